Context: an optimization exercise on an open-source flow, tuned for small area, a short achievable clock period and few clock cycles per item. The choices shown serve that exercise and are no tape-out recipe. Only simulation tests tie the RTL to the original design; equivalence was not proved. Order is by start time. A run may have started before the one above it ended, and the first run may already hold edits. Some runs may be left out. An edit can pass the tests and still lose a function that they never use.

==> design.v <==
`timescale 1ns / 1ps
package vaca_pkg;
    typedef enum logic [1:0] {
        ADJ_NONE = 2'd0,
        ADJ_DIV  = 2'd1,
        ADJ_MOD  = 2'd2,
        ADJ_ADD  = 2'd3
    } adjust_kind_t;
    typedef enum logic [3:0] {
        OP_ADD   = 4'd0,
        OP_SUB   = 4'd1,
        OP_SMIN  = 4'd2,
        OP_SMAX  = 4'd3,
        OP_UMIN  = 4'd4,
        OP_UMAX  = 4'd5,
        OP_SDIV  = 4'd6,
        OP_SMOD  = 4'd7,
        OP_UDIV  = 4'd8,
        OP_UMOD  = 4'd9,
        OP_MUL   = 4'd10,
        OP_AND   = 4'd11,
        OP_OR    = 4'd12,
        OP_XOR   = 4'd13,
        OP_PASS  = 4'd14,
        OP_PASS2 = 4'd15
    } alu_op_t;
    typedef enum logic [1:0] {
        SZ_BYTE  = 2'd0,
        SZ_WORD  = 2'd1,
        SZ_DWORD = 2'd2,
        SZ_WIDE  = 2'd3
    } operand_size_t;
    typedef enum logic [3:0] {
        ST_IDLE,
        ST_SHIFT,
        ST_ADJ_ADD,
        ST_ADJ_SETUP,
        ST_DIV_RUN,
        ST_DIV_FIX,
        ST_ALU_SETUP,
        ST_DONE
    } state_t;
    localparam int unsigned DataWidth  = 32;
    localparam int unsigned StepWidth  = $clog2(DataWidth);
    localparam int unsigned ShiftDigit = 4;
    typedef struct packed {
        logic [31:0] variable_value;
        logic [4:0]  shift_count;
        logic [31:0] value_mask;
        logic [31:0] add_value;
        logic [31:0] divmod_value;
        logic [1:0]  adjust_kind;
        logic [3:0]  operation;
        logic [1:0]  operand_size;
        logic        chain_start;
        logic [31:0] start_value;
    } vaca_in_t;
    typedef struct packed {
        logic [31:0] result;
        logic        divide_by_zero;
    } vaca_out_t;
endpackage
`timescale 1ns / 1ps
import vaca_pkg::*;
module variable_adjust_chain_alu
(
    input  logic                clk,
    input  logic                rst_n,
    input  logic                in_valid,
    output logic                in_ready,
    input  logic [173:0]        in_data_bits,
    output logic                out_valid,
    input  logic                out_ready,
    output logic [32:0]         out_data_bits
);
    vaca_pkg::vaca_in_t        in_data;
    vaca_pkg::vaca_out_t       out_data;
    assign in_data       = in_data_bits;
    assign out_data_bits = out_data;
    vaca_pkg::state_t          state_reg, state_next;
    vaca_pkg::vaca_in_t        item_reg;
    logic [31:0]     acc_reg;
    logic [31:0]     v_reg;         
    logic [4:0]      cnt_reg;       
    logic [31:0]     dvd_reg;       
    logic [31:0]     rem_reg;       
    logic [31:0]     dvs_reg;       
    logic [StepWidth-1:0] step_reg;
    logic            mul_mode_reg;
    logic            want_rem_reg;
    logic            neg_reg;
    logic            alu_phase_reg;
    logic            dz_reg;
    logic [31:0]     r_reg;
    logic            out_valid_reg;
    vaca_pkg::vaca_out_t       out_data_reg;
    logic            accept;
    logic            out_free;
    logic [31:0]     mask;
    logic [31:0]     a_val, b_val, a_sx, b_sx;
    logic [31:0]     num, den, num_mag, den_mag;
    logic            num_s, den_s, ld_want_rem, ld_neg;
    logic            alu_is_div, alu_is_mul;
    logic [31:0]     alu_simple;
    logic [32:0]     trial;
    logic            trial_ge;
    logic [32:0]     trial_diff;
    logic [31:0]     fix_mag, fix_val;
    assign accept    = in_valid && in_ready;
    assign in_ready  = (state_reg == ST_IDLE);
    assign out_free  = !out_valid_reg || out_ready;
    assign out_valid = out_valid_reg;
    assign out_data  = out_data_reg;
    function logic [31:0] size_mask(input logic [1:0] size);
        logic [31:0] m;
        case (size)
            SZ_BYTE: m = 32'h0000_00FF;
            SZ_WORD: m = 32'h0000_FFFF;
            default: m = 32'hFFFF_FFFF;
        endcase
        size_mask = m;
    endfunction
    function logic [31:0] sext_size(input logic [31:0] v, input logic [1:0] size);
        logic [31:0] s;
        case (size)
            SZ_BYTE: s = {{24{v[7]}}, v[7:0]};
            SZ_WORD: s = {{16{v[15]}}, v[15:0]};
            default: s = v;
        endcase
        sext_size = s;
    endfunction
    always_comb
    begin
        mask        = size_mask(item_reg.operand_size);
        a_val       = acc_reg & mask;
        b_val       = v_reg & mask;
        a_sx        = sext_size(a_val, item_reg.operand_size);
        b_sx        = sext_size(b_val, item_reg.operand_size);
        alu_is_div  = (item_reg.operation == OP_SDIV || item_reg.operation == OP_SMOD || item_reg.operation == OP_UDIV || item_reg.operation == OP_UMOD);
        alu_is_mul  = (item_reg.operation == OP_MUL);
        num         = v_reg;
        num_s       = 1'b0;
        den         = 32'd0;
        den_s       = 1'b0;
        ld_want_rem = 1'b0;
        if (state_reg == ST_ADJ_SETUP)
        begin
            if (item_reg.adjust_kind == ADJ_DIV)
            begin
                num   = v_reg;
                num_s = v_reg[31];
                den   = sext_size(item_reg.divmod_value, item_reg.operand_size);
                den_s = den[31];
            end
            else
            begin
                num         = v_reg;
                num_s       = !((item_reg.operand_size == SZ_DWORD || item_reg.operand_size == SZ_WIDE)) && v_reg[31];
                den         = item_reg.divmod_value & mask;
                ld_want_rem = 1'b1;
            end
        end
        else
        begin
            if ((item_reg.operation == OP_SDIV || item_reg.operation == OP_SMOD))
            begin
                num   = a_sx;
                num_s = a_sx[31];
                den   = b_sx;
                den_s = b_sx[31];
            end
            else
            begin
                num = a_val;
                den = b_val;
            end
            ld_want_rem = (item_reg.operation == OP_SMOD || item_reg.operation == OP_UMOD);
        end
        num_mag = num_s ? (32'd0 - num) : num;
        den_mag = den_s ? (32'd0 - den) : den;
        ld_neg  = ld_want_rem ? num_s : (num_s ^ den_s);
    end
    always_comb
    begin
        case (item_reg.operation)
            OP_ADD:  alu_simple = a_val + b_val;
            OP_SUB:  alu_simple = a_val - b_val;
            OP_SMIN: alu_simple = ($signed(a_sx) < $signed(b_sx)) ? a_val : b_val;
            OP_SMAX: alu_simple = ($signed(a_sx) > $signed(b_sx)) ? a_val : b_val;
            OP_UMIN: alu_simple = (a_val < b_val) ? a_val : b_val;
            OP_UMAX: alu_simple = (a_val > b_val) ? a_val : b_val;
            OP_AND:  alu_simple = a_val & b_val;
            OP_OR:   alu_simple = a_val | b_val;
            OP_XOR:  alu_simple = a_val ^ b_val;
            default: alu_simple = b_val;
        endcase
    end
    always_comb
    begin
        trial      = {rem_reg, dvd_reg[31]};
        trial_ge   = (trial >= {1'b0, dvs_reg});
        trial_diff = trial - {1'b0, dvs_reg};
        fix_mag    = want_rem_reg ? rem_reg : dvd_reg;
        fix_val    = neg_reg ? (32'd0 - fix_mag) : fix_mag;
    end
    always_comb
    begin
        state_next = state_reg;
        case (state_reg)
            ST_IDLE:
            begin
                if (accept)
                begin
                    state_next = ST_SHIFT;
                end
            end
            ST_SHIFT:
            begin
                if (cnt_reg == 5'd0)
                begin
                    state_next = ST_ADJ_ADD;
                end
            end
            ST_ADJ_ADD:
            begin
                if ((item_reg.adjust_kind == ADJ_DIV || item_reg.adjust_kind == ADJ_MOD))
                begin
                    state_next = ST_ADJ_SETUP;
                end
                else
                begin
                    state_next = ST_ALU_SETUP;
                end
            end
            ST_ADJ_SETUP:
            begin
                state_next = (den == 32'd0) ? ST_ALU_SETUP : ST_DIV_RUN;
            end
            ST_DIV_RUN:
            begin
                if (step_reg == '0)
                begin
                    state_next = ST_DIV_FIX;
                end
            end
            ST_DIV_FIX:
            begin
                state_next = alu_phase_reg ? ST_DONE : ST_ALU_SETUP;
            end
            ST_ALU_SETUP:
            begin
                if (alu_is_mul || (alu_is_div && den != 32'd0))
                begin
                    state_next = ST_DIV_RUN;
                end
                else
                begin
                    state_next = ST_DONE;
                end
            end
            ST_DONE:
            begin
                if (out_free)
                begin
                    state_next = ST_IDLE;
                end
            end
            default: state_next = ST_IDLE;
        endcase
    end
    always_ff @(posedge clk or negedge rst_n)
    begin
        if (!rst_n)
        begin
            state_reg <= ST_IDLE;
        end
        else
        begin
            state_reg <= state_next;
        end
    end
    always_ff @(posedge clk or negedge rst_n)
    begin
        if (!rst_n)
        begin
            acc_reg       <= 32'd0;
            out_valid_reg <= 1'b0;
        end
        else
        begin
            if (accept && in_data.chain_start)
            begin
                acc_reg <= in_data.start_value;
            end
            else if (state_reg == ST_DONE && out_free)
            begin
                acc_reg <= r_reg & mask;
            end
            if (state_reg == ST_DONE && out_free)
            begin
                out_valid_reg <= 1'b1;
            end
            else if (out_ready)
            begin
                out_valid_reg <= 1'b0;
            end
        end
    end
    always_ff @(posedge clk)
    begin
        if (state_reg == ST_DONE && out_free)
        begin
            out_data_reg.result         <= r_reg & mask;
            out_data_reg.divide_by_zero <= dz_reg;
        end
    end
    always_ff @(posedge clk)
    begin
        case (state_reg)
            ST_IDLE:
            begin
                if (accept)
                begin
                    item_reg <= in_data;
                    v_reg    <= in_data.variable_value;
                    cnt_reg  <= in_data.shift_count;
                    dz_reg   <= 1'b0;
                end
            end
            ST_SHIFT:
            begin
                if (cnt_reg == 5'd0)
                begin
                    v_reg <= v_reg & item_reg.value_mask;
                end
                else if (cnt_reg >= 5'(ShiftDigit))
                begin
                    v_reg   <= {{ShiftDigit{v_reg[31]}}, v_reg[31:ShiftDigit]};
                    cnt_reg <= cnt_reg - 5'(ShiftDigit);
                end
                else
                begin
                    v_reg   <= {v_reg[31], v_reg[31:1]};
                    cnt_reg <= cnt_reg - 5'd1;
                end
            end
            ST_ADJ_ADD:
            begin
                if (item_reg.adjust_kind != ADJ_NONE)
                begin
                    v_reg <= v_reg + sext_size(item_reg.add_value, item_reg.operand_size);
                end
            end
            ST_ADJ_SETUP:
            begin
                if (den == 32'd0)
                begin
                    v_reg  <= 32'd0;
                    dz_reg <= 1'b1;
                end
                else
                begin
                    dvd_reg       <= num_mag;
                    dvs_reg       <= den_mag;
                    rem_reg       <= 32'd0;
                    step_reg      <= StepWidth'(DataWidth - 1);
                    mul_mode_reg  <= 1'b0;
                    want_rem_reg  <= ld_want_rem;
                    neg_reg       <= ld_neg;
                    alu_phase_reg <= 1'b0;
                end
            end
            ST_DIV_RUN:
            begin
                step_reg <= step_reg - StepWidth'(1);
                if (mul_mode_reg)
                begin
                    if (dvd_reg[0])
                    begin
                        rem_reg <= rem_reg + dvs_reg;
                    end
                    dvs_reg <= {dvs_reg[30:0], 1'b0};
                    dvd_reg <= {1'b0, dvd_reg[31:1]};
                end
                else
                begin
                    rem_reg <= trial_ge ? trial_diff[31:0] : trial[31:0];
                    dvd_reg <= {dvd_reg[30:0], trial_ge};
                end
            end
            ST_DIV_FIX:
            begin
                if (alu_phase_reg)
                begin
                    r_reg <= fix_val;
                end
                else
                begin
                    v_reg <= fix_val;
                end
            end
            ST_ALU_SETUP:
            begin
                alu_phase_reg <= 1'b1;
                step_reg      <= StepWidth'(DataWidth - 1);
                rem_reg       <= 32'd0;
                if (alu_is_mul)
                begin
                    dvd_reg      <= b_val;
                    dvs_reg      <= a_val;
                    mul_mode_reg <= 1'b1;
                    want_rem_reg <= 1'b1;
                    neg_reg      <= 1'b0;
                end
                else if (alu_is_div)
                begin
                    if (den == 32'd0)
                    begin
                        r_reg  <= 32'd0;
                        dz_reg <= 1'b1;
                    end
                    else
                    begin
                        dvd_reg      <= num_mag;
                        dvs_reg      <= den_mag;
                        mul_mode_reg <= 1'b0;
                        want_rem_reg <= ld_want_rem;
                        neg_reg      <= ld_neg;
                    end
                end
                else
                begin
                    r_reg <= alu_simple;
                end
            end
            default:
            begin
            end
        endcase
    end
endmodule
==> run.sh <==
#!/bin/bash
# synth_recipe.tcl (not shown) runs the flow's synth.tcl, then flattens the netlist and writes it again
# the make line also repeats each setting of config.mk as NAME=value (left out here)
make -C /OpenROAD-flow-scripts/flow DESIGN_CONFIG=/design/flow/config.mk WORK_HOME=/design/flow/orfs CLKGATE_MAP_FILE= SYNTH_SCRIPT=/design/flow/synth_recipe.tcl finish
==> config.mk <==
export PLATFORM = sky130hd
export DESIGN_NAME = variable_adjust_chain_alu
export DESIGN_NICKNAME = variable_adjust_chain_alu
export VERILOG_FILES = /design/flow/design.v
export SDC_FILE = /design/flow/constraint.sdc
export NUM_CORES = 4
export LEC_CHECK = 0
export CAP_MARGIN = 20
export CORE_MARGIN = 2
export CORE_UTILIZATION = 40
export PLACE_DENSITY = 0.6
export SLEW_MARGIN = 20
==> constraint.sdc <==
create_clock -name core_clock -period 7.0 [get_ports {clk}]
set_input_delay 1.4000 -clock core_clock [delete_from_list [all_inputs] [get_ports {clk}]]
set_output_delay 1.4000 -clock core_clock [all_outputs]
set_load 0.01 [all_outputs]
==> results of run 1 <==
## area by class of cell
class                      instances  area, um2  area share
clock inverter                    35      392.9     0.01052
clock buffer                      51       1211     0.03244
tap                             1060       1326     0.03552
antenna                           12      30.03   0.0008043
multi-input combinational       3027      20390      0.5462
inverter                         214      804.5     0.02155
sequential                       348      10270      0.2751
timing repair buffer             314       2908     0.07788
## critical path: cells and delay by family, from the launching register on
family	cells	cell delay, ns
DFF	1	0.42
AOI/OAI and AO/OA	3	1.21
adders and majority gates	1	0.52
muxes	1	0.40
buffers and inverters	2	0.58
and+or+nand+nor	7	2.43
## worst paths after layout
kind / from / endpoint / slack [ns] / depth (start not counted)
worst min register to register: r_reg[2]$_DFFE_PP_ / out_data_reg[3]$_DFFE_PP_ / 0.54 / 0
min in group asynchronous: rst_n / acc_reg[27]$_DFFE_PN0P_ / 0.90 / 2
worst max-delay path: item_reg[34]$_DFFE_PP_ / r_reg[17]$_DFFE_PP_ / 1.13 / 14
worst min-delay path: r_reg[2]$_DFFE_PP_ / out_data_reg[3]$_DFFE_PP_ / 0.54 / 0
worst max register to register: item_reg[34]$_DFFE_PP_ / r_reg[17]$_DFFE_PP_ / 1.13 / 14
max in group asynchronous: rst_n / state_reg[1]$_DFFE_PN0P_ / 5.58 / 2
## metal layers
metal / global-route usage / vias up / part of all wire
met1: 0.4298 / 15648 / 0.37
met5: 0 / - / 0.0012
met2: 0.5603 / 2009 / 0.44
met4: 0.2512 / 16 / 0.085
met3: 0.07836 / 572 / 0.10
li1: - / 14657 / -
## cell families after synthesis
kind of cell,count (synthesis)
mux,132
xor+xnor,180
simple gates,1106
compound gates,1382
buf+inv,447
fa+ha+maj,227
flops,348
## cells in the final DEF, fill, tap and decap left out, types with 29 or more instances in the layout
cell,netlist,final
a21oi_1,353,350
nand2_1,349,347
edfxtp_1,312,312
nor2_1,312,308
o21ai_0,265,264
ha_1,222,222
clkdlybuf4s50_1,0,211
inv_1,209,209
xnor2_1,119,116
mux2i_1,112,112
buf_4,11,100
o22ai_1,85,85
a211oi_1,82,81
nor3_1,81,80
a21o_1,66,66
xor2_1,61,61
a31oi_1,60,59
nand3_1,53,53
and2_1,52,52
o211ai_1,49,49
nand2b_1,47,47
clkbuf_16,0,47
a221oi_1,44,44
o221ai_1,38,38
o31ai_1,35,35
dfrtp_1,36,35
a22oi_1,34,34
nor2b_1,32,31
and3_1,31,29
## through the flow
stage,worst slack [ns],cell area [um2],std cells,hold slack (ns),util
final,1.132,37330,5061,0.5422,0.4650
after global routing,0.9268,37300,5049,0.5268,0.4646
after CTS,1.309,37270,5049,0.5325,0.4642
after detailed placement,1.316,35660,4963,0.5021,0.4442
after global placement,1.427,35660,4963,0.5212,0.4442
after floorplan,1.226,32360,3822,0.4268,-
==> flow_summary.ini, run 1 <==
[run_status]
status = finished clean

[timing]
rsz0062_at_grt = no
finalSetupViolations = 0
finalCritPeriodShare = 0.8383
final.setup_skew_ns = 0.03126
fin_crit_ns = 5.868
fmax_mhz = 170.4
slew_viol_final = 0
timing.setup.tns_ns = 0
slew_headroom = 0.02446
hold_viol = 0
max_slew.worst_pin.slew_ns = 1.458

[global_routing]
grt_pass1_vias = 31280
grt_overflow = 0
grt_max_degree = 93
grt_pass1_wl_um = 215300
grtUsageTotal = 0.3550
antenna_found_initial = 17

[setup_path]
slowest_stage = ha_1
cp.required_ns = 7.36
cp.arrival_ns = 6.23
start_kind = register
crit_path_max_fanout = 92
crit_path_end_kind = register
worstSetupPathType = register to register
path_cells = buf_12 -> and2_1 -> inv_1 -> ha_1 -> nand4bb_1 -> or3_1 -> nor4_1 -> a21boi_1 -> or2_1 -> mux2i_2 -> nand2_2 -> a221oi_2 -> nand4b_1 -> a221o_1
slowest_delay_ns = 0.52

[yosys]
synth-compound-area-share = 0.2830
synth_comb_area_leader = compound AO/OA/AOI/OAI gates
synth-xor-area-share = 0.04872
yosys-top-cells-area = edfxtp_1, ha_1, a21oi_1
yosysTopAreaCell = edfxtp_1
ys_seq_area_frac = 0.3174
async_flop_share = 0.1034
synthAdderAreaFrac = 0.08893
synth_top_area_share = 0.2895
yosysMostFrequentCell = a21oi_1
synth_enable_flop_cells = 312
yosys_warnings = 1
synth_mux_area_frac = 0.04188
synth_area_per_cell_um2 = 8.466
ys_ff_latch = 348
synth_simple_gate_area_frac = 0.1638
netlist_top_cells_count = a21oi_1, nand2_1, edfxtp_1, nor2_1, o21ai_0
synth_flop_cell = edfxtp_1
synthCells = 3822
synthesis.area_um2 = 32360
syn-num-nets = 4227
ys_types = 104

[floorplanning]
initial_core_util = 0.4030
row_count = 104
io_pins = 213
die_height_um = 288.4
core-area_um2 = 80290
dieArea_um2 = 83190
die_x_um = 288.4

[placed_design]
gp_congestion = 1.063
port_buffers = 212
dpl.hpwl_um = 116200

[clock_tree]
cts_max_level = 2
clk_pin_slew_ns = 0.06
hold_buffers = 0
cts_tree = done
clock_sinks = 348
cts_root_buf = clkbuf_16
ctsLongestPathBuffers = 3
clkLatencyLatePin_ns = 0.62
post_cts_resized = 0
postCtsSetupBuffers = 0
cts_buffers = 46

[routing]
first_pass_iters = 10
vias = 32902
detail-route-antenna-nets = 0
wl_per_cell_um = 29.96
wl_um = 151600
drtIter0Drc = 4157
drcViolationCount = 0
avgViaCountPerCell = 6.501

[hold_path]
worst_hold_path_type = register to register

[final_layout]
drive_gt1_frac = 0.07420
largest_reg_flops = 104
fin_nets = 4356
fillers = 7930
area_delta_synth_final_pct = 15.38

[job]
maxCapViolCount = 0
Testbench counts, summed over its fixed seeds: cycles 99,938, items 3,200.
Power of run 1 is not shown: the default activity estimate is doubtful for this run.
==> inputs of run 2 (changes only) <==
==> design.v (replaced) <==
`timescale 1ns / 1ps
package vaca_pkg;
    localparam logic [1:0] ADJ_NONE = 2'd0;
    localparam logic [1:0] ADJ_DIV  = 2'd1;
    localparam logic [1:0] ADJ_MOD  = 2'd2;
    localparam logic [1:0] ADJ_ADD  = 2'd3;
    localparam logic [3:0] OP_ADD   = 4'd0;
    localparam logic [3:0] OP_SUB   = 4'd1;
    localparam logic [3:0] OP_SMIN  = 4'd2;
    localparam logic [3:0] OP_SMAX  = 4'd3;
    localparam logic [3:0] OP_UMIN  = 4'd4;
    localparam logic [3:0] OP_UMAX  = 4'd5;
    localparam logic [3:0] OP_SDIV  = 4'd6;
    localparam logic [3:0] OP_SMOD  = 4'd7;
    localparam logic [3:0] OP_UDIV  = 4'd8;
    localparam logic [3:0] OP_UMOD  = 4'd9;
    localparam logic [3:0] OP_MUL   = 4'd10;
    localparam logic [3:0] OP_AND   = 4'd11;
    localparam logic [3:0] OP_OR    = 4'd12;
    localparam logic [3:0] OP_XOR   = 4'd13;
    localparam logic [1:0] SZ_BYTE  = 2'd0;
    localparam logic [1:0] SZ_WORD  = 2'd1;
    localparam logic [2:0] ST_IDLE  = 3'd0;
    localparam logic [2:0] ST_ADD   = 3'd1;
    localparam logic [2:0] ST_ALIGN = 3'd2;
    localparam logic [2:0] ST_ITER  = 3'd3;
    localparam logic [2:0] ST_FIX   = 3'd4;
    localparam logic [2:0] ST_ALU   = 3'd5;
endpackage
`timescale 1ns / 1ps
import vaca_pkg::*;
module variable_adjust_chain_alu
(
    input  logic                clk,
    input  logic                rst_n,
    input  logic                in_valid,
    output logic                in_ready,
    input  logic [173:0]        in_data_bits,
    output logic                out_valid,
    input  logic                out_ready,
    output logic [32:0]         out_data_bits
);
    logic [31:0] f_value, f_mask, f_add, f_divmod, f_start;
    logic [4:0]  f_shift;
    logic [1:0]  f_kind, f_size;
    logic [3:0]  f_op;
    logic        f_chain;
    assign {f_value, f_shift, f_mask, f_add, f_divmod, f_kind, f_op, f_size, f_chain, f_start} = in_data_bits;
    logic [2:0]  state_reg, state_next;
    logic [31:0] acc_reg;
    logic        outv_reg;
    logic [31:0] out_r_reg;
    logic        out_dz_reg;
    logic [31:0] x_reg, r_reg, d_reg;
    logic [1:0]  kind_reg, size_reg;
    logic [3:0]  op_reg;
    logic [4:0]  cnt_reg;
    logic        neg_reg, wrem_reg, phase_reg, mul_reg, dz_reg, sd_reg, sgn_reg;
    assign out_valid     = outv_reg;
    assign out_data_bits = {out_r_reg, out_dz_reg};
    function logic [31:0] sext_size(input logic [31:0] v, input logic [1:0] size);
        logic [31:0] s;
        case (size)
            SZ_BYTE: s = {{24{v[7]}}, v[7:0]};
            SZ_WORD: s = {{16{v[15]}}, v[15:0]};
            default: s = v;
        endcase
        sext_size = s;
    endfunction
    logic [31:0] msk;
    logic        narrow;        
    logic        op_div, op_sgn, op_rem, op_mul, op_simple;
    logic        is_final, out_free, accept, done;
    always_comb
    begin
        case (size_reg)
            SZ_BYTE: msk = 32'h0000_00FF;
            SZ_WORD: msk = 32'h0000_FFFF;
            default: msk = 32'hFFFF_FFFF;
        endcase
        narrow    = (size_reg == SZ_BYTE) || (size_reg == SZ_WORD);
        op_div    = (op_reg == OP_SDIV) || (op_reg == OP_SMOD) || (op_reg == OP_UDIV) || (op_reg == OP_UMOD);
        op_sgn    = (op_reg == OP_SDIV) || (op_reg == OP_SMOD);
        op_rem    = (op_reg == OP_SMOD) || (op_reg == OP_UMOD);
        op_mul    = (op_reg == OP_MUL);
        op_simple = !op_div && !op_mul;
    end
    assign is_final = ((state_reg == ST_ALU) && op_simple) || ((state_reg == ST_FIX) && phase_reg);
    assign out_free = !outv_reg || out_ready;
    assign in_ready = (state_reg == ST_IDLE) || (is_final && !outv_reg);
    assign accept   = in_valid && in_ready;
    assign done     = is_final && out_free;
    logic [31:0] in_shifted;
    assign in_shifted = $signed(f_value) >>> f_shift;
    logic [31:0] a_val, b_val, a_sx, b_sx, a_op, b_op;
    logic        a_top, b_top, cmp_sgn;
    always_comb
    begin
        a_val   = acc_reg & msk;
        b_val   = x_reg & msk;
        a_sx    = sext_size(a_val, size_reg);
        b_sx    = sext_size(b_val, size_reg);
        cmp_sgn = (op_reg == OP_SMIN) || (op_reg == OP_SMAX) || op_sgn;
        a_op    = cmp_sgn ? a_sx : a_val;
        b_op    = cmp_sgn ? b_sx : b_val;
        a_top   = cmp_sgn & a_sx[31];
        b_top   = cmp_sgn & b_sx[31];
    end
    logic        aux_sub;
    logic [32:0] aux_l, aux_r, aux_sum;
    always_comb
    begin
        aux_sub = (state_reg != ST_ADD) && (op_reg != OP_ADD);
        if (state_reg == ST_ADD)
        begin
            aux_l = {1'b0, r_reg};
            aux_r = {1'b0, x_reg};
        end
        else
        begin
            aux_l = {a_top, a_op};
            aux_r = {b_top, b_op};
        end
        aux_sum = aux_l + (aux_sub ? ~aux_r : aux_r) + {32'd0, aux_sub};
    end
    logic        lt, eq, pick_a;
    logic [31:0] alu_res;
    always_comb
    begin
        lt     = aux_sum[32];
        eq     = (a_val == b_val);
        pick_a = ((op_reg == OP_SMIN) || (op_reg == OP_UMIN)) ? lt : (!lt && !eq);
        case (op_reg)
            OP_ADD, OP_SUB:                     alu_res = aux_sum[31:0];
            OP_SMIN, OP_SMAX, OP_UMIN, OP_UMAX: alu_res = pick_a ? a_val : b_val;
            OP_AND:                             alu_res = a_val & b_val;
            OP_OR:                              alu_res = a_val | b_val;
            OP_XOR:                             alu_res = a_val ^ b_val;
            default:                            alu_res = b_val;
        endcase
    end
    logic [31:0] nx_out, nd_in, nd_out, nf_in, nf_out, dext;
    logic        nx_s, nd_s;
    always_comb
    begin
        nx_s   = sgn_reg && x_reg[31];
        nx_out = nx_s ? (32'd0 - x_reg) : x_reg;
        dext = (kind_reg == ADJ_DIV) ? sext_size(d_reg, size_reg) : (d_reg & msk);
        if (state_reg == ST_ALU)
        begin
            nd_in = b_op;
            nd_s  = b_top;
        end
        else
        begin
            nd_in = dext;
            nd_s  = (kind_reg == ADJ_DIV) && dext[31];
        end
        nd_out = nd_s ? (32'd0 - nd_in) : nd_in;
        nf_in  = wrem_reg ? r_reg : x_reg;
        nf_out = neg_reg ? (32'd0 - nf_in) : nf_in;
    end
    logic [31:0] lzx_in;
    logic [5:0]  lz_x, lz_n, lz_d, k_full;
    logic        no_iter, d_zero;
    always_comb
    begin
        lzx_in = x_reg ^ {32{nx_s}};
        lz_x = 6'd32;
        for (int i = 0; i < 32; i++)
            if (lzx_in[i]) lz_x = 6'(31 - i);
        lz_n = lz_x - {5'd0, nx_s};
        lz_d = 6'd32;
        for (int i = 0; i < 32; i++)
            if (d_reg[i]) lz_d = 6'(31 - i);
        no_iter = (lz_n > lz_d);
        k_full  = lz_d - lz_n;
        d_zero  = (d_reg == 32'd0);
    end
    logic [31:0] m_add;
    logic [32:0] m_sum;
    logic        ge;
    always_comb
    begin
        m_add = mul_reg ? (x_reg & {32{d_reg[0]}}) : ~d_reg;
        m_sum = {1'b0, r_reg} + {1'b0, m_add} + {32'd0, !mul_reg};
        ge    = m_sum[32];
    end
    logic        b_zero;
    assign b_zero = (b_val == 32'd0);
    always_comb
    begin
        state_next = state_reg;
        case (state_reg)
            ST_IDLE:  state_next = !accept ? ST_IDLE : (f_kind == ADJ_NONE) ? ST_ALU : ST_ADD;
            ST_ADD:   state_next = ((kind_reg == ADJ_DIV) || (kind_reg == ADJ_MOD)) ? ST_ALIGN : ST_ALU;
            ST_ALIGN: state_next = (d_zero || no_iter) ? ST_FIX : ST_ITER;
            ST_ITER:
            begin
                if (mul_reg ? (d_reg[31:1] == 31'd0) : (cnt_reg == 5'd0))
                    state_next = ST_FIX;
            end
            ST_FIX:
            begin
                if (!phase_reg)
                    state_next = ST_ALU;
                else if (out_free)
                    state_next = !accept ? ST_IDLE : (f_kind == ADJ_NONE) ? ST_ALU : ST_ADD;
            end
            default:  
            begin
                if (op_mul)
                    state_next = ST_ITER;
                else if (op_div)
                    state_next = b_zero ? ST_FIX : ST_ALIGN;
                else if (out_free)
                    state_next = !accept ? ST_IDLE : (f_kind == ADJ_NONE) ? ST_ALU : ST_ADD;
            end
        endcase
    end
    always_ff @(posedge clk or negedge rst_n)
    begin
        if (!rst_n)
            state_reg <= ST_IDLE;
        else
            state_reg <= state_next;
    end
    logic [31:0] res_val;
    assign res_val = ((state_reg == ST_FIX) ? nf_out : alu_res) & msk;
    always_ff @(posedge clk or negedge rst_n)
    begin
        if (!rst_n)
        begin
            acc_reg  <= 32'd0;
            outv_reg <= 1'b0;
        end
        else
        begin
            if (accept && f_chain)
                acc_reg <= f_start;
            else if (done)
                acc_reg <= res_val;
            if (done)
                outv_reg <= 1'b1;
            else if (out_ready)
                outv_reg <= 1'b0;
        end
    end
    always_ff @(posedge clk)
    begin
        if (done)
        begin
            out_r_reg  <= res_val;
            out_dz_reg <= dz_reg;
        end
    end
    always_ff @(posedge clk)
    begin
        if (in_ready)
        begin
            x_reg    <= in_shifted & f_mask;
            r_reg    <= sext_size(f_add, f_size);
            d_reg    <= f_divmod;
            kind_reg <= f_kind;
            op_reg   <= f_op;
            size_reg <= f_size;
            dz_reg   <= 1'b0;
        end
        else
        begin
            case (state_reg)
                ST_ADD:
                begin
                    x_reg     <= aux_sum[31:0];
                    d_reg     <= nd_out;
                    sd_reg    <= nd_s;
                    sgn_reg   <= (kind_reg == ADJ_DIV) || narrow;
                    wrem_reg  <= (kind_reg == ADJ_MOD);
                    phase_reg <= 1'b0;
                    mul_reg   <= 1'b0;
                end
                ST_ALIGN:
                begin
                    x_reg   <= 32'd0;
                    d_reg   <= d_reg << k_full[4:0];
                    cnt_reg <= k_full[4:0];
                    if (d_zero)
                    begin
                        dz_reg  <= 1'b1;
                        r_reg   <= 32'd0;
                        neg_reg <= 1'b0;
                    end
                    else
                    begin
                        r_reg   <= nx_out;
                        neg_reg <= wrem_reg ? nx_s : (nx_s ^ sd_reg);
                    end
                end
                ST_ITER:
                begin
                    d_reg   <= {1'b0, d_reg[31:1]};
                    cnt_reg <= cnt_reg - 5'd1;
                    if (mul_reg)
                    begin
                        r_reg <= m_sum[31:0];
                        x_reg <= {x_reg[30:0], 1'b0};
                    end
                    else
                    begin
                        if (ge)
                            r_reg <= m_sum[31:0];
                        x_reg <= {x_reg[30:0], ge};
                    end
                end
                ST_FIX:
                begin
                    if (!phase_reg)
                        x_reg <= nf_out;
                end
                default:  
                if (!op_simple)
                begin
                    phase_reg <= 1'b1;
                    mul_reg   <= op_mul;
                    wrem_reg  <= op_rem || op_mul;
                    sgn_reg   <= op_sgn;
                    sd_reg    <= nd_s;
                    x_reg     <= a_op;
                    d_reg     <= nd_out;
                    if (op_mul)
                    begin
                        r_reg   <= 32'd0;
                        neg_reg <= 1'b0;
                    end
                    else if (b_zero)
                    begin
                        dz_reg  <= 1'b1;
                        r_reg   <= 32'd0;
                        x_reg   <= 32'd0;
                        neg_reg <= 1'b0;
                    end
                end
            endcase
        end
    end
endmodule
--- a/config.mk
+++ b/config.mk
@@ -7,2 +7,3 @@
 export LEC_CHECK = 0
+export ABC_CLOCK_PERIOD_IN_PS = 3000
 export CAP_MARGIN = 20
@@ -11,2 +12,3 @@
 export PLACE_DENSITY = 0.6
+export SETUP_SLACK_MARGIN = 3.5
 export SLEW_MARGIN = 20
==> flow_summary.ini, run 2 <==
[run_status]
status = finished clean

[final_layout]
final_common_cell = nand2_1
final_cell_mix = nand2_1, a21oi_1, buf_4
drive_gt1_frac = 0.2475
fin_cells = 4721
fin_nets = 4175
area_delta_synth_final_pct = 35.96
final_core_util = 0.5469

[floorplanning]
die_x_um = 257.9
die_height_um = 257.9
io_pins = 213
dieArea_um2 = 66530
core-area_um2 = 64120
initial_core_util = 0.4023
row_count = 93

[setup_path]
start_kind = register
crit_path_end_kind = register
cp.arrival_ns = 5.41
cp.required_ns = 7.26
rr_worst_depth = 24
worstSetupPathType = register to register
crit_path_max_fanout = 5

[global_routing]
grt_pass1_vias = 28259
antenna_found_initial = 5
grt_max_degree = 105
grt_pass1_wl_um = 181600
grtUsageTotal = 0.3593
grt_overflow = 0

[yosys]
async_flop_share = 0.1946
synthCells = 3538
ys_seq_area_frac = 0.2080
synth-compound-area-share = 0.2934
yosys_warnings = 1
synthesis.area_um2 = 25790
syn-num-nets = 3864
synth_comb_area_leader = compound AO/OA/AOI/OAI gates
synth_flop_cell = edfxtp_1
ys_ff_latch = 185
synth_top_area_share = 0.1723
synthAdderAreaFrac = 0.07296
synth_area_per_cell_um2 = 7.290
yosys-top-cells-area = edfxtp_1, nand2_1, ha_1
yosysMostFrequentCell = nand2_1
synth_simple_gate_area_frac = 0.2133
yosysTopAreaCell = edfxtp_1
ys_types = 107
synth_enable_flop_cells = 148
synth_mux_area_frac = 0.09334
synth-xor-area-share = 0.05298
netlist_top_cells_count = nand2_1, a21oi_1, o21ai_0, nor2_1, clkbuf_1

[timing]
slew_viol_final = 0
hold_viol = 0
fin_crit_ns = 5.157
final.setup_skew_ns = 0.02349
timing.setup.tns_ns = 0
rsz0062_at_grt = yes
fmax_mhz = 193.9
max_slew.worst_pin.slew_ns = 1.289
finalHoldWorstSlack_ns = 0.5490
finalSetupViolations = 0
slew_headroom = 0.1376
finalCritPeriodShare = 0.7368

[clock_tree]
ctsLongestPathBuffers = 2
cts_buffers = 17
hold_buffers = 0
cts_root_buf = clkbuf_16
clock_sinks = 185
cts_tree = done
cts_max_level = 4
clk_pin_slew_ns = 0.09
clkLatencyLatePin_ns = 0.53

[placed_design]
place_inst = 4388
gp_congestion = 1.017
dpl.hpwl_um = 89780
port_buffers = 212

[routing]
drtIter0Drc = 4433
avgViaCountPerCell = 6.645
vias = 31372
drcViolationCount = 0
first_pass_iters = 6
wl_per_cell_um = 27.04
detail-route-antenna-nets = 0
wl_um = 127600

[job]
maxCapViolCount = 0

[hold_path]
hold_depth = 0
worst_hold_path_type = register to register
==> run 2: layer usage <==
metal / GRT usage / routed length (um) / vias up
met5: 0 / 15 / -
li1: - / - / 13667
met3: 0.08009 / 14770 / 503
met4: 0.2060 / 8842 / 2
met2: 0.5395 / 54620 / 2242
met1: 0.4749 / 49400 / 14958
==> run 2: stage by stage <==
step                setup slack (ns)  area [um2]
floorplan                      2.479       26510
global route                   1.690       35060
global placement               1.097       28990
finish                         1.843       35070
CTS                            2.019       32520
detailed placement             1.044       28990
==> run 2: worst paths after layout <==
kind                                     start                       end  slack (ns)
setup / recovery           x_reg[31]$_DFFE_PP_       d_reg[28]$_DFFE_PP_        1.84
hold / removal             dz_reg$_SDFFE_PN0P_      out_dz_reg$_DFFE_PP_        0.55
setup reg to reg           x_reg[31]$_DFFE_PP_       d_reg[28]$_DFFE_PP_        1.84
hold reg to reg            dz_reg$_SDFFE_PN0P_      out_dz_reg$_DFFE_PP_        0.55
max in group asynchronous                rst_n  state_reg[1]$_DFFE_PN0P_        5.36
min in group asynchronous                rst_n   acc_reg[25]$_DFFE_PN0P_        0.98
==> run 2: critical path: stages (launching register included) <==
cell and delay [ns]:
edfxtp_1 0.48, and2_4 0.24, nand4_1 0.13, o41ai_4 0.11, o22ai_2 0.23, o211ai_1 0.18, a2111oi_2 0.34, o22ai_1 0.12
nand2_1 0.16, a31oi_1 0.12, a21oi_2 0.25, ha_4 0.20, inv_4 0.04, fa_2 0.67, buf_12 0.16, buf_12 0.11
mux2i_4 0.26, mux2i_2 0.11, nand2_1 0.10, o21ai_2 0.08, or2_4 0.26, nand3_1 0.11, a21oi_1 0.09, a221oi_1 0.28
o21ai_1 0.08
==> run 2: kinds of logic after synthesis <==
group / Yosys count
AOI/OAI and AO/OA: 1206
adders and majority gates: 148
xor gates and xnor gates: 156
DFF: 185
buffers and inverters: 436
and+or+nand+nor: 1208
muxes: 199
==> run 2: area by class of cell <==
type	instances	area [um2]
fillers	5924	29050
clock inverters	13	173.9
well taps	855	1070
flip-flops and latches	185	5366
multi-input cells	2923	21650
clock buffers	19	464.2
diodes	4	10.01
repair inverters	1	5.005
repair buffers	595	5831
inverters	126	495.5
==> run 2: repair_timing <==
action,CTS,global route
setup buffers,168,113
gates cloned,11,5
gates resized for setup,301,329
setup endpoints to repair,221,216
pin swaps,123,200
Testbench counts for the RTL of run 2, summed over its fixed seeds: cycles 26,983, items 3,200.
Power of run 2 is not shown: default switching activity piles up to over one toggle a cycle in this logic, so the estimate is an artifact.
==> inputs of run 3 (changes only) <==
--- a/config.mk
+++ b/config.mk
@@ -7,3 +7,3 @@
 export LEC_CHECK = 0
-export ABC_CLOCK_PERIOD_IN_PS = 3000
+export ABC_CLOCK_PERIOD_IN_PS = 4000
 export CAP_MARGIN = 20
@@ -12,3 +12,3 @@
 export PLACE_DENSITY = 0.6
-export SETUP_SLACK_MARGIN = 3.5
+export SETUP_SLACK_MARGIN = 2.5
 export SLEW_MARGIN = 20
==> flow_summary.ini, run 3 <==
[run_status]
status = finished clean

[yosys]
synth_flop_cell = edfxtp_1
ys_seq_area_frac = 0.2080
synth-xor-area-share = 0.05298
yosysMostFrequentCell = nand2_1
synthAdderAreaFrac = 0.07296
ys_ff_latch = 185
syn-num-nets = 3864
yosys-top-cells-area = edfxtp_1, nand2_1, ha_1
synthCells = 3538
synth_area_per_cell_um2 = 7.290
synth-compound-area-share = 0.2934
synth_enable_flop_cells = 148
yosysTopAreaCell = edfxtp_1
async_flop_share = 0.1946
yosys_warnings = 1
synth_mux_area_frac = 0.09334
synthesis.area_um2 = 25790
synth_simple_gate_area_frac = 0.2133
synth_comb_area_leader = compound AO/OA/AOI/OAI gates
synth_top_area_share = 0.1723
ys_types = 107
netlist_top_cells_count = nand2_1, a21oi_1, o21ai_0, nor2_1, clkbuf_1

[setup_path]
crit_path_end_kind = register
start_kind = register
rr_worst_depth = 24
startpoint = sgn_reg$_DFFE_PP_
worstSetupPathType = register to register
crit_end = d_reg[12]$_DFFE_PP_
worst-r2r-setup-slack_ns = 1.95
r2r_end = d_reg[12]$_DFFE_PP_
cp.required_ns = 7.23
cp.arrival_ns = 5.28
r2r-start = sgn_reg$_DFFE_PP_
crit_path_max_fanout = 25

[hold_path]
worst_hold_path_type = register to register

[timing]
final.setup_skew_ns = 0.02381
rsz0062_at_grt = yes
hold_viol = 0
timing.setup.tns_ns = 0
fin_crit_ns = 5.051
max_slew.worst_pin.slew_ns = 1.252
fmax_mhz = 198.0
finalSetupViolations = 0
slew_headroom = 0.1625
finalHoldWorstSlack_ns = 0.5341
slew_viol_final = 0
finalCritPeriodShare = 0.7215
worst_slack_ns = 1.949

[clock_tree]
clkLatencyLatePin_ns = 0.53
cts_root_buf = clkbuf_16
cts_max_level = 4
cts_buffers = 17
ctsLongestPathBuffers = 2
clock_sinks = 185
clk_pin_slew_ns = 0.08
cts_tree = done
hold_buffers = 0

[floorplanning]
io_pins = 213
dieArea_um2 = 66530
die_x_um = 257.9
initial_core_util = 0.4023
core-area_um2 = 64120
row_count = 93
die_height_um = 257.9

[global_routing]
grt_max_degree = 63
grt_pass1_vias = 28111
grt_pass1_wl_um = 179600
grt_overflow = 0
antenna_found_initial = 5
grtUsageTotal = 0.3553

[routing]
vias = 30911
wl_um = 125400
drtIter0Drc = 4121
drcViolationCount = 0
detail-route-antenna-nets = 0
first_pass_iters = 6
avgViaCountPerCell = 6.630
wl_per_cell_um = 26.90

[final_layout]
multi_input_area_um2 = 20670
regArea_um2 = 5365
fillers = 6261
final_core_util = 0.5195
drive_gt1_frac = 0.2020
area_delta_synth_final_pct = 29.14
fin_nets = 4119
final_cell_mix = nand2_1, a21oi_1, nor2_1
final_common_cell = nand2_1

[job]
maxCapViolCount = 0

[placed_design]
dp_worst_setup_slack_ns = 0.8982
port_buffers = 212
gp_congestion = 1.018
dpl.hpwl_um = 90340
-- run 3: changes by cell type in the layout (fill, tap and decap cells not counted), moves of 12 or more --
cell / change
o21ai_0: +25
buf_6: -31
xnor2_1: +13
buf_4: -12
o21ai_1: -14
a21oi_2: -19
a21oi_1: +23
-- run 3: layout make-up --
class	instances	share of cell area
Timing Repair Buffer	543	0.1542
Sequential cell	185	0.1611
Tap cell	855	0.03212
Multi-Input combinational cell	2919	0.6206
Antenna cell	1	0.00007513
Inverter	126	0.01454
Clock inverter	14	0.003982
Clock buffer	18	0.01319
Timing Repair inverter	1	0.0001878
-- run 3: logic make-up after synthesis --
family          Yosys count
compound gates         1206
xor+xnor                156
fa+ha+maj               148
buf+inv                 436
flops                   185
mux                     199
simple gates           1208
-- run 3: what timing repair did --
item	4_1_cts	5_1_grt
gates cloned	5	4
setup buffers	154	75
gates resized for setup	253	239
pin swaps	128	167
setup endpoints to repair	158	148
-- run 3: how the worst min path moves through the flow --
stage / slack [ns] / depth (start not counted) / startpoint / end
4_1_cts: 0.54 / 0 / dz_reg$_SDFFE_PN0P_ / out_dz_reg$_DFFE_PP_
3_3_place_gp: 0.52 / 0 / dz_reg$_SDFFE_PN0P_ / out_dz_reg$_DFFE_PP_
5_1_grt: 0.52 / 0 / dz_reg$_SDFFE_PN0P_ / out_dz_reg$_DFFE_PP_
6_report: 0.53 / 0 / dz_reg$_SDFFE_PN0P_ / out_dz_reg$_DFFE_PP_
3_5_place_dp: 0.52 / 0 / dz_reg$_SDFFE_PN0P_ / out_dz_reg$_DFFE_PP_
2_1_floorplan: 0.41 / 0 / dz_reg$_SDFFE_PN0P_ / out_dz_reg$_DFFE_PP_
-- run 3: stage by stage --
step	instances	area, um2
5_1_grt	4661	33300
3_5_place_dp	4391	28630
2_1_floorplan	3538	25980
6_report	4662	33310
4_1_cts	4582	31570
3_3_place_gp	4391	28630
-- run 3: worst max-delay path, cell delays in order, from the launching register on --
cell and delay [ns]:
edfxtp_1 0.46, and2_4 0.24, buf_4 0.13, buf_8 0.17, nand3_2 0.13, o22ai_2 0.23, a2111oi_2 0.09, o22ai_1 0.17
nand2_1 0.13, a211oi_2 0.20, a21oi_1 0.09, ha_2 0.43, inv_2 0.06, fa_2 0.67, buf_12 0.16, buf_6 0.11
mux2i_4 0.23, mux2i_1 0.12, nand2_1 0.11, o21ai_2 0.10, or2_4 0.26, a32oi_1 0.17, nor2_1 0.06, a21oi_1 0.15
a21oi_1 0.08
-- run 3: layer usage --
metal / global-route usage / routed length, um
met5: 0 / 28
met4: 0.2081 / 8785
met3: 0.06743 / 13150
met2: 0.5509 / 55060
met1: 0.4610 / 48370
Power of run 3 is left out for the same reason.
==> inputs of run 4 (changes only) <==
--- a/design.v
+++ b/design.v
@@ -22,8 +22,9 @@
     localparam logic [1:0] SZ_WORD  = 2'd1;
-    localparam logic [2:0] ST_IDLE  = 3'd0;
-    localparam logic [2:0] ST_ADD   = 3'd1;
-    localparam logic [2:0] ST_ALIGN = 3'd2;
-    localparam logic [2:0] ST_ITER  = 3'd3;
-    localparam logic [2:0] ST_FIX   = 3'd4;
-    localparam logic [2:0] ST_ALU   = 3'd5;
+    localparam logic [2:0] ST_IDLE  = 3'd0;    
+    localparam logic [2:0] ST_ADD   = 3'd1;    
+    localparam logic [2:0] ST_LZ    = 3'd2;    
+    localparam logic [2:0] ST_SHL   = 3'd3;    
+    localparam logic [2:0] ST_ITER  = 3'd4;    
+    localparam logic [2:0] ST_FIX   = 3'd5;    
+    localparam logic [2:0] ST_ALU   = 3'd6;    
 endpackage
@@ -54,3 +55,2 @@
     logic [31:0] x_reg, r_reg, d_reg;
-    logic [1:0]  kind_reg, size_reg;
     logic [3:0]  op_reg;
@@ -58,16 +58,36 @@
     logic        neg_reg, wrem_reg, phase_reg, mul_reg, dz_reg, sd_reg, sgn_reg;
+    logic        byte_q, word_q, kdiv_q, kmod_q, kany_q;
+    logic        div_q, sgn_q, rem_q, mul_q, max_q, csgn_q, sub_q;
     assign out_valid     = outv_reg;
     assign out_data_bits = {out_r_reg, out_dz_reg};
-    function logic [31:0] sext_size(input logic [31:0] v, input logic [1:0] size);
+    function logic [31:0] sext_size(input logic [31:0] v, input logic is_byte, input logic is_word);
         logic [31:0] s;
-        case (size)
-            SZ_BYTE: s = {{24{v[7]}}, v[7:0]};
-            SZ_WORD: s = {{16{v[15]}}, v[15:0]};
-            default: s = v;
-        endcase
+        if (is_byte)
+            s = {{24{v[7]}}, v[7:0]};
+        else if (is_word)
+            s = {{16{v[15]}}, v[15:0]};
+        else
+            s = v;
         sext_size = s;
     endfunction
+    function logic [31:0] cneg(input logic [31:0] v, input logic s);
+        logic [31:0] y;
+        logic        seen;
+        seen = 1'b0;
+        for (int i = 0; i < 32; i++)
+        begin
+            y[i] = v[i] ^ (s & seen);
+            seen = seen | v[i];
+        end
+        cneg = y;
+    endfunction
+    function logic [5:0] lzc(input logic [31:0] v);
+        logic [5:0] z;
+        z = 6'd32;
+        for (int i = 0; i < 32; i++)
+            if (v[i]) z = 6'(31 - i);
+        lzc = z;
+    endfunction
     logic [31:0] msk;
-    logic        narrow;        
-    logic        op_div, op_sgn, op_rem, op_mul, op_simple;
+    logic        narrow, op_simple;
     logic        is_final, out_free, accept, done;
@@ -75,13 +95,5 @@
     begin
-        case (size_reg)
-            SZ_BYTE: msk = 32'h0000_00FF;
-            SZ_WORD: msk = 32'h0000_FFFF;
-            default: msk = 32'hFFFF_FFFF;
-        endcase
-        narrow    = (size_reg == SZ_BYTE) || (size_reg == SZ_WORD);
-        op_div    = (op_reg == OP_SDIV) || (op_reg == OP_SMOD) || (op_reg == OP_UDIV) || (op_reg == OP_UMOD);
-        op_sgn    = (op_reg == OP_SDIV) || (op_reg == OP_SMOD);
-        op_rem    = (op_reg == OP_SMOD) || (op_reg == OP_UMOD);
-        op_mul    = (op_reg == OP_MUL);
-        op_simple = !op_div && !op_mul;
+        narrow    = byte_q || word_q;
+        msk       = {{16{!narrow}}, {8{!byte_q}}, 8'hFF};
+        op_simple = !div_q && !mul_q;
     end
@@ -94,17 +106,14 @@
     assign in_shifted = $signed(f_value) >>> f_shift;
-    logic [31:0] a_val, b_val, a_sx, b_sx, a_op, b_op;
-    logic        a_top, b_top, cmp_sgn;
+    logic [31:0] a_val, b_val, a_op, b_op;
+    logic        a_top, b_top;
     always_comb
     begin
-        a_val   = acc_reg & msk;
-        b_val   = x_reg & msk;
-        a_sx    = sext_size(a_val, size_reg);
-        b_sx    = sext_size(b_val, size_reg);
-        cmp_sgn = (op_reg == OP_SMIN) || (op_reg == OP_SMAX) || op_sgn;
-        a_op    = cmp_sgn ? a_sx : a_val;
-        b_op    = cmp_sgn ? b_sx : b_val;
-        a_top   = cmp_sgn & a_sx[31];
-        b_top   = cmp_sgn & b_sx[31];
+        a_val = acc_reg & msk;
+        b_val = x_reg & msk;
+        a_op  = csgn_q ? sext_size(a_val, byte_q, word_q) : a_val;
+        b_op  = csgn_q ? sext_size(b_val, byte_q, word_q) : b_val;
+        a_top = csgn_q & a_op[31];
+        b_top = csgn_q & b_op[31];
     end
-    logic        aux_sub;
+    logic        aux_sub, in_add;
     logic [32:0] aux_l, aux_r, aux_sum;
@@ -112,4 +121,5 @@
     begin
-        aux_sub = (state_reg != ST_ADD) && (op_reg != OP_ADD);
-        if (state_reg == ST_ADD)
+        in_add  = (state_reg == ST_ADD);
+        aux_sub = !in_add && sub_q;
+        if (in_add)
         begin
@@ -123,5 +133,5 @@
         end
-        aux_sum = aux_l + (aux_sub ? ~aux_r : aux_r) + {32'd0, aux_sub};
+        aux_sum = aux_l + (aux_sub ? ~aux_r : aux_r) + {32'd0, aux_sub && !max_q};
     end
-    logic        lt, eq, pick_a;
+    logic        pick_a;
     logic [31:0] alu_res;
@@ -129,5 +139,3 @@
     begin
-        lt     = aux_sum[32];
-        eq     = (a_val == b_val);
-        pick_a = ((op_reg == OP_SMIN) || (op_reg == OP_UMIN)) ? lt : (!lt && !eq);
+        pick_a = aux_sum[32] ^ max_q;
         case (op_reg)
@@ -141,25 +149,34 @@
     end
-    logic [31:0] nx_out, nd_in, nd_out, nf_in, nf_out, dext;
-    logic        nx_s, nd_s;
+    logic [31:0] ng_in, ng_out, dext;
+    logic        ng_s, nx_s, nd_s;
     always_comb
     begin
-        nx_s   = sgn_reg && x_reg[31];
-        nx_out = nx_s ? (32'd0 - x_reg) : x_reg;
-        dext = (kind_reg == ADJ_DIV) ? sext_size(d_reg, size_reg) : (d_reg & msk);
-        if (state_reg == ST_ALU)
-        begin
-            nd_in = b_op;
-            nd_s  = b_top;
-        end
-        else
-        begin
-            nd_in = dext;
-            nd_s  = (kind_reg == ADJ_DIV) && dext[31];
-        end
-        nd_out = nd_s ? (32'd0 - nd_in) : nd_in;
-        nf_in  = wrem_reg ? r_reg : x_reg;
-        nf_out = neg_reg ? (32'd0 - nf_in) : nf_in;
+        dext = kdiv_q ? sext_size(d_reg, byte_q, word_q) : (d_reg & msk);
+        nx_s = sgn_reg && x_reg[31];
+        nd_s = (state_reg == ST_ALU) ? b_top : (kdiv_q && dext[31]);
+        case (state_reg)
+            ST_ADD:
+            begin
+                ng_in = dext;
+                ng_s  = nd_s;
+            end
+            ST_ALU:
+            begin
+                ng_in = b_op;
+                ng_s  = nd_s;
+            end
+            ST_FIX:
+            begin
+                ng_in = wrem_reg ? r_reg : x_reg;
+                ng_s  = neg_reg;
+            end
+            default:
+            begin
+                ng_in = x_reg;
+                ng_s  = nx_s;
+            end
+        endcase
+        ng_out = cneg(ng_in, ng_s);
     end
-    logic [31:0] lzx_in;
-    logic [5:0]  lz_x, lz_n, lz_d, k_full;
+    logic [5:0]  lz_p, lz_n, lz_d, lz_x, k_full;
     logic        no_iter, d_zero;
@@ -167,12 +184,8 @@
     begin
-        lzx_in = x_reg ^ {32{nx_s}};
-        lz_x = 6'd32;
-        for (int i = 0; i < 32; i++)
-            if (lzx_in[i]) lz_x = 6'(31 - i);
-        lz_n = lz_x - {5'd0, nx_s};
-        lz_d = 6'd32;
-        for (int i = 0; i < 32; i++)
-            if (d_reg[i]) lz_d = 6'(31 - i);
-        no_iter = (lz_n > lz_d);
-        k_full  = lz_d - lz_n;
+        lz_p    = lzc(x_reg);
+        lz_n    = lzc(~x_reg);
+        lz_d    = lzc(d_reg);
+        lz_x    = nx_s ? (lz_n - 6'd1) : lz_p;
+        no_iter = (lz_x > lz_d);
+        k_full  = lz_d - lz_x;
         d_zero  = (d_reg == 32'd0);
@@ -190,2 +203,4 @@
     assign b_zero = (b_val == 32'd0);
+    logic [2:0] st_take;
+    assign st_take = !accept ? ST_IDLE : (f_kind == ADJ_NONE) ? ST_ALU : ST_ADD;
     always_comb
@@ -194,5 +209,6 @@
         case (state_reg)
-            ST_IDLE:  state_next = !accept ? ST_IDLE : (f_kind == ADJ_NONE) ? ST_ALU : ST_ADD;
-            ST_ADD:   state_next = ((kind_reg == ADJ_DIV) || (kind_reg == ADJ_MOD)) ? ST_ALIGN : ST_ALU;
-            ST_ALIGN: state_next = (d_zero || no_iter) ? ST_FIX : ST_ITER;
+            ST_IDLE:  state_next = st_take;
+            ST_ADD:   state_next = (kdiv_q || kmod_q) ? ST_LZ : ST_ALU;
+            ST_LZ:    state_next = (d_zero || no_iter) ? ST_FIX : ST_SHL;
+            ST_SHL:   state_next = ST_ITER;
             ST_ITER:
@@ -207,3 +223,3 @@
                 else if (out_free)
-                    state_next = !accept ? ST_IDLE : (f_kind == ADJ_NONE) ? ST_ALU : ST_ADD;
+                    state_next = st_take;
             end
@@ -211,8 +227,8 @@
             begin
-                if (op_mul)
+                if (mul_q)
                     state_next = ST_ITER;
-                else if (op_div)
-                    state_next = b_zero ? ST_FIX : ST_ALIGN;
+                else if (div_q)
+                    state_next = b_zero ? ST_FIX : ST_LZ;
                 else if (out_free)
-                    state_next = !accept ? ST_IDLE : (f_kind == ADJ_NONE) ? ST_ALU : ST_ADD;
+                    state_next = st_take;
             end
@@ -228,3 +244,3 @@
     logic [31:0] res_val;
-    assign res_val = ((state_reg == ST_FIX) ? nf_out : alu_res) & msk;
+    assign res_val = ((state_reg == ST_FIX) ? ng_out : alu_res) & msk;
     always_ff @(posedge clk or negedge rst_n)
@@ -261,7 +277,17 @@
             x_reg    <= in_shifted & f_mask;
-            r_reg    <= sext_size(f_add, f_size);
+            r_reg    <= sext_size(f_add, f_size == SZ_BYTE, f_size == SZ_WORD);
             d_reg    <= f_divmod;
-            kind_reg <= f_kind;
             op_reg   <= f_op;
-            size_reg <= f_size;
+            byte_q   <= (f_size == SZ_BYTE);
+            word_q   <= (f_size == SZ_WORD);
+            kdiv_q   <= (f_kind == ADJ_DIV);
+            kmod_q   <= (f_kind == ADJ_MOD);
+            kany_q   <= (f_kind != ADJ_NONE);
+            div_q    <= (f_op == OP_SDIV) || (f_op == OP_SMOD) || (f_op == OP_UDIV) || (f_op == OP_UMOD);
+            sgn_q    <= (f_op == OP_SDIV) || (f_op == OP_SMOD);
+            rem_q    <= (f_op == OP_SMOD) || (f_op == OP_UMOD);
+            mul_q    <= (f_op == OP_MUL);
+            max_q    <= (f_op == OP_SMAX) || (f_op == OP_UMAX);
+            csgn_q   <= (f_op == OP_SMIN) || (f_op == OP_SMAX) || (f_op == OP_SDIV) || (f_op == OP_SMOD);
+            sub_q    <= (f_op != OP_ADD);
             dz_reg   <= 1'b0;
@@ -274,6 +300,6 @@
                     x_reg     <= aux_sum[31:0];
-                    d_reg     <= nd_out;
+                    d_reg     <= ng_out;
                     sd_reg    <= nd_s;
-                    sgn_reg   <= (kind_reg == ADJ_DIV) || narrow;
-                    wrem_reg  <= (kind_reg == ADJ_MOD);
+                    sgn_reg   <= kdiv_q || narrow;
+                    wrem_reg  <= kmod_q;
                     phase_reg <= 1'b0;
@@ -281,6 +307,5 @@
                 end
-                ST_ALIGN:
+                ST_LZ:
                 begin
                     x_reg   <= 32'd0;
-                    d_reg   <= d_reg << k_full[4:0];
                     cnt_reg <= k_full[4:0];
@@ -294,3 +319,3 @@
                     begin
-                        r_reg   <= nx_out;
+                        r_reg   <= ng_out;
                         neg_reg <= wrem_reg ? nx_s : (nx_s ^ sd_reg);
@@ -298,2 +323,6 @@
                 end
+                ST_SHL:
+                begin
+                    d_reg <= d_reg << cnt_reg;
+                end
                 ST_ITER:
@@ -317,3 +346,3 @@
                     if (!phase_reg)
-                        x_reg <= nf_out;
+                        x_reg <= ng_out;
                 end
@@ -323,9 +352,9 @@
                     phase_reg <= 1'b1;
-                    mul_reg   <= op_mul;
-                    wrem_reg  <= op_rem || op_mul;
-                    sgn_reg   <= op_sgn;
+                    mul_reg   <= mul_q;
+                    wrem_reg  <= rem_q || mul_q;
+                    sgn_reg   <= sgn_q;
                     sd_reg    <= nd_s;
                     x_reg     <= a_op;
-                    d_reg     <= nd_out;
-                    if (op_mul)
+                    d_reg     <= ng_out;
+                    if (mul_q)
                     begin
--- a/config.mk
+++ b/config.mk
@@ -7,3 +7,2 @@
 export LEC_CHECK = 0
-export ABC_CLOCK_PERIOD_IN_PS = 4000
 export CAP_MARGIN = 20
==> flow_summary.ini, run 4 <==
[run_status]
status = finished clean

[setup_path]
r2r-start = state_reg[0]$_DFFE_PN0P_
crit_path_end_kind = register
worstSetupPathType = register to register
cp.arrival_ns = 5.18
rr_worst_depth = 21
cp.required_ns = 7.44
r2r_end = acc_reg[13]$_DFFE_PN0P_
start_kind = register
crit_path_max_fanout = 44
worst-r2r-setup-slack_ns = 2.27

[routing]
wl_um = 120200
wl_per_cell_um = 29.44
vias = 27577
avgViaCountPerCell = 6.752
first_pass_iters = 8
detail-route-antenna-nets = 0
drtIter0Drc = 3977
drcViolationCount = 0

[floorplanning]
initial_core_util = 0.4022
die_x_um = 249.7
die_height_um = 249.7
core-area_um2 = 60020
io_pins = 213
dieArea_um2 = 62330
row_count = 90

[timing]
worst_slack_ns = 2.266
max_slew.worst_pin.slew_ns = 1.282
finalHoldWorstSlack_ns = 0.4498
finalSetupViolations = 0
fmax_mhz = 211.2
rsz0062_at_grt = yes
timing.setup.tns_ns = 0
finalCritPeriodShare = 0.6763
slew_viol_final = 0
fin_crit_ns = 4.734
hold_viol = 0
final.setup_skew_ns = 0.01413
slew_headroom = 0.1378

[global_routing]
grtUsageTotal = 0.3704
antenna_found_initial = 2
grt_overflow = 0
grt_pass1_wl_um = 171800
grt_max_degree = 66
grt_pass1_vias = 25899

[placed_design]
gp_congestion = 1.041
port_buffers = 212
dpl-instance-area_um2 = 26910
dpl.hpwl_um = 89940
dp_worst_setup_slack_ns = 1.338

[final_layout]
multi_input_area_um2 = 18110
fin_nets = 3613
design_area_um2 = 29890
n_antenna_cell = 0
area_delta_synth_final_pct = 23.84
regArea_um2 = 5575
fillers = 5920
final_cell_mix = nand2_1, a21oi_1, o21ai_0
drive_gt1_frac = 0.1605
final_common_cell = nand2_1

[clock_tree]
cts_tree = done
clkLatencyLatePin_ns = 0.52
cts_root_buf = clkbuf_16
cts_max_level = 4
cts_buffers = 17
ctsLongestPathBuffers = 2
clk_pin_slew_ns = 0.08
clock_sinks = 192

[hold_path]
worst_hold_path_type = register to register
hold_depth = 0
min_to = out_dz_reg$_DFFE_PP_
min_from = dz_reg$_SDFFE_PN0P_

[yosys]
synth_flop_cell = edfxtp_1
synth_area_per_cell_um2 = 7.700
async_flop_share = 0.1875
netlist_top_cells_count = nand2_1, a21oi_1, o21ai_0, nor2_1, clkbuf_1
synthesis.area_um2 = 24140
ys_seq_area_frac = 0.2310
synth_enable_flop_cells = 155
yosys-top-cells-area = edfxtp_1, ha_1, a21oi_1
yosys_warnings = 1
yosysTopAreaCell = edfxtp_1
ys_ff_latch = 192
synthCells = 3135
syn-num-nets = 3459
synth_top_area_share = 0.1928
yosysMostFrequentCell = nand2_1
ys_types = 105

[job]
maxCapViolCount = 0
## run 4: cell type report
type                            instances  area share
Sequential cell                       192      0.1865
Multi-Input combinational cell       2536      0.6058
Timing Repair Buffer                  413      0.1360
Inverter                              128     0.01666
Clock buffer                           18     0.01507
Timing Repair inverter                  1   0.0002093
Tap cell                              782     0.03273
Clock inverter                         14    0.007031
## run 4: worst max-delay path: stages (launching register included)
cell and delay [ns]:
dfrtp_1 0.41, buf_12 0.12, nor3b_4 0.25, bufinv_8 0.27, buf_12 0.18, a22o_1 0.22, a221o_1 0.32, ha_1 0.42
o21ai_2 0.21, nand2b_1 0.16, nand4_1 0.13, a21o_1 0.13, nand3_1 0.21, o21ai_2 0.16, o31ai_4 0.10, buf_12 0.17
buf_6 0.12, buf_8 0.13, nor3_2 0.13, a311oi_2 0.09, or4_1 0.51, a21oi_1 0.15
## run 4: worst max-delay path by stage
stage | slack, ns | end | from
finish | 2.27 | acc_reg[13]$_DFFE_PN0P_ | state_reg[0]$_DFFE_PN0P_
global route | 2.11 | acc_reg[13]$_DFFE_PN0P_ | state_reg[0]$_DFFE_PN0P_
CTS | 2.38 | acc_reg[22]$_DFFE_PN0P_ | state_reg[0]$_DFFE_PN0P_
floorplan | 2.13 | acc_reg[10]$_DFFE_PN0P_ | state_reg[2]$_DFFE_PN0P_
global placement | 1.48 | acc_reg[24]$_DFFE_PN0P_ | csgn_q$_DFFE_PN_
detailed placement | 1.34 | acc_reg[24]$_DFFE_PN0P_ | csgn_q$_DFFE_PN_
## run 4: cells by family after synthesis
logic type | share of synthesized area
xor+xnor | 0.03944
compound gates | 0.3220
simple gates | 0.1792
buf+inv | 0.06779
flops | 0.2310
mux | 0.08345
fa+ha+maj | 0.07723
## run 4: repair_timing
item | CTS | global route
setup buffers | 71 | 44
resized for setup | 128 | 128
setup endpoints to repair | 146 | 131
hold buffers | 0 | 0
pin swaps | 35 | 76
gates cloned | 5 | 2
## run 4: layer usage
| metal | share of wire | vias up | global-route usage |
|---|---|---|---|
| met5 | 0.00011 | - | 0 |
| met4 | 0.075 | 2 | 0.2356 |
| met3 | 0.10 | 413 | 0.08031 |
| met2 | 0.44 | 1777 | 0.5722 |
| met1 | 0.38 | 13304 | 0.4689 |
| li1 | - | 12081 | - |
## run 4: metrics by stage
stage                     instances    util
after floorplan                3135       -
after global placement         3929  0.4481
after detailed placement       3930  0.4483
after CTS                      4038  0.4812
after global routing           4084  0.4981
final                          4084  0.4981
Testbench counts for the RTL of run 4, summed over its fixed seeds: cycles 28,104, items 3,200.
Power of run 4 is not shown: the default activity estimate is doubtful for this run.
==> inputs of run 5 (changes only) <==
--- a/design.v
+++ b/design.v
@@ -24,4 +24,3 @@
     localparam logic [2:0] ST_ADD   = 3'd1;    
-    localparam logic [2:0] ST_LZ    = 3'd2;    
-    localparam logic [2:0] ST_SHL   = 3'd3;    
+    localparam logic [2:0] ST_ALIGN = 3'd2;    
     localparam logic [2:0] ST_ITER  = 3'd4;    
@@ -135,3 +134,4 @@
     end
-    logic        pick_a;
+    logic        pick_a, a_lt_b;
+    assign a_lt_b = aux_sum[32];
     logic [31:0] alu_res;
@@ -210,5 +210,12 @@
             ST_IDLE:  state_next = st_take;
-            ST_ADD:   state_next = (kdiv_q || kmod_q) ? ST_LZ : ST_ALU;
-            ST_LZ:    state_next = (d_zero || no_iter) ? ST_FIX : ST_SHL;
-            ST_SHL:   state_next = ST_ITER;
+            ST_ADD:   state_next = (kdiv_q || kmod_q) ? ST_ALIGN : ST_ALU;
+            ST_ALIGN:
+            begin
+                if (d_zero)
+                    state_next = ST_FIX;
+                else if (no_iter)
+                    state_next = phase_reg ? ST_FIX : ST_ALU;
+                else
+                    state_next = ST_ITER;
+            end
             ST_ITER:
@@ -216,3 +223,3 @@
                 if (mul_reg ? (d_reg[31:1] == 31'd0) : (cnt_reg == 5'd0))
-                    state_next = ST_FIX;
+                    state_next = (!phase_reg && !wrem_reg && !neg_reg) ? ST_ALU : ST_FIX;
             end
@@ -230,3 +237,3 @@
                 else if (div_q)
-                    state_next = b_zero ? ST_FIX : ST_LZ;
+                    state_next = b_zero ? ST_FIX : ST_ALIGN;
                 else if (out_free)
@@ -307,5 +314,7 @@
                 end
-                ST_LZ:
+                ST_ALIGN:
                 begin
-                    x_reg   <= 32'd0;
+                    if (d_zero || !(no_iter && wrem_reg && !phase_reg))
+                        x_reg <= 32'd0;
+                    d_reg   <= d_reg << k_full[4:0];
                     cnt_reg <= k_full[4:0];
@@ -323,6 +332,2 @@
                 end
-                ST_SHL:
-                begin
-                    d_reg <= d_reg << cnt_reg;
-                end
                 ST_ITER:
@@ -360,2 +365,7 @@
                     begin
+                        if (a_lt_b)
+                        begin
+                            x_reg <= b_val;
+                            d_reg <= a_val;
+                        end
                         r_reg   <= 32'd0;
==> flow_summary.ini, run 5 <==
[run_status]
status = finished clean

[routing]
first_pass_iters = 7
vias = 32772
wl_per_cell_um = 32.31
drtIter0Drc = 5117
wl_um = 149700
drcViolationCount = 0
detail-route-antenna-nets = 0
avgViaCountPerCell = 7.074

[timing]
worst_slack_ns = 1.561
rsz0062_at_grt = yes
slew_viol_final = 0
finalSetupViolations = 0
hold_viol = 0
fmax_mhz = 183.8
finalCritPeriodShare = 0.7770
slew_headroom = 0.1187
final.setup_skew_ns = 0.01926
fin_crit_ns = 5.439
max_slew.worst_pin.slew_ns = 1.317
timing.setup.tns_ns = 0

[yosys]
ys_ff_latch = 192
synthesis.area_um2 = 25630
synthCells = 3443
ys_seq_area_frac = 0.2176
async_flop_share = 0.1875
yosys_warnings = 1
netlist_top_cells_count = nand2_1, o21ai_0, a21oi_1, nor2_1, clkbuf_1
ys_types = 107
yosysMostFrequentCell = nand2_1
synth_flop_cell = edfxtp_1
synth_top_area_share = 0.1816
syn-num-nets = 3765
synth_enable_flop_cells = 155
yosys-top-cells-area = edfxtp_1, ha_1, o21ai_0
synth_area_per_cell_um2 = 7.443
yosysTopAreaCell = edfxtp_1

[clock_tree]
clkLatencyLatePin_ns = 0.53
cts_tree = done
hold_buffers = 0
clk_pin_slew_ns = 0.09
cts_buffers = 17
ctsLongestPathBuffers = 2
cts_root_buf = clkbuf_16
cts_max_level = 4
clock_sinks = 192

[placed_design]
port_buffers = 212
dpl.hpwl_um = 102600
dp_worst_setup_slack_ns = 0.6517
gp_congestion = 1.046
dpl-instance-area_um2 = 28920

[global_routing]
grt_pass1_vias = 30120
grt_overflow = 0
grt_pass1_wl_um = 210500
grtUsageTotal = 0.4313
antenna_found_initial = 2
grt_max_degree = 69

[setup_path]
crit_path_end_kind = register
cp.arrival_ns = 5.72
crit_path_max_fanout = 14
start_kind = register
r2r-start = byte_q$_DFFE_PN_
cp.required_ns = 7.28
worstSetupPathType = register to register
startpoint = byte_q$_DFFE_PN_

[final_layout]
fillers = 5873
final_common_cell = nand2_1
drive_gt1_frac = 0.2466
area_delta_synth_final_pct = 35.93
final_core_util = 0.5512
final_cell_mix = nand2_1, a21oi_1, buf_4
fin_nets = 4093
design_area_um2 = 34840

[floorplanning]
die_x_um = 257.1
initial_core_util = 0.4055
core-area_um2 = 63200
die_height_um = 257.1
dieArea_um2 = 66110
row_count = 92
io_pins = 213

[job]
maxCapViolCount = 0

[hold_path]
min_from = acc_reg[18]$_DFFE_PN0P_
worst_hold_path_type = register to register
[run 5: final cells by class]
class | count | area [um2] | share of cell area
Timing Repair Buffer | 597 | 5996 | 0.1721
Multi-Input combinational cell | 2829 | 21100 | 0.6056
Tap cell | 846 | 1059 | 0.03039
Timing Repair inverter | 2 | 17.52 | 0.0005028
Antenna cell | 3 | 7.507 | 0.0002155
Clock inverter | 14 | 121.4 | 0.003484
Sequential cell | 192 | 5575 | 0.1600
Inverter | 132 | 524.3 | 0.01505
Clock buffer | 18 | 439.2 | 0.01261
[run 5: worst max-delay path: stages (launching register included)]
cell and delay, ns:
edfxtp_1 0.42, buf_6 0.15, buf_12 0.13, and4bb_2 0.33, a31oi_4 0.06, buf_12 0.19, buf_16 0.13, and3_4 0.21
a221o_1 0.29, ha_1 0.32, and4_4 0.26, nand4_1 0.28, buf_4 0.26, nor4b_4 0.22, nor2_2 0.07, and3_4 0.20
buf_6 0.12, o211ai_1 0.29, buf_4 0.19, nand3_4 0.17, buf_6 0.22, nand3_4 0.09, nand2_8 0.14, buf_4 0.18
a21oi_2 0.16, nor2_1 0.08
[run 5: worst paths after layout]
check                                          end  depth (start not counted)  slack [ns]
setup reg to reg               d_reg[13]$_DFFE_PP_                         25        1.56
min in group asynchronous   acc_reg[1]$_DFFE_PN0P_                          1        0.87
hold / removal             acc_reg[18]$_DFFE_PN0P_                          2        0.55
hold reg to reg            acc_reg[18]$_DFFE_PN0P_                          2        0.55
setup / recovery               d_reg[13]$_DFFE_PP_                         25        1.56
max in group asynchronous  acc_reg[17]$_DFFE_PN0P_                          1        5.71
[run 5: stage by stage]
| step | hold slack [ns] | std cells |
|---|---|---|
| 2_1_floorplan | 0.4089 | 3443 |
| 3_3_place_gp | 0.5342 | 4326 |
| 3_5_place_dp | 0.5348 | 4326 |
| 4_1_cts | 0.5482 | 4562 |
| 5_1_grt | 0.5767 | 4630 |
| 6_report | 0.5484 | 4633 |
[run 5: metal layers]
metal | GRT usage | vias up | share of wire | wire length, um
met3 | 0.1479 | 861 | 0.14 | 21220
met1 | 0.5268 | 15502 | 0.36 | 53150
met4 | 0.3277 | 4 | 0.097 | 14550
met5 | 0 | - | 0.00035 | 53
li1 | - | 13643 | - | -
met2 | 0.6229 | 2762 | 0.41 | 60710
[run 5: what timing repair did]
| action | CTS | global route |
|---|---|---|
| pin swaps | 203 | 139 |
| setup buffers | 187 | 63 |
| setup endpoints to repair | 213 | 211 |
| cloned | 17 | 4 |
| gates resized for setup | 431 | 218 |
[run 5: logic make-up (layout without fill, tap and decap cells)]
logic type      after synthesis  in the layout  share of synthesized area
flops                       192            192                     0.2176
compound gates             1327           1329                     0.3400
other cells                   0              3                          0
fa+ha+maj                   144            144                    0.07177
mux                         147            147                    0.06908
simple gates               1105           1110                     0.1996
buf+inv                     429            763                    0.06684
xor+xnor                     99             99                    0.03515
Testbench counts for the RTL of run 5, summed over its fixed seeds: cycles 24,984, items 3,200.
Power of run 5 is not shown: default switching activity piles up to over one toggle a cycle in this logic, so the estimate is an artifact.
==> inputs of run 6 (changes only) <==
==> design.v (replaced) <==
`timescale 1ns / 1ps
package vaca_pkg;
    localparam logic [1:0] ADJ_NONE = 2'd0;
    localparam logic [1:0] ADJ_DIV  = 2'd1;
    localparam logic [1:0] ADJ_MOD  = 2'd2;
    localparam logic [1:0] ADJ_ADD  = 2'd3;
    localparam logic [3:0] OP_ADD   = 4'd0;
    localparam logic [3:0] OP_SUB   = 4'd1;
    localparam logic [3:0] OP_SMIN  = 4'd2;
    localparam logic [3:0] OP_SMAX  = 4'd3;
    localparam logic [3:0] OP_UMIN  = 4'd4;
    localparam logic [3:0] OP_UMAX  = 4'd5;
    localparam logic [3:0] OP_SDIV  = 4'd6;
    localparam logic [3:0] OP_SMOD  = 4'd7;
    localparam logic [3:0] OP_UDIV  = 4'd8;
    localparam logic [3:0] OP_UMOD  = 4'd9;
    localparam logic [3:0] OP_MUL   = 4'd10;
    localparam logic [3:0] OP_AND   = 4'd11;
    localparam logic [3:0] OP_OR    = 4'd12;
    localparam logic [3:0] OP_XOR   = 4'd13;
    localparam logic [1:0] SZ_BYTE  = 2'd0;
    localparam logic [1:0] SZ_WORD  = 2'd1;
    localparam int S_ADD   = 0;    
    localparam int S_ALIGN = 1;    
    localparam int S_ITER  = 2;    
    localparam int S_FIX   = 3;    
    localparam int S_ALU   = 4;    
endpackage
`timescale 1ns / 1ps
import vaca_pkg::*;
module variable_adjust_chain_alu
(
    input  logic                clk,
    input  logic                rst_n,
    input  logic                in_valid,
    output logic                in_ready,
    input  logic [173:0]        in_data_bits,
    output logic                out_valid,
    input  logic                out_ready,
    output logic [32:0]         out_data_bits
);
    logic [31:0] f_value, f_mask, f_add, f_divmod, f_start;
    logic [4:0]  f_shift;
    logic [1:0]  f_kind, f_size;
    logic [3:0]  f_op;
    logic        f_chain;
    assign {f_value, f_shift, f_mask, f_add, f_divmod, f_kind, f_op, f_size, f_chain, f_start} = in_data_bits;
    logic [4:0]  state_reg, state_next;
    logic [31:0] acc_reg;
    logic        outv_reg;
    logic [31:0] out_r_reg;
    logic        out_dz_reg;
    logic [31:0] x_reg, r_reg, d_reg;
    logic [3:0]  op_reg;
    logic [4:0]  cnt_reg;
    logic        neg_reg, wrem_reg, phase_reg, mul_reg, dz_reg, sd_reg, sgn_reg;
    logic        byte_q, word_q, kdiv_q, kmod_q;
    logic        div_q, sgn_q, rem_q, mul_q, max_q, csgn_q, sub_q;
    assign out_valid     = outv_reg;
    assign out_data_bits = {out_r_reg, out_dz_reg};
    logic s_idle, s_add, s_align, s_iter, s_fix, s_alu;
    assign s_add   = state_reg[S_ADD];
    assign s_align = state_reg[S_ALIGN];
    assign s_iter  = state_reg[S_ITER];
    assign s_fix   = state_reg[S_FIX];
    assign s_alu   = state_reg[S_ALU];
    assign s_idle  = (state_reg == 5'd0);
    function logic [31:0] sext_size(input logic [31:0] v, input logic is_byte, input logic is_word);
        logic [31:0] s;
        if (is_byte)
            s = {{24{v[7]}}, v[7:0]};
        else if (is_word)
            s = {{16{v[15]}}, v[15:0]};
        else
            s = v;
        sext_size = s;
    endfunction
    function logic [31:0] cneg(input logic [31:0] v, input logic s);
        logic [31:0] y;
        logic        seen;
        seen = 1'b0;
        for (int i = 0; i < 32; i++)
        begin
            y[i] = v[i] ^ (s & seen);
            seen = seen | v[i];
        end
        cneg = y;
    endfunction
    function logic [5:0] lzc(input logic [31:0] v);
        logic [5:0] z;
        z = 6'd32;
        for (int i = 0; i < 32; i++)
            if (v[i]) z = 6'(31 - i);
        lzc = z;
    endfunction
    logic [31:0] msk;
    logic        narrow, op_simple;
    logic        is_final, out_free, accept, done;
    always_comb
    begin
        narrow    = byte_q || word_q;
        msk       = {{16{!narrow}}, {8{!byte_q}}, 8'hFF};
        op_simple = !div_q && !mul_q;
    end
    assign is_final = (s_alu && op_simple) || (s_fix && phase_reg);
    assign out_free = !outv_reg || out_ready;
    assign in_ready = s_idle || (is_final && !outv_reg);
    assign accept   = in_valid && in_ready;
    assign done     = is_final && out_free;
    logic [31:0] in_shifted;
    assign in_shifted = $signed(f_value) >>> f_shift;
    logic [31:0] a_val, b_val, a_op, b_op;
    logic        a_top, b_top;
    always_comb
    begin
        a_val = acc_reg & msk;
        b_val = x_reg & msk;
        a_op  = csgn_q ? sext_size(a_val, byte_q, word_q) : a_val;
        b_op  = csgn_q ? sext_size(b_val, byte_q, word_q) : b_val;
        a_top = csgn_q & a_op[31];
        b_top = csgn_q & b_op[31];
    end
    logic [32:0] aux_sum;
    assign aux_sum = {a_top, a_op} + ({b_top, b_op} ^ {33{sub_q}}) + {32'd0, sub_q && !max_q};
    logic        pick_a, a_lt_b;
    logic [31:0] alu_res;
    always_comb
    begin
        a_lt_b = aux_sum[32];
        pick_a = aux_sum[32] ^ max_q;
        case (op_reg)
            OP_ADD, OP_SUB:                     alu_res = aux_sum[31:0];
            OP_SMIN, OP_SMAX, OP_UMIN, OP_UMAX: alu_res = pick_a ? a_val : b_val;
            OP_AND:                             alu_res = a_val & b_val;
            OP_OR:                              alu_res = a_val | b_val;
            OP_XOR:                             alu_res = a_val ^ b_val;
            default:                            alu_res = b_val;
        endcase
    end
    logic [31:0] ng_in, ng_out, dext;
    logic        ng_s, nx_s, nd_s;
    always_comb
    begin
        dext = kdiv_q ? sext_size(d_reg, byte_q, word_q) : (d_reg & msk);
        nx_s = sgn_reg && x_reg[31];
        nd_s = s_alu ? b_top : (kdiv_q && dext[31]);
        if (s_add)
        begin
            ng_in = dext;
            ng_s  = nd_s;
        end
        else if (s_alu)
        begin
            ng_in = b_op;
            ng_s  = nd_s;
        end
        else if (s_fix)
        begin
            ng_in = wrem_reg ? r_reg : x_reg;
            ng_s  = neg_reg;
        end
        else
        begin
            ng_in = x_reg;
            ng_s  = nx_s;
        end
        ng_out = cneg(ng_in, ng_s);
    end
    logic [5:0]  lz_p, lz_n, lz_d, lz_x, k_full;
    logic        no_iter, d_zero;
    always_comb
    begin
        lz_p    = lzc(x_reg);
        lz_n    = lzc(~x_reg);
        lz_d    = lzc(d_reg);
        lz_x    = nx_s ? (lz_n - 6'd1) : lz_p;
        no_iter = (lz_x > lz_d);
        k_full  = lz_d - lz_x;
        d_zero  = (d_reg == 32'd0);
    end
    logic [31:0] m_add;
    logic [32:0] m_sum;
    logic        ge;
    always_comb
    begin
        m_add = mul_reg ? (x_reg & {32{d_reg[0] || s_add}}) : ~d_reg;
        m_sum = {1'b0, r_reg} + {1'b0, m_add} + {32'd0, !mul_reg};
        ge    = m_sum[32];
    end
    logic        b_zero;
    assign b_zero = (b_val == 32'd0);
    logic        take, iter_end;
    assign take     = accept;
    assign iter_end = mul_reg ? (d_reg[31:1] == 31'd0) : (cnt_reg == 5'd0);
    always_comb
    begin
        state_next = '0;
        if (s_idle || done)
        begin
            state_next[S_ADD] = take && (f_kind != ADJ_NONE);
            state_next[S_ALU] = take && (f_kind == ADJ_NONE);
        end
        else if (s_add)
        begin
            state_next[S_ALIGN] = kdiv_q || kmod_q;
            state_next[S_ALU]   = !(kdiv_q || kmod_q);
        end
        else if (s_align)
        begin
            state_next[S_FIX]  = d_zero || (no_iter && phase_reg);
            state_next[S_ALU]  = !d_zero && no_iter && !phase_reg;
            state_next[S_ITER] = !d_zero && !no_iter;
        end
        else if (s_iter)
        begin
            state_next[S_ITER] = !iter_end;
            state_next[S_ALU]  = iter_end && !phase_reg && !wrem_reg && !neg_reg;
            state_next[S_FIX]  = iter_end && (phase_reg || wrem_reg || neg_reg);
        end
        else if (s_fix)
        begin
            state_next[S_ALU] = !phase_reg;
            state_next[S_FIX] = phase_reg;
        end
        else
        begin
            state_next[S_ITER]  = mul_q;
            state_next[S_FIX]   = div_q && b_zero;
            state_next[S_ALIGN] = div_q && !b_zero;
            state_next[S_ALU]   = op_simple;
        end
    end
    always_ff @(posedge clk or negedge rst_n)
    begin
        if (!rst_n)
            state_reg <= '0;
        else
            state_reg <= state_next;
    end
    logic [31:0] res_val;
    assign res_val = (s_fix ? ng_out : alu_res) & msk;
    always_ff @(posedge clk or negedge rst_n)
    begin
        if (!rst_n)
        begin
            acc_reg  <= 32'd0;
            outv_reg <= 1'b0;
        end
        else
        begin
            if (accept && f_chain)
                acc_reg <= f_start;
            else if (done)
                acc_reg <= res_val;
            if (done)
                outv_reg <= 1'b1;
            else if (out_ready)
                outv_reg <= 1'b0;
        end
    end
    always_ff @(posedge clk)
    begin
        if (done)
        begin
            out_r_reg  <= res_val;
            out_dz_reg <= dz_reg;
        end
    end
    always_ff @(posedge clk)
    begin
        if (in_ready)
        begin
            x_reg    <= in_shifted & f_mask;
            r_reg    <= sext_size(f_add, f_size == SZ_BYTE, f_size == SZ_WORD);
            d_reg    <= f_divmod;
            op_reg   <= f_op;
            byte_q   <= (f_size == SZ_BYTE);
            word_q   <= (f_size == SZ_WORD);
            kdiv_q   <= (f_kind == ADJ_DIV);
            kmod_q   <= (f_kind == ADJ_MOD);
            div_q    <= (f_op == OP_SDIV) || (f_op == OP_SMOD) || (f_op == OP_UDIV) || (f_op == OP_UMOD);
            sgn_q    <= (f_op == OP_SDIV) || (f_op == OP_SMOD);
            rem_q    <= (f_op == OP_SMOD) || (f_op == OP_UMOD);
            mul_q    <= (f_op == OP_MUL);
            max_q    <= (f_op == OP_SMAX) || (f_op == OP_UMAX);
            csgn_q   <= (f_op == OP_SMIN) || (f_op == OP_SMAX) || (f_op == OP_SDIV) || (f_op == OP_SMOD);
            sub_q    <= (f_op != OP_ADD);
            mul_reg  <= 1'b1;      
            dz_reg   <= 1'b0;
        end
        else
        begin
            if (s_add)
            begin
                x_reg     <= m_sum[31:0];
                d_reg     <= ng_out;
                sd_reg    <= nd_s;
                sgn_reg   <= kdiv_q || narrow;
                wrem_reg  <= kmod_q;
                phase_reg <= 1'b0;
                mul_reg   <= 1'b0;
            end
            if (s_align)
            begin
                if (d_zero || !(no_iter && wrem_reg && !phase_reg))
                    x_reg <= 32'd0;
                d_reg   <= d_reg << k_full[4:0];
                cnt_reg <= k_full[4:0];
                if (d_zero)
                begin
                    dz_reg  <= 1'b1;
                    r_reg   <= 32'd0;
                    neg_reg <= 1'b0;
                end
                else
                begin
                    r_reg   <= ng_out;
                    neg_reg <= wrem_reg ? nx_s : (nx_s ^ sd_reg);
                end
            end
            if (s_iter)
            begin
                d_reg   <= {1'b0, d_reg[31:1]};
                cnt_reg <= cnt_reg - 5'd1;
                if (mul_reg)
                begin
                    r_reg <= m_sum[31:0];
                    x_reg <= {x_reg[30:0], 1'b0};
                end
                else
                begin
                    if (ge)
                        r_reg <= m_sum[31:0];
                    x_reg <= {x_reg[30:0], ge};
                end
            end
            if (s_fix && !phase_reg)
                x_reg <= ng_out;
            if (s_alu && !op_simple)
            begin
                phase_reg <= 1'b1;
                mul_reg   <= mul_q;
                wrem_reg  <= rem_q || mul_q;
                sgn_reg   <= sgn_q;
                sd_reg    <= nd_s;
                x_reg     <= a_op;
                d_reg     <= ng_out;
                if (mul_q)
                begin
                    r_reg   <= 32'd0;
                    neg_reg <= 1'b0;
                    if (a_lt_b)
                    begin
                        x_reg <= b_val;
                        d_reg <= a_val;
                    end
                end
                else if (b_zero)
                begin
                    dz_reg  <= 1'b1;
                    r_reg   <= 32'd0;
                    x_reg   <= 32'd0;
                    neg_reg <= 1'b0;
                end
            end
        end
    end
endmodule
==> flow_summary.ini, run 6 <==
[routing]
wl_per_cell_um = 31.73
wl_um = 149800
first_pass_iters = 10
drtIter0Drc = 5065
vias = 32594
detail-route-antenna-nets = 0
drcViolationCount = 0
avgViaCountPerCell = 6.906

[final_layout]
fin_cells = 4720
final_common_cell = nand2_1
fin_nets = 4180
final_cell_mix = nand2_1, buf_4, a21oi_1
area_delta_synth_final_pct = 37.88
drive_gt1_frac = 0.2572
design_area_um2 = 34700

[yosys]
yosys-top-cells-area = edfxtp_1, nand2_1, a21oi_1
synth_enable_flop_cells = 98
async_flop_share = 0.1959
syn-num-nets = 3834
yosys_warnings = 1
yosysTopAreaCell = edfxtp_1
synthCells = 3513
synth_top_area_share = 0.1169
ys_ff_latch = 194
ys_types = 106
synthesis.area_um2 = 25170
synth_flop_cell = edfxtp_1
synth_area_per_cell_um2 = 7.164
ys_seq_area_frac = 0.2009
netlist_top_cells_count = nand2_1, a21oi_1, o21ai_0, nor2_1, clkbuf_1
yosysMostFrequentCell = nand2_1

[placed_design]
dpl.hpwl_um = 103800
dpl-instance-area_um2 = 28350
port_buffers = 212
gp_congestion = 1.078
place_inst = 4386

[global_routing]
grt_overflow = 0
grt_max_degree = 49
antenna_found_initial = 11
grt_pass1_vias = 29413
grt_pass1_wl_um = 207100
grtUsageTotal = 0.4434

[clock_tree]
cts_tree = done
cts_root_buf = clkbuf_16
clkLatencyLatePin_ns = 0.54
cts_buffers = 17
cts_max_level = 4
clk_pin_slew_ns = 0.10
clock_sinks = 194
hold_buffers = 0
ctsLongestPathBuffers = 2

[floorplanning]
die_x_um = 254.8
core-area_um2 = 61940
row_count = 91
io_pins = 213
initial_core_util = 0.4063
dieArea_um2 = 64940
die_height_um = 254.8

[timing]
fin_crit_ns = 5.172
final.setup_skew_ns = 0.01900
fmax_mhz = 193.3
slew_headroom = 0.03952
timing.setup.tns_ns = 0
hold_viol = 0
finalCritPeriodShare = 0.7389
rsz0062_at_grt = yes
finalHoldWorstSlack_ns = 0.5171
slew_viol_final = 0
finalSetupViolations = 0
max_slew.worst_pin.slew_ns = 1.436

[job]
maxCapViolCount = 0

[setup_path]
crit_path_max_fanout = 7
r2r-start = x_reg[0]$_DFFE_PP_
slowest_delay_ns = 0.67
crit_top_cell = nor3_1
rr_worst_depth = 21
r2r_end = d_reg[30]$_DFFE_PP_
start_kind = register
crit_path_end_kind = register
cp.arrival_ns = 5.46
critPathTopFamily = compound AO/OA/AOI/OAI gates
cp.required_ns = 7.29
worst-r2r-setup-slack_ns = 1.83
critical_path_buf_inv_count = 3
slowest_stage = fa_2
worstSetupPathType = register to register
path_cells = buf_6 -> nor2_4 -> nor3_4 -> o311ai_2 -> a211oi_2 -> nor3_2 -> o31ai_2 -> a211oi_1 -> nor3_1 -> nor3_1 -> o31a_1 -> o32ai_4 -> fa_2 -> buf_12 -> clkbuf_16 -> mux4_2 -> o211ai_1 -> nand3_2 -> a41oi_2 -> o221ai_1 -> o22a_1

[hold_path]
min_to = out_dz_reg$_DFFE_PP_
min_from = dz_reg$_SDFF_PN0_
worst_hold_path_type = register to register
hold_depth = 0

[run_status]
status = finished clean
==> run 6: cell count changes in the layout (fill, tap and decap cells not counted), moves of 22 or more <==
cell      change
a21oi_1      +29
edfxtp_1     -57
dfxtp_1      +51
o21ai_0      -50
o211ai_1     +36
a22o_1       -25
a221oi_2     -22
buf_4        +54
nand2_1      +72
==> run 6: routing by layer <==
layer  global-route usage  routed length (um)  vias up
li1                     -                   -    13743
met5                    0                  24        -
met2               0.6231               59230     2753
met4               0.3171               13650        4
met1               0.5407               53800    15326
met3               0.1883               23060      768
==> run 6: how the worst max path moves through the flow <==
stage                      startpoint             endpoint  slack [ns]  cells after the start
5_1_grt            x_reg[1]$_DFFE_PP_  d_reg[27]$_DFFE_PP_        1.65                     25
2_1_floorplan  state_reg[0]$_DFF_PN0_    r_reg[27]$_DFF_P_        2.43                     22
3_3_place_gp       x_reg[7]$_DFFE_PP_    x_reg[13]$_DFF_P_        0.80                     20
6_report           x_reg[0]$_DFFE_PP_  d_reg[30]$_DFFE_PP_        1.83                     21
3_5_place_dp       x_reg[7]$_DFFE_PP_    x_reg[13]$_DFF_P_        0.83                     20
4_1_cts            x_reg[0]$_DFFE_PP_  d_reg[31]$_DFFE_PP_        1.95                     22
==> run 6: area by class of cell <==
type                    count  area, um2
diodes                     11      27.53
clock buffers              17      425.4
clock inverters            15      221.5
fillers                  5859      27240
inverters                 128      503.0
multi-input cells        2889      21280
flip-flops and latches    194       5077
well taps                 837       1047
repair buffers            629       6115
==> run 6: kinds of logic (layout without fill, tap and decap cells) <==
family                   after synthesis  in the layout  synth area share
adder cells (fa/ha/maj)              143            143           0.07259
other                                  0             11                 0
XOR/XNOR                             131            131           0.04679
multiplexers                         152            152           0.07110
buffers and inverters                434            789           0.06767
flip-flops                           194            194            0.2009
AND/OR/NAND/NOR                     1150           1151            0.2081
AO/OA/AOI/OAI                       1309           1312            0.3329
==> run 6: stage by stage <==
stage | utilization | setup slack (ns)
after floorplan | - | 2.430
after global placement | 0.4577 | 0.7996
after detailed placement | 0.4577 | 0.8304
after CTS | 0.5258 | 1.947
after global routing | 0.5598 | 1.646
final | 0.5602 | 1.828
==> run 6: timing repair <==
| action | 4_1_cts | 5_1_grt |
|---|---|---|
| resized for setup | 450 | 310 |
| endpoints found under the setup margin | 175 | 175 |
| setup buffers | 187 | 84 |
| pin swaps | 151 | 192 |
| gates cloned | 12 | 8 |
Testbench counts for the RTL of run 6, summed over its fixed seeds: cycles 24,984, items 3,200.
Power of run 6 is left out for the same reason.
==> inputs of run 7 (changes only) <==
--- a/design.v
+++ b/design.v
@@ -124,3 +124,3 @@
     assign aux_sum = {a_top, a_op} + ({b_top, b_op} ^ {33{sub_q}}) + {32'd0, sub_q && !max_q};
-    logic        pick_a, a_lt_b;
+    logic        pick_a;
     logic [31:0] alu_res;
@@ -128,3 +128,2 @@
     begin
-        a_lt_b = aux_sum[32];
         pick_a = aux_sum[32] ^ max_q;
@@ -351,7 +350,2 @@
                     neg_reg <= 1'b0;
-                    if (a_lt_b)
-                    begin
-                        x_reg <= b_val;
-                        d_reg <= a_val;
-                    end
                 end
==> flow_summary.ini, run 7 <==
[run_status]
status = finished clean

[final_layout]
drive_gt1_frac = 0.1981
fin_nets = 3731
area_delta_synth_final_pct = 29.03
final_cell_mix = nand2_1, a21oi_1, nor2_1
fillers = 5722
final_common_cell = nand2_1
fin_cells = 4199

[setup_path]
worstSetupPathType = register to register
cp.required_ns = 7.36
cp.arrival_ns = 5.54
crit_path_end_kind = register
start_kind = register
crit_path_max_fanout = 5

[routing]
drcViolationCount = 0
drtIter0Drc = 3939
vias = 28652
detail-route-antenna-nets = 0
dr_wl_met2_um = 56060
wl_per_cell_um = 31.56
wl_um = 132500
routed.top_layer = met5
m1WireLength_um = 49660
first_pass_iters = 6
avgViaCountPerCell = 6.824
met3_length_um = 17390

[floorplanning]
io_pins = 213
die_height_um = 247.2
die_x_um = 247.2
core-area_um2 = 58800
row_count = 89
dieArea_um2 = 61130
initial_core_util = 0.4025

[global_routing]
grt_max_degree = 79
grt_pass1_vias = 26382
grt_pass1_wl_um = 182900
antenna_found_initial = 11
grtUsageTotal = 0.4159
grt_overflow = 0

[timing]
finalSetupViolations = 0
final.setup_skew_ns = 0.01146
slew_headroom = 0.1233
fin_crit_ns = 5.182
finalCritPeriodShare = 0.7404
rsz0062_at_grt = yes
hold_viol = 0
slew_viol_final = 0
max_slew.worst_pin.slew_ns = 1.309
fmax_mhz = 193.0
timing.setup.tns_ns = 0

[placed_design]
gp_congestion = 1.063
port_buffers = 212
dpl.hpwl_um = 97580
place_inst = 3997

[yosys]
synth_top_area_share = 0.1142
synth_simple_gate_area_frac = 0.2024
synth_flop_cell = edfxtp_1
synth_enable_flop_cells = 90
yosys_warnings = 1
synth-xor-area-share = 0.04901
synth_mux_area_frac = 0.08618
synthCells = 3183
async_flop_share = 0.1959
synth-compound-area-share = 0.3070
synth_comb_area_leader = compound AO/OA/AOI/OAI gates
synth_area_per_cell_um2 = 7.435
netlist_top_cells_count = nand2_1, a21oi_1, o21ai_0, nor2_1, clkbuf_1
synthAdderAreaFrac = 0.07719
ys_seq_area_frac = 0.2102
syn-num-nets = 3504
ys_types = 105
yosysTopAreaCell = edfxtp_1
yosysMostFrequentCell = nand2_1
synthesis.area_um2 = 23670
ys_ff_latch = 194
yosys-top-cells-area = edfxtp_1, ha_1, nand2_1

[clock_tree]
clk_pin_slew_ns = 0.09
clkLatencyLatePin_ns = 0.52
ctsLongestPathBuffers = 2
cts_tree = done
clock_sinks = 194
cts_root_buf = clkbuf_16
cts_max_level = 4
cts_buffers = 17
hold_buffers = 0

[job]
maxCapViolCount = 0

[hold_path]
worst_hold_path_type = register to register
==> run 7: cell types whose count changed in the layout (fill, tap and decap cells not counted), moves of 14 or more <==
cell,previous run,this run
o21ai_2,47,18
nand3_1,73,102
o21a_1,26,44
nand2_2,37,20
buf_4,312,197
a21oi_1,288,235
o211ai_1,77,45
nand2_1,441,399
a22oi_1,33,17
o21ai_1,74,44
inv_1,103,117
nor2_1,244,230
buf_6,55,37
==> run 7: worst max-delay path: stages, from the launching register on <==
cell and delay (ns):
edfxtp_1 0.41, buf_6 0.15, buf_4 0.16, a21oi_1 0.13, o21bai_1 0.08, a21oi_1 0.17
o21bai_1 0.10, a21oi_1 0.22, o21bai_1 0.12, a21oi_1 0.27, a21oi_1 0.14, o31ai_2 0.32
ha_2 0.26, fa_2 0.53, buf_6 0.16, buf_6 0.11, buf_16 0.14, mux2i_4 0.19
mux2i_2 0.26, mux2i_1 0.17, buf_4 0.18, buf_4 0.12, o22ai_1 0.35, a221oi_2 0.11
o21ai_0 0.18
==> run 7: cells by family after synthesis <==
family                   count (synthesis)
flip-flops                             194
AND/OR/NAND/NOR                       1046
adder cells (fa/ha/maj)                143
buffers and inverters                  404
AO/OA/AOI/OAI                         1103
XOR/XNOR                               129
multiplexers                           164
==> run 7: final timing paths <==
check / start / endpoint / slack, ns / depth (start not counted)
worst min-delay path: dz_reg$_SDFF_PN0_ / out_dz_reg$_DFFE_PP_ / 0.47 / 0
min in group asynchronous: rst_n / acc_reg[9]$_DFFE_PN0P_ / 1.00 / 1
worst max-delay path: d_reg[0]$_DFFE_PP_ / d_reg[19]$_DFFE_PP_ / 1.82 / 24
max in group asynchronous: rst_n / state_reg[0]$_DFF_PN0_ / 5.35 / 1
worst max register to register: d_reg[0]$_DFFE_PP_ / d_reg[19]$_DFFE_PP_ / 1.82 / 24
worst min register to register: dz_reg$_SDFF_PN0_ / out_dz_reg$_DFFE_PP_ / 0.47 / 0
==> run 7: timing repair <==
item | CTS | global route
pin swaps | 90 | 85
gates resized for setup | 254 | 176
setup endpoints to repair | 166 | 162
cloned | 12 | 3
setup buffers | 97 | 54
==> run 7: layer usage <==
| metal | up-vias | GRT usage |
|---|---|---|
| met4 | 10 | 0.2480 |
| met2 | 2038 | 0.6173 |
| met5 | - | 0 |
| li1 | 12255 | - |
| met3 | 496 | 0.1438 |
| met1 | 13853 | 0.5183 |
==> run 7: cell type report <==
cell class	instances	area [um2]	share of cell area
Inverter	128	484.2	0.01586
Tap cell	773	967.2	0.03168
Sequential cell	194	5002	0.1638
Clock buffer	18	450.4	0.01475
Clock inverter	14	212.7	0.006966
Timing Repair Buffer	480	4711	0.1543
Multi-Input combinational cell	2589	18700	0.6124
Antenna cell	3	7.507	0.0002459
==> run 7: through the flow <==
step | instance area (um2) | hold WS, ns | util | setup slack (ns)
4_1_cts | 29160 | 0.4650 | 0.4960 | 2.034
2_1_floorplan | 23700 | 0.4090 | - | 2.444
3_3_place_gp | 26550 | 0.4628 | 0.4515 | 1.041
6_report | 30530 | 0.4660 | 0.5193 | 1.818
3_5_place_dp | 26550 | 0.4415 | 0.4516 | 1.014
5_1_grt | 30530 | 0.4847 | 0.5193 | 1.682
Testbench counts for the RTL of run 7, summed over its fixed seeds: cycles 26,315, items 3,200.
Power of run 7 is left out for the same reason.
==> inputs of run 8 (changes only) <==
--- a/design.v
+++ b/design.v
@@ -27,2 +27,3 @@
     localparam int S_ALU   = 4;    
+    localparam int S_SHL   = 5;    
 endpackage
@@ -47,3 +48,3 @@
     assign {f_value, f_shift, f_mask, f_add, f_divmod, f_kind, f_op, f_size, f_chain, f_start} = in_data_bits;
-    logic [4:0]  state_reg, state_next;
+    logic [5:0]  state_reg, state_next;
     logic [31:0] acc_reg;
@@ -60,3 +61,3 @@
     assign out_data_bits = {out_r_reg, out_dz_reg};
-    logic s_idle, s_add, s_align, s_iter, s_fix, s_alu;
+    logic s_idle, s_add, s_align, s_iter, s_fix, s_alu, s_shl;
     assign s_add   = state_reg[S_ADD];
@@ -66,3 +67,4 @@
     assign s_alu   = state_reg[S_ALU];
-    assign s_idle  = (state_reg == 5'd0);
+    assign s_shl   = state_reg[S_SHL];
+    assign s_idle  = (state_reg == 6'd0);
     function logic [31:0] sext_size(input logic [31:0] v, input logic is_byte, input logic is_word);
@@ -210,3 +212,7 @@
             state_next[S_ALU]  = !d_zero && no_iter && !phase_reg;
-            state_next[S_ITER] = !d_zero && !no_iter;
+            state_next[S_SHL]  = !d_zero && !no_iter;
+        end
+        else if (s_shl)
+        begin
+            state_next[S_ITER] = 1'b1;
         end
@@ -305,3 +311,2 @@
                     x_reg <= 32'd0;
-                d_reg   <= d_reg << k_full[4:0];
                 cnt_reg <= k_full[4:0];
@@ -319,2 +324,4 @@
             end
+            if (s_shl)
+                d_reg <= d_reg << cnt_reg;
             if (s_iter)
==> flow_summary.ini, run 8 <==
[setup_path]
r2r-start = byte_q$_DFFE_PN_
crit_path_max_fanout = 14
worstSetupPathType = register to register
start_kind = register
startpoint = byte_q$_DFFE_PN_
rr_worst_depth = 16
crit_top_cell = a21oi_1
slowest_delay_ns = 0.51
worst-r2r-setup-slack_ns = 2.41
cp.arrival_ns = 5.06
crit_end = acc_reg[31]$_DFFE_PN0P_
slowest_stage = a21oi_1
cp.required_ns = 7.47
crit_path_end_kind = register
r2r_end = acc_reg[31]$_DFFE_PN0P_
path_cells = buf_4 -> nor2_4 -> buf_8 -> nand2_1 -> a21oi_1 -> ha_2 -> and4_4 -> o2111a_1 -> a21bo_2 -> a21oi_1 -> a21oi_2 -> o31ai_1 -> xor2_1 -> a21oi_1 -> nor3_2 -> a21o_1

[clock_tree]
cts_root_buf = clkbuf_16
cts_tree = done
clkLatencyLatePin_ns = 0.54
clk_pin_slew_ns = 0.09
cts_max_level = 4
cts_buffers = 17
clock_sinks = 195
ctsLongestPathBuffers = 2

[placed_design]
dpl.hpwl_um = 97300
port_buffers = 212
dpl-instance-area_um2 = 26650
gp_congestion = 1.029
place_inst = 4001

[routing]
drcViolationCount = 0
detail-route-antenna-nets = 0
avgViaCountPerCell = 6.791
first_pass_iters = 8
vias = 28120
drtIter0Drc = 4195
wl_per_cell_um = 31.94
wl_um = 132200

[global_routing]
antenna_found_initial = 4
grt_overflow = 0
grt_max_degree = 66
busiest_layer = met2
grt_pass1_vias = 26028
grt_pass1_wl_um = 185300
grtUsageMet3 = 0.1302
grtUsageTotal = 0.4204
grt_use_met1 = 0.5426
grt_util_met2 = 0.6036

[yosys]
yosys_warnings = 1
synth_area_per_cell_um2 = 7.427
netlist_top_cells_count = nand2_1, a21oi_1, o21ai_0, nor2_1, clkbuf_1
syn-num-nets = 3504
yosys-top-cells-area = edfxtp_1, ha_1, a21oi_1
async_flop_share = 0.2000
ys_types = 101
yosysTopAreaCell = edfxtp_1
synth_flop_cell = edfxtp_1
synth_top_area_share = 0.1143
yosysMostFrequentCell = nand2_1
ys_seq_area_frac = 0.2115
synthCells = 3183
ys_ff_latch = 195
synthesis.area_um2 = 23640
synth_enable_flop_cells = 90

[timing]
timing.setup.tns_ns = 0
slew_headroom = 0.1610
finalCritPeriodShare = 0.6551
final.setup_skew_ns = 0.01979
slew_viol_final = 0
hold_viol = 0
finalHoldWorstSlack_ns = 0.5803
fmax_mhz = 218.1
rsz0062_at_grt = yes
finalSetupViolations = 0
max_slew.worst_pin.slew_ns = 1.254
fin_crit_ns = 4.586

[hold_path]
min_from = dz_reg$_SDFF_PN0_
worst_hold_path_type = register to register

[final_layout]
final_cell_mix = nand2_1, a21oi_1, o21ai_0
design_area_um2 = 29060
drive_gt1_frac = 0.1578
fin_cells = 4141
final_common_cell = nand2_1
fin_nets = 3672
area_delta_synth_final_pct = 22.95

[floorplanning]
initial_core_util = 0.4028
die_height_um = 247.1
row_count = 89
io_pins = 213
die_x_um = 247.1
core-area_um2 = 58690
dieArea_um2 = 61060

[run_status]
status = finished clean

[job]
maxCapViolCount = 0
run 8: repair_timing:
item | CTS | global route
gates resized for setup | 126 | 150
gates cloned | 5 | 4
hold buffers | 0 | 0
endpoints found under the setup margin | 147 | 135
setup buffers | 52 | 42
pin swaps | 43 | 85
run 8: through the flow:
step                      setup slack (ns)  utilization
after global routing                 2.224       0.4952
after floorplan                      2.485            -
after CTS                            2.364       0.4800
final                                2.414       0.4953
after detailed placement             1.425       0.4541
after global placement               1.418       0.4538
run 8: area by class of cell:
type	instances	area (um2)
Fill cell	5760	29620
Multi-Input combinational cell	2584	18010
Sequential cell	195	5042
Timing Repair Buffer	419	3895
Tap cell	773	967.2
Inverter	134	529.3
Clock buffer	18	429.2
Clock inverter	14	181.4
Antenna cell	4	10.01
run 8: worst min-delay path by stage:
stage / cells past startpoint / slack, ns / to
5_1_grt: 0 / 0.57 / out_dz_reg$_DFFE_PP_
2_1_floorplan: 0 / 0.41 / out_dz_reg$_DFFE_PP_
3_3_place_gp: 2 / 0.54 / acc_reg[26]$_DFFE_PN0P_
3_5_place_dp: 2 / 0.55 / acc_reg[26]$_DFFE_PN0P_
4_1_cts: 0 / 0.57 / out_dz_reg$_DFFE_PP_
6_report: 0 / 0.58 / out_dz_reg$_DFFE_PP_
run 8: worst max-delay path: cells and delay by family (launching register included):
| kind | cells | cell delay [ns] |
|---|---|---|
| AOI/OAI and AO/OA | 8 | 1.95 |
| xor gates and xnor gates | 1 | 0.50 |
| buffers and inverters | 2 | 0.39 |
| and+or+nand+nor | 4 | 0.89 |
| adders and majority gates | 1 | 0.36 |
| DFF | 1 | 0.41 |
run 8: routing by layer:
metal / part of all wire / up-vias / routed length, um
li1: - / 12122 / -
met1: 0.39 / 13554 / 51490
met2: 0.41 / 2018 / 54480
met3: 0.12 / 418 / 16490
met4: 0.072 / 8 / 9587
met5: 0.0015 / - / 203
run 8: kinds of logic (layout without fill, tap and decap cells):
kind of cell	Yosys count	after routing	synth area share
AOI/OAI and AO/OA	1148	1150	0.3140
xor gates and xnor gates	127	127	0.04817
adders and majority gates	143	143	0.07728
buffers and inverters	408	585	0.06849
DFF	195	195	0.2115
muxes	181	181	0.09400
other	0	4	0
and+or+nand+nor	981	983	0.1866
Testbench counts for the RTL of run 8, summed over its fixed seeds: cycles 27,436, items 3,200.
Power of run 8 is left out for the same reason.
==> inputs of run 9 (changes only) <==
--- a/design.v
+++ b/design.v
@@ -27,3 +27,2 @@
     localparam int S_ALU   = 4;    
-    localparam int S_SHL   = 5;    
 endpackage
@@ -48,3 +47,3 @@
     assign {f_value, f_shift, f_mask, f_add, f_divmod, f_kind, f_op, f_size, f_chain, f_start} = in_data_bits;
-    logic [5:0]  state_reg, state_next;
+    logic [4:0]  state_reg, state_next;
     logic [31:0] acc_reg;
@@ -61,3 +60,3 @@
     assign out_data_bits = {out_r_reg, out_dz_reg};
-    logic s_idle, s_add, s_align, s_iter, s_fix, s_alu, s_shl;
+    logic s_idle, s_add, s_align, s_iter, s_fix, s_alu;
     assign s_add   = state_reg[S_ADD];
@@ -67,4 +66,3 @@
     assign s_alu   = state_reg[S_ALU];
-    assign s_shl   = state_reg[S_SHL];
-    assign s_idle  = (state_reg == 6'd0);
+    assign s_idle  = (state_reg == 5'd0);
     function logic [31:0] sext_size(input logic [31:0] v, input logic is_byte, input logic is_word);
@@ -212,7 +210,3 @@
             state_next[S_ALU]  = !d_zero && no_iter && !phase_reg;
-            state_next[S_SHL]  = !d_zero && !no_iter;
-        end
-        else if (s_shl)
-        begin
-            state_next[S_ITER] = 1'b1;
+            state_next[S_ITER] = !d_zero && !no_iter;
         end
@@ -311,2 +305,3 @@
                     x_reg <= 32'd0;
+                d_reg   <= d_reg << k_full[4:0];
                 cnt_reg <= k_full[4:0];
@@ -324,4 +319,2 @@
             end
-            if (s_shl)
-                d_reg <= d_reg << cnt_reg;
             if (s_iter)
--- a/config.mk
+++ b/config.mk
@@ -13 +13,2 @@
 export SLEW_MARGIN = 20
+export TNS_END_PERCENT = 5
==> flow_summary.ini, run 9 <==
[run_status]
status = finished clean

[final_layout]
design_area_um2 = 29380
fin_nets = 3695
area_delta_synth_final_pct = 24.14
fin_cells = 4163
final_common_cell = nand2_1
drive_gt1_frac = 0.1562
final_cell_mix = nand2_1, a21oi_1, nor2_1

[yosys]
ys_types = 105
yosysTopAreaCell = edfxtp_1
ys_seq_area_frac = 0.2102
synth_top_area_share = 0.1142
synth_area_per_cell_um2 = 7.435
yosys_warnings = 1
syn-num-nets = 3504
yosysMostFrequentCell = nand2_1
synthesis.area_um2 = 23670
ys_ff_latch = 194
synth_flop_cell = edfxtp_1
netlist_top_cells_count = nand2_1, a21oi_1, o21ai_0, nor2_1, clkbuf_1
synthCells = 3183
synth_enable_flop_cells = 90
yosys-top-cells-area = edfxtp_1, ha_1, nand2_1
async_flop_share = 0.1959

[timing]
slew_viol_final = 0
slew_headroom = 0.1439
finalCritPeriodShare = 0.7093
hold_viol = 0
fmax_mhz = 201.4
final.setup_skew_ns = 0.01985
rsz0062_at_grt = yes
timing.setup.tns_ns = 0
finalSetupViolations = 0
fin_crit_ns = 4.965
max_slew.worst_pin.slew_ns = 1.278

[placed_design]
dpl-instance-area_um2 = 26630
dpl.hpwl_um = 103300
place_inst = 4001
port_buffers = 212
gp_congestion = 1.038

[routing]
vias = 28701
drcViolationCount = 0
wl_per_cell_um = 33.21
first_pass_iters = 8
detail-route-antenna-nets = 0
avgViaCountPerCell = 6.894
wl_um = 138300
drtIter0Drc = 4271

[setup_path]
cp.arrival_ns = 5.32
start_kind = register
cp.required_ns = 7.36
worstSetupPathType = register to register
crit_path_end_kind = register
crit_path_max_fanout = 26

[clock_tree]
cts_buffers = 17
cts_max_level = 4
cts_tree = done
cts_root_buf = clkbuf_16
clk_pin_slew_ns = 0.09
ctsLongestPathBuffers = 2
clock_sinks = 194
clkLatencyLatePin_ns = 0.53

[floorplanning]
die_height_um = 247.2
die_x_um = 247.2
row_count = 89
initial_core_util = 0.4025
io_pins = 213
dieArea_um2 = 61130
core-area_um2 = 58800

[global_routing]
grt_pass1_vias = 26220
antenna_found_initial = 7
grt_overflow = 0
grt_max_degree = 75
grtUsageTotal = 0.4409
grt_pass1_wl_um = 191800

[job]
maxCapViolCount = 0

[hold_path]
worst_hold_path_type = register to register
==> run 9: worst paths after layout <==
path                       slack, ns                       to  cells past startpoint               start
max                             2.03        r_reg[31]$_DFF_P_                     18  d_reg[0]$_DFFE_PP_
min                             0.49     out_dz_reg$_DFFE_PP_                      0   dz_reg$_SDFF_PN0_
max reg2reg                     2.03        r_reg[31]$_DFF_P_                     18  d_reg[0]$_DFFE_PP_
min reg2reg                     0.49     out_dz_reg$_DFFE_PP_                      0   dz_reg$_SDFF_PN0_
max in group asynchronous       5.30   state_reg[2]$_DFF_PN0_                      1               rst_n
min in group asynchronous       1.02  acc_reg[29]$_DFFE_PN0P_                      1               rst_n
==> run 9: cell type report <==
class	instances	area (um2)
Clock inverter	15	203.9
Sequential cell	194	5009
Multi-Input combinational cell	2588	18030
Fill cell	5822	29420
Antenna cell	3	7.507
Tap cell	773	967.2
Clock buffer	17	425.4
Timing Repair Buffer	445	4245
Inverter	128	488.0
==> run 9: layer usage <==
layer / vias up / wire, um / GRT usage
met5: - / 47 / 0
met4: 6 / 10350 / 0.2770
met3: 442 / 18190 / 0.1392
met2: 2214 / 55200 / 0.6136
met1: 13868 / 54470 / 0.5855
li1: 12171 / - / -
==> run 9: through the flow <==
step	hold slack (ns)	setup WS, ns	util
2_1_floorplan	0.4090	2.437	-
3_3_place_gp	0.4472	0.4506	0.4523
4_1_cts	0.4821	2.206	0.4893
6_report	0.4867	2.035	0.4996
5_1_grt	0.5111	1.900	0.4995
3_5_place_dp	0.4532	0.4466	0.4529
==> run 9: kinds of logic (layout without fill, tap and decap cells) <==
family,count (synthesis),in the layout,synth area share
XOR/XNOR,129,129,0.04901
multiplexers,164,164,0.08618
other,0,3,0
AND/OR/NAND/NOR,1046,1049,0.2024
flip-flops,194,194,0.2102
AO/OA/AOI/OAI,1103,1103,0.3070
adder cells (fa/ha/maj),143,143,0.07719
buffers and inverters,404,605,0.06799
==> run 9: critical path, stage by stage (launching register included) <==
cell      delay, ns
edfxtp_1       0.38
buf_4          0.28
nor2_4         0.12
nor2_2         0.31
buf_4          0.40
nand2_1        0.08
o21ai_0        0.24
ha_1           0.41
a21o_1         0.22
a21o_1         0.19
a21o_1         0.21
a311o_1        0.37
o31a_1         0.27
nor2_1         0.21
a21oi_1        0.16
a221oi_1       0.44
xnor2_1        0.22
mux2i_1        0.18
o22ai_1        0.10
==> run 9: what timing repair did <==
item / CTS / global route
pin swaps: 50 / 34
hold buffers: 0 / 0
gates resized for setup: 143 / 80
gates cloned: 7 / 1
setup endpoints to repair: 166 / 163
setup buffers: 97 / 19
Testbench counts for the RTL of run 9, summed over its fixed seeds: cycles 26,315, items 3,200.
Power of run 9 is left out for the same reason.
==> inputs of run 10 (changes only) <==
--- a/design.v
+++ b/design.v
@@ -27,2 +27,3 @@
     localparam int S_ALU   = 4;    
+    localparam int S_SHL   = 5;    
 endpackage
@@ -47,3 +48,3 @@
     assign {f_value, f_shift, f_mask, f_add, f_divmod, f_kind, f_op, f_size, f_chain, f_start} = in_data_bits;
-    logic [4:0]  state_reg, state_next;
+    logic [5:0]  state_reg, state_next;
     logic [31:0] acc_reg;
@@ -60,3 +61,3 @@
     assign out_data_bits = {out_r_reg, out_dz_reg};
-    logic s_idle, s_add, s_align, s_iter, s_fix, s_alu;
+    logic s_idle, s_add, s_align, s_iter, s_fix, s_alu, s_shl;
     assign s_add   = state_reg[S_ADD];
@@ -66,3 +67,4 @@
     assign s_alu   = state_reg[S_ALU];
-    assign s_idle  = (state_reg == 5'd0);
+    assign s_shl   = state_reg[S_SHL];
+    assign s_idle  = (state_reg == 6'd0);
     function logic [31:0] sext_size(input logic [31:0] v, input logic is_byte, input logic is_word);
@@ -210,3 +212,7 @@
             state_next[S_ALU]  = !d_zero && no_iter && !phase_reg;
-            state_next[S_ITER] = !d_zero && !no_iter;
+            state_next[S_SHL]  = !d_zero && !no_iter;
+        end
+        else if (s_shl)
+        begin
+            state_next[S_ITER] = 1'b1;
         end
@@ -305,3 +311,2 @@
                     x_reg <= 32'd0;
-                d_reg   <= d_reg << k_full[4:0];
                 cnt_reg <= k_full[4:0];
@@ -319,2 +324,4 @@
             end
+            if (s_shl)
+                d_reg <= d_reg << cnt_reg;
             if (s_iter)
==> flow_summary.ini, run 10 <==
[run_status]
status = finished clean

[setup_path]
slowest_delay_ns = 0.72
start_kind = register
cp.required_ns = 5.60
path_cells = nor2_2 -> inv_1 -> nor3_1 -> nand2_1 -> o21ai_4 -> clkdlybuf4s50_1
cp.arrival_ns = 3.41
rr_worst_depth = 25
slowest_stage = dfrtp_1
crit_path_end_kind = primary output
crit_path_max_fanout = 18
worstSetupPathType = register to primary output

[timing]
fin_crit_ns = 4.812
finalCritPeriodShare = 0.6874
finalSetupViolations = 0
hold_viol = 0
final.setup_skew_ns = 0.02617
fmax_mhz = 207.8
worst_slack_ns = 2.188
slew_viol_final = 0
max_slew.worst_pin.slew_ns = 1.339
timing.setup.tns_ns = 0
rsz0062_at_grt = yes
slew_headroom = 0.1011
finalHoldWorstSlack_ns = 0.5375

[yosys]
yosys_warnings = 1
synth_top_area_share = 0.1143
ys_ff_latch = 195
syn-num-nets = 3504
synth-xor-area-share = 0.04817
netlist_top_cells_count = nand2_1, a21oi_1, o21ai_0, nor2_1, clkbuf_1
synth_mux_area_frac = 0.09400
synth_simple_gate_area_frac = 0.1866
synth-compound-area-share = 0.3140
synth_area_per_cell_um2 = 7.427
ys_types = 101
ys_seq_area_frac = 0.2115
synth_enable_flop_cells = 90
yosys-top-cells-area = edfxtp_1, ha_1, a21oi_1
synthCells = 3183
yosysTopAreaCell = edfxtp_1
async_flop_share = 0.2000
synth_comb_area_leader = compound AO/OA/AOI/OAI gates
synth_flop_cell = edfxtp_1
synthesis.area_um2 = 23640
synthAdderAreaFrac = 0.07728
yosysMostFrequentCell = nand2_1

[routing]
avgViaCountPerCell = 6.808
first_pass_iters = 8
drtIter0Drc = 4171
vias = 28295
drcViolationCount = 0
wl_um = 132100
wl_per_cell_um = 31.78
detail-route-antenna-nets = 0

[clock_tree]
clock_sinks = 195
clkLatencyLatePin_ns = 0.55
cts_max_level = 4
cts_root_buf = clkbuf_16
ctsLongestPathBuffers = 2
cts_buffers = 17
cts_tree = done
clk_pin_slew_ns = 0.09

[floorplanning]
die_height_um = 247.1
die_x_um = 247.1
row_count = 89
core-area_um2 = 58690
initial_core_util = 0.4028
io_pins = 213
dieArea_um2 = 61060

[hold_path]
worst_hold_path_type = register to register
hold_depth = 2

[global_routing]
grt_pass1_vias = 25478
grt_max_degree = 62
grtUsageTotal = 0.4165
grt_overflow = 0
antenna_found_initial = 6
grt_pass1_wl_um = 183300

[placed_design]
port_buffers = 212
dp_worst_setup_slack_ns = 0.9235
dpl.hpwl_um = 98200
gp_congestion = 1.084

[final_layout]
fin_nets = 3686
fillers = 5745
final_common_cell = nand2_1
drive_gt1_frac = 0.1492
final_cell_mix = nand2_1, a21oi_1, o21ai_0
regArea_um2 = 5027
area_delta_synth_final_pct = 22.74
multi_input_area_um2 = 17780

[job]
maxCapViolCount = 0
## run 10: cell types whose count changed after synthesis, sizes merged, moves of 14 or more
cell | before | now
nand3 | 109 | 85
o32ai | 4 | 18
mux2 | 22 | 38
o21ai | 276 | 301
o21a | 44 | 22
a21oi | 275 | 324
## run 10: metrics by stage
step,area (um2),std cells,utilization
2_1_floorplan,23770,3183,-
3_3_place_gp,26670,4009,0.4545
3_5_place_dp,26680,4009,0.4546
4_1_cts,27850,4077,0.4746
5_1_grt,29010,4153,0.4943
6_report,29010,4156,0.4944
## run 10: per-layer routing
layer	routed length (um)	global-route usage	vias to the layer above	part of all wire
met5	55	0	-	0.00042
met4	8525	0.2523	2	0.065
met3	17190	0.1269	420	0.13
met2	54150	0.5893	2120	0.41
met1	52130	0.5511	13600	0.39
li1	-	-	12153	-
## run 10: final timing paths
check | end | slack [ns] | from
max | in_ready | 2.19 | state_reg[5]$_DFF_PN0_
min | acc_reg[26]$_DFFE_PN0P_ | 0.54 | acc_reg[26]$_DFFE_PN0P_
max reg2reg | x_reg[8]$_DFF_P_ | 2.20 | x_reg[22]$_DFF_P_
min reg2reg | acc_reg[26]$_DFFE_PN0P_ | 0.54 | acc_reg[26]$_DFFE_PN0P_
max in group asynchronous | state_reg[3]$_DFF_PN0_ | 5.61 | rst_n
min in group asynchronous | acc_reg[24]$_DFFE_PN0P_ | 0.90 | rst_n
## run 10: critical path, delay by kind of cell, from the launching register on
family,cells,cell delay [ns]
simple gates,3,0.94
buf+inv,2,0.93
flops,1,0.72
compound gates,1,0.26
## run 10: kinds of logic (layout without fill, tap and decap cells)
family | after synthesis | in the layout
flip-flops | 195 | 195
other | 0 | 5
XOR/XNOR | 127 | 127
AND/OR/NAND/NOR | 981 | 981
buffers and inverters | 408 | 603
AO/OA/AOI/OAI | 1148 | 1148
adder cells (fa/ha/maj) | 143 | 143
multiplexers | 181 | 181
## run 10: final cells by class
class,count,share of cell area
antenna,5,0.0004312
timing repair buffer,437,0.1418
inverter,134,0.01751
clock buffer,17,0.01466
clock inverter,15,0.006253
sequential,195,0.1733
tap,773,0.03333
multi-input combinational,2580,0.6127
## run 10: timing repair
action                                  4_1_cts  5_1_grt
pin swaps                                    19       64
gates cloned                                  0        8
endpoints found under the setup margin      145      140
gates resized for setup                      85      100
setup buffers                                36       66
hold buffers                                  0        0
Testbench counts for the RTL of run 10, summed over its fixed seeds: cycles 27,436, items 3,200.
Power of run 10 is left out for the same reason.
==> inputs of run 11 (changes only) <==
--- a/config.mk
+++ b/config.mk
@@ -11,3 +11,3 @@
 export PLACE_DENSITY = 0.6
-export SETUP_SLACK_MARGIN = 2.5
+export SETUP_SLACK_MARGIN = 3.0
 export SLEW_MARGIN = 20
==> flow_summary.ini, run 11 <==
[placed_design]
port_buffers = 212
dpl.hpwl_um = 101800
gp_congestion = 1.046
dp_worst_setup_slack_ns = 1.090

[job]
maxCapViolCount = 0

[final_layout]
final_core_util = 0.5070
final_common_cell = nand2_1
regArea_um2 = 5036
drive_gt1_frac = 0.1791
fillers = 5715
area_delta_synth_final_pct = 25.87
final_cell_mix = nand2_1, a21oi_1, o21ai_0
multi_input_area_um2 = 18210
fin_nets = 3736

[yosys]
synth_enable_flop_cells = 90
yosysTopAreaCell = edfxtp_1
synthCells = 3183
yosys-top-cells-area = edfxtp_1, ha_1, a21oi_1
yosysMostFrequentCell = nand2_1
ys_ff_latch = 195
ys_types = 101
synthesis.area_um2 = 23640
netlist_top_cells_count = nand2_1, a21oi_1, o21ai_0, nor2_1, clkbuf_1
synth_flop_cell = edfxtp_1
async_flop_share = 0.2000
yosys_warnings = 1
synth_area_per_cell_um2 = 7.427
ys_seq_area_frac = 0.2115
synth_top_area_share = 0.1143
syn-num-nets = 3504

[floorplanning]
initial_core_util = 0.4028
die_height_um = 247.1
die_x_um = 247.1
row_count = 89
io_pins = 213
dieArea_um2 = 61060
core-area_um2 = 58690

[timing]
finalCritPeriodShare = 0.6666
hold_viol = 0
slew_headroom = 0.2080
final.setup_skew_ns = 0.02847
rsz0062_at_grt = yes
fmax_mhz = 214.3
finalSetupViolations = 0
worst_slack_ns = 2.334
max_slew.worst_pin.slew_ns = 1.180
timing.setup.tns_ns = 0
fin_crit_ns = 4.666
slew_viol_final = 0

[global_routing]
grt_max_degree = 65
grtUsageTotal = 0.4423
antenna_found_initial = 14
grt_pass1_vias = 26829
grt_overflow = 0
grt_pass1_wl_um = 194000

[routing]
routed.top_layer = met5
drcViolationCount = 0
wl_um = 137800
avgViaCountPerCell = 6.831
wl_per_cell_um = 32.77
m1WireLength_um = 52630
vias = 28738
detail-route-antenna-nets = 0
met3_length_um = 18270
first_pass_iters = 8
drtIter0Drc = 3979
dr_wl_met2_um = 57030

[hold_path]
hold_depth = 2
worst_hold_path_type = register to register

[setup_path]
path_cells = nand4_1 -> a21oi_1 -> nor2_1 -> o21ai_0 -> a311o_1 -> nand3_1 -> xnor2_1 -> o22ai_1 -> ha_1 -> nand4_1 -> o22ai_1 -> a21oi_2 -> nand2b_1 -> o32a_4 -> buf_12 -> buf_4 -> nor2_2 -> a21oi_1 -> o21ai_1 -> a22oi_1 -> o21ai_1
rr_worst_depth = 21
start_kind = register
crit_path_end_kind = register
crit_path_max_fanout = 11
slowest_stage = dfxtp_2
cp.arrival_ns = 5.11
slowest_delay_ns = 0.56
worstSetupPathType = register to register
cp.required_ns = 7.44

[clock_tree]
cts_buffers = 17
cts_max_level = 4
clkLatencyLatePin_ns = 0.53
hold_buffers = 0
clock_sinks = 195
ctsLongestPathBuffers = 2
cts_tree = done
clk_pin_slew_ns = 0.08
cts_root_buf = clkbuf_16

[run_status]
status = finished clean
[run 11: layer usage]
layer | GRT usage | vias up
met5 | 0 | -
li1 | - | 12265
met2 | 0.6435 | 2122
met1 | 0.5645 | 13826
met4 | 0.2736 | 14
met3 | 0.1418 | 511
[run 11: through the flow]
stage	cells	hold WS (ns)	cell area [um2]
after floorplan	3183	0.4090	23870
after global placement	4012	0.5518	26800
after detailed placement	4012	0.5569	26810
after CTS	4180	0.5788	29300
after global routing	4205	0.6043	29750
final	4207	0.5808	29750
[run 11: kinds of logic after synthesis]
kind of cell | count (synthesis) | share of synthesized area
xor gates and xnor gates | 127 | 0.04817
muxes | 181 | 0.09400
AOI/OAI and AO/OA | 1148 | 0.3140
DFF | 195 | 0.2115
and+or+nand+nor | 981 | 0.1866
buffers and inverters | 408 | 0.06849
adders and majority gates | 143 | 0.07728
[run 11: area by class of cell]
cell class | count | share of cell area
Sequential cell | 195 | 0.1693
Inverter | 134 | 0.01783
Tap cell | 773 | 0.03250
Clock inverter | 15 | 0.003658
Antenna cell | 6 | 0.0005046
Timing Repair Buffer | 481 | 0.1501
Multi-Input combinational cell | 2586 | 0.6118
Clock buffer | 17 | 0.01430
[run 11: worst paths after layout]
kind | endpoint | from | slack, ns
worst min register to register | acc_reg[12]$_DFFE_PN0P_ | acc_reg[12]$_DFFE_PN0P_ | 0.58
max in group asynchronous | state_reg[5]$_DFF_PN0_ | rst_n | 5.49
worst min-delay path | acc_reg[12]$_DFFE_PN0P_ | acc_reg[12]$_DFFE_PN0P_ | 0.58
worst max register to register | x_reg[6]$_DFF_P_ | x_reg[9]$_DFF_P_ | 2.33
worst max-delay path | x_reg[6]$_DFF_P_ | x_reg[9]$_DFF_P_ | 2.33
min in group asynchronous | acc_reg[14]$_DFFE_PN0P_ | rst_n | 1.01
[run 11: worst max-delay path, delay by kind of cell (launching register included)]
kind	cells	cell delay, ns
XOR/XNOR	1	0.23
AO/OA/AOI/OAI	11	2.22
AND/OR/NAND/NOR	6	0.86
buffers and inverters	2	0.32
adder cells (fa/ha/maj)	1	0.36
flip-flops	1	0.56
[run 11: what timing repair did]
action / CTS / global route
pin swaps: 83 / 52
setup endpoints to repair: 163 / 157
setup buffers: 129 / 20
hold endpoints to repair: 0 / 0
resized for setup: 213 / 57
gates cloned: 7 / 1
Power of run 11 is left out for the same reason.
==> inputs of run 12 (changes only) <==
--- a/design.v
+++ b/design.v
@@ -309,3 +309,3 @@
             begin
-                if (d_zero || !(no_iter && wrem_reg && !phase_reg))
+                if (!wrem_reg || phase_reg)
                     x_reg <= 32'd0;
--- a/config.mk
+++ b/config.mk
@@ -7,2 +7,3 @@
 export LEC_CHECK = 0
+export ABC_AREA = 1
 export CAP_MARGIN = 20
@@ -11,4 +12,3 @@
 export PLACE_DENSITY = 0.6
-export SETUP_SLACK_MARGIN = 3.0
+export SETUP_SLACK_MARGIN = 2.5
 export SLEW_MARGIN = 20
-export TNS_END_PERCENT = 5
==> flow_summary.ini, run 12 <==
[timing]
finalCritPeriodShare = 0.6582
rsz0062_at_grt = yes
hold_viol = 0
slew_headroom = 0.1661
max_slew.worst_pin.slew_ns = 1.242
final.setup_skew_ns = 0.01603
fmax_mhz = 217.1
fin_crit_ns = 4.607
finalSetupViolations = 0
timing.setup.tns_ns = 0
slew_viol_final = 0

[placed_design]
gp_congestion = 1.027
place_inst = 4466
dpl.hpwl_um = 83960
port_buffers = 212

[yosys]
yosys-top-cells-area = nand2_1, edfxtp_1, o21ai_0
netlist_top_cells_count = nand2_1, o21ai_0, a21oi_1, inv_1, nor2_1
yosys_warnings = 1
ys_ff_latch = 195
synth_area_per_cell_um2 = 6.286
synthCells = 3653
yosysTopAreaCell = nand2_1
synth_top_area_share = 0.1388
synth_enable_flop_cells = 90
async_flop_share = 0.2000
yosysMostFrequentCell = nand2_1
syn-num-nets = 3974
synthesis.area_um2 = 22960
ys_types = 68
synth_flop_cell = edfxtp_1
ys_seq_area_frac = 0.2177

[setup_path]
start_kind = register
cp.required_ns = 7.40
worstSetupPathType = register to register
slowest_delay_ns = 0.40
crit_path_end_kind = register
slowest_stage = edfxtp_1
crit_path_max_fanout = 7
cp.arrival_ns = 5.01

[routing]
vias = 28278
avgViaCountPerCell = 6.088
drcViolationCount = 0
drtIter0Drc = 3537
wl_per_cell_um = 24.29
detail-route-antenna-nets = 0
first_pass_iters = 7
wl_um = 112800

[global_routing]
grt_pass1_vias = 25423
grt_overflow = 0
grtUsageTotal = 0.3555
grt_max_degree = 59
grt_pass1_wl_um = 159100
antenna_found_initial = 1

[final_layout]
fin_cells = 4645
final_cell_mix = nand2_1, o21ai_0, a21oi_1
n_antenna_cell = 0
multi_input_area_um2 = 16920
area_delta_synth_final_pct = 27.06
final_common_cell = nand2_1
regArea_um2 = 5021
fin_nets = 4197
drive_gt1_frac = 0.1396
fillers = 5815

[floorplanning]
row_count = 87
core-area_um2 = 56600
dieArea_um2 = 59340
die_height_um = 243.6
die_x_um = 243.6
initial_core_util = 0.4057
io_pins = 213

[clock_tree]
cts_tree = done
ctsLongestPathBuffers = 2
hold_buffers = 0
clkLatencyLatePin_ns = 0.53
cts_root_buf = clkbuf_16
cts_max_level = 4
cts_buffers = 17
clk_pin_slew_ns = 0.09
clock_sinks = 195

[run_status]
status = finished clean

[hold_path]
worst_hold_path_type = register to register

[job]
maxCapViolCount = 0
## run 12: cell count changes after synthesis, sizes merged, moves of 59 or more
cell,delta
nand2,+427
inv,+232
o21ai,+149
o211ai,+97
mux2i,-94
nand3,+81
a21oi,+74
xnor2,-59
## run 12: cells by family (layout without fill, tap and decap cells)
family                   count (synthesis)  in the layout  synth area share
multiplexers                            20             20          0.008718
AND/OR/NAND/NOR                       1382           1384            0.2493
XOR/XNOR                               103            104           0.03994
AO/OA/AOI/OAI                         1212           1212            0.3058
adder cells (fa/ha/maj)                143            143           0.07955
flip-flops                             195            195            0.2177
buffers and inverters                  598            831           0.09889
## run 12: through the flow
step | utilization | hold WS, ns | worst slack [ns] | instance area, um2
4_1_cts | 0.4803 | 0.4528 | 2.492 | 27190
6_report | 0.5155 | 0.4518 | 2.393 | 29180
3_5_place_dp | 0.4556 | 0.4290 | 1.047 | 25790
5_1_grt | 0.5155 | 0.4850 | 2.244 | 29180
2_1_floorplan | - | 0.4090 | 2.344 | 23060
3_3_place_gp | 0.4556 | 0.4304 | 1.211 | 25790
## run 12: area by class of cell
type / count / area share
inverters: 376 / 0.05176
repair inverters: 7 / 0.003816
clock buffers: 17 / 0.01458
clock inverters: 15 / 0.006690
multi-input cells: 2863 / 0.5798
flip-flops and latches: 195 / 0.1721
well taps: 756 / 0.03242
repair buffers: 416 / 0.1388
## run 12: path summary, 6_finish.rpt
path,from,end,slack (ns),depth (start not counted)
max,word_q$_DFFE_PN_,acc_reg[21]$_DFFE_PN0P_,2.39,28
max in group asynchronous,rst_n,state_reg[3]$_DFF_PN0_,5.53,2
min,dz_reg$_SDFF_PN0_,out_dz_reg$_DFFE_PP_,0.45,0
max reg2reg,word_q$_DFFE_PN_,acc_reg[21]$_DFFE_PN0P_,2.39,28
min reg2reg,dz_reg$_SDFF_PN0_,out_dz_reg$_DFFE_PP_,0.45,0
min in group asynchronous,rst_n,acc_reg[3]$_DFFE_PN0P_,0.96,2
## run 12: timing repair
action | in CTS | in global routing
resized for setup | 128 | 290
cloned | 3 | 13
pin swaps | 16 | 123
setup buffers | 39 | 92
setup endpoints to repair | 127 | 121
## run 12: critical path, delay by kind of cell, from the launching register on
| kind | cells | cell delay [ns] |
|---|---|---|
| AOI/OAI and AO/OA | 8 | 1.40 |
| DFF | 1 | 0.40 |
| buffers and inverters | 10 | 1.44 |
| adders and majority gates | 1 | 0.25 |
| and+or+nand+nor | 7 | 0.59 |
| xor gates and xnor gates | 2 | 0.38 |
## run 12: metal layers
layer,track usage,up-vias,part of all wire
li1,-,13042,-
met1,0.4653,13151,0.39
met2,0.5447,1744,0.43
met3,0.06951,341,0.11
met4,0.2052,0,0.067
met5,0,-,0
Testbench counts for the RTL of run 12, summed over its fixed seeds: cycles 27,436, items 3,200.
Power of run 12 is left out for the same reason.
==> inputs of run 13 (changes only) <==
--- a/config.mk
+++ b/config.mk
@@ -7,3 +7,2 @@
 export LEC_CHECK = 0
-export ABC_AREA = 1
 export CAP_MARGIN = 20
==> flow_summary.ini, run 13 <==
[run_status]
status = finished clean

[yosys]
yosysTopAreaCell = edfxtp_1
yosys-top-cells-area = edfxtp_1, ha_1, nand2_1
synthesis.area_um2 = 23200
synth_area_per_cell_um2 = 7.361
synth_flop_cell = edfxtp_1
synth_top_area_share = 0.1165
netlist_top_cells_count = nand2_1, a21oi_1, nor2_1, o21ai_0, clkbuf_1
ys_seq_area_frac = 0.2155
yosysMostFrequentCell = nand2_1
yosys_warnings = 1
ys_ff_latch = 195
syn-num-nets = 3473
async_flop_share = 0.2000
ys_types = 102
synth_enable_flop_cells = 90
synthCells = 3152

[timing]
finalSetupViolations = 0
fmax_mhz = 213.4
fin_crit_ns = 4.685
final.setup_skew_ns = 0.02106
rsz0062_at_grt = yes
timing.setup.tns_ns = 0
slew_headroom = 0.1285
slew_viol_final = 0
max_slew.worst_pin.slew_ns = 1.303
finalCritPeriodShare = 0.6693
hold_viol = 0

[global_routing]
antenna_found_initial = 4
grt_pass1_wl_um = 181400
grt_max_degree = 63
grt_pass1_vias = 25148
grt_overflow = 0
grtUsageTotal = 0.4163

[routing]
drcViolationCount = 0
dr_wl_met2_um = 50960
wl_um = 129600
detail-route-antenna-nets = 0
avgViaCountPerCell = 6.766
met3_length_um = 17670
m1WireLength_um = 52160
first_pass_iters = 9
wl_per_cell_um = 31.54
drtIter0Drc = 4015
vias = 27814
routed.top_layer = met4

[setup_path]
cp.required_ns = 7.24
crit_top_cell = buf_4
worstSetupPathType = register to register
start_kind = register
slowest_delay_ns = 0.77
cp.arrival_ns = 4.93
crit_path_end_kind = register
slowest_stage = a221oi_1
path_cells = buf_4 -> buf_4 -> nand3_1 -> and2_1 -> a221oi_1 -> nor3_2 -> nor2b_1 -> nor2_1 -> xor2_1 -> buf_4 -> o22ai_1 -> a221oi_1 -> o21ai_0
crit_path_max_fanout = 17
critical_path_buf_inv_count = 3
critPathTopFamily = compound AO/OA/AOI/OAI gates

[floorplanning]
die_height_um = 244.8
dieArea_um2 = 59950
initial_core_util = 0.4037
die_x_um = 244.8
io_pins = 213
row_count = 88
core-area_um2 = 57480

[final_layout]
final_cell_mix = nand2_1, a21oi_1, nor2_1
drive_gt1_frac = 0.1542
fin_nets = 3647
final_common_cell = nand2_1
area_delta_synth_final_pct = 23.74
fillers = 5775

[clock_tree]
cts_tree = done
ctsLongestPathBuffers = 2
cts_buffers = 17
hold_buffers = 0
cts_root_buf = clkbuf_16
clk_pin_slew_ns = 0.09
clock_sinks = 195
cts_max_level = 4
clkLatencyLatePin_ns = 0.53

[placed_design]
port_buffers = 212
gp_congestion = 1.091
dpl.hpwl_um = 94850

[hold_path]
worst_hold_path_type = register to register

[job]
maxCapViolCount = 0
[run 13: cell types whose count changed in the layout (fill, tap and decap cells not counted), moves of 29 or more]
cell and delta:
a211oi_1 +44, a21o_1 +42, a21oi_1 -99, a221oi_1 +44, inv_1 -218, mux2i_1 +60
nand2_1 -370, nand2b_1 +51, nand3_1 -74, o211ai_1 -115, o21ai_0 -126, o21ai_1 -33
xnor2_1 +29
[run 13: what timing repair did]
action                                  4_1_cts  5_1_grt
endpoints found under the setup margin      122      128
gates cloned                                  5        3
pin swaps                                    21       69
setup buffers                                49       55
resized for setup                            79      162
[run 13: path summary, 6_finish.rpt]
kind	startpoint	endpoint	slack [ns]	cells after the start
setup / recovery	byte_q$_DFFE_PN_	d_reg[9]$_DFFE_PP_	2.31	13
hold / removal	acc_reg[13]$_DFFE_PN0P_	acc_reg[13]$_DFFE_PN0P_	0.54	2
setup reg to reg	byte_q$_DFFE_PN_	d_reg[9]$_DFFE_PP_	2.31	13
hold reg to reg	acc_reg[13]$_DFFE_PN0P_	acc_reg[13]$_DFFE_PN0P_	0.54	2
max in group asynchronous	rst_n	state_reg[0]$_DFF_PN0_	5.59	1
min in group asynchronous	rst_n	acc_reg[23]$_DFFE_PN0P_	0.88	1
[run 13: final cells by class]
type | instances | area, um2 | area share
clock inverters | 14 | 160.2 | 0.005578
well taps | 765 | 957.2 | 0.03334
clock buffers | 18 | 429.2 | 0.01495
flip-flops and latches | 195 | 5022 | 0.1749
inverters | 131 | 503.0 | 0.01752
diodes | 7 | 17.52 | 0.0006101
repair buffers | 412 | 3894 | 0.1356
multi-input cells | 2569 | 17730 | 0.6175
[run 13: kinds of logic (layout without fill, tap and decap cells)]
logic type,after synthesis,after routing,share of synthesized area
AOI/OAI and AO/OA,1119,1121,0.3231
and+or+nand+nor,1057,1058,0.2058
buffers and inverters,391,575,0.06654
DFF,195,195,0.2155
adders and majority gates,143,143,0.07873
xor gates and xnor gates,126,126,0.04756
muxes,121,121,0.06272
other,0,7,0
[run 13: worst register-to-register path: cells and delay by family (launching register included)]
family                 cells  cell delay [ns]
AO/OA/AOI/OAI              4             1.54
XOR/XNOR                   1             0.60
flip-flops                 1             0.39
buffers and inverters      3             0.73
AND/OR/NAND/NOR            5             1.15
[run 13: through the flow]
step	cell area [um2]	instances	worst slack [ns]	util	hold slack [ns]
2_1_floorplan	23220	3152	2.536	-	0.4090
3_3_place_gp	26020	3957	1.806	0.4528	0.5185
3_5_place_dp	26060	3960	1.826	0.4534	0.5042
4_1_cts	27520	4046	2.504	0.4788	0.5374
5_1_grt	28690	4104	2.356	0.4992	0.5514
6_report	28710	4111	2.315	0.4995	0.5375
[run 13: metal layers]
layer	vias to the layer above	GRT usage
met5	-	0.006536
met1	13319	0.5645
met4	0	0.2405
li1	12001	-
met2	2061	0.5632
met3	433	0.1472
Power of run 13 is left out for the same reason.
==> inputs of run 14 (changes only) <==
--- a/design.v
+++ b/design.v
@@ -170,3 +170,3 @@
     logic [5:0]  lz_p, lz_n, lz_d, lz_x, k_full;
-    logic        no_iter, d_zero;
+    logic        no_iter, d_zero, d_one, nx_neg;
     always_comb
@@ -180,2 +180,4 @@
         d_zero  = (d_reg == 32'd0);
+        d_one   = (d_reg == 32'd1);
+        nx_neg  = wrem_reg ? nx_s : (nx_s ^ sd_reg);
     end
@@ -210,5 +212,6 @@
         begin
-            state_next[S_FIX]  = d_zero || (no_iter && phase_reg);
-            state_next[S_ALU]  = !d_zero && no_iter && !phase_reg;
-            state_next[S_SHL]  = !d_zero && !no_iter;
+            state_next[S_FIX]  = d_zero || ((no_iter || d_one) && phase_reg)
+                                 || (!no_iter && d_one && !phase_reg && !wrem_reg && nx_neg);
+            state_next[S_ALU]  = !d_zero && !phase_reg && (no_iter || (d_one && (wrem_reg || !nx_neg)));
+            state_next[S_SHL]  = !d_zero && !no_iter && !d_one;
         end
@@ -321,3 +324,8 @@
                     r_reg   <= ng_out;
-                    neg_reg <= wrem_reg ? nx_s : (nx_s ^ sd_reg);
+                    neg_reg <= nx_neg;
+                    if (d_one && !no_iter)
+                    begin
+                        r_reg <= 32'd0;
+                        x_reg <= wrem_reg ? 32'd0 : ng_out;
+                    end
                 end
--- a/config.mk
+++ b/config.mk
@@ -7,2 +7,3 @@
 export LEC_CHECK = 0
+export ABC_AREA = 1
 export CAP_MARGIN = 20
==> flow_summary.ini, run 14 <==
[floorplanning]
initial_core_util = 0.4034
die_height_um = 247.8
core-area_um2 = 58910
row_count = 89
die_x_um = 247.8
dieArea_um2 = 61380
io_pins = 213

[yosys]
yosysMostFrequentCell = nand2_1
ys_types = 72
synthesis.area_um2 = 23770
ys_seq_area_frac = 0.2104
ys_ff_latch = 195
synth_top_area_share = 0.1376
synth_simple_gate_area_frac = 0.2495
synthAdderAreaFrac = 0.07687
synth_flop_cell = edfxtp_1
synth_comb_area_leader = compound AO/OA/AOI/OAI gates
yosys_warnings = 1
synth-compound-area-share = 0.3043
synth_area_per_cell_um2 = 6.266
synthCells = 3793
synth_mux_area_frac = 0.009687
synth_enable_flop_cells = 90
synth-xor-area-share = 0.04122
async_flop_share = 0.2000
yosysTopAreaCell = nand2_1
netlist_top_cells_count = nand2_1, o21ai_0, inv_1, a21oi_1, nor2_1
syn-num-nets = 4114
yosys-top-cells-area = nand2_1, edfxtp_1, o21ai_0

[clock_tree]
cts_root_buf = clkbuf_16
cts_tree = done
hold_buffers = 0
clock_sinks = 195
cts_max_level = 4
clk_pin_slew_ns = 0.09
clkLatencyLatePin_ns = 0.54
cts_buffers = 17
ctsLongestPathBuffers = 2

[setup_path]
crit_path_max_fanout = 8
cp.required_ns = 7.47
start_kind = register
crit_path_end_kind = register
crit_top_cell = nand2_1
slowest_delay_ns = 0.49
rr_worst_depth = 41
slowest_stage = dfxtp_2
worstSetupPathType = register to register
cp.arrival_ns = 5.74

[global_routing]
grt_pass1_wl_um = 173800
grt_pass1_vias = 26577
grtUsageTotal = 0.3835
grt_overflow = 0
grt_max_degree = 74
antenna_found_initial = 4
grtUsageMet3 = 0.1092
busiest_layer = met2
grt_util_met2 = 0.5599
grt_use_met1 = 0.5044

[timing]
finalSetupViolations = 0
max_slew.worst_pin.slew_ns = 1.195
final.setup_skew_ns = 0.01714
slew_headroom = 0.2016
timing.setup.tns_ns = 0
rsz0062_at_grt = yes
slew_viol_final = 0
worst_slack_ns = 1.735
hold_viol = 0
fmax_mhz = 189.9
finalCritPeriodShare = 0.7522
fin_crit_ns = 5.265

[routing]
avgViaCountPerCell = 6.180
drtIter0Drc = 3944
wl_um = 119700
vias = 29121
drcViolationCount = 0
first_pass_iters = 6
wl_per_cell_um = 25.39
detail-route-antenna-nets = 0

[hold_path]
hold_depth = 0
worst_hold_path_type = register to register

[final_layout]
final_common_cell = nand2_1
n_antenna_cell = 0
fin_nets = 4247
area_delta_synth_final_pct = 22.12
fillers = 6127
drive_gt1_frac = 0.1104
final_cell_mix = nand2_1, o21ai_0, inv_1

[placed_design]
port_buffers = 212
gp_congestion = 1.038
dp_worst_setup_slack_ns = 1.094
dpl.hpwl_um = 90750

[job]
maxCapViolCount = 0

[run_status]
status = finished clean
==> run 14: kinds of logic after synthesis <==
group                    Yosys count
AO/OA/AOI/OAI                   1245
XOR/XNOR                         108
adder cells (fa/ha/maj)          143
buffers and inverters            667
flip-flops                       195
multiplexers                      23
AND/OR/NAND/NOR                 1412
==> run 14: area by class of cell <==
type,count,area (um2),share of cell area
timing repair inverter,3,31.28,0.001078
sequential,195,5029,0.1733
clock buffer,17,425.4,0.01466
tap,773,967.2,0.03332
multi-input combinational,2934,17190,0.5921
clock inverter,15,237.7,0.008191
inverter,422,1650,0.05686
timing repair buffer,353,3497,0.1205
==> run 14: final timing paths <==
path | slack (ns) | start | end
setup / recovery | 1.73 | x_reg[8]$_DFF_P_ | x_reg[17]$_DFF_P_
hold / removal | 0.44 | dz_reg$_SDFF_PN0_ | out_dz_reg$_DFFE_PP_
setup reg to reg | 1.73 | x_reg[8]$_DFF_P_ | x_reg[17]$_DFF_P_
hold reg to reg | 0.44 | dz_reg$_SDFF_PN0_ | out_dz_reg$_DFFE_PP_
max in group asynchronous | 5.68 | rst_n | state_reg[2]$_DFF_PN0_
min in group asynchronous | 0.83 | rst_n | acc_reg[4]$_DFFE_PN0P_
==> run 14: per-stage QoR <==
stage               std cells  area, um2  utilization  hold WS, ns
global route             4712      29020       0.4927       0.4619
global placement         4601      26540       0.4506       0.4209
floorplan                3793      23980            -       0.4090
detailed placement       4601      26540       0.4506       0.4220
finish                   4712      29020       0.4927       0.4418
CTS                      4694      28420       0.4824       0.4448
==> run 14: layer usage <==
layer	part of all wire	vias up
met5	0.00026	-
met2	0.42	1892
li1	-	13285
met4	0.063	4
met3	0.12	384
met1	0.40	13556
==> run 14: timing repair <==
| item | 4_1_cts | 5_1_grt |
|---|---|---|
| endpoints found under the setup margin | 147 | 150 |
| resized for setup | 196 | 126 |
| gates cloned | 8 | 1 |
| setup buffers | 53 | 17 |
| pin swaps | 70 | 54 |
==> run 14: critical path: cells and delay by family (launching register included) <==
kind | cells | cell delay [ns]
AOI/OAI and AO/OA | 12 | 1.59
adders and majority gates | 2 | 0.45
buffers and inverters | 5 | 0.65
DFF | 1 | 0.49
and+or+nand+nor | 22 | 2.00
Testbench counts for the RTL of run 14, summed over its fixed seeds: cycles 24,876, items 3,200.
Power of run 14 is left out for the same reason.
==> inputs of run 15 (changes only) <==
--- a/design.v
+++ b/design.v
@@ -170,3 +170,4 @@
     logic [5:0]  lz_p, lz_n, lz_d, lz_x, k_full;
-    logic        no_iter, d_zero, d_one, nx_neg;
+    logic        no_iter, d_zero, d_one, nx_neg, mul_swap;
+    logic [5:0]  lz_acc;
     always_comb
@@ -180,2 +181,4 @@
         d_zero  = (d_reg == 32'd0);
+        lz_acc  = lzc(acc_reg);
+        mul_swap = (lz_acc > lz_p);
         d_one   = (d_reg == 32'd1);
@@ -365,2 +368,7 @@
                     neg_reg <= 1'b0;
+                    if (mul_swap)
+                    begin
+                        x_reg <= b_val;
+                        d_reg <= a_val;
+                    end
                 end
==> flow_summary.ini, run 15 <==
[run_status]
status = finished clean

[setup_path]
start_kind = register
crit_path_max_fanout = 5
worstSetupPathType = register to register
cp.required_ns = 7.46
cp.arrival_ns = 5.83
crit_path_end_kind = register
rr_worst_depth = 45
slowest_delay_ns = 0.47
slowest_stage = edfxtp_1
startpoint = x_reg[0]$_DFFE_PP_
crit_top_cell = nand2_1
r2r-start = x_reg[0]$_DFFE_PP_

[floorplanning]
row_count = 91
io_pins = 213
core-area_um2 = 61480
die_x_um = 252.9
initial_core_util = 0.4031
dieArea_um2 = 63970
die_height_um = 252.9

[placed_design]
dpl.hpwl_um = 109100
gp_congestion = 1.064
port_buffers = 212

[clock_tree]
clk_pin_slew_ns = 0.09
hold_buffers = 0
cts_max_level = 4
clock_sinks = 195
ctsLongestPathBuffers = 2
clkLatencyLatePin_ns = 0.53
cts_root_buf = clkbuf_16
cts_buffers = 17
cts_tree = done

[global_routing]
grt_max_degree = 74
grt_overflow = 0
antenna_found_initial = 12
grtUsageTotal = 0.4372
grt_pass1_vias = 29036
grt_pass1_wl_um = 201900

[yosys]
ys_seq_area_frac = 0.2050
yosysMostFrequentCell = nand2_1
yosysTopAreaCell = nand2_1
synth_flop_cell = edfxtp_1
netlist_top_cells_count = nand2_1, o21ai_0, inv_1, a21oi_1, nor2_1
ys_ff_latch = 195
synth_area_per_cell_um2 = 6.210
ys_types = 71
synth_top_area_share = 0.1206
synthCells = 3991
synthesis.area_um2 = 24780
syn-num-nets = 4318
async_flop_share = 0.2000
yosys_warnings = 1
synth_enable_flop_cells = 98
yosys-top-cells-area = nand2_1, edfxtp_1, o21ai_0

[routing]
first_pass_iters = 9
wl_um = 147900
avgViaCountPerCell = 6.491
detail-route-antenna-nets = 0
drcViolationCount = 0
drtIter0Drc = 5117
wl_per_cell_um = 29.53
vias = 32512

[final_layout]
regArea_um2 = 5099
fillers = 6335
multi_input_area_um2 = 18940
area_delta_synth_final_pct = 29.74
final_cell_mix = nand2_1, inv_1, o21ai_0
fin_nets = 4529
final_common_cell = nand2_1
drive_gt1_frac = 0.1675

[timing]
slew_headroom = 0.1655
fmax_mhz = 186.2
max_slew.worst_pin.slew_ns = 1.246
finalHoldWorstSlack_ns = 0.4648
hold_viol = 0
rsz0062_at_grt = yes
slew_viol_final = 0
finalSetupViolations = 0
fin_crit_ns = 5.370
final.setup_skew_ns = 0.02428
timing.setup.tns_ns = 0
finalCritPeriodShare = 0.7671

[job]
maxCapViolCount = 0

[hold_path]
worst_hold_path_type = register to register
hold_depth = 0
min_from = dz_reg$_SDFF_PN0_
[run 15: cell count changes after synthesis, moves of 24 or more]
cell / delta
nor2_1: +107
a31oi_1: +41
o22ai_1: +37
o211ai_1: -57
inv_1: +34
nand2_1: -75
nand3_1: +24
[run 15: critical path, delay by kind of cell (launching register included)]
family | cells | cell delay (ns)
simple gates | 23 | 1.97
compound gates | 13 | 1.53
buf+inv | 7 | 0.86
flops | 1 | 0.47
fa+ha+maj | 2 | 0.46
[run 15: cells by family (layout without fill, tap and decap cells)]
group	count (synthesis)	in the layout	share of synthesized area
AOI/OAI and AO/OA	1308	1308	0.3062
xor gates and xnor gates	104	104	0.03675
adders and majority gates	149	149	0.07674
buffers and inverters	714	937	0.1098
DFF	195	195	0.2050
muxes	29	29	0.01171
other	0	4	0
and+or+nand+nor	1492	1493	0.2538
[run 15: final timing paths]
check                                          end  slack, ns
setup / recovery                 r_reg[27]$_DFF_P_       1.63
hold reg to reg               out_dz_reg$_DFFE_PP_       0.46
setup reg to reg                 r_reg[27]$_DFF_P_       1.63
max in group asynchronous   state_reg[4]$_DFF_PN0_       5.27
hold / removal                out_dz_reg$_DFFE_PP_       0.46
min in group asynchronous  acc_reg[14]$_DFFE_PN0P_       1.01
[run 15: final cells by class]
cell class | instances | share of cell area
diodes | 4 | 0.0003113
clock buffers | 17 | 0.01323
clock inverters | 15 | 0.007082
inverters | 454 | 0.05506
multi-input cells | 3083 | 0.5891
flip-flops and latches | 195 | 0.1586
well taps | 790 | 0.03074
repair buffers | 449 | 0.1455
repair inverters | 2 | 0.0003891
[run 15: timing repair]
action | in CTS | in global routing
setup endpoints to repair | 175 | 174
cloned | 9 | 11
pin swaps | 123 | 124
setup buffers | 59 | 88
gates resized for setup | 277 | 348
[run 15: through the flow]
step / instance area (um2) / utilization / setup WS [ns] / std cells
final: 32150 / 0.5230 / 1.630 / 5009
after global routing: 32150 / 0.5229 / 1.301 / 5007
after CTS: 30010 / 0.4882 / 1.769 / 4906
after detailed placement: 27640 / 0.4496 / 0.9092 / 4806
after global placement: 27630 / 0.4493 / 0.9470 / 4805
after floorplan: 25070 / - / 2.164 / 3991
[run 15: per-layer routing]
layer / track usage / wire length [um] / up-vias
met2: 0.6456 / 60600 / 2377
met3: 0.1316 / 19890 / 658
li1: - / - / 14207
met4: 0.3041 / 13010 / 16
met5: 0 / 112 / -
met1: 0.5435 / 54280 / 15254
Testbench counts for the RTL of run 15, summed over its fixed seeds: cycles 23,589, items 3,200.
Power of run 15 is left out for the same reason.
==> inputs of run 16 (changes only) <==
--- a/design.v
+++ b/design.v
@@ -170,4 +170,3 @@
     logic [5:0]  lz_p, lz_n, lz_d, lz_x, k_full;
-    logic        no_iter, d_zero, d_one, nx_neg, mul_swap;
-    logic [5:0]  lz_acc;
+    logic        no_iter, d_zero, d_one, nx_neg;
     always_comb
@@ -181,4 +180,2 @@
         d_zero  = (d_reg == 32'd0);
-        lz_acc  = lzc(acc_reg);
-        mul_swap = (lz_acc > lz_p);
         d_one   = (d_reg == 32'd1);
@@ -216,4 +213,4 @@
             state_next[S_FIX]  = d_zero || ((no_iter || d_one) && phase_reg)
-                                 || (!no_iter && d_one && !phase_reg && !wrem_reg && nx_neg);
-            state_next[S_ALU]  = !d_zero && !phase_reg && (no_iter || (d_one && (wrem_reg || !nx_neg)));
+                                 || (d_one && !phase_reg && !wrem_reg && nx_neg);
+            state_next[S_ALU]  = !d_zero && !phase_reg && ((no_iter && !d_one) || (d_one && (wrem_reg || !nx_neg)));
             state_next[S_SHL]  = !d_zero && !no_iter && !d_one;
@@ -328,3 +325,3 @@
                     neg_reg <= nx_neg;
-                    if (d_one && !no_iter)
+                    if (d_one)
                     begin
@@ -368,7 +365,2 @@
                     neg_reg <= 1'b0;
-                    if (mul_swap)
-                    begin
-                        x_reg <= b_val;
-                        d_reg <= a_val;
-                    end
                 end
==> flow_summary.ini, run 16 <==
[timing]
hold_viol = 0
finalHoldWorstSlack_ns = 0.4515
rsz0062_at_grt = yes
fin_crit_ns = 4.534
timing.setup.tns_ns = 0
final.setup_skew_ns = 0.01978
finalSetupViolations = 0
finalCritPeriodShare = 0.6478
slew_headroom = 0.2387
fmax_mhz = 220.5
slew_viol_final = 0
max_slew.worst_pin.slew_ns = 1.130

[yosys]
ys_types = 68
synth_enable_flop_cells = 90
synth_area_per_cell_um2 = 6.221
yosysTopAreaCell = nand2_1
synthesis.area_um2 = 23340
synth_top_area_share = 0.1362
async_flop_share = 0.2000
yosysMostFrequentCell = nand2_1
ys_ff_latch = 195
ys_seq_area_frac = 0.2142
yosys-top-cells-area = nand2_1, o21ai_0, edfxtp_1
synthCells = 3752
yosys_warnings = 1
synth_flop_cell = edfxtp_1
syn-num-nets = 4073
netlist_top_cells_count = nand2_1, o21ai_0, inv_1, a21oi_1, nor2_1

[setup_path]
start_kind = register
critical_path_buf_inv_count = 6
crit_path_end_kind = register
critPathTopFamily = compound AO/OA/AOI/OAI gates
crit_path_max_fanout = 3
slowest_stage = edfxtp_1
worstSetupPathType = register to register
cp.arrival_ns = 4.82
slowest_delay_ns = 0.45
cp.required_ns = 7.28
crit_top_cell = o21ai_1

[clock_tree]
cts_buffers = 17
cts_root_buf = clkbuf_16
ctsLongestPathBuffers = 2
cts_max_level = 4
hold_buffers = 0
clkLatencyLatePin_ns = 0.53
clk_pin_slew_ns = 0.09
clock_sinks = 195
cts_tree = done

[hold_path]
worst_hold_path_type = register to register

[placed_design]
gp_congestion = 0.9990
dpl.hpwl_um = 83290
place_inst = 4563
port_buffers = 212
dpl-instance-area_um2 = 26040

[floorplanning]
die_x_um = 245.6
die_height_um = 245.6
dieArea_um2 = 60300
initial_core_util = 0.4045
io_pins = 213
core-area_um2 = 57700
row_count = 88

[global_routing]
antenna_found_initial = 3
grt_pass1_wl_um = 162600
grt_overflow = 0
grtUsageTotal = 0.3590
grt_max_degree = 101
grt_pass1_vias = 25627

[final_layout]
drive_gt1_frac = 0.1286
final_cell_mix = nand2_1, o21ai_0, inv_1
final_common_cell = nand2_1
design_area_um2 = 29340
fin_cells = 4732
fin_nets = 4274
area_delta_synth_final_pct = 25.73

[routing]
wl_um = 116500
wl_per_cell_um = 24.61
avgViaCountPerCell = 6.112
vias = 28921
first_pass_iters = 7
detail-route-antenna-nets = 0
drcViolationCount = 0
drtIter0Drc = 3897

[run_status]
status = finished clean

[job]
maxCapViolCount = 0
==> run 16: cell count changes after synthesis, moves of 16 or more <==
cell and change:
buf_1 -20, nand3_1 -27, a31oi_1 -32, inv_1 -42, o22ai_1 -21, o221ai_1 -18
clkbuf_1 -19, o21ai_0 +59, nand2_1 +51, nand4_1 -22, nor2_1 -83, mux2i_1 -16
==> run 16: final timing paths <==
path	from	endpoint	slack (ns)	cells after the start
max	d_reg[0]$_DFFE_PP_	cnt_reg[4]$_DFFE_PP_	2.47	29
min	dz_reg$_SDFF_PN0_	out_dz_reg$_DFFE_PP_	0.45	0
max reg2reg	d_reg[0]$_DFFE_PP_	cnt_reg[4]$_DFFE_PP_	2.47	29
min reg2reg	dz_reg$_SDFF_PN0_	out_dz_reg$_DFFE_PP_	0.45	0
max in group asynchronous	rst_n	state_reg[0]$_DFF_PN0_	5.58	2
min in group asynchronous	rst_n	acc_reg[26]$_DFFE_PN0P_	0.96	2
==> run 16: metrics by stage <==
stage                     worst slack [ns]  utilization
after global routing                 2.322       0.5086
after floorplan                      2.183            -
after CTS                            2.500       0.4739
after detailed placement             1.573       0.4513
after global placement               1.669       0.4513
final                                2.466       0.5086
==> run 16: cells by family after synthesis <==
| logic type | share of synthesized area |
|---|---|
| AO/OA/AOI/OAI | 0.3073 |
| multiplexers | 0.005575 |
| AND/OR/NAND/NOR | 0.2507 |
| flip-flops | 0.2142 |
| XOR/XNOR | 0.04010 |
| adder cells (fa/ha/maj) | 0.07827 |
| buffers and inverters | 0.1038 |
==> run 16: repair_timing <==
item,CTS,global route
endpoints found under the setup margin,130,131
pin swaps,24,95
setup buffers,26,88
cloned,4,18
gates resized for setup,128,260
==> run 16: per-layer routing <==
metal	global-route usage	wire length, um
met5	0	32
met4	0.2235	8223
met3	0.07290	13230
met2	0.5471	50040
met1	0.4635	44940
==> run 16: area by class of cell <==
| cell class | count | area [um2] |
|---|---|---|
| repair buffers | 394 | 3960 |
| repair inverters | 7 | 76.32 |
| clock inverters | 14 | 185.2 |
| multi-input cells | 2926 | 17060 |
| clock buffers | 18 | 439.2 |
| well taps | 765 | 957.2 |
| inverters | 412 | 1633 |
| flip-flops and latches | 195 | 5032 |
| fillers | 6053 | 28350 |
| diodes | 1 | 2.502 |
Testbench counts for the RTL of run 16, summed over its fixed seeds: cycles 24,882, items 3,200.
Power of run 16 is not shown: the default activity estimate is doubtful for this run.
==> inputs of run 17 (changes only) <==
--- a/design.v
+++ b/design.v
@@ -170,3 +170,4 @@
     logic [5:0]  lz_p, lz_n, lz_d, lz_x, k_full;
-    logic        no_iter, d_zero, d_one, nx_neg;
+    logic        no_iter, d_zero, d_one, nx_neg, mul_swap;
+    logic [5:0]  lz_acc;
     always_comb
@@ -180,2 +181,4 @@
         d_zero  = (d_reg == 32'd0);
+        lz_acc  = lzc(acc_reg);
+        mul_swap = (lz_acc > lz_p);
         d_one   = (d_reg == 32'd1);
@@ -365,2 +368,7 @@
                     neg_reg <= 1'b0;
+                    if (mul_swap)
+                    begin
+                        x_reg <= b_val;
+                        d_reg <= a_val;
+                    end
                 end
==> flow_summary.ini, run 17 <==
[run_status]
status = finished clean

[yosys]
ys_types = 72
yosysTopAreaCell = nand2_1
synth_flop_cell = edfxtp_1
syn-num-nets = 4317
synthCells = 3990
synth_area_per_cell_um2 = 6.219
synth_enable_flop_cells = 98
ys_ff_latch = 195
yosysMostFrequentCell = nand2_1
synth-xor-area-share = 0.03625
netlist_top_cells_count = nand2_1, o21ai_0, inv_1, a21oi_1, nor2_1
yosys_warnings = 1
synthesis.area_um2 = 24810
synth_comb_area_leader = compound AO/OA/AOI/OAI gates
synth_mux_area_frac = 0.009278
yosys-top-cells-area = nand2_1, edfxtp_1, o21ai_0
ys_seq_area_frac = 0.2047
synthAdderAreaFrac = 0.07664
synth_simple_gate_area_frac = 0.2625
synth_top_area_share = 0.1296
synth-compound-area-share = 0.3041
async_flop_share = 0.2000

[timing]
finalCritPeriodShare = 0.7082
hold_viol = 0
timing.setup.tns_ns = 0
max_slew.worst_pin.slew_ns = 1.153
fmax_mhz = 201.7
finalSetupViolations = 0
slew_viol_final = 0
final.setup_skew_ns = 0.02226
slew_headroom = 0.2316
fin_crit_ns = 4.957
rsz0062_at_grt = yes

[final_layout]
final_common_cell = nand2_1
drive_gt1_frac = 0.1771
final_cell_mix = nand2_1, o21ai_0, inv_1
fin_nets = 4561
area_delta_synth_final_pct = 30.27

[floorplanning]
io_pins = 213
die_height_um = 253.1
dieArea_um2 = 64040
core-area_um2 = 61480
initial_core_util = 0.4036
row_count = 91
die_x_um = 253.1

[setup_path]
crit_path_end_kind = register
cp.required_ns = 7.44
slowest_stage = edfxtp_1
r2r_end = state_reg[3]$_DFF_PN0_
worstSetupPathType = register to register
r2r-start = x_reg[1]$_DFFE_PP_
worst-r2r-setup-slack_ns = 2.04
rr_worst_depth = 41
start_kind = register
crit_path_max_fanout = 3
slowest_delay_ns = 0.46
cp.arrival_ns = 5.40
crit_top_cell = nand2_1

[clock_tree]
cts_max_level = 4
clkLatencyLatePin_ns = 0.55
clock_sinks = 195
cts_buffers = 17
cts_root_buf = clkbuf_16
cts_tree = done
ctsLongestPathBuffers = 2
clk_pin_slew_ns = 0.09

[placed_design]
gp_congestion = 1.104
dpl.hpwl_um = 115200
port_buffers = 212

[routing]
wl_per_cell_um = 31.09
wl_um = 156800
avgViaCountPerCell = 6.525
first_pass_iters = 10
drcViolationCount = 0
drtIter0Drc = 4976
vias = 32901
detail-route-antenna-nets = 0

[hold_path]
min_to = out_dz_reg$_DFFE_PP_
min_from = dz_reg$_SDFF_PN0_
worst_hold_path_type = register to register
hold_depth = 0

[global_routing]
antenna_found_initial = 13
grt_pass1_vias = 29079
grt_overflow = 0
grt_max_degree = 56
grtUsageTotal = 0.4633
grt_pass1_wl_um = 211200

[job]
maxCapViolCount = 0
-- run 17: cell count changes in the layout (fill, tap and decap cells not counted), moves of 12 or more --
| cell | delta |
|---|---|
| o211ai_1 | +21 |
| nand2_2 | +23 |
| a21oi_2 | +31 |
| nand3_1 | +19 |
| nor2_4 | +19 |
| a21oi_1 | -42 |
| buf_4 | +48 |
| nand3_2 | +12 |
| o21ai_1 | +18 |
| a31oi_1 | +29 |
| o21ai_0 | -60 |
| nand2_1 | -24 |
| nor2_1 | +42 |
-- run 17: per-stage QoR --
| step | setup WS (ns) | hold WS, ns | instances | area, um2 | utilization |
|---|---|---|---|---|---|
| floorplan | 1.941 | 0.4090 | 3990 | 24960 | - |
| global placement | 1.164 | 0.4266 | 4819 | 27600 | 0.4489 |
| detailed placement | 1.072 | 0.4383 | 4819 | 27600 | 0.4489 |
| CTS | 2.215 | 0.4604 | 4925 | 29700 | 0.4831 |
| global route | 1.837 | 0.4835 | 5037 | 32310 | 0.5255 |
| finish | 2.043 | 0.4638 | 5042 | 32320 | 0.5257 |
-- run 17: worst max path at each step --
stage               cells after the start                endpoint              startpoint  slack (ns)
detailed placement                     22  acc_reg[0]$_DFFE_PN0P_        word_q$_DFFE_PN_        1.07
floorplan                              34       r_reg[15]$_DFF_P_  state_reg[0]$_DFF_PN0_        1.94
global placement                       22  acc_reg[0]$_DFFE_PN0P_        word_q$_DFFE_PN_        1.16
global route                           41  state_reg[3]$_DFF_PN0_      x_reg[1]$_DFFE_PP_        1.84
finish                                 41  state_reg[3]$_DFF_PN0_      x_reg[1]$_DFFE_PP_        2.04
CTS                                    42  state_reg[4]$_DFF_PN0_      x_reg[2]$_DFFE_PP_        2.22
-- run 17: cells by family after synthesis --
logic type | after synthesis
multiplexers | 23
XOR/XNOR | 101
AND/OR/NAND/NOR | 1540
buffers and inverters | 686
adder cells (fa/ha/maj) | 149
flip-flops | 195
AO/OA/AOI/OAI | 1296
-- run 17: routing by layer --
metal | track usage | routed length (um) | vias to the layer above
li1 | - | - | 14271
met1 | 0.5881 | 59240 | 15421
met2 | 0.6487 | 62320 | 2544
met3 | 0.1826 | 22760 | 653
met4 | 0.2947 | 12370 | 12
met5 | 0 | 73 | -
-- run 17: worst max-delay path, delay by kind of cell (launching register included) --
family	cells	cell delay (ns)
AOI/OAI and AO/OA	15	2.06
and+or+nand+nor	20	1.50
adders and majority gates	2	0.48
DFF	1	0.46
buffers and inverters	4	0.34
-- run 17: repair_timing --
| action | CTS | global route |
|---|---|---|
| hold buffers | 0 | 0 |
| gates cloned | 6 | 18 |
| setup buffers | 68 | 93 |
| gates resized for setup | 213 | 408 |
| pin swaps | 44 | 165 |
| setup endpoints to repair | 175 | 175 |
-- run 17: cell type report --
cell class	count	area (um2)
fill	6357	29160
multi-input combinational	3110	19030
antenna	5	12.51
clock inverter	15	220.2
timing repair buffer	463	4659
inverter	441	1787
tap	790	988.4
timing repair inverter	6	97.59
sequential	195	5104
clock buffer	17	425.4
Testbench counts for the RTL of run 17, summed over its fixed seeds: cycles 23,595, items 3,200.
Power of run 17 is not shown: default switching activity piles up to over one toggle a cycle in this logic, so the estimate is an artifact.
==> inputs of run 18 (changes only) <==
--- a/design.v
+++ b/design.v
@@ -91,7 +91,38 @@
     function logic [5:0] lzc(input logic [31:0] v);
-        logic [5:0] z;
-        z = 6'd32;
-        for (int i = 0; i < 32; i++)
-            if (v[i]) z = 6'(31 - i);
-        lzc = z;
+        logic [15:0] nz1;    
+        logic [15:0] z1;     
+        logic [7:0]  nz2;
+        logic [1:0]  z2 [8];
+        logic [3:0]  nz3;
+        logic [2:0]  z3 [4];
+        logic [1:0]  nz4;
+        logic [3:0]  z4 [2];
+        logic [5:0]  r;
+        for (int i = 0; i < 16; i++)
+        begin
+            nz1[i] = v[2*i+1] | v[2*i];
+            z1[i]  = !v[2*i+1];
+        end
+        for (int i = 0; i < 8; i++)
+        begin
+            nz2[i] = nz1[2*i+1] | nz1[2*i];
+            z2[i]  = nz1[2*i+1] ? {1'b0, z1[2*i+1]} : {1'b1, z1[2*i]};
+        end
+        for (int i = 0; i < 4; i++)
+        begin
+            nz3[i] = nz2[2*i+1] | nz2[2*i];
+            z3[i]  = nz2[2*i+1] ? {1'b0, z2[2*i+1]} : {1'b1, z2[2*i]};
+        end
+        for (int i = 0; i < 2; i++)
+        begin
+            nz4[i] = nz3[2*i+1] | nz3[2*i];
+            z4[i]  = nz3[2*i+1] ? {1'b0, z3[2*i+1]} : {1'b1, z3[2*i]};
+        end
+        if (nz4[1])
+            r = {2'b00, z4[1]};
+        else if (nz4[0])
+            r = {2'b01, z4[0]};
+        else
+            r = 6'd32;
+        lzc = r;
     endfunction
@@ -170,4 +201,3 @@
     logic [5:0]  lz_p, lz_n, lz_d, lz_x, k_full;
-    logic        no_iter, d_zero, d_one, nx_neg, mul_swap;
-    logic [5:0]  lz_acc;
+    logic        no_iter, d_zero, d_one, nx_neg;
     always_comb
@@ -181,4 +211,2 @@
         d_zero  = (d_reg == 32'd0);
-        lz_acc  = lzc(acc_reg);
-        mul_swap = (lz_acc > lz_p);
         d_one   = (d_reg == 32'd1);
@@ -368,7 +396,2 @@
                     neg_reg <= 1'b0;
-                    if (mul_swap)
-                    begin
-                        x_reg <= b_val;
-                        d_reg <= a_val;
-                    end
                 end
==> flow_summary.ini, run 18 <==
[yosys]
yosys-top-cells-area = nand2_1, edfxtp_1, o21ai_0
synthesis.area_um2 = 23410
synth_top_area_share = 0.1294
synth_area_per_cell_um2 = 6.387
async_flop_share = 0.2000
yosys_warnings = 10
ys_types = 76
netlist_top_cells_count = nand2_1, o21ai_0, inv_1, a21oi_1, nor2_1
yosysMostFrequentCell = nand2_1
synth_flop_cell = edfxtp_1
syn-num-nets = 3987
ys_ff_latch = 195
yosysTopAreaCell = nand2_1
ys_seq_area_frac = 0.2135
synthCells = 3666
synth_enable_flop_cells = 90

[final_layout]
area_delta_synth_final_pct = 22.17
final_common_cell = nand2_1
fin_nets = 4172
drive_gt1_frac = 0.1185
n_antenna_cell = 0
design_area_um2 = 28600
final_cell_mix = nand2_1, o21ai_0, inv_1

[timing]
hold_viol = 0
slew_headroom = 0.2551
timing.setup.tns_ns = 0
final.setup_skew_ns = 0.02004
finalCritPeriodShare = 0.6419
slew_viol_final = 0
finalSetupViolations = 0
max_slew.worst_pin.slew_ns = 1.111
rsz0062_at_grt = yes
fin_crit_ns = 4.493
fmax_mhz = 222.6

[placed_design]
dpl-instance-area_um2 = 26080
gp_congestion = 1.029
dpl.hpwl_um = 93930
port_buffers = 212

[routing]
vias = 28785
avgViaCountPerCell = 6.218
wl_um = 124400
first_pass_iters = 6
drtIter0Drc = 4160
drcViolationCount = 0
detail-route-antenna-nets = 0
wl_per_cell_um = 26.87

[global_routing]
grt_pass1_wl_um = 173700
grtUsageTotal = 0.3918
grt_pass1_vias = 25493
grt_max_degree = 56
grt_overflow = 0
antenna_found_initial = 4

[clock_tree]
ctsLongestPathBuffers = 2
cts_max_level = 4
cts_tree = done
hold_buffers = 0
cts_buffers = 17
cts_root_buf = clkbuf_16
clk_pin_slew_ns = 0.09
clkLatencyLatePin_ns = 0.53
clock_sinks = 195

[floorplanning]
die_height_um = 245.9
die_x_um = 245.9
dieArea_um2 = 60490
initial_core_util = 0.4050
core-area_um2 = 57810
io_pins = 213
row_count = 88

[job]
maxCapViolCount = 0

[setup_path]
cp.required_ns = 7.39
crit_path_end_kind = register
crit_path_max_fanout = 8
cp.arrival_ns = 4.88
start_kind = register
worstSetupPathType = register to register

[run_status]
status = finished clean

[hold_path]
worst_hold_path_type = register to register
## run 18: changes by cell type in the layout (fill, tap and decap cells not counted), moves of 17 or more
cell and delta:
a21oi_1 +32, a21oi_2 -40, a31oi_1 -31, buf_4 -44
inv_1 -28, nand2_1 -28, nand3_2 -17, nor2_1 -55
o21ai_0 +43, o21ai_1 -37, o21ai_2 -28
## run 18: cells by family after synthesis
group	synth area share
adders and majority gates	0.07802
and+or+nand+nor	0.2445
xor gates and xnor gates	0.03928
muxes	0.01197
buffers and inverters	0.1044
AOI/OAI and AO/OA	0.3083
DFF	0.2135
## run 18: what timing repair did
item / in CTS / in global routing
endpoints found under the setup margin: 139 / 135
cloned: 2 / 7
pin swaps: 8 / 70
gates resized for setup: 74 / 203
setup buffers: 29 / 72
## run 18: final cells by class
type                       instances  area (um2)
clock buffer                      18       429.2
clock inverter                    14       136.4
fill                            6105       29200
inverter                         389        1525
multi-input combinational       2861       16830
sequential                       195        5025
tap                              765       957.2
timing repair buffer             384        3657
timing repair inverter             3       42.54
## run 18: metal layers
metal	wire length, um	track usage
met1	50660	0.5310
met2	50910	0.5651
met3	14040	0.08152
met4	8729	0.2408
met5	34	0
## run 18: path summary, 6_finish.rpt
kind | start | endpoint | slack (ns) | cells past startpoint
worst max-delay path | word_q$_DFFE_PN_ | d_reg[27]$_DFFE_PP_ | 2.51 | 16
worst min-delay path | dz_reg$_SDFF_PN0_ | out_dz_reg$_DFFE_PP_ | 0.45 | 0
worst max register to register | word_q$_DFFE_PN_ | d_reg[27]$_DFFE_PP_ | 2.51 | 16
worst min register to register | dz_reg$_SDFF_PN0_ | out_dz_reg$_DFFE_PP_ | 0.45 | 0
max in group asynchronous | rst_n | state_reg[3]$_DFF_PN0_ | 5.44 | 2
min in group asynchronous | rst_n | acc_reg[14]$_DFFE_PN0P_ | 1.02 | 2
## run 18: worst max-delay path, stage by stage, from the launching register on
cell	delay (ns)
edfxtp_1	0.57
nor2_4	0.23
buf_12	0.13
nor2_1	0.04
nor2_1	0.40
nor3_1	0.09
buf_4	0.21
inv_1	0.37
o221ai_1	0.33
a31oi_1	0.61
nand4_4	0.22
o21ai_2	0.17
xor2_1	0.41
inv_2	0.17
o21ai_1	0.17
o21ai_1	0.13
nand2_1	0.08
## run 18: stage by stage
step | setup WS (ns) | instances | util | hold WS, ns
floorplan | 2.467 | 3666 | - | 0.4090
global placement | 1.468 | 4487 | 0.4511 | 0.4233
detailed placement | 1.278 | 4487 | 0.4511 | 0.4310
CTS | 2.433 | 4550 | 0.4691 | 0.4532
global route | 2.325 | 4629 | 0.4948 | 0.4751
finish | 2.507 | 4629 | 0.4948 | 0.4524
Testbench counts for the RTL of run 18, summed over its fixed seeds: cycles 24,882, items 3,200.
Power of run 18 is not shown: the default activity estimate is doubtful for this run.
==> inputs of run 19 (changes only) <==
--- a/design.v
+++ b/design.v
@@ -90,2 +90,17 @@
     endfunction
+    function logic [32:0] csel33(input logic [32:0] a, input logic [32:0] b, input logic cin);
+        logic [8:0] s0, s1a, s1b, s2a, s2b, blk1, blk2;
+        logic [8:0] s3a, s3b, blk3;
+        s0   = {1'b0, a[7:0]} + {1'b0, b[7:0]} + {8'd0, cin};
+        s1a  = {1'b0, a[15:8]} + {1'b0, b[15:8]};
+        s1b  = {1'b0, a[15:8]} + {1'b0, b[15:8]} + 9'd1;
+        s2a  = {1'b0, a[23:16]} + {1'b0, b[23:16]};
+        s2b  = {1'b0, a[23:16]} + {1'b0, b[23:16]} + 9'd1;
+        s3a  = a[32:24] + b[32:24];
+        s3b  = a[32:24] + b[32:24] + 9'd1;
+        blk1 = s0[8] ? s1b : s1a;
+        blk2 = blk1[8] ? s2b : s2a;
+        blk3 = blk2[8] ? s3b : s3a;
+        csel33 = {blk3, blk2[7:0], blk1[7:0], s0[7:0]};
+    endfunction
     function logic [5:0] lzc(input logic [31:0] v);
@@ -156,3 +171,3 @@
     logic [32:0] aux_sum;
-    assign aux_sum = {a_top, a_op} + ({b_top, b_op} ^ {33{sub_q}}) + {32'd0, sub_q && !max_q};
+    assign aux_sum = csel33({a_top, a_op}, {b_top, b_op} ^ {33{sub_q}}, sub_q && !max_q);
     logic        pick_a;
@@ -220,3 +235,3 @@
         m_add = mul_reg ? (x_reg & {32{d_reg[0] || s_add}}) : ~d_reg;
-        m_sum = {1'b0, r_reg} + {1'b0, m_add} + {32'd0, !mul_reg};
+        m_sum = csel33({1'b0, r_reg}, {1'b0, m_add}, !mul_reg);
         ge    = m_sum[32];
==> flow_summary.ini, run 19 <==
[yosys]
yosysTopAreaCell = nand2_1
netlist_top_cells_count = nand2_1, inv_1, o21ai_0, nor2_1, a21oi_1
synth_enable_flop_cells = 90
yosys_warnings = 10
synthesis.area_um2 = 24510
synth_top_area_share = 0.1360
yosysMostFrequentCell = nand2_1
ys_types = 74
syn-num-nets = 4265
synth_area_per_cell_um2 = 6.235
yosys-top-cells-area = nand2_1, edfxtp_1, o21ai_0
ys_seq_area_frac = 0.2040
async_flop_share = 0.2000
synth_flop_cell = edfxtp_1
ys_ff_latch = 195
synthCells = 3932

[global_routing]
grtUsageTotal = 0.3956
grt_overflow = 0
grt_pass1_vias = 27325
grt_max_degree = 83
antenna_found_initial = 5
grt_pass1_wl_um = 184900

[setup_path]
slowest_stage = edfxtp_1
worstSetupPathType = register to register
crit_end = x_reg[31]$_DFF_P_
rr_worst_depth = 29
r2r-start = d_reg[0]$_DFFE_PP_
r2r_end = x_reg[31]$_DFF_P_
cp.required_ns = 7.39
crit_path_end_kind = register
cp.arrival_ns = 5.38
startpoint = d_reg[0]$_DFFE_PP_
crit_path_max_fanout = 6
slowest_delay_ns = 0.56
worst-r2r-setup-slack_ns = 2.01
start_kind = register

[timing]
slew_viol_final = 0
rsz0062_at_grt = yes
finalHoldWorstSlack_ns = 0.5144
max_slew.worst_pin.slew_ns = 1.020
worst_slack_ns = 2.013
slew_headroom = 0.3195
hold_viol = 0
final.setup_skew_ns = 0.02213
fin_crit_ns = 4.987
finalSetupViolations = 0
finalCritPeriodShare = 0.7124
fmax_mhz = 200.5
timing.setup.tns_ns = 0

[placed_design]
place_inst = 4762
port_buffers = 212
gp_congestion = 1.024
dp_worst_setup_slack_ns = 0.9060
dpl.hpwl_um = 96510

[routing]
vias = 30833
drcViolationCount = 0
detail-route-antenna-nets = 0
drtIter0Drc = 4519
wl_per_cell_um = 26.42
avgViaCountPerCell = 6.162
first_pass_iters = 8
wl_um = 132200

[final_layout]
fillers = 6097
final_common_cell = nand2_1
fin_nets = 4538
multi_input_area_um2 = 18690
drive_gt1_frac = 0.1778
fin_cells = 5004
regArea_um2 = 5027
area_delta_synth_final_pct = 30.06
final_cell_mix = nand2_1, inv_1, o21ai_0

[clock_tree]
ctsLongestPathBuffers = 2
cts_tree = done
cts_buffers = 17
cts_root_buf = clkbuf_16
clkLatencyLatePin_ns = 0.53
clock_sinks = 195
cts_max_level = 4
clk_pin_slew_ns = 0.09

[floorplanning]
die_height_um = 251.6
core-area_um2 = 60470
die_x_um = 251.6
row_count = 90
initial_core_util = 0.4054
dieArea_um2 = 63280
io_pins = 213

[run_status]
status = finished clean

[job]
maxCapViolCount = 0

[hold_path]
worst_hold_path_type = register to register
## run 19: cell count changes after synthesis, moves of 15 or more
cell and change:
a21oi_1 -52, inv_1 +100, nand2_1 +81, nand3_1 +47, nand3b_1 +15, nor2_1 +49, o211ai_1 -51, o21ai_0 -32
o21ai_1 +15, o21bai_1 +19, o22ai_1 +39, xor2_1 +28
## run 19: per-stage QoR
step	cell area [um2]	util
4_1_cts	30010	0.4962
3_3_place_gp	27380	0.4528
3_5_place_dp	27380	0.4528
5_1_grt	31870	0.5271
2_1_floorplan	24860	-
6_report	31880	0.5273
## run 19: how the worst min path moves through the flow
stage | from | end | slack (ns) | depth (start not counted)
final | dz_reg$_SDFF_PN0_ | out_dz_reg$_DFFE_PP_ | 0.51 | 0
after global routing | dz_reg$_SDFF_PN0_ | out_dz_reg$_DFFE_PP_ | 0.49 | 0
after CTS | dz_reg$_SDFF_PN0_ | out_dz_reg$_DFFE_PP_ | 0.50 | 0
after detailed placement | dz_reg$_SDFF_PN0_ | out_dz_reg$_DFFE_PP_ | 0.47 | 0
after global placement | dz_reg$_SDFF_PN0_ | out_dz_reg$_DFFE_PP_ | 0.48 | 0
after floorplan | dz_reg$_SDFF_PN0_ | out_dz_reg$_DFFE_PP_ | 0.41 | 0
## run 19: timing repair
item	4_1_cts	5_1_grt
endpoints found under the setup margin	145	148
setup buffers	105	73
pin swaps	129	140
gates cloned	16	11
hold buffers	0	0
gates resized for setup	272	266
## run 19: cell families after synthesis
family,synth area share
adder cells (fa/ha/maj),0.08248
XOR/XNOR,0.04532
AO/OA/AOI/OAI,0.2642
buffers and inverters,0.1161
multiplexers,0.01307
AND/OR/NAND/NOR,0.2749
flip-flops,0.2040
## run 19: critical path: cells and delay by family, from the launching register on
family	cells	cell delay (ns)
compound gates	7	0.95
xor+xnor	3	0.47
fa+ha+maj	2	0.70
buf+inv	5	0.61
flops	1	0.56
simple gates	12	1.52
## run 19: area by class of cell
type / instances / share of cell area
multi-input cells: 3012 / 0.5861
flip-flops and latches: 195 / 0.1577
repair buffers: 465 / 0.1390
inverters: 499 / 0.06208
well taps: 782 / 0.03069
clock buffers: 18 / 0.01346
repair inverters: 15 / 0.006122
clock inverters: 14 / 0.004552
diodes: 4 / 0.0003139
## run 19: routing by layer
layer  share of wire  vias up  GRT usage
met1            0.40    14434     0.5373
li1                -    13838          -
met4           0.064        8     0.2065
met2            0.41     2145     0.5721
met5         0.00070        -          0
met3            0.13      408     0.1041
Testbench counts for the RTL of run 19, summed over its fixed seeds: cycles 24,882, items 3,200.
Power of run 19 is not shown: default switching activity piles up to over one toggle a cycle in this logic, so the estimate is an artifact.
==> inputs of run 20 (changes only) <==
--- a/design.v
+++ b/design.v
@@ -90,17 +90,2 @@
     endfunction
-    function logic [32:0] csel33(input logic [32:0] a, input logic [32:0] b, input logic cin);
-        logic [8:0] s0, s1a, s1b, s2a, s2b, blk1, blk2;
-        logic [8:0] s3a, s3b, blk3;
-        s0   = {1'b0, a[7:0]} + {1'b0, b[7:0]} + {8'd0, cin};
-        s1a  = {1'b0, a[15:8]} + {1'b0, b[15:8]};
-        s1b  = {1'b0, a[15:8]} + {1'b0, b[15:8]} + 9'd1;
-        s2a  = {1'b0, a[23:16]} + {1'b0, b[23:16]};
-        s2b  = {1'b0, a[23:16]} + {1'b0, b[23:16]} + 9'd1;
-        s3a  = a[32:24] + b[32:24];
-        s3b  = a[32:24] + b[32:24] + 9'd1;
-        blk1 = s0[8] ? s1b : s1a;
-        blk2 = blk1[8] ? s2b : s2a;
-        blk3 = blk2[8] ? s3b : s3a;
-        csel33 = {blk3, blk2[7:0], blk1[7:0], s0[7:0]};
-    endfunction
     function logic [5:0] lzc(input logic [31:0] v);
@@ -171,3 +156,3 @@
     logic [32:0] aux_sum;
-    assign aux_sum = csel33({a_top, a_op}, {b_top, b_op} ^ {33{sub_q}}, sub_q && !max_q);
+    assign aux_sum = {a_top, a_op} + ({b_top, b_op} ^ {33{sub_q}}) + {32'd0, sub_q && !max_q};
     logic        pick_a;
@@ -235,3 +220,3 @@
         m_add = mul_reg ? (x_reg & {32{d_reg[0] || s_add}}) : ~d_reg;
-        m_sum = csel33({1'b0, r_reg}, {1'b0, m_add}, !mul_reg);
+        m_sum = {1'b0, r_reg} + {1'b0, m_add} + {32'd0, !mul_reg};
         ge    = m_sum[32];
--- a/config.mk
+++ b/config.mk
@@ -12,3 +12,3 @@
 export PLACE_DENSITY = 0.6
-export SETUP_SLACK_MARGIN = 2.5
+export SETUP_SLACK_MARGIN = 2.0
 export SLEW_MARGIN = 20
==> flow_summary.ini, run 20 <==
[routing]
wl_per_cell_um = 26.24
avgViaCountPerCell = 6.154
drtIter0Drc = 3699
wl_um = 119100
first_pass_iters = 6
vias = 27937
drcViolationCount = 0
detail-route-antenna-nets = 0

[setup_path]
slowest_stage = nor2_1
start_kind = register
crit_path_max_fanout = 43
cp.arrival_ns = 5.11
worstSetupPathType = register to register
cp.required_ns = 7.26
slowest_delay_ns = 0.60
path_cells = clkinvlp_4 -> buf_4 -> nor2_1 -> clkinv_1 -> o21ai_0 -> a21oi_1 -> nand2_1 -> inv_1 -> nand4_2 -> inv_1 -> nor2_1 -> xor2_1 -> inv_1 -> nand2_1 -> o2111ai_1 -> o21ai_0 -> a21oi_1 -> o21ai_0 -> nand2_1
crit_path_end_kind = register

[global_routing]
grt_overflow = 0
grt_max_degree = 54
grt_pass1_vias = 25267
grtUsageTotal = 0.3855
grt_pass1_wl_um = 171200
antenna_found_initial = 2

[floorplanning]
initial_core_util = 0.4050
row_count = 88
dieArea_um2 = 60490
die_height_um = 245.9
die_x_um = 245.9
core-area_um2 = 57810
io_pins = 213

[clock_tree]
clk_pin_slew_ns = 0.09
ctsLongestPathBuffers = 2
cts_buffers = 17
clkLatencyLatePin_ns = 0.53
cts_root_buf = clkbuf_16
cts_max_level = 4
clock_sinks = 195
cts_tree = done

[yosys]
yosysMostFrequentCell = nand2_1
synthesis.area_um2 = 23410
ys_ff_latch = 195
yosys_warnings = 10
synth_enable_flop_cells = 90
yosys-top-cells-area = nand2_1, edfxtp_1, o21ai_0
synth_area_per_cell_um2 = 6.387
ys_seq_area_frac = 0.2135
syn-num-nets = 3987
synthCells = 3666
async_flop_share = 0.2000
synth_top_area_share = 0.1294
netlist_top_cells_count = nand2_1, o21ai_0, inv_1, a21oi_1, nor2_1
ys_types = 76
yosysTopAreaCell = nand2_1
synth_flop_cell = edfxtp_1

[timing]
slew_viol_final = 0
timing.setup.tns_ns = 0
rsz0062_at_grt = no
final.setup_skew_ns = 0.01644
slew_headroom = 0.2310
max_slew.worst_pin.slew_ns = 1.141
hold_viol = 0
finalCritPeriodShare = 0.6927
fin_crit_ns = 4.849
finalSetupViolations = 0
fmax_mhz = 206.2

[final_layout]
final_cell_mix = nand2_1, o21ai_0, inv_1
drive_gt1_frac = 0.06333
final_common_cell = nand2_1
area_delta_synth_final_pct = 15.63
fin_nets = 4082

[hold_path]
worst_hold_path_type = register to register

[placed_design]
gp_congestion = 1.018
dpl.hpwl_um = 93080
port_buffers = 212

[job]
maxCapViolCount = 0

[run_status]
status = finished clean
run 20: cell count changes after synthesis, moves of 28 or more:
cell,previous run,this run
inv_1,469,369
xor2_1,98,70
nand3_1,246,199
o21ai_0,466,498
o211ai_1,67,118
nor2_1,298,249
a21oi_1,280,332
nand2_1,888,807
o22ai_1,65,26
run 20: what timing repair did:
| action | 4_1_cts | 5_1_grt |
|---|---|---|
| pin swaps | 2 | 8 |
| hold buffers | 0 | 0 |
| cloned | 0 | 1 |
| setup buffers | 9 | 14 |
| endpoints found under the setup margin | 122 | 129 |
| resized for setup | 26 | 47 |
run 20: final cells by class:
cell class / instances / area, um2
antenna: 1 / 2.502
clock buffer: 17 / 425.4
inverter: 389 / 1490
tap: 765 / 957.2
multi-input combinational: 2859 / 16180
sequential: 195 / 5006
clock inverter: 15 / 192.7
timing repair buffer: 299 / 2819
fill: 6145 / 30730
run 20: metal layers:
layer	global-route usage	share of wire	vias to the layer above
li1	-	-	12881
met1	0.5200	0.41	12985
met2	0.5608	0.42	1741
met3	0.09702	0.11	326
met4	0.2061	0.061	4
met5	0	0.00021	-
run 20: critical path: cells and delay by family (launching register included):
kind	cells	cell delay, ns
compound gates	6	1.04
simple gates	6	1.15
xor+xnor	1	0.49
buf+inv	6	1.45
flops	1	0.41
run 20: stage by stage:
step | cell area (um2) | setup slack [ns] | cells | util | hold WS, ns
after floorplan | 23410 | 2.029 | 3666 | - | 0.4090
after global routing | 27070 | 1.970 | 4539 | 0.4683 | 0.4660
after detailed placement | 26030 | 1.227 | 4483 | 0.4503 | 0.4257
after global placement | 26030 | 1.315 | 4483 | 0.4503 | 0.4257
final | 27070 | 2.151 | 4540 | 0.4683 | 0.4554
after CTS | 26810 | 1.966 | 4524 | 0.4638 | 0.4551
run 20: kinds of logic after synthesis:
group | synth area share
buffers and inverters | 0.1044
muxes | 0.01197
xor gates and xnor gates | 0.03928
and+or+nand+nor | 0.2445
DFF | 0.2135
adders and majority gates | 0.07802
AOI/OAI and AO/OA | 0.3083
run 20: path summary, 6_finish.rpt:
path / to / cells past startpoint / startpoint / slack [ns]
min in group asynchronous: acc_reg[2]$_DFFE_PN0P_ / 2 / rst_n / 0.96
max in group asynchronous: state_reg[0]$_DFF_PN0_ / 2 / rst_n / 5.53
min: out_dz_reg$_DFFE_PP_ / 0 / dz_reg$_SDFF_PN0_ / 0.46
max: d_reg[18]$_DFFE_PP_ / 19 / state_reg[0]$_DFF_PN0_ / 2.15
max reg2reg: d_reg[18]$_DFFE_PP_ / 19 / state_reg[0]$_DFF_PN0_ / 2.15
min reg2reg: out_dz_reg$_DFFE_PP_ / 0 / dz_reg$_SDFF_PN0_ / 0.46
Testbench counts for the RTL of run 20, summed over its fixed seeds: cycles 24,882, items 3,200.
Power of run 20 is not shown: the default activity estimate is doubtful for this run.
==> inputs of run 21 (changes only) <==
--- a/config.mk
+++ b/config.mk
@@ -10,5 +10,5 @@
 export CORE_MARGIN = 2
-export CORE_UTILIZATION = 40
-export PLACE_DENSITY = 0.6
-export SETUP_SLACK_MARGIN = 2.0
+export CORE_UTILIZATION = 50
+export PLACE_DENSITY = 0.65
+export SETUP_SLACK_MARGIN = 2.5
 export SLEW_MARGIN = 20
==> flow_summary.ini, run 21 <==
[clock_tree]
clock_sinks = 195
clkLatencyLatePin_ns = 0.54
clk_pin_slew_ns = 0.09
cts_tree = done
cts_root_buf = clkbuf_16
cts_buffers = 17
ctsLongestPathBuffers = 2
cts_max_level = 4
hold_buffers = 0

[yosys]
synth_simple_gate_area_frac = 0.2445
yosysTopAreaCell = nand2_1
synth-compound-area-share = 0.3083
synth_comb_area_leader = compound AO/OA/AOI/OAI gates
yosys_warnings = 10
synth_enable_flop_cells = 90
yosysMostFrequentCell = nand2_1
yosys-top-cells-area = nand2_1, edfxtp_1, o21ai_0
synth-xor-area-share = 0.03928
synth_flop_cell = edfxtp_1
synth_top_area_share = 0.1294
synthesis.area_um2 = 23410
ys_ff_latch = 195
synth_area_per_cell_um2 = 6.387
syn-num-nets = 3987
synthCells = 3666
netlist_top_cells_count = nand2_1, o21ai_0, inv_1, a21oi_1, nor2_1
ys_types = 76
synthAdderAreaFrac = 0.07802
synth_mux_area_frac = 0.01197
ys_seq_area_frac = 0.2135
async_flop_share = 0.2000

[run_status]
status = finished clean

[setup_path]
path_cells = inv_4 -> nand2_8 -> nand3_4 -> o21ai_4 -> fa_2 -> fa_2 -> nand3_2 -> nand2_2 -> nand2_1 -> o211ai_1 -> a21boi_2 -> o21bai_4 -> a31oi_4 -> o21ai_2 -> a21boi_2 -> o21ai_4 -> a21oi_2 -> o21ai_2 -> a21oi_4 -> nand2_2 -> nand2_8 -> buf_12 -> o221ai_2 -> a32o_1
worst-r2r-setup-slack_ns = 2.36
slowest_stage = edfxtp_1
crit_path_end_kind = register
start_kind = register
critPathTopFamily = compound AO/OA/AOI/OAI gates
rr_worst_depth = 24
worstSetupPathType = register to register
r2r-start = d_reg[0]$_DFFE_PP_
crit_path_max_fanout = 8
r2r_end = r_reg[3]$_DFF_P_
cp.arrival_ns = 5.06
critical_path_buf_inv_count = 2
slowest_delay_ns = 0.45
cp.required_ns = 7.43

[timing]
slew_viol_final = 0
timing.setup.tns_ns = 0
finalSetupViolations = 0
fin_crit_ns = 4.638
hold_viol = 0
rsz0062_at_grt = yes
finalCritPeriodShare = 0.6626
fmax_mhz = 215.6
final.setup_skew_ns = 0.02091
slew_headroom = 0.08787
max_slew.worst_pin.slew_ns = 1.367

[hold_path]
min_to = out_dz_reg$_DFFE_PP_
min_from = dz_reg$_SDFF_PN0_
hold_depth = 0
worst_hold_path_type = register to register

[final_layout]
drive_gt1_frac = 0.1133
fin_nets = 4149
final_cell_mix = nand2_1, o21ai_0, inv_1
area_delta_synth_final_pct = 21.07
final_common_cell = nand2_1

[floorplanning]
initial_core_util = 0.5051
row_count = 79
io_pins = 213
dieArea_um2 = 48570
die_height_um = 220.4
core-area_um2 = 46360
die_x_um = 220.4

[global_routing]
grt_pass1_vias = 26698
grtUsageTotal = 0.4680
grt_overflow = 0
antenna_found_initial = 3
grt_pass1_wl_um = 168500
grt_max_degree = 66

[routing]
drtIter0Drc = 4965
detail-route-antenna-nets = 0
avgViaCountPerCell = 6.735
wl_um = 118800
drcViolationCount = 0
first_pass_iters = 7
wl_per_cell_um = 26.71
vias = 29965

[placed_design]
port_buffers = 212
gp_congestion = 1.054
dpl.hpwl_um = 88370

[job]
maxCapViolCount = 0
==> run 21: cell counts after synthesis <==
Identical to the previous run, type by type.
==> run 21: repair_timing <==
action,in CTS,in global routing
pin swaps,13,88
gates cloned,4,9
setup endpoints to repair,133,137
resized for setup,93,210
hold endpoints to repair,0,0
setup buffers,18,62
==> run 21: through the flow <==
stage	cell area (um2)	worst slack, ns	std cells	utilization	hold WS (ns)
after CTS	27000	2.496	4377	0.5825	0.4811
after global placement	25830	1.076	4323	0.5572	0.4589
after global routing	28340	2.281	4448	0.6114	0.5066
final	28350	2.362	4449	0.6115	0.4765
after floorplan	23460	2.467	3666	-	0.4090
after detailed placement	25830	0.9498	4323	0.5572	0.4581
==> run 21: cells by family after synthesis <==
kind of cell               count (synthesis)
and+or+nand+nor                         1356
AOI/OAI and AO/OA                       1226
muxes                                     28
xor gates and xnor gates                 105
DFF                                      195
buffers and inverters                    613
adders and majority gates                143
==> run 21: layer usage <==
metal | up-vias | GRT usage | part of all wire
met4 | 2 | 0.2877 | 0.077
met1 | 13873 | 0.5975 | 0.37
met3 | 580 | 0.1463 | 0.14
met2 | 2511 | 0.6868 | 0.41
li1 | 12999 | - | -
met5 | - | 0 | 0.000076
==> run 21: area by class of cell <==
class	count	area, um2
Sequential cell	195	5020
Clock inverter	15	190.2
Antenna cell	1	2.502
Fill cell	4417	18010
Tap cell	607	759.5
Inverter	389	1510
Timing Repair inverter	2	12.51
Multi-Input combinational cell	2859	16830
Clock buffer	17	425.4
Timing Repair Buffer	364	3595
==> run 21: worst max-delay path by stage <==
stage	startpoint	slack, ns	to	cells past startpoint
final	d_reg[0]$_DFFE_PP_	2.36	r_reg[3]$_DFF_P_	24
after global routing	d_reg[0]$_DFFE_PP_	2.28	r_reg[22]$_DFF_P_	25
after CTS	state_reg[0]$_DFF_PN0_	2.50	r_reg[22]$_DFF_P_	25
after detailed placement	d_reg[0]$_DFFE_PP_	0.95	r_reg[22]$_DFF_P_	25
after global placement	d_reg[0]$_DFFE_PP_	1.08	r_reg[23]$_DFF_P_	25
after floorplan	state_reg[0]$_DFF_PN0_	2.47	r_reg[18]$_DFF_P_	28
Power of run 21 is not shown: the default activity estimate is doubtful for this run.
==> inputs of run 22 (changes only) <==
--- a/design.v
+++ b/design.v
@@ -142,4 +142,30 @@
     assign done     = is_final && out_free;
-    logic [31:0] in_shifted;
-    assign in_shifted = $signed(f_value) >>> f_shift;
+    function logic [31:0] rev32(input logic [31:0] v);
+        logic [31:0] r;
+        for (int i = 0; i < 32; i++)
+            r[i] = v[31 - i];
+        rev32 = r;
+    endfunction
+    logic [31:0] sh_in, sh_out, in_shifted;
+    logic [4:0]  sh_amt;
+    logic        sh_fill;
+    logic [32:0] sh_wide;
+    always_comb
+    begin
+        if (s_shl)
+        begin
+            sh_in   = rev32(d_reg);
+            sh_fill = 1'b0;
+            sh_amt  = cnt_reg;
+        end
+        else
+        begin
+            sh_in   = f_value;
+            sh_fill = f_value[31];
+            sh_amt  = f_shift;
+        end
+        sh_wide    = $signed({sh_fill, sh_in}) >>> sh_amt;
+        sh_out     = sh_wide[31:0];
+        in_shifted = sh_out;
+    end
     logic [31:0] a_val, b_val, a_op, b_op;
@@ -364,3 +390,3 @@
             if (s_shl)
-                d_reg <= d_reg << cnt_reg;
+                d_reg <= rev32(sh_out);
             if (s_iter)
--- a/config.mk
+++ b/config.mk
@@ -10,4 +10,4 @@
 export CORE_MARGIN = 2
-export CORE_UTILIZATION = 50
-export PLACE_DENSITY = 0.65
+export CORE_UTILIZATION = 40
+export PLACE_DENSITY = 0.6
 export SETUP_SLACK_MARGIN = 2.5
==> flow_summary.ini, run 22 <==
[run_status]
status = finished clean

[global_routing]
grt_pass1_wl_um = 159800
grt_overflow = 0
grt_max_degree = 66
grtUsageTotal = 0.3753
antenna_found_initial = 1
grt_pass1_vias = 24665

[yosys]
async_flop_share = 0.2000
syn-num-nets = 3878
yosysMostFrequentCell = nand2_1
synthesis.area_um2 = 22380
synth_enable_flop_cells = 90
ys_types = 69
ys_seq_area_frac = 0.2234
synth_flop_cell = edfxtp_1
yosys-top-cells-area = nand2_1, edfxtp_1, o21ai_0
yosys_warnings = 10
netlist_top_cells_count = nand2_1, o21ai_0, inv_1, a21oi_1, nor2_1
ys_ff_latch = 195
yosysTopAreaCell = nand2_1
synth_top_area_share = 0.1238
synthCells = 3557
synth_area_per_cell_um2 = 6.292

[setup_path]
start_kind = register
cp.required_ns = 7.29
cp.arrival_ns = 4.71
r2r-start = word_q$_DFFE_PN_
r2r_end = out_r_reg[17]$_DFFE_PP_
worstSetupPathType = register to register
rr_worst_depth = 26
worst-r2r-setup-slack_ns = 2.58
crit_path_max_fanout = 40
crit_path_end_kind = register

[placed_design]
port_buffers = 212
dpl.hpwl_um = 84340
dpl-instance-area_um2 = 25140
gp_congestion = 1.025

[clock_tree]
cts_max_level = 4
clk_pin_slew_ns = 0.08
clock_sinks = 195
hold_buffers = 0
cts_tree = done
cts_buffers = 17
cts_root_buf = clkbuf_16
ctsLongestPathBuffers = 2
clkLatencyLatePin_ns = 0.54

[floorplanning]
initial_core_util = 0.4054
dieArea_um2 = 57850
row_count = 86
core-area_um2 = 55200
io_pins = 213
die_height_um = 240.5
die_x_um = 240.5

[routing]
wl_per_cell_um = 25.15
drtIter0Drc = 3617
drcViolationCount = 0
first_pass_iters = 7
detail-route-antenna-nets = 0
wl_um = 112900
avgViaCountPerCell = 6.127
vias = 27498

[final_layout]
final_cell_mix = nand2_1, o21ai_0, inv_1
design_area_um2 = 27640
area_delta_synth_final_pct = 23.50
fin_nets = 4047
final_common_cell = nand2_1
fillers = 5786
drive_gt1_frac = 0.1179

[timing]
rsz0062_at_grt = yes
finalSetupViolations = 0
max_slew.worst_pin.slew_ns = 0.9484
slew_headroom = 0.3670
fmax_mhz = 226.3
finalCritPeriodShare = 0.6312
hold_viol = 0
final.setup_skew_ns = 0.01590
finalHoldWorstSlack_ns = 0.4409
slew_viol_final = 0
timing.setup.tns_ns = 0
fin_crit_ns = 4.418

[hold_path]
worst_hold_path_type = register to register
min_to = out_dz_reg$_DFFE_PP_
hold_depth = 0
min_from = dz_reg$_SDFF_PN0_

[job]
maxCapViolCount = 0
## run 22: area by class of cell
cell class	instances	area [um2]	area share
inverter	435	1733	0.06270
clock inverter	15	163.9	0.005931
clock buffer	17	425.4	0.01539
timing repair buffer	350	3406	0.1232
timing repair inverter	6	45.04	0.001630
tap	748	935.9	0.03386
multi-input combinational	2721	15880	0.5744
antenna	1	2.502	0.00009054
sequential	195	5050	0.1827
## run 22: worst max path at each step
stage,startpoint,endpoint,slack (ns),cells after the start
floorplan,state_reg[0]$_DFF_PN0_,r_reg[14]$_DFF_P_,2.43,34
global placement,state_reg[0]$_DFF_PN0_,x_reg[25]$_DFF_P_,1.44,23
detailed placement,state_reg[0]$_DFF_PN0_,x_reg[25]$_DFF_P_,1.45,23
CTS,in_data_bits[137],d_reg[5]$_DFFE_PP_,2.45,15
global route,sub_q$_DFFE_PN_,out_r_reg[31]$_DFFE_PP_,2.39,29
finish,word_q$_DFFE_PN_,out_r_reg[17]$_DFFE_PP_,2.58,26
## run 22: metal layers
layer | vias to the layer above | wire length [um] | part of all wire | global-route usage
met3 | 311 | 13420 | 0.12 | 0.09287
met5 | - | 0 | 0 | 0
met2 | 1777 | 48150 | 0.43 | 0.5666
met1 | 12870 | 45060 | 0.40 | 0.5027
li1 | 12540 | - | - | -
met4 | 0 | 6235 | 0.055 | 0.1749
## run 22: kinds of logic (layout without fill, tap and decap cells)
logic type,count (synthesis),in the layout,share of synthesized area
and+or+nand+nor,1257,1262,0.2326
AOI/OAI and AO/OA,1210,1210,0.3099
buffers and inverters,646,823,0.1104
DFF,195,195,0.2234
adders and majority gates,143,143,0.08163
xor gates and xnor gates,103,103,0.04065
muxes,3,3,0.001342
other,0,1,0
## run 22: what timing repair did
item,CTS,global route
gates resized for setup,114,194
setup endpoints to repair,135,134
cloned,8,8
pin swaps,8,64
setup buffers,22,58
## run 22: critical path, cell delays in order (launching register included)
cell,delay (ns)
edfxtp_1,0.43
nor2_2,0.18
buf_6,0.15
inv_6,0.04
buf_8,0.20
nor2_2,0.21
inv_1,0.15
a21oi_2,0.18
buf_4,0.16
xor2_1,0.15
ha_1,0.30
inv_2,0.11
nor3_4,0.05
and2_4,0.14
a221oi_1,0.23
o21a_1,0.17
inv_2,0.04
or2_4,0.29
nand2_8,0.14
buf_4,0.15
a21oi_1,0.05
o21ai_0,0.09
nand4_1,0.11
o21ai_0,0.12
a21oi_1,0.12
nand2_2,0.13
inv_1,0.05
## run 22: per-stage QoR
stage	utilization	setup WS [ns]	instances
global route	0.5006	2.391	4487
floorplan	-	2.432	3557
detailed placement	0.4554	1.448	4358
global placement	0.4554	1.436	4358
finish	0.5007	2.582	4488
CTS	0.4776	2.455	4420
Testbench counts for the RTL of run 22, summed over its fixed seeds: cycles 24,882, items 3,200.
Power of run 22 is not shown: the default activity estimate is doubtful for this run.
==> inputs of run 23 (changes only) <==
--- a/config.mk
+++ b/config.mk
@@ -11,3 +11,3 @@
 export CORE_UTILIZATION = 40
-export PLACE_DENSITY = 0.6
+export PLACE_DENSITY = 0.7
 export SETUP_SLACK_MARGIN = 2.5
==> flow_summary.ini, run 23 <==
[clock_tree]
clock_sinks = 195
cts_max_level = 4
cts_tree = done
cts_buffers = 17
clkLatencyLatePin_ns = 0.53
ctsLongestPathBuffers = 2
hold_buffers = 0
cts_root_buf = clkbuf_16
clk_pin_slew_ns = 0.09

[final_layout]
drive_gt1_frac = 0.1310
fin_nets = 4072
area_delta_synth_final_pct = 25.47
multi_input_area_um2 = 15990
final_cell_mix = nand2_1, o21ai_0, inv_1
regArea_um2 = 5042
final_common_cell = nand2_1
fillers = 5655

[setup_path]
start_kind = register
critical_path_buf_inv_count = 9
slowest_stage = edfxtp_1
worstSetupPathType = register to register
cp.arrival_ns = 4.94
crit_path_max_fanout = 6
slowest_delay_ns = 0.47
crit_path_end_kind = register
critPathTopFamily = compound AO/OA/AOI/OAI gates
crit_top_cell = buf_6
cp.required_ns = 7.41

[routing]
vias = 27954
drcViolationCount = 0
drtIter0Drc = 4190
wl_per_cell_um = 24.81
detail-route-antenna-nets = 0
wl_um = 112000
first_pass_iters = 9
avgViaCountPerCell = 6.193

[yosys]
async_flop_share = 0.2000
synthesis.area_um2 = 22380
ys_ff_latch = 195
netlist_top_cells_count = nand2_1, o21ai_0, inv_1, a21oi_1, nor2_1
synth_top_area_share = 0.1238
synth_enable_flop_cells = 90
ys_seq_area_frac = 0.2234
yosysTopAreaCell = nand2_1
yosysMostFrequentCell = nand2_1
syn-num-nets = 3878
ys_types = 69
synth_flop_cell = edfxtp_1
synth_area_per_cell_um2 = 6.292
synthCells = 3557
yosys_warnings = 10
yosys-top-cells-area = nand2_1, edfxtp_1, o21ai_0

[placed_design]
port_buffers = 212
gp_congestion = 1.043
dpl.hpwl_um = 82700

[floorplanning]
io_pins = 213
row_count = 86
dieArea_um2 = 57850
initial_core_util = 0.4054
die_x_um = 240.5
core-area_um2 = 55200
die_height_um = 240.5

[job]
maxCapViolCount = 0

[timing]
fmax_mhz = 221.0
slew_viol_final = 0
rsz0062_at_grt = yes
max_slew.worst_pin.slew_ns = 1.009
slew_headroom = 0.3268
finalSetupViolations = 0
hold_viol = 0
fin_crit_ns = 4.524
finalCritPeriodShare = 0.6464
final.setup_skew_ns = 0.01741
timing.setup.tns_ns = 0

[global_routing]
grt_overflow = 0
grt_pass1_wl_um = 158700
grt_pass1_vias = 24784
antenna_found_initial = 2
grtUsageTotal = 0.3682
grt_max_degree = 86

[hold_path]
worst_hold_path_type = register to register

[run_status]
status = finished clean
run 23: cell counts after synthesis:
Identical to the previous run, type by type.
run 23: area by class of cell:
class                      instances  share of cell area
antenna                            2           0.0001782
sequential                       195              0.1796
timing repair inverter             6            0.001738
clock buffer                      17             0.01515
tap                              748             0.03333
timing repair buffer             378              0.1331
inverter                         435             0.06171
multi-input combinational       2718              0.5696
clock inverter                    15            0.005659
run 23: timing repair:
| item | CTS | global route |
|---|---|---|
| gates cloned | 5 | 15 |
| pin swaps | 6 | 75 |
| setup buffers | 17 | 83 |
| setup endpoints to repair | 135 | 149 |
| gates resized for setup | 100 | 239 |
run 23: stage by stage:
step | cell area (um2) | std cells | setup WS (ns) | utilization | hold WS, ns
4_1_cts | 26270 | 4414 | 2.474 | 0.4759 | 0.4518
3_5_place_dp | 25150 | 4360 | 1.364 | 0.4556 | 0.4281
3_3_place_gp | 25150 | 4360 | 1.174 | 0.4556 | 0.4283
5_1_grt | 28070 | 4512 | 2.296 | 0.5086 | 0.4687
2_1_floorplan | 22560 | 3557 | 2.432 | - | 0.4030
6_report | 28080 | 4514 | 2.476 | 0.5087 | 0.4501
run 23: per-layer routing:
metal,share of wire,global-route usage,vias up
li1,-,-,12598
met1,0.40,0.5053,12910
met2,0.41,0.5373,2074
met3,0.13,0.09470,372
met4,0.059,0.1730,0
met5,0,0,-
run 23: cells by family (layout without fill, tap and decap cells):
family,Yosys count,after routing,share of synthesized area
buffers and inverters,646,851,0.1104
other,0,2,0
xor gates and xnor gates,103,103,0.04065
AOI/OAI and AO/OA,1210,1210,0.3099
muxes,3,3,0.001342
and+or+nand+nor,1257,1259,0.2326
DFF,195,195,0.2234
adders and majority gates,143,143,0.08163
run 23: worst paths after layout:
path / startpoint / endpoint / slack, ns / cells after the start
hold / removal: dz_reg$_SDFF_PN0_ / out_dz_reg$_DFFE_PP_ / 0.45 / 0
hold reg to reg: dz_reg$_SDFF_PN0_ / out_dz_reg$_DFFE_PP_ / 0.45 / 0
max in group asynchronous: rst_n / state_reg[4]$_DFF_PN0_ / 5.71 / 1
setup / recovery: byte_q$_DFFE_PN_ / acc_reg[31]$_DFFE_PN0P_ / 2.48 / 29
setup reg to reg: byte_q$_DFFE_PN_ / acc_reg[31]$_DFFE_PN0P_ / 2.48 / 29
min in group asynchronous: rst_n / state_reg[3]$_DFF_PN0_ / 0.87 / 1
run 23: worst reg2reg max path, delay by kind of cell (launching register included):
kind	cells	cell delay, ns
compound gates	9	1.33
xor+xnor	1	0.18
buf+inv	9	1.03
flops	1	0.47
fa+ha+maj	1	0.29
simple gates	9	1.11
Power of run 23 is not shown: default switching activity piles up to over one toggle a cycle in this logic, so the estimate is an artifact.
==> inputs of run 24 (changes only) <==
--- a/config.mk
+++ b/config.mk
@@ -11,4 +11,4 @@
 export CORE_UTILIZATION = 40
-export PLACE_DENSITY = 0.7
-export SETUP_SLACK_MARGIN = 2.5
+export PLACE_DENSITY = 0.6
+export SETUP_SLACK_MARGIN = 3.0
 export SLEW_MARGIN = 20
==> flow_summary.ini, run 24 <==
[run_status]
status = finished clean

[final_layout]
final_core_util = 0.5443
drive_gt1_frac = 0.1930
final_common_cell = nand2_1
area_delta_synth_final_pct = 34.26
final_cell_mix = nand2_1, inv_1, o21ai_0
fin_nets = 4178

[routing]
wl_um = 121700
drtIter0Drc = 4374
first_pass_iters = 6
detail-route-antenna-nets = 0
avgViaCountPerCell = 6.224
wl_per_cell_um = 26.34
drcViolationCount = 0
vias = 28757

[floorplanning]
die_height_um = 240.5
io_pins = 213
core-area_um2 = 55200
row_count = 86
initial_core_util = 0.4054
dieArea_um2 = 57850
die_x_um = 240.5

[yosys]
synth_mux_area_frac = 0.001342
synth_simple_gate_area_frac = 0.2326
synth_area_per_cell_um2 = 6.292
syn-num-nets = 3878
ys_seq_area_frac = 0.2234
synthCells = 3557
yosysMostFrequentCell = nand2_1
netlist_top_cells_count = nand2_1, o21ai_0, inv_1, a21oi_1, nor2_1
synth-xor-area-share = 0.04065
ys_ff_latch = 195
synthesis.area_um2 = 22380
synth-compound-area-share = 0.3099
synth_enable_flop_cells = 90
ys_types = 69
synth_flop_cell = edfxtp_1
synthAdderAreaFrac = 0.08163
synth_comb_area_leader = compound AO/OA/AOI/OAI gates
yosysTopAreaCell = nand2_1
yosys-top-cells-area = nand2_1, edfxtp_1, o21ai_0
async_flop_share = 0.2000
synth_top_area_share = 0.1238
yosys_warnings = 10

[timing]
rsz0062_at_grt = yes
hold_viol = 0
finalSetupViolations = 0
final.setup_skew_ns = 0.02001
finalHoldWorstSlack_ns = 0.4432
worst_slack_ns = 2.370
fin_crit_ns = 4.631
fmax_mhz = 216.0
slew_headroom = 0.2845
timing.setup.tns_ns = 0
finalCritPeriodShare = 0.6615
slew_viol_final = 0
max_slew.worst_pin.slew_ns = 1.072

[hold_path]
worst_hold_path_type = register to register
min_from = dz_reg$_SDFF_PN0_

[setup_path]
slowest_stage = edfxtp_1
slowest_delay_ns = 0.45
crit_path_max_fanout = 5
r2r-start = byte_q$_DFFE_PN_
cp.required_ns = 7.29
crit_path_end_kind = register
crit_top_cell = a21oi_2
worstSetupPathType = register to register
cp.arrival_ns = 4.92
startpoint = byte_q$_DFFE_PN_
start_kind = register

[clock_tree]
clock_sinks = 195
cts_root_buf = clkbuf_16
clkLatencyLatePin_ns = 0.54
clk_pin_slew_ns = 0.09
cts_tree = done
ctsLongestPathBuffers = 2
cts_buffers = 17
cts_max_level = 4

[global_routing]
grt_max_degree = 69
grt_overflow = 0
grt_pass1_vias = 26420
grtUsageTotal = 0.4097
grt_pass1_wl_um = 173400
antenna_found_initial = 3

[placed_design]
dp_worst_setup_slack_ns = 1.260
port_buffers = 212
gp_congestion = 1.065
dpl.hpwl_um = 86750

[job]
maxCapViolCount = 0
==> run 24: final timing paths <==
check                                          end  slack (ns)  cells past startpoint
min reg2reg                   out_dz_reg$_DFFE_PP_        0.44                      0
min                           out_dz_reg$_DFFE_PP_        0.44                      0
min in group asynchronous   acc_reg[3]$_DFFE_PN0P_        0.87                      1
max reg2reg                out_r_reg[16]$_DFFE_PP_        2.37                     29
max in group asynchronous  acc_reg[29]$_DFFE_PN0P_        5.69                      1
max                        out_r_reg[16]$_DFFE_PP_        2.37                     29
==> run 24: cell families (layout without fill, tap and decap cells) <==
logic type	Yosys count	in the layout
other cells	0	2
buf+inv	646	956
simple gates	1257	1259
mux	3	3
compound gates	1210	1211
flops	195	195
xor+xnor	103	103
fa+ha+maj	143	143
==> run 24: worst max-delay path: cells and delay by family (launching register included) <==
family | cells | cell delay (ns)
AOI/OAI and AO/OA | 11 | 1.44
DFF | 1 | 0.45
and+or+nand+nor | 6 | 0.92
xor gates and xnor gates | 1 | 0.19
buffers and inverters | 10 | 1.09
adders and majority gates | 1 | 0.28
==> run 24: metal layers <==
layer  global-route usage  wire (um)
met5                    0         23
met4               0.2539       9070
met3               0.1076      15100
met2               0.6127      51010
met1               0.5258      46490
==> run 24: stage by stage <==
step / area, um2 / cells
finish: 30050 / 4620
global route: 30040 / 4618
CTS: 28800 / 4559
detailed placement: 25200 / 4362
global placement: 25180 / 4361
floorplan: 22590 / 3557
==> run 24: layout make-up <==
class	instances	area (um2)
tap	748	935.9
timing repair buffer	482	4755
multi-input combinational	2719	16860
clock buffer	17	425.4
clock inverter	15	183.9
inverter	435	1724
timing repair inverter	7	70.07
sequential	195	5087
fill	5504	25160
antenna	2	5.005
==> run 24: what timing repair did <==
item | in CTS | in global routing
gates cloned | 22 | 2
endpoints found under the hold margin | 0 | 0
hold buffers | 0 | 0
resized for setup | 426 | 226
pin swaps | 80 | 91
setup buffers | 143 | 57
endpoints found under the setup margin | 164 | 158
Power of run 24 is left out for the same reason.
==> inputs of run 25 (changes only) <==
--- a/config.mk
+++ b/config.mk
@@ -10,5 +10,5 @@
 export CORE_MARGIN = 2
-export CORE_UTILIZATION = 40
+export CORE_UTILIZATION = 35
 export PLACE_DENSITY = 0.6
-export SETUP_SLACK_MARGIN = 3.0
+export SETUP_SLACK_MARGIN = 2.5
 export SLEW_MARGIN = 20
==> flow_summary.ini, run 25 <==
[routing]
wl_um = 112000
vias = 26965
detail-route-antenna-nets = 0
wl_per_cell_um = 24.52
drcViolationCount = 0
first_pass_iters = 6
drtIter0Drc = 3529
avgViaCountPerCell = 5.903

[floorplanning]
initial_core_util = 0.3541
row_count = 92
dieArea_um2 = 65980
die_x_um = 256.9
die_height_um = 256.9
io_pins = 213
core-area_um2 = 63200

[timing]
finalCritPeriodShare = 0.6357
timing.setup.tns_ns = 0
hold_viol = 0
rsz0062_at_grt = yes
fmax_mhz = 224.7
finalSetupViolations = 0
final.setup_skew_ns = 0.01634
slew_headroom = 0.3577
slew_viol_final = 0
max_slew.worst_pin.slew_ns = 0.9623
fin_crit_ns = 4.450

[clock_tree]
clock_sinks = 195
clk_pin_slew_ns = 0.08
clkLatencyLatePin_ns = 0.53
hold_buffers = 0
cts_buffers = 17
cts_max_level = 4
cts_root_buf = clkbuf_16
cts_tree = done
ctsLongestPathBuffers = 2

[setup_path]
crit_path_max_fanout = 12
slowest_stage = edfxtp_1
worstSetupPathType = register to register
slowest_delay_ns = 0.49
start_kind = register
cp.required_ns = 7.40
cp.arrival_ns = 4.85
rr_worst_depth = 30
crit_path_end_kind = register
r2r-start = byte_q$_DFFE_PN_
r2r_end = acc_reg[26]$_DFFE_PN0P_
worst-r2r-setup-slack_ns = 2.55

[yosys]
yosys-top-cells-area = nand2_1, edfxtp_1, o21ai_0
synth_top_area_share = 0.1238
yosysTopAreaCell = nand2_1
ys_seq_area_frac = 0.2234
yosysMostFrequentCell = nand2_1
synth_enable_flop_cells = 90
yosys_warnings = 10
ys_ff_latch = 195
synthesis.area_um2 = 22380
async_flop_share = 0.2000
netlist_top_cells_count = nand2_1, o21ai_0, inv_1, a21oi_1, nor2_1
ys_types = 69
synthCells = 3557
syn-num-nets = 3878
synth_area_per_cell_um2 = 6.292
synth_flop_cell = edfxtp_1

[global_routing]
grt_max_degree = 82
antenna_found_initial = 6
grt_overflow = 0
grtUsageMet3 = 0.07447
grt_util_met2 = 0.4923
grtUsageTotal = 0.3240
grt_pass1_wl_um = 161200
busiest_layer = met2
grt_use_met1 = 0.4394
grt_pass1_vias = 24665

[hold_path]
hold_depth = 0
worst_hold_path_type = register to register
min_to = out_dz_reg$_DFFE_PP_
min_from = dz_reg$_SDFF_PN0_

[run_status]
status = finished clean

[final_layout]
final_cell_mix = nand2_1, o21ai_0, inv_1
drive_gt1_frac = 0.1102
final_common_cell = nand2_1
fin_nets = 4029
design_area_um2 = 27560
area_delta_synth_final_pct = 23.14

[placed_design]
dpl.hpwl_um = 83970
dpl-instance-area_um2 = 25240
gp_congestion = 1.014
port_buffers = 212

[job]
maxCapViolCount = 0
[run 25: cell counts after synthesis]
Identical to the previous run, type by type.
[run 25: kinds of logic (layout without fill, tap and decap cells)]
| kind of cell | count (synthesis) | in the layout | share of synthesized area |
|---|---|---|---|
| adders and majority gates | 143 | 143 | 0.08163 |
| DFF | 195 | 195 | 0.2234 |
| other | 0 | 1 | 0 |
| and+or+nand+nor | 1257 | 1258 | 0.2326 |
| AOI/OAI and AO/OA | 1210 | 1210 | 0.3099 |
| muxes | 3 | 3 | 0.001342 |
| buffers and inverters | 646 | 809 | 0.1104 |
| xor gates and xnor gates | 103 | 103 | 0.04065 |
[run 25: how the worst max path moves through the flow]
stage,from,endpoint,slack (ns),depth (start not counted)
final,byte_q$_DFFE_PN_,acc_reg[26]$_DFFE_PN0P_,2.55,30
after detailed placement,state_reg[0]$_DFF_PN0_,x_reg[31]$_DFF_P_,1.44,27
after global placement,state_reg[0]$_DFF_PN0_,x_reg[31]$_DFF_P_,1.43,27
after CTS,mul_reg$_SDFFE_PN1N_,x_reg[31]$_DFF_P_,2.50,22
after global routing,byte_q$_DFFE_PN_,acc_reg[28]$_DFFE_PN0P_,2.35,30
after floorplan,state_reg[0]$_DFF_PN0_,r_reg[14]$_DFF_P_,2.43,34
[run 25: critical path: cells and delay by family (launching register included)]
kind	cells	cell delay, ns
AOI/OAI and AO/OA	11	1.50
buffers and inverters	10	1.02
and+or+nand+nor	7	0.80
DFF	1	0.49
adders and majority gates	1	0.30
xor gates and xnor gates	1	0.20
[run 25: timing repair]
item,CTS,global route
gates cloned,6,6
pin swaps,7,54
setup buffers,22,48
hold endpoints to repair,0,0
endpoints found under the setup margin,129,125
resized for setup,103,173
[run 25: stage by stage]
stage / worst slack (ns) / hold WS [ns] / util / instances
after floorplan: 2.432 / 0.4030 / - / 3557
after global placement: 1.427 / 0.4310 / 0.3994 / 4452
after detailed placement: 1.440 / 0.4333 / 0.3994 / 4452
after CTS: 2.500 / 0.4530 / 0.4182 / 4512
after global routing: 2.352 / 0.4626 / 0.4360 / 4567
final: 2.550 / 0.4463 / 0.4361 / 4568
[run 25: final cells by class]
class                           instances  area [um2]
Sequential cell                       195        5056
Clock buffer                           22       464.2
Timing Repair inverter                  6       42.54
Clock inverter                         10       107.6
Fill cell                            6662       35640
Timing Repair Buffer                  336        3296
Tap cell                              846        1059
Antenna cell                            1       2.502
Multi-Input combinational cell       2717       15810
Inverter                              435        1715
[run 25: routing by layer]
metal / share of wire / up-vias
met5: 0.00051 / -
li1: - / 12505
met2: 0.43 / 1636
met4: 0.050 / 8
met1: 0.41 / 12534
met3: 0.11 / 282
Power of run 25 is not shown: the default activity estimate is doubtful for this run.
==> inputs of run 26 (changes only) <==
--- a/design.v
+++ b/design.v
@@ -57,3 +57,3 @@
     logic        neg_reg, wrem_reg, phase_reg, mul_reg, dz_reg, sd_reg, sgn_reg;
-    logic        byte_q, word_q, kdiv_q, kmod_q;
+    logic        byte_q, word_q, kdiv_q, kmod_q, dzin_q;
     logic        div_q, sgn_q, rem_q, mul_q, max_q, csgn_q, sub_q;
@@ -142,2 +142,10 @@
     assign done     = is_final && out_free;
+    logic [31:0] f_dext;
+    always_comb
+    begin
+        if (f_kind == ADJ_DIV)
+            f_dext = sext_size(f_divmod, f_size == SZ_BYTE, f_size == SZ_WORD);
+        else
+            f_dext = f_divmod & {{16{f_size[1]}}, {8{f_size != SZ_BYTE}}, 8'hFF};
+    end
     function logic [31:0] rev32(input logic [31:0] v);
@@ -227,3 +235,3 @@
     logic [5:0]  lz_p, lz_n, lz_d, lz_x, k_full;
-    logic        no_iter, d_zero, d_one, nx_neg;
+    logic        no_iter, d_zero, d_one, nx_neg, k_zero;
     always_comb
@@ -236,2 +244,3 @@
         k_full  = lz_d - lz_x;
+        k_zero  = (lz_d == lz_x);
         d_zero  = (d_reg == 32'd0);
@@ -264,4 +273,4 @@
         begin
-            state_next[S_ALIGN] = kdiv_q || kmod_q;
-            state_next[S_ALU]   = !(kdiv_q || kmod_q);
+            state_next[S_ALIGN] = (kdiv_q || kmod_q) && !dzin_q;
+            state_next[S_ALU]   = !(kdiv_q || kmod_q) || dzin_q;
         end
@@ -272,3 +281,4 @@
             state_next[S_ALU]  = !d_zero && !phase_reg && ((no_iter && !d_one) || (d_one && (wrem_reg || !nx_neg)));
-            state_next[S_SHL]  = !d_zero && !no_iter && !d_one;
+            state_next[S_SHL]  = !d_zero && !no_iter && !d_one && !k_zero;
+            state_next[S_ITER] = !d_zero && !no_iter && !d_one && k_zero;
         end
@@ -340,2 +350,3 @@
             d_reg    <= f_divmod;
+            dzin_q   <= (f_dext == 32'd0);
             op_reg   <= f_op;
@@ -360,2 +371,7 @@
                 x_reg     <= m_sum[31:0];
+                if ((kdiv_q || kmod_q) && dzin_q)
+                begin
+                    x_reg  <= 32'd0;
+                    dz_reg <= 1'b1;
+                end
                 d_reg     <= ng_out;
--- a/config.mk
+++ b/config.mk
@@ -10,3 +10,3 @@
 export CORE_MARGIN = 2
-export CORE_UTILIZATION = 35
+export CORE_UTILIZATION = 40
 export PLACE_DENSITY = 0.6
==> flow_summary.ini, run 26 <==
[run_status]
status = finished clean

[clock_tree]
cts_max_level = 4
cts_root_buf = clkbuf_16
cts_buffers = 17
clock_sinks = 196
cts_tree = done
clkLatencyLatePin_ns = 0.52
ctsLongestPathBuffers = 2
clk_pin_slew_ns = 0.09

[final_layout]
fin_nets = 4079
drive_gt1_frac = 0.1127
fillers = 5809
area_delta_synth_final_pct = 24.72
final_common_cell = nand2_1
final_cell_mix = nand2_1, o21ai_0, inv_1

[yosys]
async_flop_share = 0.1990
yosysMostFrequentCell = nand2_1
synthesis.area_um2 = 22470
yosysTopAreaCell = nand2_1
synth_top_area_share = 0.1243
synth_flop_cell = edfxtp_1
ys_ff_latch = 196
syn-num-nets = 3879
yosys_warnings = 10
synth_enable_flop_cells = 91
ys_seq_area_frac = 0.2238
netlist_top_cells_count = nand2_1, o21ai_0, inv_1, a21oi_1, nor2_1
synth_area_per_cell_um2 = 6.316
ys_types = 68
synthCells = 3558
yosys-top-cells-area = nand2_1, edfxtp_1, o21ai_0

[global_routing]
grt_pass1_vias = 24735
grt_pass1_wl_um = 160800
grt_max_degree = 67
grtUsageTotal = 0.3741
antenna_found_initial = 6
grt_overflow = 0

[routing]
wl_um = 112100
avgViaCountPerCell = 6.118
drcViolationCount = 0
first_pass_iters = 7
detail-route-antenna-nets = 0
drtIter0Drc = 3786
vias = 27683
wl_per_cell_um = 24.76

[placed_design]
dpl.hpwl_um = 84430
port_buffers = 212
gp_congestion = 1.050

[timing]
finalCritPeriodShare = 0.6543
max_slew.worst_pin.slew_ns = 1.111
fin_crit_ns = 4.580
fmax_mhz = 218.3
slew_headroom = 0.2583
slew_viol_final = 0
final.setup_skew_ns = 0.02313
finalSetupViolations = 0
rsz0062_at_grt = yes
timing.setup.tns_ns = 0
hold_viol = 0

[floorplanning]
io_pins = 213
die_x_um = 241.0
die_height_um = 241.0
initial_core_util = 0.4063
core-area_um2 = 55310
dieArea_um2 = 58100
row_count = 86

[setup_path]
start_kind = register
crit_path_end_kind = register
critical_path_buf_inv_count = 2
rr_worst_depth = 11
worstSetupPathType = register to register
critPathTopFamily = compound AO/OA/AOI/OAI gates
cp.required_ns = 7.34
cp.arrival_ns = 4.92
slowest_stage = o21ai_1
crit_path_max_fanout = 10
cp.depth = 11
path_cells = nor2_1 -> nand3_1 -> nor4_1 -> inv_1 -> a21oi_1 -> o21ai_0 -> or2_2 -> o21ai_1 -> clkinv_2 -> o211ai_1 -> o21ai_2
slowest_delay_ns = 0.63

[job]
maxCapViolCount = 0

[hold_path]
worst_hold_path_type = register to register
hold_depth = 2
-- run 26: changes by cell type in the layout (fill, tap and decap cells not counted), sizes merged, moves of 10 or more --
cell    change
inv        +11
buf        +39
nor4       +11
a22oi      +19
o211ai     +13
nand3      -26
a21oi      +10
xnor2      +11
o22ai      +16
o21ai      -17
a31oi      -32
-- run 26: worst paths after layout --
check,endpoint,slack (ns),startpoint
hold / removal,acc_reg[25]$_DFFE_PN0P_,0.51,acc_reg[25]$_DFFE_PN0P_
min in group asynchronous,acc_reg[9]$_DFFE_PN0P_,0.89,rst_n
hold reg to reg,acc_reg[25]$_DFFE_PN0P_,0.51,acc_reg[25]$_DFFE_PN0P_
max in group asynchronous,acc_reg[0]$_DFFE_PN0P_,5.67,rst_n
setup reg to reg,x_reg[6]$_DFF_P_,2.42,x_reg[6]$_DFF_P_
setup / recovery,x_reg[6]$_DFF_P_,2.42,x_reg[6]$_DFF_P_
-- run 26: metal layers --
layer,track usage,up-vias,part of all wire
li1,-,12639,-
met1,0.5148,12826,0.41
met2,0.5527,1909,0.42
met3,0.08224,309,0.12
met4,0.1792,0,0.056
met5,0,-,0
-- run 26: area by class of cell --
cell class / instances / area (um2) / share of cell area
Tap cell: 748 / 935.9 / 0.03339
Timing Repair inverter: 3 / 36.28 / 0.001295
Sequential cell: 196 / 5051 / 0.1802
Multi-Input combinational cell: 2723 / 15940 / 0.5687
Clock inverter: 15 / 190.2 / 0.006785
Clock buffer: 17 / 425.4 / 0.01518
Inverter: 441 / 1703 / 0.06075
Antenna cell: 6 / 15.01 / 0.0005357
Timing Repair Buffer: 376 / 3731 / 0.1331
-- run 26: what timing repair did --
action                     CTS  global route
pin swaps                   13            71
hold buffers                 0             0
resized for setup           84           208
setup endpoints to repair  144           137
gates cloned                 6             6
setup buffers               33            64
-- run 26: logic make-up (layout without fill, tap and decap cells) --
family | Yosys count | count (layout) | synth area share
multiplexers | 2 | 2 | 0.0008908
buffers and inverters | 641 | 852 | 0.1079
AO/OA/AOI/OAI | 1205 | 1205 | 0.3083
flip-flops | 196 | 196 | 0.2238
adder cells (fa/ha/maj) | 143 | 143 | 0.08128
XOR/XNOR | 104 | 106 | 0.04120
AND/OR/NAND/NOR | 1267 | 1267 | 0.2367
other | 0 | 6 | 0
-- run 26: through the flow --
stage               hold WS, ns  instances  setup slack (ns)  utilization  cell area (um2)
CTS                      0.5153       4449             2.504       0.4806            26580
detailed placement       0.4882       4378             1.278       0.4570            25280
finish                   0.5108       4525             2.420       0.5068            28030
global placement         0.4873       4378             1.293       0.4570            25280
global route             0.5364       4519             2.356       0.5065            28010
floorplan                0.4083       3558             2.503            -            22500
-- run 26: worst register-to-register path: cells and delay by family (launching register included) --
kind,cells,cell delay [ns]
AOI/OAI and AO/OA,5,1.85
buffers and inverters,2,0.57
DFF,1,0.44
and+or+nand+nor,4,1.55
Testbench counts for the RTL of run 26, summed over its fixed seeds: cycles 24,282, items 3,200.
Power of run 26 is left out: the tool's default activity adds up to more than one toggle a clock period on the data nets, which glitch-free logic cannot reach.
==> inputs of run 27 (changes only) <==
--- a/design.v
+++ b/design.v
@@ -235,3 +235,3 @@
     logic [5:0]  lz_p, lz_n, lz_d, lz_x, k_full;
-    logic        no_iter, d_zero, d_one, nx_neg, k_zero;
+    logic        no_iter, d_zero, d_one, nx_neg;
     always_comb
@@ -244,3 +244,2 @@
         k_full  = lz_d - lz_x;
-        k_zero  = (lz_d == lz_x);
         d_zero  = (d_reg == 32'd0);
@@ -281,4 +280,3 @@
             state_next[S_ALU]  = !d_zero && !phase_reg && ((no_iter && !d_one) || (d_one && (wrem_reg || !nx_neg)));
-            state_next[S_SHL]  = !d_zero && !no_iter && !d_one && !k_zero;
-            state_next[S_ITER] = !d_zero && !no_iter && !d_one && k_zero;
+            state_next[S_SHL]  = !d_zero && !no_iter && !d_one;
         end
--- a/config.mk
+++ b/config.mk
@@ -10,3 +10,3 @@
 export CORE_MARGIN = 2
-export CORE_UTILIZATION = 40
+export CORE_UTILIZATION = 35
 export PLACE_DENSITY = 0.6
==> flow_summary.ini, run 27 <==
[placed_design]
port_buffers = 212
dpl.hpwl_um = 95250
dpl-instance-area_um2 = 25610
dp_worst_setup_slack_ns = 1.391
gp_congestion = 1.102

[routing]
wl_per_cell_um = 26.44
drcViolationCount = 0
avgViaCountPerCell = 5.962
vias = 27603
wl_um = 122400
drtIter0Drc = 3815
detail-route-antenna-nets = 0
first_pass_iters = 8

[floorplanning]
io_pins = 213
die_x_um = 258.6
dieArea_um2 = 66880
row_count = 93
core-area_um2 = 64230
die_height_um = 258.6
initial_core_util = 0.3533

[run_status]
status = finished clean

[setup_path]
cp.required_ns = 7.38
start_kind = register
crit_path_max_fanout = 4
r2r_end = r_reg[26]$_DFF_P_
crit_path_end_kind = register
r2r-start = d_reg[0]$_DFFE_PP_
rr_worst_depth = 23
worst-r2r-setup-slack_ns = 2.56
worstSetupPathType = register to register
cp.arrival_ns = 4.82

[clock_tree]
cts_tree = done
clkLatencyLatePin_ns = 0.54
clock_sinks = 196
cts_root_buf = clkbuf_16
hold_buffers = 0
clk_pin_slew_ns = 0.08
cts_max_level = 4
ctsLongestPathBuffers = 2
cts_buffers = 17

[timing]
fin_crit_ns = 4.435
hold_viol = 0
slew_viol_final = 0
fmax_mhz = 225.5
slew_headroom = 0.2828
timing.setup.tns_ns = 0
worst_slack_ns = 2.565
final.setup_skew_ns = 0.02540
finalCritPeriodShare = 0.6336
rsz0062_at_grt = yes
max_slew.worst_pin.slew_ns = 1.076
finalSetupViolations = 0

[yosys]
synth-compound-area-share = 0.3109
synthesis.area_um2 = 22690
synth_simple_gate_area_frac = 0.2324
netlist_top_cells_count = nand2_1, o21ai_0, inv_1, a21oi_1, nor2_1
ys_seq_area_frac = 0.2217
synth-xor-area-share = 0.03893
synth_comb_area_leader = compound AO/OA/AOI/OAI gates
syn-num-nets = 3915
async_flop_share = 0.1990
synth_top_area_share = 0.1246
synth_mux_area_frac = 0.001765
yosys_warnings = 10
ys_ff_latch = 196
synthCells = 3594
synthAdderAreaFrac = 0.08051
synth_area_per_cell_um2 = 6.313
yosysTopAreaCell = nand2_1
yosys-top-cells-area = nand2_1, edfxtp_1, o21ai_0
yosysMostFrequentCell = nand2_1
synth_flop_cell = edfxtp_1
synth_enable_flop_cells = 91
ys_types = 69

[global_routing]
grt_overflow = 0
grt_pass1_vias = 24705
grt_max_degree = 71
antenna_found_initial = 1
grt_pass1_wl_um = 171800
grtUsageTotal = 0.3509

[final_layout]
design_area_um2 = 28030
fin_nets = 4083
n_antenna_cell = 0
final_common_cell = nand2_1
fillers = 6827
final_cell_mix = nand2_1, o21ai_0, inv_1
area_delta_synth_final_pct = 23.55
drive_gt1_frac = 0.1144

[job]
maxCapViolCount = 0

[hold_path]
min_from = dz_reg$_SDFF_PN0_
min_to = out_dz_reg$_DFFE_PP_
worst_hold_path_type = register to register
hold_depth = 0
-- run 27: cell types whose count changed in the layout (fill, tap and decap cells not counted), sizes merged, moves of 11 or more --
cell,before,now
buf,160,136
inv,433,457
nand2,749,764
nand3,143,173
nand4,30,19
nor2,266,238
-- run 27: worst max-delay path, cell delays in order (launching register included) --
cell and delay [ns]:
edfxtp_1 0.44, clkinvlp_4 0.15, buf_4 0.17, buf_4 0.22, nand2_1 0.09, nand2_2 0.16, nand3_4 0.11, nor2_4 0.15
nand4_4 0.13, nor2_4 0.15, nand4_2 0.14, nor2_4 0.17, nand4_2 0.13, nor2_4 0.19, nand4_4 0.12, nor2_4 0.25
nand4_4 0.14, nor2_4 0.14, nand3_1 0.13, nand2_1 0.14, xor2_2 0.42, o22ai_1 0.25, o21ai_0 0.19, o21ai_0 0.09
-- run 27: cells by family after synthesis --
kind of cell             Yosys count
AND/OR/NAND/NOR                 1254
AO/OA/AOI/OAI                   1226
buffers and inverters            671
flip-flops                       196
adder cells (fa/ha/maj)          143
XOR/XNOR                         100
multiplexers                       4
-- run 27: worst max path at each step --
stage                     slack (ns)                      end                    from
after floorplan                 2.47        r_reg[23]$_DFF_P_  state_reg[0]$_DFF_PN0_
after global placement          1.41        r_reg[20]$_DFF_P_      d_reg[0]$_DFFE_PP_
after detailed placement        1.39        r_reg[23]$_DFF_P_      d_reg[0]$_DFFE_PP_
after CTS                       2.49        r_reg[21]$_DFF_P_  state_reg[0]$_DFF_PN0_
after global routing            2.41  acc_reg[24]$_DFFE_PN0P_        byte_q$_DFFE_PN_
final                           2.56        r_reg[26]$_DFF_P_      d_reg[0]$_DFFE_PP_
-- run 27: what timing repair did --
item,4_1_cts,5_1_grt
resized for setup,97,196
pin swaps,17,54
setup buffers,29,48
setup endpoints to repair,142,146
gates cloned,3,4
hold endpoints to repair,0,0
-- run 27: final cells by class --
class,instances,area (um2),share of cell area
Sequential cell,196,5061,0.1805
Tap cell,855,1070,0.03816
Timing Repair Buffer,349,3367,0.1201
Clock buffer,19,432.9,0.01544
Timing Repair inverter,2,12.51,0.0004463
Clock inverter,13,143.9,0.005133
Multi-Input combinational cell,2730,16130,0.5755
Inverter,466,1814,0.06472
-- run 27: through the flow --
step	utilization	cells	hold WS, ns
2_1_floorplan	-	3594	0.4098
3_3_place_gp	0.3988	4513	0.4385
3_5_place_dp	0.3988	4513	0.4435
4_1_cts	0.4178	4577	0.4626
5_1_grt	0.4364	4630	0.4823
6_report	0.4364	4630	0.4537
-- run 27: layer usage --
metal,GRT usage,wire [um]
met5,0,12
met4,0.1933,8049
met3,0.08979,14530
met2,0.4978,49500
met1,0.4825,50320
Testbench counts for the RTL of run 27, summed over its fixed seeds: cycles 24,490, items 3,200.
Power of run 27 is left out for the same reason.
==> inputs of run 28 (changes only) <==
--- a/design.v
+++ b/design.v
@@ -235,3 +235,3 @@
     logic [5:0]  lz_p, lz_n, lz_d, lz_x, k_full;
-    logic        no_iter, d_zero, d_one, nx_neg;
+    logic        no_iter, d_zero, d_one, nx_neg, k_zero;
     always_comb
@@ -244,2 +244,3 @@
         k_full  = lz_d - lz_x;
+        k_zero  = (lz_d == lz_x);
         d_zero  = (d_reg == 32'd0);
@@ -280,3 +281,4 @@
             state_next[S_ALU]  = !d_zero && !phase_reg && ((no_iter && !d_one) || (d_one && (wrem_reg || !nx_neg)));
-            state_next[S_SHL]  = !d_zero && !no_iter && !d_one;
+            state_next[S_SHL]  = !d_zero && !no_iter && !d_one && !k_zero;
+            state_next[S_ITER] = !d_zero && !no_iter && !d_one && k_zero;
         end
==> flow_summary.ini, run 28 <==
[setup_path]
path_cells = nor2_4 -> nor2_4 -> o211ai_1 -> buf_4 -> buf_4 -> o21ai_1 -> nor2_2 -> nand2_1 -> o21ai_0 -> nand2_1 -> o21ai_2 -> inv_4 -> nor2_1 -> xor2_2 -> o21ai_0 -> o211ai_1 -> inv_1 -> o221ai_2 -> o21ai_1
crit_path_max_fanout = 12
cp.required_ns = 7.32
worstSetupPathType = register to register
crit_path_end_kind = register
slowest_delay_ns = 0.49
slowest_stage = edfxtp_1
cp.arrival_ns = 4.89
start_kind = register

[final_layout]
drive_gt1_frac = 0.1078
area_delta_synth_final_pct = 23.66
final_common_cell = nand2_1
design_area_um2 = 27790
fin_nets = 4048
final_cell_mix = nand2_1, o21ai_0, inv_1

[routing]
vias = 27535
drtIter0Drc = 3770
wl_per_cell_um = 25.55
detail-route-antenna-nets = 0
drcViolationCount = 0
wl_um = 117300
avgViaCountPerCell = 5.998
first_pass_iters = 7

[floorplanning]
core-area_um2 = 63310
io_pins = 213
dieArea_um2 = 66250
die_height_um = 257.4
die_x_um = 257.4
initial_core_util = 0.3550
row_count = 92

[global_routing]
grt_overflow = 0
grtUsageTotal = 0.3338
grt_pass1_vias = 25213
antenna_found_initial = 5
grt_pass1_wl_um = 165700
grt_max_degree = 83

[timing]
rsz0062_at_grt = yes
slew_viol_final = 0
fmax_mhz = 218.7
finalSetupViolations = 0
max_slew.worst_pin.slew_ns = 1.062
final.setup_skew_ns = 0.02205
finalCritPeriodShare = 0.6531
timing.setup.tns_ns = 0
worst_slack_ns = 2.428
fin_crit_ns = 4.572
slew_headroom = 0.2870
hold_viol = 0

[yosys]
syn-num-nets = 3879
async_flop_share = 0.1990
netlist_top_cells_count = nand2_1, o21ai_0, inv_1, a21oi_1, nor2_1
synth_enable_flop_cells = 91
synth_top_area_share = 0.1243
ys_ff_latch = 196
synthCells = 3558
yosys-top-cells-area = nand2_1, edfxtp_1, o21ai_0
yosysTopAreaCell = nand2_1
synth_flop_cell = edfxtp_1
ys_seq_area_frac = 0.2238
ys_types = 68
yosys_warnings = 10
synth_area_per_cell_um2 = 6.316
yosysMostFrequentCell = nand2_1
synthesis.area_um2 = 22470

[clock_tree]
cts_tree = done
ctsLongestPathBuffers = 2
cts_max_level = 4
cts_root_buf = clkbuf_16
clock_sinks = 196
clkLatencyLatePin_ns = 0.53
cts_buffers = 17
clk_pin_slew_ns = 0.09

[placed_design]
gp_congestion = 1.064
dpl-instance-area_um2 = 25390
port_buffers = 212
dpl.hpwl_um = 86720
dp_worst_setup_slack_ns = 1.381

[hold_path]
worst_hold_path_type = register to register

[job]
maxCapViolCount = 0

[run_status]
status = finished clean
[run 28: changes by cell type after synthesis, moves of 8 or more]
cell | previous run | this run
nand4_1 | 13 | 23
nor2_1 | 227 | 256
nand3_1 | 167 | 140
o22ai_1 | 63 | 55
o21ai_0 | 474 | 454
nand2_1 | 753 | 744
clkbuf_1 | 165 | 176
o21ai_1 | 25 | 38
inv_1 | 448 | 421
[run 28: kinds of logic after synthesis]
family | after synthesis | share of synthesized area
AO/OA/AOI/OAI | 1205 | 0.3083
XOR/XNOR | 104 | 0.04120
adder cells (fa/ha/maj) | 143 | 0.08128
buffers and inverters | 641 | 0.1079
flip-flops | 196 | 0.2238
multiplexers | 2 | 0.0008908
AND/OR/NAND/NOR | 1267 | 0.2367
[run 28: worst paths after layout]
check                                         from                      end  slack, ns  cells after the start
setup / recovery                  byte_q$_DFFE_PN_         x_reg[7]$_DFF_P_       2.43                     19
hold / removal             acc_reg[26]$_DFFE_PN0P_  acc_reg[26]$_DFFE_PN0P_       0.52                      2
setup reg to reg                  byte_q$_DFFE_PN_         x_reg[7]$_DFF_P_       2.43                     19
hold reg to reg            acc_reg[26]$_DFFE_PN0P_  acc_reg[26]$_DFFE_PN0P_       0.52                      2
max in group asynchronous                    rst_n   state_reg[3]$_DFF_PN0_       5.58                      2
min in group asynchronous                    rst_n   acc_reg[7]$_DFFE_PN0P_       0.97                      2
[run 28: what timing repair did]
| action | in CTS | in global routing |
|---|---|---|
| setup buffers | 12 | 55 |
| hold buffers | 0 | 0 |
| gates cloned | 3 | 9 |
| endpoints found under the setup margin | 142 | 127 |
| resized for setup | 71 | 207 |
| hold endpoints to repair | 0 | 0 |
| pin swaps | 6 | 45 |
[run 28: metrics by stage]
step,cells,hold slack (ns),util
final,4591,0.5193,0.4390
after global routing,4586,0.5521,0.4388
after floorplan,3558,0.4083,-
after detailed placement,4475,0.4958,0.4010
after global placement,4475,0.4911,0.4010
after CTS,4522,0.5191,0.4168
[run 28: worst max-delay path: cells and delay by family, from the launching register on]
family | cells | cell delay [ns]
and+or+nand+nor | 6 | 1.12
xor gates and xnor gates | 1 | 0.42
buffers and inverters | 4 | 0.58
AOI/OAI and AO/OA | 8 | 1.73
DFF | 1 | 0.49
[run 28: layout make-up]
class,instances,area [um2]
well taps,846,1059
repair buffers,349,3508
inverters,441,1722
fillers,6722,35520
clock buffers,18,429.2
clock inverters,14,165.2
flip-flops and latches,196,5051
diodes,5,12.51
repair inverters,1,16.27
multi-input cells,2721,15830
[run 28: metal layers]
metal | routed length [um] | part of all wire | track usage
met1 | 47450 | 0.40 | 0.4522
met5 | 0 | 0 | 0
met2 | 48030 | 0.41 | 0.4842
met4 | 7447 | 0.063 | 0.1779
met3 | 14360 | 0.12 | 0.08471
Testbench counts for the RTL of run 28, summed over its fixed seeds: cycles 24,282, items 3,200.
Power of run 28 is left out for the same reason.
==> inputs of run 29 (changes only) <==
--- a/design.v
+++ b/design.v
@@ -235,3 +235,3 @@
     logic [5:0]  lz_p, lz_n, lz_d, lz_x, k_full;
-    logic        no_iter, d_zero, d_one, nx_neg, k_zero;
+    logic        no_iter, d_zero, d_one, nx_neg;
     always_comb
@@ -244,3 +244,2 @@
         k_full  = lz_d - lz_x;
-        k_zero  = (lz_d == lz_x);
         d_zero  = (d_reg == 32'd0);
@@ -281,4 +280,3 @@
             state_next[S_ALU]  = !d_zero && !phase_reg && ((no_iter && !d_one) || (d_one && (wrem_reg || !nx_neg)));
-            state_next[S_SHL]  = !d_zero && !no_iter && !d_one && !k_zero;
-            state_next[S_ITER] = !d_zero && !no_iter && !d_one && k_zero;
+            state_next[S_SHL]  = !d_zero && !no_iter && !d_one;
         end
--- a/config.mk
+++ b/config.mk
@@ -11,3 +11,3 @@
 export CORE_UTILIZATION = 35
-export PLACE_DENSITY = 0.6
+export PLACE_DENSITY = 0.5
 export SETUP_SLACK_MARGIN = 2.5
==> flow_summary.ini, run 29 <==
[run_status]
status = finished clean

[timing]
hold_viol = 0
finalCritPeriodShare = 0.6343
slew_headroom = 0.2836
worst_slack_ns = 2.560
rsz0062_at_grt = yes
slew_viol_final = 0
fmax_mhz = 225.2
finalSetupViolations = 0
fin_crit_ns = 4.440
timing.setup.tns_ns = 0
final.setup_skew_ns = 0.02712
finalHoldWorstSlack_ns = 0.4681
max_slew.worst_pin.slew_ns = 1.067

[placed_design]
dp_worst_setup_slack_ns = 1.232
gp_congestion = 1.021
dpl-instance-area_um2 = 25700
dpl.hpwl_um = 103100
port_buffers = 212

[setup_path]
critPathTopFamily = compound AO/OA/AOI/OAI gates
crit_path_end_kind = register
start_kind = register
rr_worst_depth = 23
slowest_delay_ns = 0.49
cp.required_ns = 7.40
crit_top_cell = a21oi_2
path_cells = inv_1 -> nor2_4 -> inv_2 -> nand3_4 -> clkinvlp_4 -> buf_12 -> a21oi_4 -> xor2_1 -> ha_1 -> a21oi_2 -> o21a_1 -> a21oi_2 -> a2111oi_4 -> nand2_1 -> nand2_4 -> nand2_8 -> clkbuf_16 -> o21ai_2 -> a21oi_2 -> a2111oi_2 -> o22ai_1 -> nand2_1 -> o211ai_1
crit_path_max_fanout = 7
cp.depth = 23
startpoint = x_reg[15]$_DFF_P_
critical_path_buf_inv_count = 5
worstSetupPathType = register to register
r2r-start = x_reg[15]$_DFF_P_
cp.arrival_ns = 4.84
slowest_stage = dfxtp_2

[floorplanning]
die_x_um = 258.6
dieArea_um2 = 66880
io_pins = 213
row_count = 93
core-area_um2 = 64230
initial_core_util = 0.3533
die_height_um = 258.6

[job]
maxCapViolCount = 0

[routing]
drtIter0Drc = 3694
first_pass_iters = 9
wl_um = 131800
vias = 27707
detail-route-antenna-nets = 0
wl_per_cell_um = 28.31
avgViaCountPerCell = 5.951
drcViolationCount = 0

[clock_tree]
cts_max_level = 4
cts_buffers = 17
clk_pin_slew_ns = 0.09
ctsLongestPathBuffers = 2
cts_root_buf = clkbuf_16
clock_sinks = 196
hold_buffers = 0
clkLatencyLatePin_ns = 0.54
cts_tree = done

[yosys]
async_flop_share = 0.1990
ys_types = 69
ys_seq_area_frac = 0.2217
netlist_top_cells_count = nand2_1, o21ai_0, inv_1, a21oi_1, nor2_1
synth_top_area_share = 0.1246
synthesis.area_um2 = 22690
yosysTopAreaCell = nand2_1
yosysMostFrequentCell = nand2_1
yosys_warnings = 10
synthCells = 3594
yosys-top-cells-area = nand2_1, edfxtp_1, o21ai_0
syn-num-nets = 3915
ys_ff_latch = 196
synth_area_per_cell_um2 = 6.313
synth_enable_flop_cells = 91
synth_flop_cell = edfxtp_1

[final_layout]
regArea_um2 = 5057
final_common_cell = nand2_1
area_delta_synth_final_pct = 24.63
fin_nets = 4108
final_cell_mix = nand2_1, o21ai_0, inv_1
fillers = 6994
drive_gt1_frac = 0.1203
multi_input_area_um2 = 16130
design_area_um2 = 28280

[hold_path]
hold_depth = 0
min_from = dz_reg$_SDFF_PN0_
worst_hold_path_type = register to register

[global_routing]
grt_max_degree = 67
grt_overflow = 0
grt_pass1_wl_um = 183500
grtUsageTotal = 0.3788
antenna_found_initial = 8
grt_pass1_vias = 25436
[run 29: changes by cell type after synthesis, moves of 7 or more]
cell and delta:
o22ai_1 +8, o21ai_0 +20, nor2_1 -29, nand2_1 +9
inv_1 +27, clkbuf_1 -11, nand3_1 +27, nand4_1 -10
o21ai_1 -13, buf_1 +7
[run 29: final timing paths]
check	to	slack, ns
max	acc_reg[3]$_DFFE_PN0P_	2.56
min	out_dz_reg$_DFFE_PP_	0.47
max reg2reg	acc_reg[3]$_DFFE_PN0P_	2.56
min reg2reg	out_dz_reg$_DFFE_PP_	0.47
max in group asynchronous	state_reg[3]$_DFF_PN0_	5.57
min in group asynchronous	acc_reg[7]$_DFFE_PN0P_	0.97
[run 29: metal layers]
| metal | GRT usage | part of all wire |
|---|---|---|
| met1 | 0.5362 | 0.43 |
| met2 | 0.5458 | 0.41 |
| met3 | 0.07893 | 0.10 |
| met4 | 0.1787 | 0.052 |
| met5 | 0 | 0.00030 |
[run 29: cell type report]
cell class                      instances  share of cell area
Clock buffer                           20             0.01580
Clock inverter                         12            0.004159
Multi-Input combinational cell       2730              0.5705
Tap cell                              855             0.03783
Timing Repair Buffer                  375              0.1285
Timing Repair inverter                  1           0.0001770
Inverter                              466             0.06407
Antenna cell                            1          0.00008849
Sequential cell                       196              0.1788
[run 29: worst reg2reg max path, delay by kind of cell, from the launching register on]
| family | cells | cell delay (ns) |
|---|---|---|
| compound gates | 10 | 1.73 |
| xor+xnor | 1 | 0.17 |
| fa+ha+maj | 1 | 0.30 |
| buf+inv | 5 | 0.88 |
| flops | 1 | 0.49 |
| simple gates | 6 | 0.74 |
[run 29: per-stage QoR]
stage            util  cells
2_1_floorplan       -   3594
3_3_place_gp   0.4001   4524
3_5_place_dp   0.4001   4524
4_1_cts        0.4180   4581
5_1_grt        0.4402   4655
6_report       0.4403   4656
[run 29: kinds of logic (layout without fill, tap and decap cells)]
family / Yosys count / after routing / synth area share
buf+inv: 671 / 874 / 0.1138
compound gates: 1226 / 1226 / 0.3109
other cells: 0 / 1 / 0
flops: 196 / 196 / 0.2217
xor+xnor: 100 / 100 / 0.03893
fa+ha+maj: 143 / 143 / 0.08051
mux: 4 / 4 / 0.001765
simple gates: 1254 / 1257 / 0.2324
[run 29: repair_timing]
action	CTS	global route
gates cloned	2	8
endpoints found under the hold margin	0	0
gates resized for setup	88	217
pin swaps	12	78
setup endpoints to repair	134	143
setup buffers	23	66
Testbench counts for the RTL of run 29, summed over its fixed seeds: cycles 24,490, items 3,200.
Power of run 29 is left out for the same reason.
==> inputs of run 30 (changes only) <==
--- a/config.mk
+++ b/config.mk
@@ -11,3 +11,4 @@
 export CORE_UTILIZATION = 35
-export PLACE_DENSITY = 0.5
+export GPL_ROUTABILITY_DRIVEN = 0
+export PLACE_DENSITY = 0.6
 export SETUP_SLACK_MARGIN = 2.5
==> flow_summary.ini, run 30 <==
[run_status]
status = finished clean

[routing]
avgViaCountPerCell = 6.077
drtIter0Drc = 4974
wl_um = 116900
vias = 28138
first_pass_iters = 9
detail-route-antenna-nets = 0
drcViolationCount = 0
wl_per_cell_um = 25.25

[timing]
timing.setup.tns_ns = 0
slew_headroom = 0.2760
fmax_mhz = 220.4
finalCritPeriodShare = 0.6482
slew_viol_final = 0
finalSetupViolations = 0
final.setup_skew_ns = 0.02410
fin_crit_ns = 4.537
rsz0062_at_grt = yes
hold_viol = 0
max_slew.worst_pin.slew_ns = 1.079

[yosys]
synth_enable_flop_cells = 91
yosys-top-cells-area = nand2_1, edfxtp_1, o21ai_0
syn-num-nets = 3915
synth_flop_cell = edfxtp_1
yosysMostFrequentCell = nand2_1
synth_area_per_cell_um2 = 6.313
yosys_warnings = 10
async_flop_share = 0.1990
synthCells = 3594
synth_top_area_share = 0.1246
ys_types = 69
yosysTopAreaCell = nand2_1
ys_ff_latch = 196
synthesis.area_um2 = 22690
ys_seq_area_frac = 0.2217
netlist_top_cells_count = nand2_1, o21ai_0, inv_1, a21oi_1, nor2_1

[clock_tree]
ctsLongestPathBuffers = 2
cts_buffers = 17
clk_pin_slew_ns = 0.09
cts_root_buf = clkbuf_16
clkLatencyLatePin_ns = 0.54
cts_max_level = 4
hold_buffers = 0
cts_tree = done
clock_sinks = 196

[final_layout]
final_common_cell = nand2_1
final_cell_mix = nand2_1, o21ai_0, inv_1
drive_gt1_frac = 0.1124
fin_nets = 4081
area_delta_synth_final_pct = 24.18

[setup_path]
cp.required_ns = 7.48
slowest_delay_ns = 0.54
crit_top_cell = nand2_1
slowest_stage = xnor2_1
path_cells = nor2_2 -> buf_6 -> inv_4 -> nand2_4 -> buf_8 -> clkinvlp_4 -> nand3_4 -> clkinvlp_4 -> buf_12 -> a21oi_4 -> buf_4 -> nand3_1 -> nand2_1 -> buf_4 -> nand2_1 -> xnor2_1 -> inv_1 -> o221ai_1 -> o211ai_1 -> nand2_1
crit_path_end_kind = register
worstSetupPathType = register to register
start_kind = register
crit_path_max_fanout = 35
cp.arrival_ns = 5.02
rr_worst_depth = 20

[job]
maxCapViolCount = 0

[floorplanning]
die_x_um = 258.6
core-area_um2 = 64230
dieArea_um2 = 66880
io_pins = 213
row_count = 93
initial_core_util = 0.3533
die_height_um = 258.6

[hold_path]
worst_hold_path_type = register to register
hold_depth = 0

[global_routing]
antenna_found_initial = 5
grt_pass1_vias = 24555
grt_max_degree = 73
grt_overflow = 0
grtUsageTotal = 0.3302
grt_pass1_wl_um = 163600

[placed_design]
dpl.hpwl_um = 87710
port_buffers = 212
-- run 30: cell counts after synthesis --
Identical to the previous run, type by type.
-- run 30: critical path: cells and delay by family, from the launching register on --
kind                   cells  cell delay, ns
AND/OR/NAND/NOR            7            0.99
buffers and inverters      9            1.72
XOR/XNOR                   1            0.54
flip-flops                 1            0.44
AO/OA/AOI/OAI              3            0.75
-- run 30: cells by family after synthesis --
kind of cell | share of synthesized area
flops | 0.2217
fa+ha+maj | 0.08051
mux | 0.001765
compound gates | 0.3109
xor+xnor | 0.03893
buf+inv | 0.1138
simple gates | 0.2324
-- run 30: worst paths after layout --
check / from / slack, ns / end
worst max-delay path: byte_q$_DFFE_PN_ / 2.46 / x_reg[19]$_DFF_P_
worst min-delay path: dz_reg$_SDFF_PN0_ / 0.47 / out_dz_reg$_DFFE_PP_
max in group asynchronous: rst_n / 5.65 / state_reg[3]$_DFF_PN0_
worst max register to register: byte_q$_DFFE_PN_ / 2.46 / x_reg[19]$_DFF_P_
min in group asynchronous: rst_n / 0.89 / acc_reg[28]$_DFFE_PN0P_
worst min register to register: dz_reg$_SDFF_PN0_ / 0.47 / out_dz_reg$_DFFE_PP_
-- run 30: per-layer routing --
layer | global-route usage | vias up | wire length, um
met5 | 0 | - | 19
met4 | 0.1749 | 4 | 8471
met3 | 0.1146 | 413 | 17450
met2 | 0.4556 | 2274 | 45690
met1 | 0.4483 | 12786 | 45270
li1 | - | 12661 | -
-- run 30: final cells by class --
cell class / instances / area [um2]
diodes: 2 / 5.005
clock buffers: 17 / 425.4
clock inverters: 15 / 214.0
fillers: 6712 / 36050
inverters: 466 / 1827
multi-input cells: 2733 / 16180
flip-flops and latches: 196 / 5055
well taps: 855 / 1070
repair buffers: 342 / 3364
repair inverters: 4 / 41.29
-- run 30: metrics by stage --
| step | util | instances | setup WS, ns | hold slack [ns] | instance area (um2) |
|---|---|---|---|---|---|
| global route | 0.4386 | 4629 | 2.318 | 0.4815 | 28170 |
| finish | 0.4387 | 4630 | 2.463 | 0.4709 | 28180 |
| CTS | 0.4158 | 4563 | 2.422 | 0.4729 | 26700 |
| floorplan | - | 3594 | 2.469 | 0.4098 | 22830 |
| global placement | 0.3973 | 4501 | 1.284 | 0.4406 | 25520 |
| detailed placement | 0.3973 | 4501 | 1.285 | 0.4531 | 25520 |
-- run 30: timing repair --
item,CTS,global route
resized for setup,81,205
setup buffers,26,53
gates cloned,4,11
pin swaps,19,64
setup endpoints to repair,158,143
Power of run 30 is left out for the same reason.
==> inputs of run 31 (changes only) <==
--- a/config.mk
+++ b/config.mk
@@ -7,3 +7,2 @@
 export LEC_CHECK = 0
-export ABC_AREA = 1
 export CAP_MARGIN = 20
@@ -11,3 +10,2 @@
 export CORE_UTILIZATION = 35
-export GPL_ROUTABILITY_DRIVEN = 0
 export PLACE_DENSITY = 0.6
==> flow_summary.ini, run 31 <==
[timing]
finalHoldWorstSlack_ns = 0.5844
finalSetupViolations = 0
rsz0062_at_grt = yes
fin_crit_ns = 4.667
slew_viol_final = 0
final.setup_skew_ns = 0.02328
finalCritPeriodShare = 0.6667
timing.setup.tns_ns = 0
max_slew.worst_pin.slew_ns = 1.190
fmax_mhz = 214.3
hold_viol = 0
slew_headroom = 0.2009

[setup_path]
start_kind = register
rr_worst_depth = 20
worstSetupPathType = register to register
r2r-start = byte_q$_DFFE_PN_
path_cells = buf_6 -> buf_12 -> nand4b_1 -> nand2_4 -> buf_12 -> nor2_1 -> xnor2_2 -> ha_4 -> nand4_1 -> or4b_4 -> o32a_4 -> a31oi_4 -> buf_6 -> xor2_4 -> buf_12 -> buf_12 -> mux2i_4 -> a221oi_2 -> or3_1 -> a21oi_1
cp.required_ns = 7.46
r2r_end = acc_reg[21]$_DFFE_PN0P_
cp.arrival_ns = 5.13
slowest_delay_ns = 0.56
crit_top_cell = buf_12
startpoint = byte_q$_DFFE_PN_
slowest_stage = or4b_4
worst-r2r-setup-slack_ns = 2.33
crit_path_end_kind = register
crit_path_max_fanout = 6

[routing]
drtIter0Drc = 4624
first_pass_iters = 7
vias = 28916
drcViolationCount = 0
detail-route-antenna-nets = 0
wl_per_cell_um = 31.79
wl_um = 136400
avgViaCountPerCell = 6.737

[hold_path]
min_to = acc_reg[10]$_DFFE_PN0P_
min_from = acc_reg[10]$_DFFE_PN0P_
worst_hold_path_type = register to register
hold_depth = 2

[job]
maxCapViolCount = 0

[floorplanning]
row_count = 95
dieArea_um2 = 70380
core-area_um2 = 67400
initial_core_util = 0.3545
io_pins = 213
die_x_um = 265.3
die_height_um = 265.3

[clock_tree]
clk_pin_slew_ns = 0.09
cts_root_buf = clkbuf_16
cts_tree = done
cts_buffers = 17
clkLatencyLatePin_ns = 0.54
clock_sinks = 196
cts_max_level = 4
hold_buffers = 0
ctsLongestPathBuffers = 2

[global_routing]
grt_max_degree = 52
grt_pass1_wl_um = 190600
antenna_found_initial = 6
grt_pass1_vias = 26298
grtUsageTotal = 0.3730
grt_overflow = 0

[yosys]
syn-num-nets = 3513
yosys-top-cells-area = edfxtp_1, ha_1, a21oi_1
netlist_top_cells_count = nand2_1, nor2_1, a21oi_1, o21ai_0, clkbuf_1
ys_ff_latch = 196
synth_flop_cell = edfxtp_1
async_flop_share = 0.1990
synth_top_area_share = 0.1144
yosysTopAreaCell = edfxtp_1
synth_enable_flop_cells = 91
synthesis.area_um2 = 23890
ys_types = 105
yosys_warnings = 10
yosysMostFrequentCell = nand2_1
ys_seq_area_frac = 0.2105
synth_area_per_cell_um2 = 7.486
synthCells = 3192

[final_layout]
fin_nets = 3721
final_cell_mix = nand2_1, nor2_1, a21oi_1
drive_gt1_frac = 0.1735
final_common_cell = nand2_1
design_area_um2 = 30010
final_core_util = 0.4453
area_delta_synth_final_pct = 25.61

[placed_design]
dpl-instance-area_um2 = 26940
port_buffers = 212
dpl.hpwl_um = 100900
gp_congestion = 1.054

[run_status]
status = finished clean
-- run 31: changes by cell type after synthesis, moves of 54 or more --
cell	delta
mux2i_1	+95
a21oi_1	-96
a211oi_1	+54
nand2_1	-420
nor2_1	+58
o211ai_1	-77
nand3_1	-61
o21ai_0	-228
inv_1	-334
-- run 31: how the worst max path moves through the flow --
stage | end | slack [ns] | cells after the start
4_1_cts | acc_reg[21]$_DFFE_PN0P_ | 2.45 | 21
5_1_grt | acc_reg[21]$_DFFE_PN0P_ | 2.18 | 20
2_1_floorplan | out_r_reg[8]$_DFFE_PP_ | 2.51 | 20
3_5_place_dp | acc_reg[31]$_DFFE_PN0P_ | 1.17 | 15
3_3_place_gp | acc_reg[31]$_DFFE_PN0P_ | 1.24 | 15
6_report | acc_reg[21]$_DFFE_PN0P_ | 2.33 | 20
-- run 31: routing by layer --
layer / up-vias / wire length [um] / track usage
met5: - / 49 / 0
met4: 8 / 10060 / 0.2310
met3: 420 / 18470 / 0.1168
met2: 2221 / 54320 / 0.5148
met1: 13847 / 53550 / 0.5013
li1: 12420 / - / -
-- run 31: layout make-up --
| cell class | instances | area [um2] |
|---|---|---|
| clock inverters | 15 | 140.1 |
| flip-flops and latches | 196 | 5071 |
| inverters | 118 | 455.4 |
| repair buffers | 455 | 4299 |
| clock buffers | 17 | 425.4 |
| fillers | 6837 | 37380 |
| multi-input cells | 2612 | 18520 |
| diodes | 6 | 15.01 |
| well taps | 873 | 1092 |
-- run 31: logic make-up (layout without fill, tap and decap cells) --
logic type,Yosys count,count (layout),synth area share
mux,153,153,0.07729
fa+ha+maj,143,143,0.07645
buf+inv,387,605,0.06404
other cells,0,6,0
compound gates,1147,1148,0.3206
flops,196,196,0.2105
xor+xnor,122,123,0.04582
simple gates,1044,1045,0.2053
-- run 31: what timing repair did --
item,4_1_cts,5_1_grt
gates resized for setup,162,158
pin swaps,46,77
setup buffers,85,46
endpoints found under the setup margin,136,133
cloned,5,1
-- run 31: worst max-delay path, delay by kind of cell, from the launching register on --
kind	cells	cell delay, ns
AOI/OAI and AO/OA	4	0.81
xor gates and xnor gates	2	0.34
adders and majority gates	1	0.34
buffers and inverters	6	0.87
DFF	1	0.43
muxes	1	0.22
and+or+nand+nor	6	1.58
-- run 31: through the flow --
| stage | instances | setup slack, ns |
|---|---|---|
| after floorplan | 3192 | 2.506 |
| after global placement | 4116 | 1.244 |
| after global routing | 4286 | 2.182 |
| after CTS | 4238 | 2.448 |
| after detailed placement | 4116 | 1.173 |
| final | 4292 | 2.333 |
Power of run 31 is left out for the same reason.
==> inputs of run 32 (changes only) <==
--- a/config.mk
+++ b/config.mk
@@ -7,2 +7,3 @@
 export LEC_CHECK = 0
+export ABC_AREA = 1
 export CAP_MARGIN = 20
@@ -11,3 +12,3 @@
 export PLACE_DENSITY = 0.6
-export SETUP_SLACK_MARGIN = 2.5
+export SETUP_SLACK_MARGIN = 2.7
 export SLEW_MARGIN = 20
==> flow_summary.ini, run 32 <==
[floorplanning]
dieArea_um2 = 66880
die_height_um = 258.6
io_pins = 213
row_count = 93
core-area_um2 = 64230
initial_core_util = 0.3533
die_x_um = 258.6

[setup_path]
worst-r2r-setup-slack_ns = 2.51
crit_end = out_r_reg[26]$_DFFE_PP_
start_kind = register
r2r-start = word_q$_DFFE_PN_
cp.arrival_ns = 4.77
crit_path_max_fanout = 8
r2r_end = out_r_reg[26]$_DFFE_PP_
worstSetupPathType = register to register
rr_worst_depth = 27
crit_path_end_kind = register
startpoint = word_q$_DFFE_PN_
cp.required_ns = 7.28

[yosys]
ys_types = 69
yosysTopAreaCell = nand2_1
yosysMostFrequentCell = nand2_1
synth_top_area_share = 0.1246
async_flop_share = 0.1990
ys_seq_area_frac = 0.2217
synth_flop_cell = edfxtp_1
syn-num-nets = 3915
netlist_top_cells_count = nand2_1, o21ai_0, inv_1, a21oi_1, nor2_1
yosys-top-cells-area = nand2_1, edfxtp_1, o21ai_0
synthCells = 3594
synth_area_per_cell_um2 = 6.313
ys_ff_latch = 196
synth_enable_flop_cells = 91
yosys_warnings = 10
synthesis.area_um2 = 22690

[clock_tree]
hold_buffers = 0
ctsLongestPathBuffers = 2
clk_pin_slew_ns = 0.10
cts_root_buf = clkbuf_16
clock_sinks = 196
cts_max_level = 4
clkLatencyLatePin_ns = 0.54
cts_buffers = 17
cts_tree = done

[timing]
finalSetupViolations = 0
slew_headroom = 0.2521
slew_viol_final = 0
hold_viol = 0
final.setup_skew_ns = 0.02440
max_slew.worst_pin.slew_ns = 1.122
timing.setup.tns_ns = 0
fmax_mhz = 222.8
rsz0062_at_grt = yes
finalCritPeriodShare = 0.6413
fin_crit_ns = 4.489

[placed_design]
dpl.hpwl_um = 96760
gp_congestion = 1.060
port_buffers = 212

[final_layout]
fillers = 6727
fin_nets = 4152
final_cell_mix = nand2_1, inv_1, o21ai_0
area_delta_synth_final_pct = 29.42
regArea_um2 = 5094
multi_input_area_um2 = 16720
drive_gt1_frac = 0.1514
final_common_cell = nand2_1

[global_routing]
grtUsageTotal = 0.3607
grt_max_degree = 66
grt_pass1_wl_um = 176200
grt_pass1_vias = 25077
grt_overflow = 0
antenna_found_initial = 3

[run_status]
status = finished clean

[routing]
first_pass_iters = 7
avgViaCountPerCell = 6.062
met3_length_um = 15590
wl_per_cell_um = 27.26
vias = 28505
routed.top_layer = met5
drtIter0Drc = 4170
m1WireLength_um = 52180
drcViolationCount = 0
detail-route-antenna-nets = 0
wl_um = 128200
dr_wl_met2_um = 51760

[job]
maxCapViolCount = 0

[hold_path]
worst_hold_path_type = register to register
run 32: layout make-up:
type                       count  area share
clock inverter                14    0.004048
multi-input combinational   2735      0.5692
clock buffer                  18     0.01461
antenna                        3   0.0002556
tap                          855     0.03643
sequential                   196      0.1735
timing repair inverter         8    0.002769
timing repair buffer         407      0.1370
inverter                     466     0.06216
run 32: worst min-delay path by stage:
stage,from,end,cells past startpoint
3_3_place_gp,dz_reg$_SDFF_PN0_,out_dz_reg$_DFFE_PP_,0
2_1_floorplan,dz_reg$_SDFF_PN0_,out_dz_reg$_DFFE_PP_,0
4_1_cts,dz_reg$_SDFF_PN0_,out_dz_reg$_DFFE_PP_,0
5_1_grt,dz_reg$_SDFF_PN0_,out_dz_reg$_DFFE_PP_,0
3_5_place_dp,dz_reg$_SDFF_PN0_,out_dz_reg$_DFFE_PP_,0
6_report,dz_reg$_SDFF_PN0_,out_dz_reg$_DFFE_PP_,0
run 32: cell families after synthesis:
kind of cell	count (synthesis)	share of synthesized area
flops	196	0.2217
simple gates	1254	0.2324
buf+inv	671	0.1138
xor+xnor	100	0.03893
compound gates	1226	0.3109
fa+ha+maj	143	0.08051
mux	4	0.001765
run 32: layer usage:
| metal | track usage | vias up |
|---|---|---|
| met2 | 0.5072 | 1997 |
| met3 | 0.09311 | 330 |
| met4 | 0.1988 | 2 |
| met1 | 0.4989 | 13362 |
| li1 | - | 12814 |
| met5 | 0 | - |
run 32: through the flow:
step | hold slack (ns) | worst slack (ns) | utilization | std cells | cell area [um2]
floorplan | 0.4098 | 2.469 | - | 3594 | 22830
global placement | 0.4378 | 1.311 | 0.3988 | 4513 | 25610
detailed placement | 0.4397 | 1.217 | 0.3988 | 4513 | 25620
CTS | 0.4605 | 2.638 | 0.4240 | 4596 | 27230
global route | 0.4756 | 2.389 | 0.4571 | 4699 | 29360
finish | 0.4561 | 2.511 | 0.4572 | 4702 | 29370
run 32: worst max-delay path, stage by stage (launching register included):
cell        delay, ns
edfxtp_1         0.45
nor2_2           0.17
buf_6            0.14
inv_4            0.03
nand2_2          0.05
buf_8            0.11
clkinvlp_4       0.13
nand3_4          0.11
clkinvlp_4       0.16
buf_12           0.18
a21oi_4          0.12
xor2_1           0.16
ha_1             0.31
a21oi_2          0.17
inv_2            0.06
o21ai_2          0.14
a21oi_2          0.09
a2111oi_4        0.34
nand2_1          0.14
nand2_4          0.15
nand2_8          0.12
buf_4            0.16
o211ai_1         0.16
o211ai_1         0.12
o21ai_0          0.14
nand2_1          0.11
nand3_1          0.12
inv_1            0.06
run 32: timing repair:
| item | CTS | global route |
|---|---|---|
| endpoints found under the setup margin | 151 | 152 |
| setup buffers | 44 | 88 |
| resized for setup | 160 | 291 |
| endpoints found under the hold margin | 0 | 0 |
| gates cloned | 7 | 15 |
| pin swaps | 28 | 140 |
Power of run 32 is left out for the same reason.
==> inputs of run 33 (changes only) <==
--- a/design.v
+++ b/design.v
@@ -143,2 +143,3 @@
     logic [31:0] f_dext;
+    logic        f_ds;
     always_comb
@@ -149,2 +150,3 @@
             f_dext = f_divmod & {{16{f_size[1]}}, {8{f_size != SZ_BYTE}}, 8'hFF};
+        f_ds = (f_kind == ADJ_DIV) && f_dext[31];
     end
@@ -205,3 +207,3 @@
     end
-    logic [31:0] ng_in, ng_out, dext;
+    logic [31:0] ng_in, ng_out;
     logic        ng_s, nx_s, nd_s;
@@ -209,11 +211,5 @@
     begin
-        dext = kdiv_q ? sext_size(d_reg, byte_q, word_q) : (d_reg & msk);
         nx_s = sgn_reg && x_reg[31];
-        nd_s = s_alu ? b_top : (kdiv_q && dext[31]);
-        if (s_add)
-        begin
-            ng_in = dext;
-            ng_s  = nd_s;
-        end
-        else if (s_alu)
+        nd_s = b_top;
+        if (s_alu)
         begin
@@ -347,3 +343,4 @@
             r_reg    <= sext_size(f_add, f_size == SZ_BYTE, f_size == SZ_WORD);
-            d_reg    <= f_divmod;
+            d_reg    <= cneg(f_dext, f_ds);
+            sd_reg   <= f_ds;
             dzin_q   <= (f_dext == 32'd0);
@@ -374,4 +371,2 @@
                 end
-                d_reg     <= ng_out;
-                sd_reg    <= nd_s;
                 sgn_reg   <= kdiv_q || narrow;
--- a/config.mk
+++ b/config.mk
@@ -12,3 +12,3 @@
 export PLACE_DENSITY = 0.6
-export SETUP_SLACK_MARGIN = 2.7
+export SETUP_SLACK_MARGIN = 2.5
 export SLEW_MARGIN = 20
==> flow_summary.ini, run 33 <==
[run_status]
status = finished clean

[yosys]
synth_top_area_share = 0.1220
synthesis.area_um2 = 22730
yosys-top-cells-area = nand2_1, edfxtp_1, o21ai_0
synth_area_per_cell_um2 = 6.297
synth_enable_flop_cells = 91
synth_flop_cell = edfxtp_1
synthCells = 3610
yosysTopAreaCell = nand2_1
ys_types = 58
ys_ff_latch = 196
yosysMostFrequentCell = nand2_1
netlist_top_cells_count = nand2_1, o21ai_0, inv_1, a21oi_1, nor2_1
async_flop_share = 0.1990
yosys_warnings = 10
ys_seq_area_frac = 0.2213
syn-num-nets = 3931

[routing]
avgViaCountPerCell = 5.801
vias = 27150
wl_um = 108700
drcViolationCount = 0
wl_per_cell_um = 23.22
detail-route-antenna-nets = 0
first_pass_iters = 8
drtIter0Drc = 3633

[global_routing]
grt_pass1_wl_um = 155600
grt_max_degree = 62
grt_util_met2 = 0.4629
busiest_layer = met2
grt_pass1_vias = 23939
antenna_found_initial = 2
grtUsageTotal = 0.3103
grtUsageMet3 = 0.05869
grt_use_met1 = 0.4309
grt_overflow = 0

[setup_path]
worstSetupPathType = register to register
crit_path_max_fanout = 14
cp.required_ns = 7.39
crit_path_end_kind = register
cp.arrival_ns = 4.81
worst-r2r-setup-slack_ns = 2.58
start_kind = register

[timing]
rsz0062_at_grt = yes
max_slew.worst_pin.slew_ns = 1.030
finalCritPeriodShare = 0.6317
timing.setup.tns_ns = 0
finalSetupViolations = 0
fin_crit_ns = 4.422
fmax_mhz = 226.2
final.setup_skew_ns = 0.02167
slew_viol_final = 0
slew_headroom = 0.3107
hold_viol = 0

[placed_design]
port_buffers = 212
gp_congestion = 0.9974
dpl.hpwl_um = 83750

[floorplanning]
core-area_um2 = 64350
dieArea_um2 = 67000
initial_core_util = 0.3532
die_x_um = 258.8
row_count = 93
die_height_um = 258.8
io_pins = 213

[final_layout]
fillers = 6858
n_antenna_cell = 0
final_common_cell = nand2_1
fin_nets = 4134
final_cell_mix = nand2_1, o21ai_0, inv_1
regArea_um2 = 5045
multi_input_area_um2 = 16090
area_delta_synth_final_pct = 24.75
drive_gt1_frac = 0.1221

[job]
maxCapViolCount = 0

[hold_path]
worst_hold_path_type = register to register

[clock_tree]
clkLatencyLatePin_ns = 0.53
hold_buffers = 0
cts_root_buf = clkbuf_16
cts_tree = done
cts_buffers = 17
clock_sinks = 196
cts_max_level = 4
clk_pin_slew_ns = 0.08
ctsLongestPathBuffers = 2
run 33: cell families (layout without fill, tap and decap cells):
family / after synthesis / in the layout / synth area share
and+or+nand+nor: 1252 / 1252 / 0.2298
AOI/OAI and AO/OA: 1221 / 1221 / 0.3101
buffers and inverters: 684 / 899 / 0.1143
DFF: 196 / 196 / 0.2213
adders and majority gates: 143 / 143 / 0.08037
xor gates and xnor gates: 108 / 108 / 0.04161
muxes: 6 / 6 / 0.002642
run 33: final timing paths:
| path | cells after the start | start | endpoint |
|---|---|---|---|
| setup / recovery | 26 | byte_q$_DFFE_PN_ | acc_reg[1]$_DFFE_PN0P_ |
| hold / removal | 2 | acc_reg[30]$_DFFE_PN0P_ | acc_reg[30]$_DFFE_PN0P_ |
| setup reg to reg | 26 | byte_q$_DFFE_PN_ | acc_reg[1]$_DFFE_PN0P_ |
| hold reg to reg | 2 | acc_reg[30]$_DFFE_PN0P_ | acc_reg[30]$_DFFE_PN0P_ |
| max in group asynchronous | 1 | rst_n | state_reg[3]$_DFF_PN0_ |
| min in group asynchronous | 1 | rst_n | acc_reg[23]$_DFFE_PN0P_ |
run 33: per-stage QoR:
| step | hold slack [ns] | util | setup WS [ns] | cell area, um2 | cells |
|---|---|---|---|---|---|
| after CTS | 0.5104 | 0.4206 | 2.454 | 27070 | 4611 |
| after floorplan | 0.4098 | - | 2.568 | 22730 | 3610 |
| after detailed placement | 0.4920 | 0.3995 | 1.513 | 25710 | 4543 |
| after global routing | 0.5287 | 0.4407 | 2.395 | 28360 | 4680 |
| final | 0.5233 | 0.4407 | 2.578 | 28360 | 4680 |
| after global placement | 0.4957 | 0.3992 | 1.606 | 25690 | 4542 |
run 33: area by class of cell:
type / count / share of cell area
clock buffers: 19 / 0.01527
clock inverters: 12 / 0.006310
inverters: 481 / 0.06486
multi-input cells: 2730 / 0.5673
flip-flops and latches: 196 / 0.1779
well taps: 855 / 0.03773
repair buffers: 387 / 0.1306
run 33: repair_timing:
action | CTS | global route
resized for setup | 130 | 202
endpoints found under the setup margin | 149 | 142
setup buffers | 34 | 65
hold endpoints to repair | 0 | 0
gates cloned | 3 | 4
pin swaps | 20 | 62
run 33: metal layers:
layer | up-vias | wire, um
li1 | 12761 | -
met1 | 12603 | 45860
met2 | 1563 | 46810
met3 | 221 | 10710
met4 | 2 | 5281
met5 | - | 13
run 33: critical path, cell delays in order (launching register included):
cell and delay, ns:
edfxtp_1 0.54, buf_12 0.21, nor2_2 0.11, buf_6 0.13, nor2_1 0.05, buf_6 0.16, nand2_8 0.09, clkinvlp_4 0.15
buf_12 0.16, nor2_4 0.10, xnor2_1 0.08, ha_1 0.36, a21oi_1 0.16, inv_1 0.09, a31oi_4 0.17, o21ai_2 0.09
a31oi_4 0.19, nand3b_1 0.20, nand2_4 0.21, buf_12 0.16, nand2_1 0.05, o211ai_1 0.09, o2111ai_1 0.15, a221oi_1 0.24
o21ai_1 0.14, nand2_1 0.10, nand3_1 0.09
Testbench counts for the RTL of run 33, summed over its fixed seeds: cycles 24,490, items 3,200.
Power of run 33 is not shown: the default activity estimate is doubtful for this run.

re-timing with driven ports:
No port has a modelled driver above. Below, the same layouts with a new extraction and two added sets of constraints.
Step 1, drivers: a clkbuf_16 drives clk and a buf_2 each remaining input, both assumed.
Step 2 adds t to the input delays and takes it off the output delays; t is the mean of the earliest and latest rising clock arrival at the registers after step 1. Input paths then give back, and output paths get back, about the clock's delay inside the block.
a / b / c = no drivers / after step 1 / after step 2; a / b = the first two.
| run | shift t [ns] | setup WS [ns] | worst setup path after step 2 |
|---|---|---|---|
| run 1 | 0.681 | 1.132 / 1.132 / 1.132 | register to register |
| run 2 | 0.583 | 1.843 / 1.843 / 1.843 | register to register |
| run 3 | 0.588 | 1.949 / 1.949 / 1.949 | register to register |
| run 4 | 0.573 | 2.266 / 2.266 / 2.137 | input to register |
| run 5 | 0.593 | 1.561 / 1.561 / 1.561 | register to register |
| run 6 | 0.601 | 1.828 / 1.828 / 1.828 | register to register |
| run 7 | 0.577 | 1.818 / 1.818 / 1.817 | input to register |
| run 8 | 0.593 | 2.414 / 2.390 / 2.414 | register to register |
| run 9 | 0.586 | 2.035 / 2.035 / 2.035 | register to register |
| run 10 | 0.601 | 2.188 / 2.122 / 2.196 | register to register |
| run 11 | 0.587 | 2.334 / 2.334 / 2.334 | register to register |
| run 12 | 0.577 | 2.393 / 2.393 / 2.348 | input to register |
| run 13 | 0.585 | 2.315 / 2.315 / 2.315 | register to register |
| run 14 | 0.601 | 1.735 / 1.735 / 1.735 | register to register |
| run 15 | 0.587 | 1.630 / 1.630 / 1.630 | register to register |
| run 16 | 0.587 | 2.466 / 2.466 / 2.057 | input to register |
| run 17 | 0.606 | 2.043 / 2.043 / 2.043 | register to register |
| run 18 | 0.582 | 2.507 / 2.507 / 2.311 | input to register |
| run 19 | 0.587 | 2.013 / 2.013 / 2.013 | register to register |
| run 20 | 0.584 | 2.151 / 2.151 / 2.151 | register to register |
| run 21 | 0.595 | 2.362 / 2.362 / 2.078 | input to register |
| run 22 | 0.591 | 2.582 / 2.582 / 2.148 | input to register |
| run 23 | 0.583 | 2.476 / 2.476 / 2.054 | input to register |
| run 24 | 0.589 | 2.369 / 2.369 / 2.369 | register to register |
| run 25 | 0.581 | 2.550 / 2.550 / 2.074 | input to register |
| run 26 | 0.570 | 2.420 / 2.420 / 2.223 | input to register |
| run 27 | 0.591 | 2.565 / 2.565 / 2.117 | input to register |
| run 28 | 0.577 | 2.428 / 2.428 / 2.246 | input to register |
| run 29 | 0.595 | 2.560 / 2.555 / 2.157 | input to register |
| run 30 | 0.598 | 2.463 / 2.463 / 2.066 | input to register |
| run 31 | 0.593 | 2.333 / 2.333 / 1.976 | input to register |
| run 32 | 0.598 | 2.511 / 2.511 / 2.291 | input to register |
| run 33 | 0.582 | 2.578 / 2.578 / 2.118 | input to register |
After both steps every run listed still meets setup and hold. For run 25, which loses most, drivers alone change the setup slack by 0.000 ns; drivers and shift together by -0.476 ns.
